This is an optimization exercise on Yosys and OpenROAD, whose aim is small area and a short achievable clock period, not a production implementation. At most, simulation tests tie the RTL to the original design; equivalence was not proved. Order is by start time. A run may have started before the one above it ended, and the first run may already hold edits. Not every run is shown, and edits may drop behaviour that the tests do not exercise. Only the layout flow was run in runs 9 to 16; the RTL was not checked for function there. The flow treats the clock pin as an ideal source, which a real chip does not have.

[flow/design.v]
module data_mem_responder #(
    parameter int ADDR_WIDTH = 6,
    parameter int LATENCY    = 2
) (
    input  logic        CLK,
    input  logic        reset,
    input  logic [31:0] Addressmem,
    input  logic [31:0] WriteDataMem,
    input  logic        memWrite,
    input  logic        memRead,
    output logic [31:0] ReadDataMem,
    output logic        memReady,
    output logic        memError,
    output logic        memStall,
    output logic [1:0]  fsm_state_o
);
    localparam int         DEPTH  = 2 ** ADDR_WIDTH;
    localparam logic [3:0] LAT_M1 = 4'(LATENCY - 1);
    typedef enum logic [1:0] {
        IDLE = 2'd0,
        BUSY = 2'd1,
        RESP = 2'd2
    } state_t;
    state_t      state_q;
    logic [3:0]  cnt_q;
    logic [31:0] addr_q;
    logic [31:0] wdata_q;
    logic        wr_q;
    logic        rd_q;
    logic [31:0] rdata_q;
    logic        ready_q;
    logic        error_q;
    logic [31:0] mem [DEPTH];
    logic                  req;
    logic                  finish;
    logic [31:0]           acc_addr;
    logic [31:0]           acc_data;
    logic                  acc_wr;
    logic                  acc_rd;
    logic                  acc_err;
    logic [ADDR_WIDTH-1:0] acc_idx;
    assign req = memRead | memWrite;
    always_comb begin
        acc_addr = addr_q;
        acc_data = wdata_q;
        acc_wr   = wr_q;
        acc_rd   = rd_q;
        if (state_q == IDLE) begin
            acc_addr = Addressmem;
            acc_data = WriteDataMem;
            acc_wr   = memWrite;
            acc_rd   = memRead;
        end
    end
    assign acc_idx = acc_addr[ADDR_WIDTH+1:2];
    assign acc_err = (acc_addr[1:0] != 2'b00)
                   | ((acc_addr >> (ADDR_WIDTH + 2)) != 32'd0)
                   | (acc_wr & acc_rd);
    assign finish = ((state_q == IDLE) && req && (LATENCY == 1))
                  | ((state_q == BUSY) && (cnt_q == 4'd0));
    always_ff @(posedge CLK or negedge reset) begin
        if (!reset) begin
            state_q <= IDLE;
            cnt_q   <= 4'd0;
            addr_q  <= 32'd0;
            wdata_q <= 32'd0;
            wr_q    <= 1'b0;
            rd_q    <= 1'b0;
            rdata_q <= 32'd0;
            ready_q <= 1'b0;
            error_q <= 1'b0;
        end else begin
            ready_q <= 1'b0;
            error_q <= 1'b0;
            case (state_q)
                IDLE: begin
                    if (req) begin
                        addr_q  <= Addressmem;
                        wdata_q <= WriteDataMem;
                        wr_q    <= memWrite;
                        rd_q    <= memRead;
                        cnt_q   <= LAT_M1;
                        state_q <= (LATENCY == 1) ? RESP : BUSY;
                    end
                end
                BUSY: begin
                    if (cnt_q == 4'd0) begin
                        state_q <= RESP;
                    end else begin
                        cnt_q <= cnt_q - 4'd1;
                    end
                end
                RESP:    state_q <= IDLE;
                default: state_q <= IDLE;
            endcase
            if (finish) begin
                ready_q <= 1'b1;
                error_q <= acc_err;
                if (acc_err) begin
                    rdata_q <= 32'd0;
                end else if (acc_rd) begin
                    rdata_q <= mem[acc_idx];
                end
            end
        end
    end
    always_ff @(posedge CLK) begin
        if (reset && finish && acc_wr && !acc_err) begin
            mem[acc_idx] <= acc_data;
        end
    end
    assign ReadDataMem = rdata_q;
    assign memReady    = ready_q;
    assign memError    = error_q;
    assign memStall    = req & ~ready_q;
    assign fsm_state_o = state_q;
endmodule
[flow/run.sh]
#!/bin/bash
# synth_recipe.tcl (not shown) runs the flow's synth.tcl, then flattens the netlist and writes it again
# the make line also repeats each setting of config.mk as NAME=value (left out here)
make -C /OpenROAD-flow-scripts/flow DESIGN_CONFIG=/design/flow/config.mk WORK_HOME=/design/flow/orfs CLKGATE_MAP_FILE= SYNTH_SCRIPT=/design/flow/synth_recipe.tcl finish
[flow/config.mk]
export PLATFORM = sky130hd
export DESIGN_NAME = data_mem_responder
export DESIGN_NICKNAME = data_mem_responder
export VERILOG_FILES = /design/flow/design.v
export SDC_FILE = /design/flow/constraint.sdc
export NUM_CORES = 4
export LEC_CHECK = 0
export CAP_MARGIN = 20
export CORE_MARGIN = 2
export CORE_UTILIZATION = 30
export SLEW_MARGIN = 20
[flow/constraint.sdc]
create_clock -name core_clock -period 4.6 [get_ports {CLK}]
set_input_delay 0.9200 -clock core_clock [delete_from_list [all_inputs] [get_ports {CLK}]]
set_output_delay 0.9200 -clock core_clock [all_outputs]
set_load 0.01 [all_outputs]
==> out/qor.csv, run 1 <==
stage,metric,value,unit
routing,drt_iter0_drc,9839,
global_route,overflow,0,
sta,max_freq,253.5,MHz
cells_and_area,regArea,64150,um2
floorplanning,fp.dieH,528.3,um
logic_synthesis,synthDistinctLibCells,80,
logic_synthesis,synth_edf_count,2048,
cells_and_area,multiInputGateArea,17330,um2
cells_and_area,drive_gt1_share,14.55,%
critical_path,path_cells,nor4_1 > nand3_1 > nor3_1 > buf_4 > inv_1 > nor2_1 > buf_4 > nand2_1 > buf_12 > nor2_4 > buf_12,
critical_path,crit_path_start_kind,flop,
logic_synthesis,synth-simple-area-share,8.456,%
floorplanning,rows,192,
logic_synthesis,ys_async_sr_fraction,4.921,%
sta,setup_viol_count_final,0,
logic_synthesis,netlist_area,82460,um2
critical_path,crit_type,reg -> reg,
cells_and_area,final_common_cell,edfxtp_1,
sta,skew,0.05661,ns
logic_synthesis,synth-seq-area-share,77.80,%
critical_path,r2r_cells,11,
logic_synthesis,synth_comb_area_leader,compound AO/OA/AOI/OAI gates,
cells_and_area,syn2layout_area_growth,19.15,%
critical_path,end_kind,flop,
logic_synthesis,syn_area_per_cell,14.94,um2
logic_synthesis,synth_compound_area_share,9.514,%
routing,ant_nets,0,
hold_path,hp-class,reg -> reg,
logic_synthesis,synth.area.mux_share,2.083,%
critical_path,r2r_end,mem[39][31],
placement,io_buffers,104,
logic_synthesis,synth.net_count,5588,
outcome,status,no timing/DRC/antenna violations,
routing,vias_per_cell,5.791,
routing,post_drt_wl_per_cell,32.15,um
logic_synthesis,synth_cells,5519,
sta,finalSetupTns,0,ns
routing,wl,309300,um
logic_synthesis,synth_flop_cell,edfxtp_1,
hold_path,min_from,addr_q[8],
cells_and_area,fill_cells,25530,
logic_synthesis,synthXorXnorAreaFrac,0.02124,%
cells_and_area,fin_nets,5912,
sta,drv_slew,0,
clock_network,clock_path_buffers,3,
floorplanning,start_util,30.14,%
global_route,grt_usage,21.45,%
routing,vias,55710,
global_route,grt_pass1_vias,51740,
clock_network,cts_tree,built,
critical_path,r2r_slack,0.66,ns
logic_synthesis,yosys.area_share.adder,0.01517,%
global_route,grt_pass1_wl,420900,um
sta,min_period_over_period,85.76,%
clock_network,cts_resized,0,
critical_path,cp.required,5.12,ns
floorplanning,io_pins,105,
floorplanning,coreArea,273600,um2
placement,dp.cells,9217,
logic_synthesis,synth_seq_cells,2154,
floorplanning,die_area,279100,um2
placement,gp_congestion,0.8921,
critical_path,timing.critical_path.buf_inv,5,
clock_network,cts_max_level,4,
critical_path,critPathSlowestCell,nor2_4,
sta,hold_viol_final,0,
cells_and_area,layout_common_cells,"edfxtp_1 (2048), nand2_1 (1086), a21oi_1 (282)",
sta,relSlewSlack,16.68,%
logic_synthesis,yosys_warnings,1,
sta,rsz0062_at_grt,false,
critical_path,crit_fanout,18,
global_route,grt_max_degree,88,
routing,drc,0,
run,drv_cap,0,
clock_network,cts_sinks,2154,
floorplanning,fp.dieW,528.3,um
clock_network,clk_latency,0.90,ns
hold_path,hold_path_end,addr_q[8],
critical_path,worstReg2RegStart,addr_q[23],
critical_path,arrival,4.47,ns
clock_network,cts_buffers,212,
hold_path,hold_depth,1,
critical_path,cpLargestDelayFamily,simple AND/OR/NAND/NOR gates,
critical_path,cpPeakStageDelay,0.75,ns
placement,post-dp-hpwl,176700,um
clock_network,clk_pin_slew,0.06,ns
sta,post-route-min-period,3.945,ns
clock_network,clock-root-buffer,clkbuf_16,
routing,drtPass1Iterations,8,
sta,tightestPinTransition,1.239,ns
cells_and_area,fin_cells,9621,
global_route,antenna_found_initial,18,
cells_and_area,final_util,35.91,%
kinds of logic after synthesis:
logic type,after synthesis
flops,2154
mux,161
compound gates,1147
fa+ha+maj,1
xor+xnor,2
buf+inv,376
simple gates,1678
worst max-delay path by stage:
stage	from	to	slack [ns]	depth (start not counted)
final	addr_q[23]	mem[39][31]	0.66	11
after detailed placement	Addressmem[4]	rdata_q[21]	0.08	10
after global routing	addr_q[24]	mem[39][31]	0.51	11
after CTS	addr_q[23]	mem[47][27]	0.57	11
after floorplan	Addressmem[4]	mem[12][0]	0.21	9
after global placement	Addressmem[2]	rdata_q[30]	0.12	11
flip-flops by register name (all words and copies together) (netlist names):
register / count
cnt_q: 4
state_q: 2
error_q: 1
addr_q: 32
ready_q: 1
rdata_q: 32
wr_q: 1
mem: 2048
wdata_q: 32
rd_q: 1
layer usage:
layer	wire, um	global-route usage (%)
met2	136600	32.72
met4	16620	9.729
met3	41000	5.034
met1	114900	28.97
met5	56	0
layout make-up:
cell class / count / area share [%]
flip-flops and latches: 2154 / 65.30
multi-input cells: 2989 / 17.63
clock buffers: 278 / 5.777
repair buffers: 469 / 5.368
well taps: 3589 / 4.571
clock inverters: 122 / 1.282
inverters: 17 / 0.06495
diodes: 3 / 0.007641
cells in the mapped netlist, types with 7 or more instances:
cell type  instances  area [um2]
o21ai_0           51       255.2
nor3_1            35       175.2
o221ai_1          23       201.4
clkbuf_1         112       420.4
a32oi_1          180        1577
a2bb2oi_1         13       113.9
a211oi_1          49       367.9
o22a_1            34       297.8
and3_1            35       219.0
o22ai_1          229        1433
buf_4             25       187.7
inv_1             17       63.81
mux2i_1           85       850.8
dfrtp_1          106        2653
o2111ai_1         13       113.9
o41ai_1            7       61.31
mux2_2            75       844.6
a22oi_1            7       52.55
o211ai_1          13       97.59
or3_1             11       68.82
nand3_1          207        1036
o31ai_1           14       105.1
a21oi_1          282        1411
edfxtp_1        2048       61500
nor4_1            43       269.0
a2111oi_0         10       87.58
a32o_1            29       290.3
buf_2            164       820.8
a31oi_1          137       857.1
buf_1             54       202.7
nand2_1         1128        4234
nor2_1           182       683.2
stage by stage:
stage	area [um2]	hold WS, ns	setup WS, ns
global placement	91290	0.4885	0.1224
CTS	98230	0.5030	0.5681
detailed placement	91290	0.4981	0.08124
global route	98240	0.5248	0.5125
finish	98250	0.5067	0.6550
floorplan	82460	0.4653	0.2121
worst reg2reg max path, delay by kind of cell (launching register included):
family | cells | cell delay (ns)
flops | 1 | 0.37
buf+inv | 5 | 1.05
simple gates | 6 | 2.17
timing repair:
item,4_1_cts,5_1_grt
hold buffers,1,0
endpoints found under the hold margin,34,0
setup buffers,0,0
Power of run 1 is not shown: the default activity estimate is doubtful for this run.
==> inputs of run 2 (changes only) <==
==> flow/design.v (replaced) <==
module data_mem_responder #(
    parameter int ADDR_WIDTH = 6
) (
    input  logic        CLK,
    input  logic        reset,
    input  logic [31:0] Addressmem,
    input  logic [31:0] WriteDataMem,
    input  logic        memWrite,
    input  logic        memRead,
    output logic [31:0] ReadDataMem,
    output logic        memReady,
    output logic        memError,
    output logic        memStall,
    output logic [1:0]  fsm_state_o
);
    localparam int DEPTH = 2 ** ADDR_WIDTH;
    logic busy_q, ph_q, resp_q;
    logic wen_q;                        
    logic err_q;                        
    logic [ADDR_WIDTH-1:0] idx_q;       
    logic [31:0] rdata_q;
    logic [DEPTH*32-1:0] mem_q;
    logic req, err;
    assign req = memRead | memWrite;
    assign err = (Addressmem[1:0] != 2'b00)
               | (Addressmem[31:ADDR_WIDTH+2] != '0)
               | (memRead & memWrite);
    always_ff @(posedge CLK or negedge reset) begin
        if (!reset) begin
            busy_q <= 1'b0;
            ph_q   <= 1'b0;
            resp_q <= 1'b0;
            wen_q  <= 1'b0;
        end else begin
            busy_q <= (~busy_q & ~resp_q & req) | (busy_q & ~ph_q);
            ph_q   <= busy_q & ~ph_q;
            resp_q <= busy_q & ph_q;
            wen_q  <= busy_q & ~ph_q & memWrite & ~err;
        end
    end
    always_ff @(posedge CLK) begin
        idx_q <= Addressmem[ADDR_WIDTH+1:2];
        err_q <= err;
    end
    logic [DEPTH-1:0] sel;
    always_comb begin
        for (int w = 0; w < DEPTH; w++) sel[w] = (idx_q == w[ADDR_WIDTH-1:0]);
    end
    always_ff @(posedge CLK) begin
        for (int w = 0; w < DEPTH; w++) begin
            if (wen_q & sel[w]) mem_q[w*32 +: 32] <= WriteDataMem;
        end
    end
    logic [31:0] rd;
    always_comb begin
        rd = '0;
        for (int w = 0; w < DEPTH; w++) rd = rd | ({32{sel[w]}} & mem_q[w*32 +: 32]);
    end
    always_ff @(posedge CLK) begin
        rdata_q <= err_q ? 32'd0 : rd;
    end
    assign ReadDataMem = rdata_q;
    assign memReady    = resp_q;
    assign memError    = resp_q & err_q;
    assign memStall    = req & ~resp_q;
    assign fsm_state_o = {resp_q, busy_q};
endmodule
==> run 2 against run 1 <==
Final area decreased by 8.6%; critical path depth decreased by 4; synthesized cell count decreased by 25%; largest cell class unchanged.
==> out/qor.csv, run 2 <==
stage,metric,value,unit
outcome,status,no timing/DRC/antenna violations,
routing,drtPass1Iterations,9,
global_route,grt_pass1_vias,43310,
sta,finalSetupTns,0,ns
cells_and_area,drive_gt1_share,16.50,%
logic_synthesis,yosys_warnings,1,
clock_network,cts_buffers,199,
routing,top_layer,met5,
clock_network,clock_path_buffers,3,
sta,max_freq,225.5,MHz
logic_synthesis,synth-simple-area-share,5.519,%
critical_path,timing.critical_path.buf_inv,1,
global_route,antenna_found_initial,17,
cells_and_area,fin_nets,4516,
sta,hold_viol_final,0,
sta,tightestPinTransition,1.330,ns
floorplanning,coreArea,251200,um2
critical_path,cpPeakStageDelay,1.00,ns
cells_and_area,reg_top3,"mem_q: 2048 flops, rdata_q: 32 flops, idx_q: 6 flops",
routing,dr_wl_met2,118800,um
logic_synthesis,netlist_area,75740,um2
floorplanning,rows,184,
logic_synthesis,synth_area_leaders,"edfxtp_1 (81%), a22oi_1 (8.7%), and3_1 (1.2%), dfxtp_1 (1.0%), nand2_1 (0.94%)",
floorplanning,die_area,256500,um2
critical_path,crit_path_start_kind,flop,
clock_network,cts_max_level,4,
routing,wl_met1,97410,um
critical_path,cp.required,5.28,ns
logic_synthesis,synth_compound_area_share,10.36,%
sta,post-route-min-period,4.435,ns
routing,dr_wl_met3,34030,um
critical_path,crit_fanout,21,
sta,skew,0.1238,ns
cells_and_area,layout_common_cells,"edfxtp_1 (2048), a22oi_1 (878), buf_4 (239)",
global_route,grt_pass1_wl,358800,um
logic_synthesis,synth-seq-area-share,82.36,%
cells_and_area,top_register,mem_q,
sta,rsz0062_at_grt,false,
floorplanning,io_pins,105,
logic_synthesis,yosys.area.top_type,edfxtp_1,
logic_synthesis,synth_top_area_share,81.20,%
logic_synthesis,synth_edf_count,2048,
cells_and_area,final_common_cell,edfxtp_1,
placement,placed_cell_area,82880,um2
floorplanning,fp.dieW,506.5,um
logic_synthesis,synthMostInstantiatedCell,edfxtp_1,
routing,ant_nets,0,
global_route,grt_usage,20.11,%
critical_path,cpLargestDelayFamily,simple AND/OR/NAND/NOR gates,
routing,drc,0,
clock_network,cts_tree,built,
placement,gp_congestion,0.9107,
sta,setup_viol_count_final,0,
floorplanning,fp.dieH,506.5,um
sta,min_period_over_period,96.40,%
logic_synthesis,yosys-top-cells-count,"edfxtp_1 (2048), a22oi_1 (878), nand2_1 (190), and3_1 (140), buf_2 (122)",
clock_network,post_cts_buffers,0,
clock_network,cts_sinks,2091,
cells_and_area,syn2layout_area_growth,18.61,%
clock_network,clk_pin_slew,0.07,ns
logic_synthesis,synth_flop_cell,edfxtp_1,
floorplanning,start_util,30.15,%
routing,wl,265500,um
global_route,grt_max_degree,65,
sta,drv_slew,0,
clock_network,clk_latency,0.91,ns
logic_synthesis,synthXorXnorAreaFrac,0,%
logic_synthesis,yosys.area_share.adder,0,%
cells_and_area,largest_reg_flops,2048,
placement,io_buffers,104,
cells_and_area,finalInstanceArea,89840,um2
logic_synthesis,synth_cells,4123,
logic_synthesis,syn_area_per_cell,18.37,um2
routing,vias,45460,
critical_path,critPathSlowestCell,nor4_1,
clock_network,clock-root-buffer,clkbuf_16,
critical_path,crit_type,reg -> reg,
logic_synthesis,synth.net_count,4191,
logic_synthesis,synth_seq_cells,2091,
clock_network,holdBufCountCts,0,
run,drv_cap,0,
routing,post_drt_wl_per_cell,33.27,um
critical_path,path_cells,buf_4 > or4b_1 > nor2_4 > a2111oi_2 > nand3_1 > nor4_1 > a31oi_1,
clock_network,cts_resized,0,
critical_path,arrival,5.11,ns
logic_synthesis,synth.area.mux_share,0.06773,%
global_route,overflow,0,
placement,post-dp-hpwl,162000,um
logic_synthesis,synth_comb_area_leader,compound AO/OA/AOI/OAI gates,
routing,vias_per_cell,5.697,
logic_synthesis,synthDistinctLibCells,58,
critical_path,end_kind,flop,
hold_path,hp-class,in -> async,
sta,relSlewSlack,11.08,%
routing,drt_iter0_drc,7667,
logic_synthesis,ys_async_sr_fraction,0.1913,%
-- run 2: through the flow --
stage / worst slack [ns] / instances / hold WS, ns / utilization (%)
global route: 0.1451 / 7974 / 0.2938 / 35.76
global placement: 0.3482 / 7593 / 0.4325 / 32.97
CTS: 0.3826 / 7972 / 0.2521 / 35.75
finish: 0.1655 / 7979 / 0.3118 / 35.77
floorplan: 1.219 / 4123 / 0.4155 / -
detailed placement: 0.4680 / 7595 / 0.4488 / 33.00
-- run 2: worst paths after layout --
| kind | start | end | slack, ns | depth (start not counted) |
|---|---|---|---|---|
| worst max-delay path | idx_q[3] | rdata_q[16] | 0.17 | 7 |
| worst min-delay path | reset | busy_q | 0.31 | 1 |
| worst max register to register | idx_q[3] | rdata_q[16] | 0.17 | 7 |
| worst min register to register | ph_q | ph_q | 0.45 | 1 |
| max in group asynchronous | reset | wen_q | 4.12 | 1 |
| min in group core_clock | WriteDataMem[3] | mem_q[1379] | 0.39 | 1 |
-- run 2: kinds of logic (layout without fill, tap and decap cells) --
kind of cell,after synthesis,count (layout)
other,0,7
AO/OA/AOI/OAI,1015,1015
multiplexers,5,5
AND/OR/NAND/NOR,769,769
buffers and inverters,243,744
flip-flops,2091,2091
-- run 2: cell type report --
class / instances / area [um2]
Clock buffer: 258 / 5311
Tap cell: 3348 / 4189
Clock inverter: 119 / 1589
Inverter: 2 / 7.507
Timing Repair Buffer: 365 / 3341
Sequential cell: 2091 / 62380
Fill cell: 23130 / 161300
Antenna cell: 7 / 17.52
Multi-Input combinational cell: 1789 / 13000
-- run 2: metal layers --
metal,global-route usage (%),vias up
met3,5.213,727
met4,9.871,6
met5,0,-
met1,26.40,23470
li1,-,17880
met2,30.93,3379
-- run 2: worst register-to-register path, delay by kind of cell, from the launching register on --
family          cells  cell delay, ns
compound gates      2            0.66
simple gates        4            2.36
flops               1            0.86
buf+inv             1            0.32
Power of run 2 is not shown: the default activity estimate is doubtful for this run.
==> inputs of run 3 (changes only) <==
--- a/flow/config.mk
+++ b/flow/config.mk
@@ -7,5 +7,7 @@
 export LEC_CHECK = 0
 export CAP_MARGIN = 20
 export CORE_MARGIN = 2
-export CORE_UTILIZATION = 30
+export CORE_UTILIZATION = 45
+export SETUP_SLACK_MARGIN = 1.4
 export SLEW_MARGIN = 20
+export TNS_END_PERCENT = 100
==> run 3 against run 2 <==
First-iteration DRC count increased by 3.0%; highest routed layer unchanged; global-route usage increased by 10 points; final area decreased by 0.79%; core utilization increased by 18 points; area after synthesis unchanged.
==> out/qor.csv, run 3 <==
stage,metric,value,unit
critical_path,crit_path_start_kind,flop,
global_route,antenna_found_initial,9,
clock_network,cts_max_level,4,
cells_and_area,fin_nets,4602,
floorplanning,rows,150,
critical_path,r2r_cells,7,
sta,min_period_over_period,69.95,%
cells_and_area,syn2layout_area_growth,17.67,%
logic_synthesis,synthDistinctLibCells,58,
floorplanning,die_area,171600,um2
cells_and_area,layout_common_cells,"edfxtp_1 (2048), a22oi_1 (877), buf_4 (286)",
routing,ant_nets,0,
logic_synthesis,ys_async_sr_fraction,0.1913,%
critical_path,end_kind,flop,
global_route,overflow,0,
sta,finalSetupTns,0,ns
critical_path,worstReg2RegStart,idx_q[0],
cells_and_area,final_common_cell,edfxtp_1,
floorplanning,io_pins,105,
hold_path,hp-class,in -> async,
logic_synthesis,synth_flop_cell,edfxtp_1,
routing,drt_iter0_drc,7895,
routing,vias_per_cell,6.629,
outcome,status,no timing/DRC/antenna violations,
clock_network,cts_sinks,2091,
critical_path,r2r_end,rdata_q[1],
sta,max_freq,310.8,MHz
clock_network,clock_path_buffers,3,
global_route,grt_max_degree,65,
clock_network,holdBufCountCts,0,
cells_and_area,fin_cells,6916,
placement,dp.cells,6434,
cells_and_area,top_register,mem_q,
floorplanning,start_util,45.29,%
placement,io_buffers,104,
logic_synthesis,synth_area_leaders,"edfxtp_1 (81%), a22oi_1 (8.7%), and3_1 (1.2%), dfxtp_1 (1.0%), nand2_1 (0.94%)",
clock_network,cts_buffers,199,
placement,placed_cell_area,81410,um2
logic_synthesis,synth_cells,4123,
cells_and_area,drive_gt1_share,18.44,%
logic_synthesis,yosys.area.top_type,edfxtp_1,
logic_synthesis,netlist_area,75740,um2
logic_synthesis,yosys-top-cells-count,"edfxtp_1 (2048), a22oi_1 (878), nand2_1 (190), and3_1 (140), buf_2 (122)",
routing,vias,45840,
routing,post_drt_wl_per_cell,38.31,um
routing,drtPass1Iterations,8,
logic_synthesis,synthMostInstantiatedCell,edfxtp_1,
clock_network,clk_latency,0.86,ns
floorplanning,fp.dieH,414.3,um
floorplanning,coreArea,167200,um2
cells_and_area,final_util,53.30,%
clock_network,clk_pin_slew,0.07,ns
cells_and_area,reg_top3,"mem_q: 2048 flops, rdata_q: 32 flops, idx_q: 6 flops",
sta,drv_slew,0,
sta,relSlewSlack,13.80,%
placement,gp_congestion,0.9066,
critical_path,cpLargestDelayFamily,simple AND/OR/NAND/NOR gates,
sta,rsz0062_at_grt,true,
critical_path,critPathSlowestCell,nor2_2,
sta,setup_viol_count_final,0,
floorplanning,fp.dieW,414.3,um
sta,skew,0.04080,ns
sta,hold_viol_final,0,
cells_and_area,finalInstanceArea,89120,um2
logic_synthesis,synth_seq_cells,2091,
global_route,grt_pass1_vias,42790,
logic_synthesis,synth-seq-area-share,82.36,%
logic_synthesis,synth_top_area_share,81.20,%
logic_synthesis,synth.net_count,4191,
critical_path,r2r_slack,1.38,ns
global_route,grt_usage,30.34,%
critical_path,crit_type,reg -> reg,
critical_path,timing.critical_path.buf_inv,1,
logic_synthesis,syn_area_per_cell,18.37,um2
critical_path,arrival,3.98,ns
critical_path,crit_fanout,16,
critical_path,cpPeakStageDelay,1.15,ns
logic_synthesis,yosys_warnings,1,
run,drv_cap,0,
placement,post-dp-hpwl,158600,um
clock_network,clock-root-buffer,clkbuf_16,
global_route,grt_pass1_wl,357100,um
sta,post-route-min-period,3.218,ns
critical_path,path_cells,buf_4 > nand4b_4 > nor2_2 > a22oi_1 > nand4_1 > nor3_1 > a41oi_1,
critical_path,cp.required,5.36,ns
sta,tightestPinTransition,1.292,ns
logic_synthesis,synth_edf_count,2048,
routing,wl,265000,um
cells_and_area,largest_reg_flops,2048,
routing,drc,0,
clock_network,cts_tree,built,
[run 3: per-stage QoR]
stage / hold WS [ns] / worst slack, ns
detailed placement: 0.4445 / 0.3963
global route: 0.2959 / 1.378
finish: 0.2922 / 1.382
CTS: 0.2545 / 1.224
global placement: 0.4325 / 0.4251
floorplan: 0.4155 / 1.219
[run 3: kinds of logic (layout without fill, tap and decap cells)]
| logic type | Yosys count | count (layout) | share of synthesized area (%) |
|---|---|---|---|
| simple gates | 769 | 773 | 5.519 |
| mux | 5 | 5 | 0.06773 |
| other cells | 0 | 5 | 0 |
| compound gates | 1015 | 1015 | 10.36 |
| flops | 2091 | 2091 | 82.36 |
| buf+inv | 243 | 823 | 1.688 |
[run 3: what timing repair did]
| item | 4_1_cts | 5_1_grt |
|---|---|---|
| pin swaps | 22 | 5 |
| resized for setup | 52 | 21 |
| cloned | 4 | 0 |
| setup buffers | 89 | 10 |
| endpoints found under the setup margin | 354 | 41 |
[run 3: worst max-delay path by stage]
stage                   from           to  cells after the start
floorplan           idx_q[5]  mem_q[1536]                      8
global placement    idx_q[5]  rdata_q[16]                      7
detailed placement  idx_q[5]  rdata_q[16]                      7
CTS                 idx_q[3]  rdata_q[24]                      8
global route        idx_q[4]   mem_q[672]                      5
finish              idx_q[0]   rdata_q[1]                      7
[run 3: layer usage]
metal | GRT usage, % | part of all wire, %
met1 | 40.22 | 36
met3 | 7.150 | 12
met2 | 47.09 | 46
met4 | 15.41 | 5.9
met5 | 0 | 0.020
[run 3: final cells by class]
cell class                 instances  area (um2)
multi-input combinational       1793       13350
inverter                           2       7.507
tap                             2204        2758
sequential                      2091       62390
antenna                            5       12.51
clock buffer                     273        5475
timing repair buffer             447        4308
fill                           12980       78100
clock inverter                   101       819.5
Power of run 3 is not shown: the default activity estimate is doubtful for this run.
==> inputs of run 4 (changes only) <==
--- a/flow/config.mk
+++ b/flow/config.mk
@@ -8,6 +8,6 @@
 export CAP_MARGIN = 20
 export CORE_MARGIN = 2
 export CORE_UTILIZATION = 45
-export SETUP_SLACK_MARGIN = 1.4
+export SETUP_SLACK_MARGIN = 2.0
 export SLEW_MARGIN = 20
 export TNS_END_PERCENT = 100
==> run 4 against run 3 <==
Sequential cell count did not move; final cell count rose by 2.8%; critical path type unchanged; die area is the same; critical path depth grew 2; count of clock-buffer cells in the layout up 3.
==> out/qor.csv, run 4 <==
stage,metric,value,unit
floorplanning,rows,150,
sta,drv_slew,0,
outcome,status,no timing/DRC/antenna violations,
floorplanning,fp.dieW,414.3,um
sta,tightestPinTransition,1.169,ns
hold_path,hp-class,in -> async,
routing,drc,0,
placement,io_buffers,104,
clock_network,cts_tree,built,
critical_path,r2r_slack,1.87,ns
cells_and_area,fin_nets,4787,
floorplanning,fp.dieH,414.3,um
sta,finalSetupTns,0,ns
logic_synthesis,synthDistinctLibCells,58,
critical_path,crit_fanout,12,
global_route,grt_pass1_vias,44630,
sta,max_freq,365.8,MHz
placement,post-dp-hpwl,163900,um
logic_synthesis,synthMostInstantiatedCell,edfxtp_1,
clock_network,cts_max_level,4,
logic_synthesis,synth.area.mux_share,0.06773,%
sta,min_period_over_period,59.42,%
critical_path,end_kind,flop,
logic_synthesis,synth_seq_cells,2091,
global_route,antenna_found_initial,10,
routing,ant_nets,0,
floorplanning,coreArea,167200,um2
logic_synthesis,synth_edf_count,2048,
critical_path,crit_type,reg -> reg,
logic_synthesis,yosys.area.top_type,edfxtp_1,
clock_network,clk_latency,0.87,ns
logic_synthesis,synth_area_leaders,"edfxtp_1 (81%), a22oi_1 (8.7%), and3_1 (1.2%), dfxtp_1 (1.0%), nand2_1 (0.94%)",
cells_and_area,layout_common_cells,"edfxtp_1 (2048), a22oi_1 (863), buf_4 (379)",
cells_and_area,reg_top3,"mem_q: 2048 flops, rdata_q: 32 flops, idx_q: 6 flops",
critical_path,worstReg2RegStart,idx_q[2],
clock_network,clock_path_buffers,3,
critical_path,cp.required,5.29,ns
cells_and_area,final_common_cell,edfxtp_1,
logic_synthesis,synth.net_count,4191,
cells_and_area,syn2layout_area_growth,21.55,%
cells_and_area,drive_gt1_share,23.07,%
sta,hold_viol_final,0,
clock_network,cts_buffers,199,
logic_synthesis,synth-seq-area-share,82.36,%
critical_path,r2r_cells,9,
global_route,grt_pass1_wl,376700,um
logic_synthesis,syn_area_per_cell,18.37,um2
logic_synthesis,synth_cells,4123,
global_route,overflow,0,
sta,rsz0062_at_grt,true,
routing,drt_iter0_drc,8564,
cells_and_area,top_register,mem_q,
logic_synthesis,synth_compound_area_share,10.36,%
placement,gp_congestion,0.9020,
clock_network,holdBufCountCts,0,
logic_synthesis,yosys.area_share.adder,0,%
sta,setup_viol_count_final,0,
routing,vias,47980,
cells_and_area,largest_reg_flops,2048,
logic_synthesis,netlist_area,75740,um2
critical_path,crit_path_start_kind,flop,
logic_synthesis,synth_comb_area_leader,compound AO/OA/AOI/OAI gates,
global_route,grt_usage,32.17,%
logic_synthesis,synth_top_area_share,81.20,%
routing,post_drt_wl_per_cell,39.76,um
global_route,grt_max_degree,65,
logic_synthesis,yosys-top-cells-count,"edfxtp_1 (2048), a22oi_1 (878), nand2_1 (190), and3_1 (140), buf_2 (122)",
floorplanning,die_area,171600,um2
sta,relSlewSlack,22.07,%
logic_synthesis,synthXorXnorAreaFrac,0,%
routing,wl,282600,um
logic_synthesis,synth_flop_cell,edfxtp_1,
critical_path,r2r_end,rdata_q[24],
floorplanning,start_util,45.29,%
logic_synthesis,yosys_warnings,1,
routing,vias_per_cell,6.749,
clock_network,clock-root-buffer,clkbuf_16,
run,drv_cap,0,
floorplanning,io_pins,105,
logic_synthesis,ys_async_sr_fraction,0.1913,%
sta,skew,0.03874,ns
critical_path,arrival,3.42,ns
logic_synthesis,synth-simple-area-share,5.519,%
clock_network,clk_pin_slew,0.07,ns
sta,post-route-min-period,2.733,ns
routing,drtPass1Iterations,6,
clock_network,cts_sinks,2091,
==> run 4: cell count changes in the layout (fill, tap and decap cells not counted), moves of 12 or more <==
cell | previous run | this run
nor4_4 | 5 | 17
nand3_2 | 1 | 20
clkdlybuf4s50_1 | 72 | 33
buf_6 | 9 | 42
buf_12 | 58 | 101
buf_4 | 286 | 379
a2111oi_4 | 3 | 25
a22oi_2 | 1 | 15
dfxtp_1 | 33 | 19
nand3_1 | 56 | 34
dlygate4sd2_1 | 0 | 36
a22oi_1 | 877 | 863
nor4_1 | 47 | 32
==> run 4: what timing repair did <==
item / 4_1_cts / 5_1_grt
setup buffers: 166 / 57
pin swaps: 79 / 61
endpoints found under the setup margin: 1587 / 156
resized for setup: 244 / 102
gates cloned: 6 / 3
==> run 4: critical path: stages (launching register included) <==
cell	delay (ns)
dfxtp_4	0.46
or4_1	0.18
buf_6	0.28
nor2_4	0.08
buf_12	0.16
a2111oi_4	0.42
nand3_4	0.18
nor4_4	0.51
buf_4	0.19
a31oi_1	0.07
==> run 4: layer usage <==
layer | global-route usage [%] | share of wire, % | vias to the layer above
li1 | - | - | 18440
met1 | 42.31 | 35 | 24560
met2 | 48.92 | 45 | 4079
met3 | 8.413 | 13 | 887
met4 | 17.94 | 6.6 | 8
met5 | 0 | 0.018 | -
==> run 4: worst max path at each step <==
| stage | start | cells past startpoint | end |
|---|---|---|---|
| 2_1_floorplan | idx_q[5] | 6 | mem_q[224] |
| 5_1_grt | idx_q[5] | 7 | rdata_q[26] |
| 4_1_cts | idx_q[4] | 7 | rdata_q[8] |
| 3_3_place_gp | idx_q[2] | 7 | rdata_q[3] |
| 6_report | idx_q[2] | 9 | rdata_q[24] |
| 3_5_place_dp | idx_q[3] | 8 | rdata_q[8] |
==> run 4: cell families after synthesis <==
group / count (synthesis)
AOI/OAI and AO/OA: 1015
and+or+nand+nor: 769
DFF: 2091
muxes: 5
buffers and inverters: 243
==> run 4: final cells by class <==
cell class,instances,area [um2]
well taps,2204,2758
diodes,11,27.53
repair buffers,630,6384
clock inverters,99,877.1
inverters,2,7.507
multi-input cells,1795,14190
fillers,12680,75160
clock buffers,276,5390
flip-flops and latches,2091,62430
==> run 4: through the flow <==
step	area [um2]	utilization (%)	hold WS (ns)	std cells	setup WS (ns)
finish	92060	55.06	0.2724	7108	1.867
global route	92040	55.04	0.2804	7098	1.886
CTS	90900	54.36	0.2471	7036	1.842
detailed placement	81800	48.92	0.4480	6489	0.2557
global placement	81660	48.83	0.4343	6483	0.3259
floorplan	75940	-	0.4155	4123	1.491
Power of run 4 is not shown: the default activity estimate is doubtful for this run.
==> inputs of run 5 (changes only) <==
--- a/flow/design.v
+++ b/flow/design.v
@@ -14,10 +14,15 @@
     output logic [1:0]  fsm_state_o
 );
     localparam int DEPTH = 2 ** ADDR_WIDTH;
+    localparam int LO_W  = ADDR_WIDTH / 2;
+    localparam int HI_W  = ADDR_WIDTH - LO_W;
+    localparam int LO_N  = 2 ** LO_W;
+    localparam int HI_N  = 2 ** HI_W;
     logic busy_q, ph_q, resp_q;
     logic wen_q;                        
     logic err_q;                        
-    logic [ADDR_WIDTH-1:0] idx_q;       
+    logic [LO_N-1:0] lo_q;
+    logic [HI_N-1:0] hi_q;
     logic [31:0] rdata_q;
     logic [DEPTH*32-1:0] mem_q;
     logic req, err;
@@ -39,12 +44,14 @@
         end
     end
     always_ff @(posedge CLK) begin
-        idx_q <= Addressmem[ADDR_WIDTH+1:2];
+        for (int i = 0; i < LO_N; i++) lo_q[i] <= (Addressmem[LO_W+1:2] == i[LO_W-1:0]);
+        for (int j = 0; j < HI_N; j++)
+            hi_q[j] <= (Addressmem[ADDR_WIDTH+1:LO_W+2] == j[HI_W-1:0]) & ~err;
         err_q <= err;
     end
     logic [DEPTH-1:0] sel;
     always_comb begin
-        for (int w = 0; w < DEPTH; w++) sel[w] = (idx_q == w[ADDR_WIDTH-1:0]);
+        for (int w = 0; w < DEPTH; w++) sel[w] = hi_q[w / LO_N] & lo_q[w % LO_N];
     end
     always_ff @(posedge CLK) begin
         for (int w = 0; w < DEPTH; w++) begin
@@ -57,7 +64,7 @@
         for (int w = 0; w < DEPTH; w++) rd = rd | ({32{sel[w]}} & mem_q[w*32 +: 32]);
     end
     always_ff @(posedge CLK) begin
-        rdata_q <= err_q ? 32'd0 : rd;
+        rdata_q <= rd;
     end
     assign ReadDataMem = rdata_q;
     assign memReady    = resp_q;
--- a/flow/config.mk
+++ b/flow/config.mk
@@ -8,6 +8,6 @@
 export CAP_MARGIN = 20
 export CORE_MARGIN = 2
 export CORE_UTILIZATION = 45
-export SETUP_SLACK_MARGIN = 2.0
+export SETUP_SLACK_MARGIN = 2.4
 export SLEW_MARGIN = 20
 export TNS_END_PERCENT = 100
==> run 5 against run 4 <==
Still clean on timing, DRC and antenna; area after synthesis increased by 0.92%; global-route usage decreased by 3.3 points; setup slack improved by 0.22 ns; register-to-register slack improved by 0.26 ns; non-clock buffer count decreased by 176; sequential share of layout area increased by 0.19 points.
==> out/qor.csv, run 5 <==
stage,metric,value,unit
outcome,status,no timing/DRC/antenna violations,
logic_synthesis,syn_area_per_cell,18.17,um2
global_route,grt_usage,28.83,%
logic_synthesis,synth_seq_cells,2101,
logic_synthesis,synthDistinctLibCells,41,
run,drv_cap,0,
placement,gp_congestion,0.7995,
critical_path,r2r_end,rdata_q[8],
sta,relSlewSlack,25.55,%
placement,post-dp-hpwl,118800,um
critical_path,r2r_cells,8,
logic_synthesis,synth-seq-area-share,81.87,%
sta,drv_slew,0,
cells_and_area,syn2layout_area_growth,20.71,%
sta,min_period_over_period,54.67,%
critical_path,crit_fanout,3,
routing,wl,256600,um
global_route,grt_max_degree,65,
logic_synthesis,synth_cells,4206,
routing,drc,0,
clock_network,holdBufCountCts,0,
routing,ant_nets,0,
floorplanning,io_pins,105,
clock_network,cts_sinks,2101,
sta,finalSetupTns,0,ns
cells_and_area,fill_cells,12780,
sta,skew,0.02822,ns
logic_synthesis,synth_area_leaders,"edfxtp_1 (80%), a22oi_1 (6.0%), a222oi_1 (1.8%), a22o_1 (1.3%), dfxtp_1 (1.3%)",
critical_path,end_kind,primary output,
sta,setup_viol_count_final,0,
clock_network,clk_pin_slew,0.06,ns
global_route,overflow,0,
logic_synthesis,synthMostInstantiatedCell,edfxtp_1,
routing,post_drt_wl_per_cell,36.85,um
critical_path,cp.required,3.68,ns
hold_path,hp-class,in -> async,
cells_and_area,reg_top3,"mem_q: 2048 flops, rdata_q: 32 flops",
routing,vias,46460,
logic_synthesis,synth_flop_cell,edfxtp_1,
sta,post-route-min-period,2.515,ns
floorplanning,die_area,173200,um2
logic_synthesis,synth_edf_count,2048,
floorplanning,coreArea,169100,um2
sta,hold_viol_final,0,
clock_network,clock-root-buffer,clkbuf_16,
routing,drt_iter0_drc,7332,
sta,rsz0062_at_grt,true,
cells_and_area,final_common_cell,edfxtp_1,
floorplanning,start_util,45.21,%
logic_synthesis,yosys-top-cells-count,"edfxtp_1 (2048), a22oi_1 (614), nand2_1 (222), clkbuf_1 (207), a222oi_1 (134)",
routing,drtPass1Iterations,8,
clock_network,cts_buffers,202,
critical_path,arrival,1.59,ns
critical_path,critical_path.startpoint,resp_q,
clock_network,cts_tree,built,
cells_and_area,fin_nets,4634,
critical_path,crit_path_start_kind,flop,
sta,max_freq,397.7,MHz
clock_network,clock_path_buffers,3,
clock_network,cts_max_level,4,
global_route,grt_pass1_vias,43870,
clock_network,clk_latency,0.83,ns
routing,vias_per_cell,6.672,
global_route,busiest_layer,met2,
floorplanning,rows,151,
floorplanning,fp.dieH,416.1,um
global_route,antenna_found_initial,19,
global_route,grtUsageMet3,6.606,%
cells_and_area,largest_reg_flops,2048,
logic_synthesis,yosys_warnings,1,
cells_and_area,layout_common_cells,"edfxtp_1 (2048), a22oi_1 (576), nand2_1 (222)",
logic_synthesis,synth_top_area_share,80.45,%
sta,tightestPinTransition,1.117,ns
cells_and_area,top_register,mem_q,
cells_and_area,drive_gt1_share,21.55,%
logic_synthesis,synth.net_count,4274,
logic_synthesis,netlist_area,76440,um2
global_route,met2_usage,45.01,%
logic_synthesis,ys_async_sr_fraction,0.1904,%
global_route,gr-usage-met1,39.15,%
placement,io_buffers,104,
critical_path,r2r_slack,2.13,ns
logic_synthesis,yosys.area.top_type,edfxtp_1,
global_route,grt_pass1_wl,349800,um
critical_path,worstReg2RegStart,lo_q[4],
critical_path,crit_type,reg -> out,
floorplanning,fp.dieW,416.1,um
## run 5: kinds of logic after synthesis
family,count (synthesis),share of synthesized area (%)
AND/OR/NAND/NOR,518,3.406
flip-flops,2101,81.87
AO/OA/AOI/OAI,1221,12.62
buffers and inverters,366,2.103
## run 5: worst max-delay path, stage by stage (launching register included)
cell and delay [ns]:
dfrtp_1 0.41, buf_6 0.13, and2_4 0.12, buf_6 0.11
## run 5: area by class of cell
class	count	area, um2	share of cell area [%]
tap	2218	2775	3.008
clock inverter	101	772.0	0.8367
antenna	11	27.53	0.02983
inverter	42	170.2	0.1844
timing repair buffer	454	6110	6.621
multi-input combinational	1765	14150	15.34
clock buffer	271	5522	5.984
sequential	2101	62740	68.00
## run 5: how the worst max path moves through the flow
stage	to	slack, ns	cells after the start
finish	memError	2.09	3
global placement	memStall	1.45	4
global route	memError	2.04	3
floorplan	mem_q[224]	2.24	5
CTS	memError	2.04	3
detailed placement	memStall	1.48	4
## run 5: repair_timing
action                                 4_1_cts  5_1_grt
setup buffers                              149       30
cloned                                      64       10
endpoints found under the hold margin        0        0
resized for setup                          631       77
pin swaps                                  214       80
setup endpoints to repair                 1990      807
## run 5: layer usage
layer	part of all wire (%)	wire length (um)
met5	0.013	34
met4	4.8	12190
met3	11	29080
met2	46	119200
met1	37	96110
## run 5: stage by stage
step	std cells	instance area [um2]	hold WS, ns	utilization (%)	setup WS (ns)
after detailed placement	6327	79980	0.4344	47.30	1.481
final	6963	92270	0.2979	54.57	2.085
after global placement	6326	79960	0.4324	47.29	1.446
after CTS	6912	91450	0.2639	54.08	2.039
after floorplan	4206	76640	0.4120	-	2.239
after global routing	6955	92250	0.2984	54.56	2.041
Power of run 5 is not shown: the default activity estimate is doubtful for this run.
==> inputs of run 6 (changes only) <==
--- a/flow/config.mk
+++ b/flow/config.mk
@@ -8,6 +8,8 @@
 export CAP_MARGIN = 20
 export CORE_MARGIN = 2
 export CORE_UTILIZATION = 45
+export CTS_CLUSTER_DIAMETER = 80
+export CTS_CLUSTER_SIZE = 30
 export SETUP_SLACK_MARGIN = 2.4
 export SLEW_MARGIN = 20
 export TNS_END_PERCENT = 100
==> run 6 against run 5 <==
Still clean on timing, DRC and antenna; hold slack improved by 0.068 ns; via count is 3.5% lower; die area unchanged; final cell count down 3.8%; count of clock-buffer cells in the layout fell by 161; global-route usage is 0.97 points lower; register-to-register slack better by 0.04 ns; final area is 4.3% lower; critical path type unchanged; setup slack better by 0.0081 ns.
==> out/qor.csv, run 6 <==
stage,metric,value,unit
outcome,status,no timing/DRC/antenna violations,
clock_network,clock_path_buffers,3,
global_route,antenna_found_initial,22,
cells_and_area,syn2layout_area_growth,15.50,%
critical_path,arrival,1.59,ns
sta,skew,0.02780,ns
global_route,grt_pass1_wl,339500,um
critical_path,crit_fanout,2,
floorplanning,rows,151,
global_route,busiest_layer,met2,
logic_synthesis,synth_area_leaders,"edfxtp_1 (80%), a22oi_1 (6.0%), a222oi_1 (1.8%), a22o_1 (1.3%), dfxtp_1 (1.3%)",
global_route,grtUsageMet3,5.968,%
routing,ant_nets,0,
sta,setup_viol_count_final,0,
clock_network,clock-root-buffer,clkbuf_16,
sta,post-route-min-period,2.507,ns
clock_network,cts_sinks,2101,
routing,drtPass1Iterations,8,
cells_and_area,final_util,52.21,%
critical_path,cpMostUsedCell,buf_6,
sta,tightestPinTransition,1.096,ns
routing,drc,0,
cells_and_area,largest_reg_flops,2048,
logic_synthesis,synth_flop_cell,edfxtp_1,
cells_and_area,reg_top3,"mem_q: 2048 flops, rdata_q: 32 flops",
sta,min_period_over_period,54.49,%
global_route,met2_usage,44.05,%
logic_synthesis,synth_top_area_share,80.45,%
clock_network,holdBufCountCts,0,
logic_synthesis,synth.net_count,4274,
routing,vias_per_cell,6.692,
logic_synthesis,synth_seq_cells,2101,
routing,post_drt_wl_per_cell,36.82,um
logic_synthesis,synth-seq-area-share,81.87,%
cells_and_area,fill_cells,13110,
sta,max_freq,398.9,MHz
logic_synthesis,yosys.area.top_type,edfxtp_1,
placement,post-dp-hpwl,118800,um
global_route,grt_usage,27.86,%
placement,io_buffers,104,
critical_path,path_cells,buf_6 > buf_6 > nor2_4 > buf_6,
critical_path,timing.critical_path.buf_inv,3,
global_route,gr-usage-met1,38.27,%
logic_synthesis,syn_area_per_cell,18.17,um2
logic_synthesis,yosys_warnings,1,
cells_and_area,fin_nets,4484,
floorplanning,die_area,173200,um2
logic_synthesis,synth_edf_count,2048,
cells_and_area,top_register,mem_q,
sta,relSlewSlack,26.96,%
cells_and_area,layout_common_cells,"edfxtp_1 (2048), a22oi_1 (565), nand2_1 (217)",
global_route,grt_max_degree,65,
clock_network,cts_buffers,91,
routing,wl,246700,um
floorplanning,fp.dieW,416.1,um
floorplanning,io_pins,105,
logic_synthesis,netlist_area,76440,um2
logic_synthesis,synthMostInstantiatedCell,edfxtp_1,
run,drv_cap,0,
critical_path,crit_path_start_kind,flop,
placement,gp_congestion,0.7995,
hold_path,hp-class,in -> async,
logic_synthesis,synthDistinctLibCells,41,
cells_and_area,final_common_cell,edfxtp_1,
clock_network,clk_pin_slew,0.11,ns
critical_path,end_kind,primary output,
logic_synthesis,yosys-top-cells-count,"edfxtp_1 (2048), a22oi_1 (614), nand2_1 (222), clkbuf_1 (207), a222oi_1 (134)",
sta,rsz0062_at_grt,true,
global_route,overflow,0,
critical_path,crit_type,reg -> out,
critical_path,cp.required,3.68,ns
critical_path,r2r_cells,7,
floorplanning,start_util,45.21,%
critical_path,cpLargestDelayFamily,flip-flops,
routing,vias,44820,
routing,drt_iter0_drc,7239,
sta,drv_slew,0,
logic_synthesis,ys_async_sr_fraction,0.1904,%
sta,finalSetupTns,0,ns
clock_network,cts_max_level,3,
sta,hold_viol_final,0,
global_route,grt_pass1_vias,42400,
cells_and_area,drive_gt1_share,19.06,%
critical_path,cpPeakStageDelay,0.40,ns
critical_path,path_depth,4,
clock_network,clk_latency,0.75,ns
clock_network,cts_tree,built,
logic_synthesis,synth_cells,4206,
floorplanning,fp.dieH,416.1,um
critical_path,critPathSlowestCell,dfrtp_1,
floorplanning,coreArea,169100,um2
-- run 6: worst paths after layout --
check	start	end	slack (ns)
worst max-delay path	resp_q	memStall	2.09
worst min-delay path	reset	busy_q	0.37
worst max register to register	hi_q[2]	rdata_q[24]	2.17
worst min register to register	ph_q	ph_q	0.47
max in group asynchronous	reset	wen_q	4.03
min in group core_clock	WriteDataMem[28]	mem_q[156]	0.39
-- run 6: cell type report --
class | count | area (um2) | area share, %
flip-flops and latches | 2101 | 62740 | 71.06
clock inverters | 43 | 550.5 | 0.6235
clock buffers | 110 | 2422 | 2.744
multi-input cells | 1757 | 14170 | 16.05
repair buffers | 423 | 5449 | 6.172
diodes | 4 | 10.01 | 0.01134
inverters | 42 | 172.7 | 0.1956
well taps | 2218 | 2775 | 3.143
-- run 6: metrics by stage --
step / setup slack, ns / std cells / hold WS, ns / area [um2]
4_1_cts: 2.083 / 6660 / 0.3375 / 87390
6_report: 2.093 / 6698 / 0.3664 / 88290
3_3_place_gp: 1.446 / 6326 / 0.4324 / 79960
5_1_grt: 2.016 / 6696 / 0.3583 / 88290
3_5_place_dp: 1.481 / 6327 / 0.4344 / 79980
2_1_floorplan: 2.239 / 4206 / 0.4120 / 76640
-- run 6: per-layer routing --
layer	routed length, um	part of all wire [%]
met1	94490	38
met2	115800	47
met3	26030	11
met4	10310	4.2
met5	64	0.026
-- run 6: cells by family after synthesis --
group / share of synthesized area, %
DFF: 81.87
AOI/OAI and AO/OA: 12.62
and+or+nand+nor: 3.406
buffers and inverters: 2.103
-- run 6: repair_timing --
| action | CTS | global route |
|---|---|---|
| pin swaps | 172 | 115 |
| cloned | 50 | 6 |
| setup endpoints to repair | 1990 | 504 |
| setup buffers | 130 | 28 |
| resized for setup | 584 | 105 |
-- run 6: worst reg2reg max path, delay by kind of cell (launching register included) --
kind,cells,cell delay [ns]
AOI/OAI and AO/OA,2,0.72
and+or+nand+nor,2,0.62
buffers and inverters,3,0.51
DFF,1,0.48
Power of run 6 is not shown: the default activity estimate is doubtful for this run.
==> inputs of run 7 (changes only) <==
--- a/flow/design.v
+++ b/flow/design.v
@@ -18,9 +18,9 @@
     localparam int HI_W  = ADDR_WIDTH - LO_W;
     localparam int LO_N  = 2 ** LO_W;
     localparam int HI_N  = 2 ** HI_W;
-    logic busy_q, ph_q, resp_q;
+    logic idle_q, b1_q, b2_q, resp_q;
+    logic busy_q, nrdy_q, errr_q;
     logic wen_q;                        
-    logic err_q;                        
     logic [LO_N-1:0] lo_q;
     logic [HI_N-1:0] hi_q;
     logic [31:0] rdata_q;
@@ -32,22 +32,29 @@
                | (memRead & memWrite);
     always_ff @(posedge CLK or negedge reset) begin
         if (!reset) begin
+            idle_q <= 1'b1;
+            b1_q   <= 1'b0;
+            b2_q   <= 1'b0;
+            resp_q <= 1'b0;
             busy_q <= 1'b0;
-            ph_q   <= 1'b0;
-            resp_q <= 1'b0;
+            nrdy_q <= 1'b1;
+            errr_q <= 1'b0;
             wen_q  <= 1'b0;
         end else begin
-            busy_q <= (~busy_q & ~resp_q & req) | (busy_q & ~ph_q);
-            ph_q   <= busy_q & ~ph_q;
-            resp_q <= busy_q & ph_q;
-            wen_q  <= busy_q & ~ph_q & memWrite & ~err;
+            idle_q <= resp_q | (idle_q & ~req);
+            b1_q   <= idle_q & req;
+            b2_q   <= b1_q;
+            resp_q <= b2_q;
+            busy_q <= (idle_q & req) | b1_q;
+            nrdy_q <= ~b2_q;
+            errr_q <= b2_q & err;
+            wen_q  <= b1_q & memWrite & ~err;
         end
     end
     always_ff @(posedge CLK) begin
         for (int i = 0; i < LO_N; i++) lo_q[i] <= (Addressmem[LO_W+1:2] == i[LO_W-1:0]);
         for (int j = 0; j < HI_N; j++)
             hi_q[j] <= (Addressmem[ADDR_WIDTH+1:LO_W+2] == j[HI_W-1:0]) & ~err;
-        err_q <= err;
     end
     logic [DEPTH-1:0] sel;
     always_comb begin
@@ -68,7 +75,7 @@
     end
     assign ReadDataMem = rdata_q;
     assign memReady    = resp_q;
-    assign memError    = resp_q & err_q;
-    assign memStall    = req & ~resp_q;
+    assign memError    = errr_q;
+    assign memStall    = req & nrdy_q;
     assign fsm_state_o = {resp_q, busy_q};
 endmodule
==> run 7 against run 6 <==
Highest routed layer unchanged; count of clock-buffer cells in the layout up 6; critical path depth up 4; clock skew up 0.013 ns; critical path type is now reg -> reg; sequential share of layout area up 0.91 points.
==> out/qor.csv, run 7 <==
stage,metric,value,unit
cells_and_area,top_register,mem_q,
floorplanning,fp.dieH,416.4,um
global_route,overflow,0,
cells_and_area,syn2layout_area_growth,14.06,%
logic_synthesis,yosys.area.top_type,edfxtp_1,
critical_path,end_kind,flop,
logic_synthesis,yosys-top-cells-count,"edfxtp_1 (2048), a22oi_1 (614), nand2_1 (222), clkbuf_1 (212), a222oi_1 (134)",
critical_path,crit_fanout,17,
global_route,grt_pass1_vias,41460,
global_route,grt_pass1_wl,333000,um
sta,relSlewSlack,27.14,%
floorplanning,start_util,45.26,%
logic_synthesis,ys_async_sr_fraction,0.3802,%
run,drv_cap,0,
cells_and_area,finalInstanceArea,87290,um2
sta,setup_viol_count_final,0,
placement,gp_congestion,0.8061,
placement,placed_cell_area,80120,um2
logic_synthesis,synth_area_leaders,"edfxtp_1 (80%), a22oi_1 (6.0%), a222oi_1 (1.8%), a22o_1 (1.3%), dfxtp_1 (1.3%)",
critical_path,path_depth,8,
sta,post-route-min-period,2.507,ns
critical_path,crit_type,reg -> reg,
logic_synthesis,syn_area_per_cell,18.18,um2
logic_synthesis,synth.net_count,4277,
clock_network,clock_path_buffers,3,
clock_network,clk_pin_slew,0.12,ns
global_route,grt_max_degree,81,
sta,max_freq,399.0,MHz
logic_synthesis,yosys_warnings,1,
sta,hold_viol_final,0,
cells_and_area,reg_top3,"mem_q: 2048 flops, rdata_q: 32 flops",
critical_path,cpPeakStageDelay,0.50,ns
placement,post-dp-hpwl,120000,um
sta,tightestPinTransition,1.093,ns
logic_synthesis,synthMostInstantiatedCell,edfxtp_1,
sta,rsz0062_at_grt,true,
critical_path,arrival,3.14,ns
logic_synthesis,synthDistinctLibCells,43,
floorplanning,die_area,173400,um2
cells_and_area,layout_common_cells,"edfxtp_1 (2048), a22oi_1 (579), nand2_1 (222)",
hold_path,hp-class,reg -> reg,
sta,finalSetupTns,0,ns
critical_path,critPathSlowestCell,or4_4,
critical_path,path_cells,buf_12 > buf_12 > buf_16 > a22oi_1 > a21oi_1 > a221oi_1 > nand4_1 > or4_4,
cells_and_area,drive_gt1_share,17.86,%
sta,drv_slew,0,
routing,drc,0,
routing,vias_per_cell,6.631,
global_route,antenna_found_initial,16,
outcome,status,no timing/DRC/antenna violations,
critical_path,crit_path_start_kind,flop,
logic_synthesis,synth_seq_cells,2104,
logic_synthesis,synth_cells,4209,
sta,skew,0.04049,ns
routing,drt_iter0_drc,6778,
critical_path,cpLargestDelayFamily,simple AND/OR/NAND/NOR gates,
clock_network,clk_latency,0.76,ns
clock_network,cts_tree,built,
hold_path,hold_depth,0,
logic_synthesis,synth_edf_count,2048,
routing,ant_nets,0,
logic_synthesis,synth_top_area_share,80.36,%
floorplanning,io_pins,105,
placement,io_buffers,104,
critical_path,cp.required,5.23,ns
critical_path,timing.critical_path.buf_inv,3,
sta,min_period_over_period,54.49,%
routing,wl,242400,um
floorplanning,coreArea,169100,um2
cells_and_area,largest_reg_flops,2048,
cells_and_area,fin_nets,4448,
routing,vias,44200,
global_route,grt_usage,27.26,%
clock_network,clock-root-buffer,clkbuf_16,
floorplanning,fp.dieW,416.4,um
routing,drtPass1Iterations,8,
clock_network,cts_sinks,2104,
logic_synthesis,synth-seq-area-share,81.88,%
critical_path,cpMostUsedCell,buf_12,
routing,post_drt_wl_per_cell,36.36,um
floorplanning,rows,151,
logic_synthesis,netlist_area,76530,um2
cells_and_area,final_common_cell,edfxtp_1,
critical_path,r2r_cells,8,
clock_network,cts_buffers,86,
clock_network,cts_max_level,3,
logic_synthesis,synth_flop_cell,edfxtp_1,
==> run 7: cell types whose count changed after synthesis, moves of 2 or more <==
| cell | delta |
|---|---|
| and2_1 | -2 |
| and3b_1 | +2 |
| buf_1 | -6 |
| clkbuf_1 | +5 |
| dfrtp_1 | +2 |
| dfstp_2 | +2 |
| nor2b_1 | +2 |
| nor4b_1 | -2 |
==> run 7: logic make-up after synthesis <==
family                 synth area share [%]
AO/OA/AOI/OAI                         12.61
buffers and inverters                 2.098
flip-flops                            81.88
AND/OR/NAND/NOR                       3.415
==> run 7: through the flow <==
| step | utilization [%] | hold WS [ns] | std cells | setup WS [ns] |
|---|---|---|---|---|
| 2_1_floorplan | - | 0.3537 | 4209 | 2.230 |
| 3_3_place_gp | 47.36 | 0.3601 | 6324 | 1.467 |
| 3_5_place_dp | 47.38 | 0.3700 | 6325 | 1.468 |
| 4_1_cts | 51.17 | 0.3868 | 6626 | 2.087 |
| 5_1_grt | 51.61 | 0.4117 | 6660 | 2.056 |
| 6_report | 51.62 | 0.3833 | 6666 | 2.093 |
==> run 7: worst register-to-register path: cells and delay by family (launching register included) <==
family          cells  cell delay, ns
buf+inv             3            0.46
compound gates      3            0.65
flops               1            0.44
simple gates        2            0.85
==> run 7: layout make-up <==
cell class	count	area [um2]
Fill cell	13260	81800
Sequential cell	2104	62820
Multi-Input combinational cell	1753	13720
Timing Repair Buffer	394	5041
Tap cell	2218	2775
Clock buffer	116	2328
Clock inverter	32	416.7
Inverter	41	160.2
Antenna cell	8	20.02
==> run 7: final timing paths <==
check	slack, ns	to	start
max in group asynchronous	3.85	idle_q	reset
min in group asynchronous	0.43	wen_q	reset
setup / recovery	2.09	rdata_q[16]	hi_q[1]
hold reg to reg	0.38	resp_q	b2_q
setup reg to reg	2.09	rdata_q[16]	hi_q[1]
hold / removal	0.38	resp_q	b2_q
==> run 7: repair_timing <==
item	CTS	global route
gates resized for setup	535	63
cloned	34	7
hold buffers	0	0
pin swaps	181	97
endpoints found under the setup margin	2113	151
setup buffers	119	24
==> run 7: per-layer routing <==
layer / GRT usage (%) / part of all wire [%]
met4: 8.863 / 3.4
met5: 0 / 0.014
met3: 5.275 / 11
met1: 38.19 / 39
met2: 43.16 / 47
Power of run 7 is not shown: the default activity estimate is doubtful for this run.
==> inputs of run 8 (changes only) <==
==> flow/flow/run.sh (new file) <==
#!/bin/bash
# Standard layout, with the port buffers made from buf_4 instead of the library's default pick,
# and a clock tree built without dummy balancing loads.
set -e
cat >> config.mk <<'CFG'
export BUFFER_PORTS_ARGS = -buffer_cell sky130_fd_sc_hd__buf_4
export CTS_ARGS = -sink_clustering_enable -repair_clock_nets -sink_clustering_size 30 -sink_clustering_max_diameter 80 -dont_use_dummy_load
CFG
bash standard.sh > standard.log 2>&1
==> flow/standard.sh (new file) <==
#!/bin/bash
# synth_recipe.tcl (not shown) runs the flow's synth.tcl, then flattens the netlist and writes it again
# the make line also repeats each setting of config.mk as NAME=value (left out here)
make -C /OpenROAD-flow-scripts/flow DESIGN_CONFIG=/design/flow/config.mk WORK_HOME=/design/flow/orfs CLKGATE_MAP_FILE= SYNTH_SCRIPT=/design/flow/synth_recipe.tcl "${@:-finish}"
--- a/flow/config.mk
+++ b/flow/config.mk
@@ -7,9 +7,11 @@
 export LEC_CHECK = 0
 export CAP_MARGIN = 20
 export CORE_MARGIN = 2
-export CORE_UTILIZATION = 45
+export CORE_UTILIZATION = 60
 export CTS_CLUSTER_DIAMETER = 80
 export CTS_CLUSTER_SIZE = 30
 export SETUP_SLACK_MARGIN = 2.4
 export SLEW_MARGIN = 20
 export TNS_END_PERCENT = 100
+export BUFFER_PORTS_ARGS = -buffer_cell sky130_fd_sc_hd__buf_4
+export CTS_ARGS = -sink_clustering_enable -repair_clock_nets -sink_clustering_size 30 -sink_clustering_max_diameter 80 -dont_use_dummy_load
removed: flow/run.sh
==> run 8 against run 7 <==
Still clean; non-clock buffer count grew 1; critical path depth decreased by 1; via count is 4.1% higher; sequential share of layout area up 0.81 points; routed wire length is 6.1% higher; count of clock-buffer cells in the layout shrank 30; setup slack got worse by 0.21 ns; first-iteration DRC count increased by 37%; global-route usage increased by 11 points; register-to-register slack got worse by 0.21 ns; fmax decreased by 7.9%; die area shrank 25%.
==> out/qor.csv, run 8 <==
stage,metric,value,unit
critical_path,worstReg2RegStart,lo_q[2],
clock_network,clk_latency,0.76,ns
logic_synthesis,yosys.area.top_type,edfxtp_1,
critical_path,cp.required,5.20,ns
critical_path,crit_fanout,17,
critical_path,path_depth,7,
placement,io_buffers,104,
critical_path,critPathSlowestCell,or4_1,
global_route,grt_pass1_vias,41660,
sta,rsz0062_at_grt,true,
cells_and_area,top_register,mem_q,
clock_network,clock_path_buffers,3,
floorplanning,io_pins,105,
logic_synthesis,synth_flop_cell,edfxtp_1,
cells_and_area,drive_gt1_share,18.33,%
critical_path,cpLargestDelayFamily,simple AND/OR/NAND/NOR gates,
cells_and_area,reg_top3,"mem_q: 2048 flops, rdata_q: 32 flops",
hold_path,min_from,b2_q,
critical_path,end_kind,flop,
floorplanning,coreArea,127000,um2
critical_path,r2r_end,rdata_q[21],
cells_and_area,fin_nets,4468,
critical_path,crit_path_start_kind,flop,
sta,post-route-min-period,2.721,ns
logic_synthesis,synth_edf_count,2048,
logic_synthesis,synth_seq_cells,2104,
routing,ant_nets,0,
cells_and_area,fill_cells,8262,
run,drv_cap,0,
critical_path,path_cells,buf_12 > buf_6 > buf_16 > a22o_1 > a222oi_1 > nand4_1 > or4_1,
clock_network,cts_sinks,2104,
sta,finalSetupTns,0,ns
clock_network,cts_buffers,86,
logic_synthesis,synth_cells,4209,
hold_path,hp-class,reg -> reg,
global_route,grt_max_degree,77,
routing,post_drt_wl_per_cell,42.42,um
logic_synthesis,synth_area_leaders,"edfxtp_1 (80%), a22oi_1 (6.0%), a222oi_1 (1.8%), a22o_1 (1.3%), dfxtp_1 (1.3%)",
routing,drtPass1Iterations,9,
sta,relSlewSlack,27.10,%
logic_synthesis,synthMostInstantiatedCell,edfxtp_1,
clock_network,cts_tree,built,
logic_synthesis,synth_top_area_share,80.36,%
sta,fin_ws,1.879,ns
logic_synthesis,syn_area_per_cell,18.18,um2
routing,drt_iter0_drc,9314,
global_route,overflow,0,
global_route,antenna_found_initial,20,
sta,skew,0.09251,ns
floorplanning,die_area,130400,um2
clock_network,clock-root-buffer,clkbuf_16,
outcome,status,no timing/DRC/antenna violations,
critical_path,r2r_slack,1.88,ns
hold_path,hold_path_end,resp_q,
floorplanning,fp.dieW,361.1,um
logic_synthesis,synth.net_count,4277,
sta,min_period_over_period,59.15,%
cells_and_area,layout_common_cells,"edfxtp_1 (2048), a22oi_1 (576), buf_4 (228)",
sta,hold_viol_final,0,
sta,setup_viol_count_final,0,
sta,max_freq,367.6,MHz
critical_path,crit_type,reg -> reg,
placement,post-dp-hpwl,124600,um
floorplanning,fp.dieH,361.1,um
floorplanning,rows,131,
critical_path,cpPeakStageDelay,0.61,ns
logic_synthesis,netlist_area,76530,um2
routing,drc,0,
cells_and_area,final_common_cell,edfxtp_1,
floorplanning,start_util,60.25,%
logic_synthesis,synth-seq-area-share,81.88,%
routing,vias,46020,
global_route,grt_pass1_wl,345400,um
clock_network,clk_pin_slew,0.11,ns
cells_and_area,syn2layout_area_growth,12.72,%
sta,drv_slew,0,
logic_synthesis,yosys_warnings,1,
critical_path,timing.critical_path.buf_inv,3,
placement,pre_cts_slack,0.8781,ns
global_route,grt_usage,38.63,%
critical_path,arrival,3.32,ns
clock_network,cts_max_level,3,
critical_path,r2r_cells,7,
logic_synthesis,ys_async_sr_fraction,0.3802,%
logic_synthesis,synthDistinctLibCells,43,
placement,gp_congestion,0.8513,
hold_path,hold_depth,0,
sta,tightestPinTransition,1.094,ns
logic_synthesis,yosys-top-cells-count,"edfxtp_1 (2048), a22oi_1 (614), nand2_1 (222), clkbuf_1 (212), a222oi_1 (134)",
routing,wl,257200,um
cells_and_area,largest_reg_flops,2048,
routing,vias_per_cell,7.590,
## run 8: changes by cell type in the layout (fill, tap and decap cells not counted), moves of 14 or more
cell,change
buf_2,-31
clkdlybuf4s50_1,-33
clkbuf_1,-27
a221oi_2,-17
buf_12,-14
nand3_4,+15
buf_4,+86
a221oi_4,+20
## run 8: what timing repair did
action	CTS	global route
cloned	45	10
gates resized for setup	399	81
hold buffers	1	0
endpoints found under the hold margin	5	0
setup buffers	125	43
pin swaps	125	112
endpoints found under the setup margin	1756	218
## run 8: layer usage
layer  share of wire, %  GRT usage [%]  wire (um)  vias up
met4                4.0          13.69      10240        8
met1                 37          58.54      96110    23960
met5              0.020              0         52        -
met2                 44          55.50     112500     3609
met3                 15          9.203      38280      406
li1                   -              -          -    18030
## run 8: through the flow
stage	area (um2)	instances	hold WS (ns)	utilization [%]
3_3_place_gp	79050	5744	0.3682	62.23
4_1_cts	85350	6007	0.3861	67.19
6_report	86270	6063	0.4082	67.91
3_5_place_dp	79120	5750	0.3781	62.29
5_1_grt	86260	6060	0.4112	67.91
2_1_floorplan	76740	4209	0.3537	-
## run 8: worst register-to-register path, delay by kind of cell, from the launching register on
family | cells | cell delay, ns
AND/OR/NAND/NOR | 2 | 1.18
AO/OA/AOI/OAI | 2 | 0.53
buffers and inverters | 3 | 0.46
flip-flops | 1 | 0.42
## run 8: cell type report
class,instances,area [um2],area share (%)
sequential,2104,62790,72.78
multi-input combinational,1772,14230,16.50
inverter,41,160.2,0.1857
timing repair buffer,395,4847,5.619
tap,1662,2079,2.411
antenna,3,7.507,0.008702
clock buffer,86,2152,2.495
## run 8: worst max-delay path by stage
stage	slack, ns	from	endpoint
detailed placement	0.88	lo_q[5]	rdata_q[9]
floorplan	2.23	lo_q[0]	mem_q[1024]
global route	1.87	hi_q[2]	rdata_q[20]
CTS	2.02	hi_q[2]	rdata_q[20]
finish	1.88	lo_q[2]	rdata_q[21]
global placement	0.51	hi_q[1]	rdata_q[23]
## run 8: cell families (layout without fill, tap and decap cells)
family | count (synthesis) | after routing | synth area share (%)
AOI/OAI and AO/OA | 1221 | 1221 | 12.61
buffers and inverters | 365 | 522 | 2.098
DFF | 2104 | 2104 | 81.88
other | 0 | 3 | 0
and+or+nand+nor | 519 | 551 | 3.415
Power of run 8 is not shown: the default activity estimate is doubtful for this run.
==> inputs of run 9 (changes only) <==
--- a/flow/design.v
+++ b/flow/design.v
@@ -14,15 +14,10 @@
     output logic [1:0]  fsm_state_o
 );
     localparam int DEPTH = 2 ** ADDR_WIDTH;
-    localparam int LO_W  = ADDR_WIDTH / 2;
-    localparam int HI_W  = ADDR_WIDTH - LO_W;
-    localparam int LO_N  = 2 ** LO_W;
-    localparam int HI_N  = 2 ** HI_W;
     logic idle_q, b1_q, b2_q, resp_q;
     logic busy_q, nrdy_q, errr_q;
     logic wen_q;                        
-    logic [LO_N-1:0] lo_q;
-    logic [HI_N-1:0] hi_q;
+    logic [DEPTH-1:0] sel;
     logic [31:0] rdata_q;
     logic [DEPTH*32-1:0] mem_q;
     logic req, err;
@@ -52,13 +47,8 @@
         end
     end
     always_ff @(posedge CLK) begin
-        for (int i = 0; i < LO_N; i++) lo_q[i] <= (Addressmem[LO_W+1:2] == i[LO_W-1:0]);
-        for (int j = 0; j < HI_N; j++)
-            hi_q[j] <= (Addressmem[ADDR_WIDTH+1:LO_W+2] == j[HI_W-1:0]) & ~err;
-    end
-    logic [DEPTH-1:0] sel;
-    always_comb begin
-        for (int w = 0; w < DEPTH; w++) sel[w] = hi_q[w / LO_N] & lo_q[w % LO_N];
+        for (int w = 0; w < DEPTH; w++)
+            sel[w] <= (Addressmem[ADDR_WIDTH+1:2] == w[ADDR_WIDTH-1:0]) & ~err;
     end
     always_ff @(posedge CLK) begin
         for (int w = 0; w < DEPTH; w++) begin
==> flow/flow/run.sh (replaced) <==
#!/bin/bash
# Standard layout, with the port buffers made from buf_4 instead of the library's default pick.
set -e
cat >> config.mk <<'CFG'
export BUFFER_PORTS_ARGS = -buffer_cell sky130_fd_sc_hd__buf_4
CFG
bash standard.sh > standard.log 2>&1
==> flow/config.mk (replaced) <==
export PLATFORM = sky130hd
export DESIGN_NAME = data_mem_responder
export DESIGN_NICKNAME = data_mem_responder
export VERILOG_FILES = /design/flow/design.v
export SDC_FILE = /design/flow/constraint.sdc
export NUM_CORES = 4
export LEC_CHECK = 0
export CAP_MARGIN = 20
export CORE_MARGIN = 2
export CORE_UTILIZATION = 45
export CTS_CLUSTER_DIAMETER = 80
export CTS_CLUSTER_SIZE = 30
export SETUP_SLACK_MARGIN = 2.4
export SLEW_MARGIN = 20
export TNS_END_PERCENT = 100
export BUFFER_PORTS_ARGS = -buffer_cell sky130_fd_sc_hd__buf_4
==> run 9 against run 8 <==
Final area decreased by 0.54%; clock skew decreased by 0.046 ns; sequential share of layout area increased by 1.7 points; hold slack got worse by 0.0081 ns; critical path type unchanged.
==> out/qor.csv, run 9 <==
stage,metric,value,unit
routing,drtPass1Iterations,6,
logic_synthesis,synth-simple-area-share,2.505,%
sta,finalSetupTns,0,ns
floorplanning,die_area,172600,um2
logic_synthesis,synth.net_count,3848,
logic_synthesis,synth_comb_area_leader,compound AO/OA/AOI/OAI gates,
floorplanning,fp.dieH,415.4,um
clock_network,clk_latency,0.78,ns
cells_and_area,top_register,mem_q,
routing,drt_iter0_drc,6041,
global_route,overflow,0,
critical_path,crit_fanout,17,
sta,tightestPinTransition,1.136,ns
global_route,busiest_layer,met2,
logic_synthesis,yosys-top-cells-count,"edfxtp_1 (2048), a221oi_1 (510), a22o_1 (508), clkbuf_1 (159), nand4_1 (130)",
logic_synthesis,synth_edf_count,2048,
sta,relSlewSlack,24.28,%
floorplanning,io_pins,105,
floorplanning,start_util,45.45,%
cells_and_area,fin_nets,4051,
logic_synthesis,yosys.area_share.adder,0,%
logic_synthesis,netlist_area,76170,um2
logic_synthesis,synthXorXnorAreaFrac,0,%
sta,skew,0.04677,ns
clock_network,cts_sinks,2152,
logic_synthesis,synth_seq_cells,2152,
logic_synthesis,synth_flop_cell,edfxtp_1,
global_route,met2_usage,40.21,%
logic_synthesis,yosys_warnings,1,
critical_path,crit_path_start_kind,flop,
logic_synthesis,ys_async_sr_fraction,0.3717,%
logic_synthesis,syn_area_per_cell,20.15,um2
logic_synthesis,synth_cells,3780,
placement,gp_congestion,0.8824,
critical_path,path_cells,buf_12 > a22o_1 > a221oi_2 > nand4_1 > or4_1,
cells_and_area,syn2layout_area_growth,12.65,%
sta,min_period_over_period,55.90,%
logic_synthesis,synth.area.mux_share,0,%
cells_and_area,reg_top3,"mem_q: 2048 flops, sel: 64 flops, rdata_q: 32 flops",
critical_path,arrival,3.22,ns
cells_and_area,drive_gt1_share,20.78,%
hold_path,hp-class,in -> reg,
clock_network,clock_path_buffers,3,
global_route,grt_usage,25.34,%
floorplanning,coreArea,167600,um2
clock_network,cts_buffers,94,
run,drv_cap,0,
placement,post-dp-hpwl,122300,um
sta,hold_viol_final,0,
clock_network,cts_tree,built,
floorplanning,rows,150,
cells_and_area,final_common_cell,edfxtp_1,
routing,post_drt_wl_per_cell,35.79,um
global_route,grtUsageMet3,3.914,%
critical_path,critical_path.startpoint,sel[17],
global_route,antenna_found_initial,32,
logic_synthesis,yosys.area.top_type,edfxtp_1,
logic_synthesis,synth_compound_area_share,11.82,%
sta,rsz0062_at_grt,true,
hold_path,min_from,memWrite,
placement,io_buffers,104,
logic_synthesis,synth-seq-area-share,83.53,%
cells_and_area,largest_reg_flops,2048,
global_route,grt_pass1_wl,307100,um
logic_synthesis,synth_top_area_share,80.74,%
logic_synthesis,synthDistinctLibCells,30,
critical_path,cpPeakStageDelay,0.73,ns
critical_path,critPathSlowestCell,or4_1,
sta,max_freq,388.9,MHz
critical_path,cp.required,5.25,ns
critical_path,crit_type,reg -> reg,
clock_network,clk_pin_slew,0.11,ns
sta,post-route-min-period,2.571,ns
sta,setup_viol_count_final,0,
routing,vias,40840,
global_route,grt_pass1_vias,38330,
clock_network,clock-root-buffer,clkbuf_16,
outcome,status,no timing/DRC/antenna violations,
routing,wl,224500,um
clock_network,cts_max_level,3,
logic_synthesis,synth_area_leaders,"edfxtp_1 (81%), a221oi_1 (5.9%), a22o_1 (5.8%), dfxtp_1 (2.5%), nand4_1 (1.1%)",
global_route,grt_max_degree,65,
sta,drv_slew,0,
routing,drc,0,
routing,vias_per_cell,6.512,
cells_and_area,layout_common_cells,"edfxtp_1 (2048), a22o_1 (507), a221oi_1 (345)",
critical_path,worstReg2RegStart,sel[17],
global_route,gr-usage-met1,36.51,%
floorplanning,fp.dieW,415.4,um
critical_path,end_kind,flop,
logic_synthesis,synthMostInstantiatedCell,edfxtp_1,
routing,ant_nets,0,
[run 9: cell types whose count changed in the layout (fill, tap and decap cells not counted), moves of 65 or more]
cell / before / now
a22oi_1: 576 / 0
a22o_1: 117 / 507
a221oi_1: 11 / 345
nand2_1: 209 / 9
a221oi_2: 28 / 166
a222oi_1: 134 / 0
a32oi_1: 90 / 0
and3_4: 78 / 0
a21oi_1: 73 / 0
nand4_1: 65 / 130
[run 9: per-layer routing]
metal	part of all wire, %	vias to the layer above
met1	41	21700
met4	3.2	16
met5	0.052	-
li1	-	16670
met3	9.2	309
met2	47	2148
[run 9: area by class of cell]
cell class | instances | area [um2]
sequential | 2152 | 63910
timing repair buffer | 377 | 3871
fill | 13260 | 81790
clock inverter | 46 | 600.6
tap | 2204 | 2758
antenna | 12 | 30.03
multi-input combinational | 1357 | 12150
inverter | 1 | 3.754
clock buffer | 123 | 2482
[run 9: logic make-up (layout without fill, tap and decap cells)]
| kind of cell | Yosys count | after routing |
|---|---|---|
| flops | 2152 | 2152 |
| simple gates | 330 | 331 |
| buf+inv | 272 | 547 |
| compound gates | 1026 | 1026 |
| other cells | 0 | 12 |
[run 9: worst max-delay path, delay by kind of cell (launching register included)]
| kind | cells | cell delay, ns |
|---|---|---|
| compound gates | 2 | 0.48 |
| flops | 1 | 0.38 |
| buf+inv | 1 | 0.16 |
| simple gates | 2 | 1.42 |
[run 9: path summary, 6_finish.rpt]
kind                         endpoint  slack [ns]  cells past startpoint
max                        rdata_q[1]        2.03                      5
min                             wen_q        0.40                      2
max reg2reg                rdata_q[1]        2.03                      5
min reg2reg                    resp_q        0.40                      0
max in group asynchronous      idle_q        3.89                      2
min in group asynchronous        b1_q        0.49                      2
[run 9: through the flow]
stage | hold WS (ns) | area [um2] | worst slack [ns] | util, % | instances
after detailed placement | 0.3839 | 78980 | 1.528 | 47.13 | 5924
after CTS | 0.3666 | 85110 | 2.097 | 50.78 | 6227
after floorplan | 0.3537 | 76170 | 2.493 | - | 3780
after global routing | 0.3938 | 85770 | 2.084 | 51.18 | 6260
final | 0.4002 | 85800 | 2.029 | 51.20 | 6272
after global placement | 0.3604 | 78970 | 1.565 | 47.12 | 5924
[run 9: what timing repair did]
item / in CTS / in global routing
gates resized for setup: 462 / 57
hold buffers: 1 / 0
setup endpoints to repair: 1917 / 165
hold endpoints to repair: 6 / 0
setup buffers: 125 / 27
pin swaps: 105 / 61
gates cloned: 8 / 6
Power of run 9 is not shown: the default activity estimate is doubtful for this run.
==> inputs of run 10 (changes only) <==
--- a/flow/design.v
+++ b/flow/design.v
@@ -15,7 +15,7 @@
 );
     localparam int DEPTH = 2 ** ADDR_WIDTH;
     logic idle_q, b1_q, b2_q, resp_q;
-    logic busy_q, nrdy_q, errr_q;
+    logic busy_q, errr_q;
     logic wen_q;                        
     logic [DEPTH-1:0] sel;
     logic [31:0] rdata_q;
@@ -32,16 +32,14 @@
             b2_q   <= 1'b0;
             resp_q <= 1'b0;
             busy_q <= 1'b0;
-            nrdy_q <= 1'b1;
             errr_q <= 1'b0;
             wen_q  <= 1'b0;
         end else begin
-            idle_q <= resp_q | (idle_q & ~req);
+            idle_q <= (~idle_q & ~b1_q & ~b2_q) | (idle_q & ~req);   
             b1_q   <= idle_q & req;
             b2_q   <= b1_q;
             resp_q <= b2_q;
             busy_q <= (idle_q & req) | b1_q;
-            nrdy_q <= ~b2_q;
             errr_q <= b2_q & err;
             wen_q  <= b1_q & memWrite & ~err;
         end
@@ -66,6 +64,6 @@
     assign ReadDataMem = rdata_q;
     assign memReady    = resp_q;
     assign memError    = errr_q;
-    assign memStall    = req & nrdy_q;
+    assign memStall    = req & ~resp_q;
     assign fsm_state_o = {resp_q, busy_q};
 endmodule
==> run 10 against run 9 <==
Routed wire length decreased by 0.61%; via count decreased by 1.2%; non-clock buffer count decreased by 87; sequential share of layout area increased by 0.73 points; still clean on timing, DRC and antenna; critical path depth increased by 1; final cell count decreased by 1.2%; die area about the same.
==> out/qor.csv, run 10 <==
stage,metric,value,unit
logic_synthesis,synth_seq_cells,2151,
logic_synthesis,synth_edf_count,2048,
sta,tightestPinTransition,0.9215,ns
sta,skew,0.03388,ns
clock_network,cts_tree,built,
logic_synthesis,synth_cells,3781,
logic_synthesis,synth_compound_area_share,11.82,%
critical_path,end_kind,flop,
cells_and_area,largest_reg_flops,2048,
logic_synthesis,netlist_area,76140,um2
logic_synthesis,synth_comb_area_leader,compound AO/OA/AOI/OAI gates,
run,drv_cap,0,
logic_synthesis,yosys.area_share.adder,0,%
cells_and_area,drive_gt1_share,17.65,%
global_route,grt_max_degree,65,
placement,pre_cts_slack,1.378,ns
clock_network,cts_sinks,2151,
logic_synthesis,synthXorXnorAreaFrac,0,%
logic_synthesis,synth-simple-area-share,2.512,%
floorplanning,die_area,172500,um2
routing,drt_iter0_drc,5271,
floorplanning,coreArea,167600,um2
floorplanning,fp.dieH,415.4,um
floorplanning,start_util,45.43,%
sta,setup_viol_count_final,0,
cells_and_area,top_register,mem_q,
routing,drc,0,
sta,rsz0062_at_grt,true,
floorplanning,rows,150,
global_route,grt_usage,24.99,%
logic_synthesis,synth_flop_cell,edfxtp_1,
logic_synthesis,syn_area_per_cell,20.14,um2
logic_synthesis,ys_async_sr_fraction,0.3254,%
clock_network,clock_path_buffers,3,
clock_network,cts_buffers,97,
sta,finalSetupTns,0,ns
clock_network,clock-root-buffer,clkbuf_16,
sta,drv_slew,0,
cells_and_area,layout_common_cells,"edfxtp_1 (2048), a22o_1 (507), a221oi_1 (412)",
routing,post_drt_wl_per_cell,36.01,um
cells_and_area,syn2layout_area_growth,11.46,%
global_route,grt_pass1_vias,37930,
hold_path,hp-class,in -> reg,
critical_path,crit_fanout,5,
cells_and_area,reg_top3,"mem_q: 2048 flops, sel: 64 flops, rdata_q: 32 flops",
sta,max_freq,379.0,MHz
cells_and_area,final_common_cell,edfxtp_1,
logic_synthesis,yosys-top-cells-count,"edfxtp_1 (2048), a221oi_1 (510), a22o_1 (508), clkbuf_1 (159), nand4_1 (130)",
clock_network,cts_max_level,3,
routing,wl,223100,um
logic_synthesis,synth_area_leaders,"edfxtp_1 (81%), a221oi_1 (5.9%), a22o_1 (5.8%), dfxtp_1 (2.5%), nand4_1 (1.1%)",
clock_network,clk_latency,0.77,ns
sta,hold_ws,0.4210,ns
cells_and_area,fin_nets,3973,
outcome,status,no timing/DRC/antenna violations,
sta,min_period_over_period,57.35,%
sta,fin_ws,1.962,ns
sta,hold_viol_final,0,
critical_path,crit_type,reg -> reg,
clock_network,clk_pin_slew,0.11,ns
global_route,grt_pass1_wl,303800,um
logic_synthesis,synth.area.mux_share,0,%
floorplanning,io_pins,105,
logic_synthesis,synthDistinctLibCells,30,
critical_path,cp.required,5.25,ns
global_route,antenna_found_initial,23,
sta,relSlewSlack,38.57,%
placement,dp.cells,5909,
placement,post-dp-hpwl,120700,um
logic_synthesis,yosys.area.top_type,edfxtp_1,
global_route,overflow,0,
routing,vias_per_cell,6.509,
routing,drtPass1Iterations,6,
placement,io_buffers,104,
routing,ant_nets,0,
sta,post-route-min-period,2.638,ns
logic_synthesis,synthMostInstantiatedCell,edfxtp_1,
placement,gp_congestion,0.8574,
cells_and_area,fin_cells,6196,
logic_synthesis,synth-seq-area-share,83.52,%
logic_synthesis,yosys_warnings,1,
logic_synthesis,synth_top_area_share,80.77,%
critical_path,arrival,3.28,ns
critical_path,crit_path_start_kind,flop,
logic_synthesis,synth.net_count,3849,
routing,vias,40330,
floorplanning,fp.dieW,415.4,um
==> run 10: path summary, 6_finish.rpt <==
path                       startpoint     endpoint  slack (ns)  cells after the start
setup / recovery              sel[38]  rdata_q[20]        1.96                      6
hold / removal               memWrite        wen_q        0.42                      2
setup reg to reg              sel[38]  rdata_q[20]        1.96                      6
hold reg to reg                  b2_q       resp_q        0.42                      0
max in group asynchronous       reset       idle_q        3.91                      2
min in group asynchronous       reset         b2_q        0.48                      2
==> run 10: stage by stage <==
| step | util (%) | area (um2) |
|---|---|---|
| after global placement | 47.04 | 78850 |
| after detailed placement | 47.07 | 78880 |
| final | 50.64 | 84870 |
| after floorplan | - | 76140 |
| after global routing | 50.63 | 84860 |
| after CTS | 50.16 | 84060 |
==> run 10: cells by family (layout without fill, tap and decap cells) <==
family / Yosys count / count (layout)
flops: 2151 / 2151
compound gates: 1026 / 1026
simple gates: 332 / 338
buf+inv: 272 / 469
other cells: 0 / 8
==> run 10: metal layers <==
metal  routed length, um  GRT usage (%)
met3               20060          4.007
met4                6603          6.687
met5                  35              0
met2              105500          39.70
met1               90880          36.05
==> run 10: cell type report <==
type	count	area, um2
Fill cell	13320	82730
Sequential cell	2151	63840
Multi-Input combinational cell	1364	11820
Timing Repair Buffer	290	3112
Tap cell	2204	2758
Clock buffer	121	2560
Clock inverter	57	758.2
Antenna cell	8	20.02
Inverter	1	3.754
==> run 10: timing repair <==
action                     in CTS  in global routing
setup buffers                  54                 26
hold buffers                    1                  0
cloned                          9                 11
hold endpoints to repair        6                  0
resized for setup             357                 76
pin swaps                      81                 62
setup endpoints to repair    2054                670
==> run 10: worst max-delay path, stage by stage (launching register included) <==
cell	delay [ns]
dfxtp_4	0.43
buf_12	0.16
buf_12	0.13
a22o_1	0.20
a221oi_2	0.21
nand4_1	0.64
or4_1	0.72
Power of run 10 is not shown: the default activity estimate is doubtful for this run.
==> inputs of run 11 (changes only) <==
--- a/flow/config.mk
+++ b/flow/config.mk
@@ -10,6 +10,7 @@
 export CORE_UTILIZATION = 45
 export CTS_CLUSTER_DIAMETER = 80
 export CTS_CLUSTER_SIZE = 30
+export PLACE_DENSITY = 0.72
 export SETUP_SLACK_MARGIN = 2.4
 export SLEW_MARGIN = 20
 export TNS_END_PERCENT = 100
==> run 11 against run 10 <==
Die area unchanged; fmax increased by 2.1%; largest cell class unchanged; critical endpoint is now rdata_q[18]; sequential cell count unchanged; critical path type unchanged; core utilization increased by 0.19 points; register-to-register slack improved by 0.05 ns.
==> out/qor.csv, run 11 <==
stage,metric,value,unit
critical_path,r2r_slack,2.02,ns
sta,tightestPinTransition,1.163,ns
floorplanning,rows,150,
logic_synthesis,syn_area_per_cell,20.14,um2
logic_synthesis,synthMostInstantiatedCell,edfxtp_1,
routing,vias,41220,
routing,drt_iter0_drc,6817,
sta,hold_ws,0.4340,ns
placement,post-dp-hpwl,117500,um
routing,vias_per_cell,6.610,
logic_synthesis,netlist_area,76140,um2
logic_synthesis,synth_edf_count,2048,
sta,post-route-min-period,2.584,ns
floorplanning,fp.dieH,415.4,um
hold_path,hold_path_end,b2_q,
clock_network,clk_latency,0.74,ns
critical_path,crit_path_start_kind,flop,
clock_network,cts_tree,built,
critical_path,r2r_end,rdata_q[18],
logic_synthesis,synth_area_leaders,"edfxtp_1 (81%), a221oi_1 (5.9%), a22o_1 (5.8%), dfxtp_1 (2.5%), nand4_1 (1.1%)",
global_route,grt_pass1_vias,39190,
cells_and_area,drive_gt1_share,19.41,%
sta,skew,0.05162,ns
critical_path,worstReg2RegStart,sel[27],
clock_network,cts_sinks,2151,
run,drv_cap,0,
cells_and_area,fill_cells,12760,
outcome,status,no timing/DRC/antenna violations,
critical_path,cpLargestDelayFamily,simple AND/OR/NAND/NOR gates,
placement,gp_congestion,0.9330,
logic_synthesis,ys_async_sr_fraction,0.3254,%
critical_path,critPathSlowestCell,or4_1,
cells_and_area,largest_reg_flops,2048,
cells_and_area,final_common_cell,edfxtp_1,
cells_and_area,reg_top3,"mem_q: 2048 flops, sel: 64 flops, rdata_q: 32 flops",
global_route,grt_max_degree,65,
global_route,grt_pass1_wl,297200,um
clock_network,cts_max_level,3,
sta,max_freq,387.0,MHz
clock_network,clock_path_buffers,3,
logic_synthesis,synth-seq-area-share,83.52,%
floorplanning,io_pins,105,
routing,ant_nets,0,
cells_and_area,syn2layout_area_growth,11.87,%
cells_and_area,top_register,mem_q,
sta,rsz0062_at_grt,true,
global_route,grt_usage,24.22,%
floorplanning,start_util,45.43,%
floorplanning,coreArea,167600,um2
floorplanning,die_area,172500,um2
hold_path,hp-class,reg -> reg,
sta,fin_ws,2.016,ns
routing,post_drt_wl_per_cell,34.52,um
critical_path,arrival,3.20,ns
critical_path,end_kind,flop,
placement,io_buffers,104,
clock_network,clock-root-buffer,clkbuf_16,
cells_and_area,multiInputGateArea,12140,um2
sta,finalSetupTns,0,ns
routing,wl,215300,um
global_route,antenna_found_initial,27,
critical_path,crit_fanout,8,
critical_path,r2r_cells,5,
cells_and_area,layout_common_cells,"edfxtp_1 (2048), a22o_1 (504), a221oi_1 (357)",
logic_synthesis,synth_top_area_share,80.77,%
logic_synthesis,synth_seq_cells,2151,
hold_path,hold_depth,0,
logic_synthesis,synth_flop_cell,edfxtp_1,
logic_synthesis,synthDistinctLibCells,30,
critical_path,path_cells,buf_12 > a22o_1 > a221oi_4 > nand4_1 > or4_1,
logic_synthesis,yosys-top-cells-count,"edfxtp_1 (2048), a221oi_1 (510), a22o_1 (508), clkbuf_1 (159), nand4_1 (130)",
critical_path,cp.required,5.22,ns
critical_path,cpPeakStageDelay,0.72,ns
routing,drc,0,
cells_and_area,fin_cells,6236,
global_route,overflow,0,
critical_path,timing.critical_path.buf_inv,1,
placement,dp.cells,5923,
logic_synthesis,yosys.area.top_type,edfxtp_1,
placement,pre_cts_slack,1.486,ns
logic_synthesis,synth.net_count,3849,
hold_path,min_from,b1_q,
clock_network,clk_pin_slew,0.11,ns
sta,drv_slew,0,
clock_network,cts_buffers,85,
critical_path,crit_type,reg -> reg,
cells_and_area,regArea,63860,um2
sta,setup_viol_count_final,0,
logic_synthesis,yosys_warnings,1,
routing,drtPass1Iterations,6,
cells_and_area,fin_nets,4031,
floorplanning,fp.dieW,415.4,um
sta,relSlewSlack,22.44,%
sta,hold_viol_final,0,
logic_synthesis,synth_cells,3781,
sta,min_period_over_period,56.17,%
==> run 11: final cells by class <==
class / count / share of cell area [%]
Sequential cell: 2151 / 74.97
Multi-Input combinational cell: 1358 / 14.25
Timing Repair Buffer: 366 / 4.498
Tap cell: 2204 / 3.237
Clock buffer: 133 / 2.783
Clock inverter: 14 / 0.2306
Antenna cell: 9 / 0.02644
Inverter: 1 / 0.004406
==> run 11: cells by family (layout without fill, tap and decap cells) <==
logic type	Yosys count	after routing	synth area share [%]
buffers and inverters	272	514	2.148
AO/OA/AOI/OAI	1026	1026	11.82
flip-flops	2151	2151	83.52
AND/OR/NAND/NOR	332	332	2.512
other	0	9	0
==> run 11: worst register-to-register path: stages, from the launching register on <==
cell and delay, ns:
dfxtp_4 0.41, buf_12 0.16, a22o_1 0.27, a221oi_4 0.25
nand4_1 0.63, or4_1 0.73
==> run 11: how the worst max path moves through the flow <==
stage,from,end,cells after the start
final,sel[27],rdata_q[18],5
after global placement,Addressmem[9],sel[19],5
after detailed placement,Addressmem[1],sel[19],5
after CTS,sel[29],rdata_q[26],5
after floorplan,Addressmem[9],sel[16],6
after global routing,sel[6],rdata_q[26],4
==> run 11: layer usage <==
| layer | vias to the layer above | GRT usage [%] | part of all wire (%) |
|---|---|---|---|
| met2 | 2909 | 38.42 | 46 |
| met5 | - | 0 | 0.069 |
| met1 | 21290 | 32.74 | 36 |
| li1 | 16580 | - | - |
| met4 | 22 | 8.400 | 4.2 |
| met3 | 423 | 6.022 | 13 |
==> run 11: metrics by stage <==
stage | utilization, % | instance area (um2)
2_1_floorplan | - | 76140
3_3_place_gp | 47.08 | 78910
3_5_place_dp | 47.10 | 78940
4_1_cts | 50.43 | 84520
5_1_grt | 50.82 | 85170
6_report | 50.83 | 85180
==> run 11: what timing repair did <==
item                                     CTS  global route
endpoints found under the setup margin  2111            69
endpoints found under the hold margin      6             0
hold buffers                               1             0
gates resized for setup                  461            75
pin swaps                                101            84
cloned                                     7             1
setup buffers                            121            27
Power of run 11 is not shown: the default activity estimate is doubtful for this run.
==> inputs of run 12 (changes only) <==
--- a/flow/config.mk
+++ b/flow/config.mk
@@ -10,7 +10,7 @@
 export CORE_UTILIZATION = 45
 export CTS_CLUSTER_DIAMETER = 80
 export CTS_CLUSTER_SIZE = 30
-export PLACE_DENSITY = 0.72
+export PLACE_DENSITY = 0.85
 export SETUP_SLACK_MARGIN = 2.4
 export SLEW_MARGIN = 20
 export TNS_END_PERCENT = 100
==> run 12 against run 11 <==
Still clean on timing, DRC and antenna; sequential share of layout area up 1.3 points; die area unchanged; count of clock-buffer cells in the layout up 8; critical path depth unchanged; clock skew up 0.0058 ns; final area down 1.7%.
==> out/qor.csv, run 12 <==
stage,metric,value,unit
logic_synthesis,syn_area_per_cell,20.14,um2
floorplanning,io_pins,105,
critical_path,crit_type,reg -> reg,
global_route,overflow,0,
global_route,grt_pass1_vias,41120,
logic_synthesis,synthMostInstantiatedCell,edfxtp_1,
routing,drt_iter0_drc,8548,
cells_and_area,largest_reg_flops,2048,
logic_synthesis,synth_edf_count,2048,
cells_and_area,multiInputGateArea,12020,um2
floorplanning,rows,150,
logic_synthesis,synthDistinctLibCells,30,
clock_network,clk_latency,0.74,ns
logic_synthesis,ys_async_sr_fraction,0.3254,%
global_route,gr-usage-met1,29.37,%
logic_synthesis,synth_top_area_share,80.77,%
cells_and_area,drive_gt1_share,16.67,%
logic_synthesis,synth_flop_cell,edfxtp_1,
critical_path,path_cells,buf_12 > a22o_1 > a221oi_2 > nand4_1 > or4_4,
routing,drc,0,
placement,gp_congestion,0.8814,
global_route,antenna_found_initial,19,
clock_network,clock_path_buffers,3,
cells_and_area,syn2layout_area_growth,9.982,%
sta,relSlewSlack,30.17,%
global_route,grt_max_degree,65,
global_route,grt_usage,23.88,%
sta,finalSetupTns,0,ns
clock_network,cts_buffers,83,
global_route,met2_usage,37.99,%
clock_network,clock-root-buffer,clkbuf_16,
logic_synthesis,synth-simple-area-share,2.512,%
floorplanning,start_util,45.43,%
sta,min_period_over_period,55.67,%
floorplanning,fp.dieW,415.4,um
critical_path,crit_fanout,17,
placement,placed_cell_area,78920,um2
clock_network,clk_pin_slew,0.11,ns
logic_synthesis,synth_area_leaders,"edfxtp_1 (81%), a221oi_1 (5.9%), a22o_1 (5.8%), dfxtp_1 (2.5%), nand4_1 (1.1%)",
logic_synthesis,synth-seq-area-share,83.52,%
cells_and_area,regArea,63830,um2
critical_path,cp.required,5.22,ns
routing,ant_nets,0,
sta,drv_slew,0,
cells_and_area,top_register,mem_q,
critical_path,r2r_slack,2.04,ns
placement,post-dp-hpwl,117600,um
logic_synthesis,yosys-top-cells-count,"edfxtp_1 (2048), a221oi_1 (510), a22o_1 (508), clkbuf_1 (159), nand4_1 (130)",
clock_network,cts_tree,built,
logic_synthesis,synth_compound_area_share,11.82,%
floorplanning,fp.dieH,415.4,um
floorplanning,coreArea,167600,um2
routing,vias_per_cell,6.944,
logic_synthesis,synth.net_count,3849,
sta,hold_viol_final,0,
logic_synthesis,synth_seq_cells,2151,
routing,vias,42670,
cells_and_area,final_common_cell,edfxtp_1,
sta,tightestPinTransition,1.047,ns
logic_synthesis,yosys.area_share.adder,0,%
sta,max_freq,390.5,MHz
critical_path,cpPeakStageDelay,0.76,ns
logic_synthesis,synthXorXnorAreaFrac,0,%
cells_and_area,reg_top3,"mem_q: 2048 flops, sel: 64 flops, rdata_q: 32 flops",
routing,wl,218500,um
sta,setup_viol_count_final,0,
floorplanning,die_area,172500,um2
placement,io_buffers,104,
cells_and_area,finalInstanceArea,83750,um2
logic_synthesis,synth.area.mux_share,0,%
logic_synthesis,netlist_area,76140,um2
logic_synthesis,synth_comb_area_leader,compound AO/OA/AOI/OAI gates,
sta,rsz0062_at_grt,true,
sta,post-route-min-period,2.561,ns
logic_synthesis,synth_cells,3781,
critical_path,end_kind,flop,
critical_path,crit_path_start_kind,flop,
hold_path,hp-class,reg -> reg,
routing,drtPass1Iterations,6,
run,drv_cap,0,
global_route,busiest_layer,met2,
critical_path,critPathSlowestCell,or4_4,
global_route,grt_pass1_wl,298600,um
logic_synthesis,yosys.area.top_type,edfxtp_1,
global_route,grtUsageMet3,7.074,%
critical_path,arrival,3.18,ns
logic_synthesis,yosys_warnings,1,
routing,post_drt_wl_per_cell,35.56,um
cells_and_area,fin_nets,3934,
outcome,status,no timing/DRC/antenna violations,
cells_and_area,layout_common_cells,"edfxtp_1 (2048), a22o_1 (506), a221oi_1 (373)",
sta,skew,0.05740,ns
clock_network,cts_max_level,3,
cells_and_area,fill_cells,12220,
clock_network,cts_sinks,2151,
[run 12: changes by cell type in the layout (fill, tap and decap cells not counted), sizes merged]
cell and delta:
buf -95, clkbuf +10, clkinv -4, diode -4, bufbuf -3, clkinvlp +3
bufinv +2, inv -2, and2 +1
[run 12: cell families after synthesis]
group	Yosys count
flops	2151
compound gates	1026
simple gates	332
buf+inv	272
[run 12: final timing paths]
check / start / end / cells after the start
worst max-delay path: sel[49] / rdata_q[29] / 5
worst min-delay path: b2_q / resp_q / 0
worst max register to register: sel[49] / rdata_q[29] / 5
worst min register to register: b2_q / resp_q / 0
max in group asynchronous: reset / idle_q / 2
min in group asynchronous: reset / b2_q / 2
[run 12: layout make-up]
| cell class | instances | area share [%] |
|---|---|---|
| Sequential cell | 2151 | 76.22 |
| Inverter | 1 | 0.004482 |
| Multi-Input combinational cell | 1359 | 14.35 |
| Antenna cell | 5 | 0.01494 |
| Clock inverter | 13 | 0.2361 |
| Tap cell | 2204 | 3.293 |
| Clock buffer | 141 | 2.791 |
| Timing Repair Buffer | 270 | 3.094 |
[run 12: layer usage]
metal / vias to the layer above / routed length [um]
met4: 10 / 16140
met1: 21080 / 67740
met2: 4325 / 100200
li1: 16370 / -
met5: - / 73
met3: 882 / 34360
[run 12: per-stage QoR]
step	utilization (%)	worst slack, ns	cells	hold slack, ns
after floorplan	-	2.493	3781	0.3673
final	49.97	2.039	6144	0.4161
after global routing	49.96	2.113	6139	0.4286
after global placement	47.08	1.038	5922	0.3809
after detailed placement	47.09	1.105	5924	0.3889
after CTS	49.46	2.200	6111	0.4153
[run 12: timing repair]
action | CTS | global route
endpoints found under the hold margin | 6 | 0
hold buffers | 1 | 0
gates cloned | 6 | 3
endpoints found under the setup margin | 1963 | 121
gates resized for setup | 317 | 109
pin swaps | 71 | 67
setup buffers | 26 | 25
[run 12: worst max-delay path, delay by kind of cell, from the launching register on]
kind,cells,cell delay (ns)
simple gates,2,1.41
flops,1,0.37
buf+inv,1,0.17
compound gates,2,0.48
Power of run 12 is not shown: the default activity estimate is doubtful for this run.
==> inputs of run 13 (changes only) <==
--- a/flow/design.v
+++ b/flow/design.v
@@ -14,10 +14,15 @@
     output logic [1:0]  fsm_state_o
 );
     localparam int DEPTH = 2 ** ADDR_WIDTH;
+    localparam int LO_W  = ADDR_WIDTH / 2;
+    localparam int HI_W  = ADDR_WIDTH - LO_W;
+    localparam int LO_N  = 2 ** LO_W;
+    localparam int HI_N  = 2 ** HI_W;
     logic idle_q, b1_q, b2_q, resp_q;
     logic busy_q, errr_q;
     logic wen_q;                        
-    logic [DEPTH-1:0] sel;
+    logic [LO_N-1:0] lo_q;
+    logic [HI_N-1:0] hi_q;
     logic [31:0] rdata_q;
     logic [DEPTH*32-1:0] mem_q;
     logic req, err;
@@ -45,8 +50,13 @@
         end
     end
     always_ff @(posedge CLK) begin
-        for (int w = 0; w < DEPTH; w++)
-            sel[w] <= (Addressmem[ADDR_WIDTH+1:2] == w[ADDR_WIDTH-1:0]) & ~err;
+        for (int i = 0; i < LO_N; i++) lo_q[i] <= (Addressmem[LO_W+1:2] == i[LO_W-1:0]);
+        for (int j = 0; j < HI_N; j++)
+            hi_q[j] <= (Addressmem[ADDR_WIDTH+1:LO_W+2] == j[HI_W-1:0]) & ~err;
+    end
+    logic [DEPTH-1:0] sel;
+    always_comb begin
+        for (int w = 0; w < DEPTH; w++) sel[w] = hi_q[w / LO_N] & lo_q[w % LO_N];
     end
     always_ff @(posedge CLK) begin
         for (int w = 0; w < DEPTH; w++) begin
--- a/flow/config.mk
+++ b/flow/config.mk
@@ -10,7 +10,7 @@
 export CORE_UTILIZATION = 45
 export CTS_CLUSTER_DIAMETER = 80
 export CTS_CLUSTER_SIZE = 30
-export PLACE_DENSITY = 0.85
+export PLACE_DENSITY = 0.72
 export SETUP_SLACK_MARGIN = 2.4
 export SLEW_MARGIN = 20
 export TNS_END_PERCENT = 100
==> run 13 against run 12 <==
Sequential cell count decreased by 48; sequential share of layout area decreased by 3.9 points; fmax increased by 0.99%; clock skew decreased by 0.016 ns; global-route usage increased by 3.2 points; hold slack got worse by 0.030 ns; synthesized cell count increased by 11%; routed wire length increased by 12%; final area increased by 3.7%; register-to-register slack improved by 0.03 ns; core utilization increased by 1.4 points; critical path depth increased by 2.
==> out/qor.csv, run 13 <==
stage,metric,value,unit
placement,post-dp-hpwl,115900,um
logic_synthesis,synth_seq_cells,2103,
critical_path,crit_fanout,10,
logic_synthesis,synth_top_area_share,80.38,%
global_route,grt_max_degree,100,
critical_path,cp.required,5.08,ns
floorplanning,coreArea,169100,um2
run,drv_cap,0,
critical_path,cpPeakStageDelay,0.50,ns
floorplanning,rows,151,
placement,placed_cell_area,79600,um2
sta,rsz0062_at_grt,true,
sta,max_freq,394.4,MHz
cells_and_area,syn2layout_area_growth,13.54,%
critical_path,end_kind,flop,
critical_path,r2r_slack,2.06,ns
clock_network,clock_path_buffers,3,
global_route,antenna_found_initial,26,
critical_path,worstReg2RegStart,hi_q[3],
critical_path,r2r_cells,7,
cells_and_area,fill_cells,12920,
logic_synthesis,synthDistinctLibCells,42,
global_route,overflow,0,
critical_path,r2r_end,rdata_q[28],
routing,vias,45890,
clock_network,cts_tree,built,
placement,gp_congestion,0.8539,
logic_synthesis,ys_async_sr_fraction,0.3329,%
clock_network,clk_latency,0.74,ns
routing,wl,243900,um
sta,post-route-min-period,2.536,ns
floorplanning,io_pins,105,
cells_and_area,fin_cells,6641,
clock_network,clk_pin_slew,0.12,ns
routing,drtPass1Iterations,10,
global_route,grt_pass1_vias,43080,
routing,drt_iter0_drc,8787,
logic_synthesis,yosys-top-cells-count,"edfxtp_1 (2048), a22oi_1 (614), nand2_1 (222), clkbuf_1 (214), a222oi_1 (134)",
cells_and_area,drive_gt1_share,16.94,%
sta,tightestPinTransition,0.8946,ns
routing,drc,0,
critical_path,critPathSlowestCell,a222oi_1,
cells_and_area,top_register,mem_q,
logic_synthesis,synthMostInstantiatedCell,edfxtp_1,
placement,dp.cells,6279,
logic_synthesis,synth.net_count,4278,
clock_network,clock-root-buffer,clkbuf_16,
critical_path,cpLargestDelayFamily,compound AO/OA/AOI/OAI gates,
hold_path,hold_path_end,hi_q[5],
sta,skew,0.04173,ns
cells_and_area,finalInstanceArea,86870,um2
cells_and_area,layout_common_cells,"edfxtp_1 (2048), a22oi_1 (584), nand2_1 (221)",
logic_synthesis,netlist_area,76510,um2
sta,finalSetupTns,0,ns
outcome,status,no timing/DRC/antenna violations,
critical_path,timing.critical_path.buf_inv,4,
placement,io_buffers,104,
sta,drv_slew,0,
floorplanning,fp.dieH,416.3,um
logic_synthesis,synth-seq-area-share,81.87,%
critical_path,crit_type,reg -> reg,
cells_and_area,fin_nets,4423,
logic_synthesis,synth_cells,4210,
hold_path,hp-class,in -> reg,
sta,hold_ws,0.3860,ns
cells_and_area,final_common_cell,edfxtp_1,
global_route,grt_pass1_wl,333800,um
hold_path,min_from,Addressmem[6],
logic_synthesis,synth_area_leaders,"edfxtp_1 (80%), a22oi_1 (6.0%), a222oi_1 (1.8%), a22o_1 (1.3%), dfxtp_1 (1.3%)",
sta,hold_viol_final,0,
floorplanning,fp.dieW,416.3,um
routing,ant_nets,0,
hold_path,hold_depth,2,
critical_path,path_cells,buf_12 > buf_12 > buf_16 > a222oi_1 > inv_1 > a222oi_1 > nand4_1,
logic_synthesis,yosys.area.top_type,edfxtp_1,
cells_and_area,largest_reg_flops,2048,
clock_network,cts_buffers,82,
logic_synthesis,synth_flop_cell,edfxtp_1,
critical_path,arrival,3.01,ns
sta,min_period_over_period,55.13,%
logic_synthesis,synth_edf_count,2048,
routing,vias_per_cell,6.910,
logic_synthesis,syn_area_per_cell,18.17,um2
sta,setup_viol_count_final,0,
sta,relSlewSlack,40.36,%
cells_and_area,reg_top3,"mem_q: 2048 flops, rdata_q: 32 flops",
logic_synthesis,yosys_warnings,1,
routing,post_drt_wl_per_cell,36.72,um
critical_path,crit_path_start_kind,flop,
floorplanning,start_util,45.25,%
global_route,grt_usage,27.11,%
floorplanning,die_area,173300,um2
clock_network,cts_max_level,3,
clock_network,cts_sinks,2103,
## run 13: what timing repair did
item / 4_1_cts / 5_1_grt
setup buffers: 130 / 29
gates cloned: 43 / 7
setup endpoints to repair: 1964 / 174
pin swaps: 173 / 87
endpoints found under the hold margin: 6 / 0
hold buffers: 1 / 0
gates resized for setup: 372 / 62
## run 13: cells by family (layout without fill, tap and decap cells)
family / count (synthesis) / after routing / share of synthesized area [%]
flops: 2103 / 2103 / 81.87
simple gates: 521 / 537 / 3.423
compound gates: 1221 / 1221 / 12.61
buf+inv: 365 / 555 / 2.101
other cells: 0 / 7 / 0
## run 13: metal layers
layer	vias to the layer above	wire (um)	global-route usage, %	share of wire, %
met5	-	103	0	0.042
met4	18	15750	14.85	6.5
met3	703	35400	6.491	15
met2	4107	111100	41.87	46
met1	23090	81470	35.58	33
li1	17980	-	-	-
## run 13: worst max path at each step
stage	from	depth (start not counted)	endpoint
floorplan	hi_q[0]	5	mem_q[224]
global route	hi_q[1]	8	rdata_q[2]
detailed placement	hi_q[3]	6	rdata_q[3]
global placement	hi_q[3]	6	rdata_q[3]
CTS	hi_q[1]	6	rdata_q[13]
finish	hi_q[3]	7	rdata_q[28]
## run 13: layout make-up
class                           instances  area (um2)  area share [%]
Timing Repair Buffer                  369        4901           5.642
Tap cell                             2218        2775           3.195
Multi-Input combinational cell       1758       13780           15.87
Antenna cell                            7       17.52         0.02016
Inverter                               41       158.9          0.1829
Clock inverter                          8       125.1          0.1440
Sequential cell                      2103       62790           72.28
Clock buffer                          137        2322           2.673
## run 13: through the flow
stage	utilization, %	setup slack, ns
3_5_place_dp	47.07	1.303
2_1_floorplan	-	2.239
5_1_grt	51.37	2.028
3_3_place_gp	47.05	1.272
6_report	51.37	2.064
4_1_cts	50.92	2.137
Power of run 13 is not shown: the default activity estimate is doubtful for this run.
==> inputs of run 14 (changes only) <==
--- a/flow/config.mk
+++ b/flow/config.mk
@@ -10,7 +10,6 @@
 export CORE_UTILIZATION = 45
 export CTS_CLUSTER_DIAMETER = 80
 export CTS_CLUSTER_SIZE = 30
-export PLACE_DENSITY = 0.72
 export SETUP_SLACK_MARGIN = 2.4
 export SLEW_MARGIN = 20
 export TNS_END_PERCENT = 100
==> run 14 against run 13 <==
Still clean; count of clock-buffer cells in the layout is 15 lower; sequential share of layout area is 0.57 points lower; synthesized cell count stayed put; area after synthesis stayed put; die area stayed put; largest cell class unchanged.
==> out/qor.csv, run 14 <==
stage,metric,value,unit
routing,drtPass1Iterations,10,
logic_synthesis,synth.net_count,4278,
sta,tightestPinTransition,1.067,ns
run,drv_cap,0,
routing,post_drt_wl_per_cell,38.54,um
clock_network,cts_max_level,3,
floorplanning,fp.dieH,416.3,um
logic_synthesis,synth_top_area_share,80.38,%
cells_and_area,fin_nets,4424,
logic_synthesis,netlist_area,76510,um2
sta,hold_ws,0.3636,ns
logic_synthesis,synthDistinctLibCells,42,
critical_path,cpPeakStageDelay,0.55,ns
placement,io_buffers,104,
floorplanning,io_pins,105,
clock_network,cts_buffers,91,
cells_and_area,syn2layout_area_growth,14.45,%
logic_synthesis,synth_flop_cell,edfxtp_1,
logic_synthesis,synth-seq-area-share,81.87,%
critical_path,path_cells,buf_12 > buf_12 > a22o_1 > a222oi_1 > nand4_1 > or4_1,
logic_synthesis,yosys-top-cells-count,"edfxtp_1 (2048), a22oi_1 (614), nand2_1 (222), clkbuf_1 (214), a222oi_1 (134)",
sta,hold_viol_final,0,
floorplanning,start_util,45.25,%
cells_and_area,largest_reg_flops,2048,
floorplanning,coreArea,169100,um2
critical_path,cpMostUsedCell,buf_12,
global_route,antenna_found_initial,42,
logic_synthesis,synth_edf_count,2048,
routing,drt_iter0_drc,8175,
placement,post-dp-hpwl,123800,um
logic_synthesis,synth_seq_cells,2103,
critical_path,arrival,3.21,ns
critical_path,crit_type,reg -> reg,
global_route,grt_pass1_wl,348400,um
clock_network,clock-root-buffer,clkbuf_16,
clock_network,clk_pin_slew,0.12,ns
critical_path,crit_path_start_kind,flop,
cells_and_area,drive_gt1_share,18.68,%
logic_synthesis,yosys_warnings,1,
logic_synthesis,syn_area_per_cell,18.17,um2
critical_path,critPathSlowestCell,or4_1,
logic_synthesis,yosys.area.top_type,edfxtp_1,
logic_synthesis,ys_async_sr_fraction,0.3329,%
outcome,status,no timing/DRC/antenna violations,
global_route,overflow,0,
critical_path,crit_fanout,8,
logic_synthesis,synth_cells,4210,
sta,finalSetupTns,0,ns
global_route,grt_usage,28.88,%
sta,skew,0.04562,ns
sta,relSlewSlack,28.88,%
sta,drv_slew,0,
routing,vias_per_cell,6.839,
routing,wl,256400,um
logic_synthesis,synth_area_leaders,"edfxtp_1 (80%), a22oi_1 (6.0%), a222oi_1 (1.8%), a22o_1 (1.3%), dfxtp_1 (1.3%)",
cells_and_area,reg_top3,"mem_q: 2048 flops, rdata_q: 32 flops",
sta,setup_viol_count_final,0,
routing,vias,45500,
floorplanning,die_area,173300,um2
clock_network,clk_latency,0.77,ns
sta,min_period_over_period,55.75,%
sta,rsz0062_at_grt,true,
critical_path,end_kind,flop,
global_route,grt_max_degree,65,
routing,drc,0,
cells_and_area,layout_common_cells,"edfxtp_1 (2048), a22oi_1 (577), nand2_1 (221)",
routing,ant_nets,0,
clock_network,clock_path_buffers,3,
sta,max_freq,389.9,MHz
critical_path,cp.required,5.25,ns
sta,post-route-min-period,2.565,ns
cells_and_area,final_common_cell,edfxtp_1,
clock_network,cts_tree,built,
cells_and_area,top_register,mem_q,
placement,gp_congestion,0.8239,
floorplanning,fp.dieW,416.3,um
logic_synthesis,synthMostInstantiatedCell,edfxtp_1,
floorplanning,rows,151,
global_route,grt_pass1_vias,41700,
clock_network,cts_sinks,2103,
hold_path,hp-class,in -> reg,
[run 14: cell types whose count changed in the layout (fill, tap and decap cells not counted), moves of 11 or more]
cell | before | now
a221oi_1 | 23 | 8
a221o_1 | 30 | 15
buf_6 | 49 | 66
clkbuf_1 | 52 | 27
buf_4 | 193 | 168
inv_8 | 0 | 11
a221o_2 | 0 | 15
[run 14: final timing paths]
path / start / to / slack, ns / cells after the start
setup / recovery: lo_q[2] / rdata_q[1] / 2.04 / 6
hold / removal: Addressmem[6] / hi_q[5] / 0.36 / 2
setup reg to reg: lo_q[2] / rdata_q[1] / 2.04 / 6
hold reg to reg: b2_q / resp_q / 0.41 / 0
max in group asynchronous: reset / idle_q / 3.90 / 2
min in group asynchronous: reset / errr_q / 0.50 / 2
[run 14: logic make-up (layout without fill, tap and decap cells)]
group | Yosys count | in the layout | share of synthesized area [%]
AOI/OAI and AO/OA | 1221 | 1221 | 12.61
buffers and inverters | 365 | 548 | 2.101
DFF | 2103 | 2103 | 81.87
other | 0 | 14 | 0
and+or+nand+nor | 521 | 549 | 3.423
[run 14: timing repair]
action                                  4_1_cts  5_1_grt
setup buffers                               116       18
endpoints found under the setup margin     1991      142
gates resized for setup                     445       79
hold endpoints to repair                      6        0
cloned                                       50        6
pin swaps                                   124      100
hold buffers                                  1        0
[run 14: per-stage QoR]
| stage | setup WS [ns] | area (um2) | std cells | util [%] |
|---|---|---|---|---|
| after global routing | 2.063 | 87530 | 6642 | 51.77 |
| after floorplan | 2.239 | 76710 | 4210 | - |
| after CTS | 2.155 | 86850 | 6615 | 51.36 |
| after detailed placement | 1.428 | 79610 | 6290 | 47.08 |
| final | 2.035 | 87560 | 6653 | 51.78 |
| after global placement | 1.423 | 79600 | 6289 | 47.08 |
[run 14: critical path: cells and delay by family (launching register included)]
family	cells	cell delay, ns
AO/OA/AOI/OAI	2	0.60
buffers and inverters	2	0.31
flip-flops	1	0.47
AND/OR/NAND/NOR	2	1.05
[run 14: metal layers]
| layer | wire length [um] | track usage (%) |
|---|---|---|
| met1 | 96190 | 40.14 |
| met2 | 115400 | 43.29 |
| met3 | 33860 | 8.320 |
| met4 | 10800 | 10.96 |
| met5 | 165 | 0 |
[run 14: cell type report]
class,instances,area [um2]
Fill cell,13300,81530
Antenna cell,14,35.03
Sequential cell,2103,62780
Clock inverter,36,485.5
Tap cell,2218,2775
Clock buffer,122,2479
Inverter,41,166.4
Timing Repair Buffer,349,4624
Multi-Input combinational cell,1770,14210
Power of run 14 is not shown: the default activity estimate is doubtful for this run.
==> inputs of run 15 (changes only) <==
--- a/flow/config.mk
+++ b/flow/config.mk
@@ -5,12 +5,12 @@
 export SDC_FILE = /design/flow/constraint.sdc
 export NUM_CORES = 4
 export LEC_CHECK = 0
-export CAP_MARGIN = 20
+export CAP_MARGIN = 40
 export CORE_MARGIN = 2
 export CORE_UTILIZATION = 45
 export CTS_CLUSTER_DIAMETER = 80
 export CTS_CLUSTER_SIZE = 30
 export SETUP_SLACK_MARGIN = 2.4
-export SLEW_MARGIN = 20
+export SLEW_MARGIN = 70
 export TNS_END_PERCENT = 100
 export BUFFER_PORTS_ARGS = -buffer_cell sky130_fd_sc_hd__buf_4
==> run 15 against run 14 <==
Clock skew down 0.0059 ns; critical endpoint is now rdata_q[12]; final cell count up 3.3%; via count up 0.54%; sequential share of layout area down 3.9 points; register-to-register slack better by 0.02 ns; fmax up 0.73%; count of clock-buffer cells in the layout down 10; hold slack better by 0.0061 ns; sequential cell count unchanged.
==> out/qor.csv, run 15 <==
stage,metric,value,unit
global_route,grt_usage,27.23,%
sta,skew,0.03976,ns
routing,post_drt_wl_per_cell,35.64,um
hold_path,hold_depth,2,
critical_path,r2r_slack,2.05,ns
routing,wl,245000,um
routing,drc,0,
logic_synthesis,synth.net_count,4278,
floorplanning,coreArea,169100,um2
critical_path,crit_type,reg -> reg,
critical_path,end_kind,flop,
placement,post-dp-hpwl,150700,um
sta,rsz0062_at_grt,true,
floorplanning,fp.dieH,416.3,um
sta,hold_viol_final,0,
logic_synthesis,syn_area_per_cell,18.17,um2
hold_path,hp-class,in -> reg,
routing,vias_per_cell,6.656,
logic_synthesis,yosys.area_share.adder,0,%
clock_network,clock_path_buffers,3,
critical_path,r2r_cells,8,
routing,vias,45740,
outcome,status,no timing/DRC/antenna violations,
logic_synthesis,synth.area.mux_share,0,%
cells_and_area,drive_gt1_share,23.16,%
logic_synthesis,yosys-top-cells-count,"edfxtp_1 (2048), a22oi_1 (614), nand2_1 (222), clkbuf_1 (214), a222oi_1 (134)",
global_route,overflow,0,
logic_synthesis,synthDistinctLibCells,42,
routing,ant_nets,0,
floorplanning,start_util,45.25,%
critical_path,arrival,3.20,ns
logic_synthesis,synth_area_leaders,"edfxtp_1 (80%), a22oi_1 (6.0%), a222oi_1 (1.8%), a22o_1 (1.3%), dfxtp_1 (1.3%)",
floorplanning,rows,151,
run,drv_cap,0,
routing,drtPass1Iterations,8,
logic_synthesis,synth_compound_area_share,12.61,%
clock_network,cts_tree,built,
cells_and_area,reg_top3,"mem_q: 2048 flops, rdata_q: 32 flops",
sta,finalSetupTns,0,ns
placement,pre_cts_slack,1.496,ns
logic_synthesis,synth_seq_cells,2103,
logic_synthesis,synthMostInstantiatedCell,edfxtp_1,
sta,min_period_over_period,55.35,%
logic_synthesis,yosys.area.top_type,edfxtp_1,
routing,drt_iter0_drc,8007,
cells_and_area,final_common_cell,edfxtp_1,
cells_and_area,fin_nets,4651,
logic_synthesis,yosys_warnings,1,
placement,gp_congestion,0.8239,
hold_path,min_from,Addressmem[5],
clock_network,clk_pin_slew,0.12,ns
cells_and_area,largest_reg_flops,2048,
global_route,antenna_found_initial,26,
critical_path,worstReg2RegStart,lo_q[4],
critical_path,crit_path_start_kind,flop,
cells_and_area,top_register,mem_q,
sta,tightestPinTransition,0.4889,ns
sta,post-route-min-period,2.546,ns
logic_synthesis,synth-seq-area-share,81.87,%
sta,setup_viol_count_final,0,
critical_path,cpPeakStageDelay,0.55,ns
critical_path,r2r_end,rdata_q[12],
logic_synthesis,synth_edf_count,2048,
clock_network,cts_max_level,3,
floorplanning,fp.dieW,416.3,um
global_route,grt_pass1_wl,334400,um
clock_network,clk_latency,0.78,ns
logic_synthesis,synth_cells,4210,
floorplanning,io_pins,105,
critical_path,cpMostUsedCell,buf_16,
logic_synthesis,netlist_area,76510,um2
global_route,grt_pass1_vias,42220,
clock_network,cts_buffers,92,
critical_path,critPathSlowestCell,or4_1,
global_route,grt_max_degree,79,
critical_path,timing.critical_path.buf_inv,3,
floorplanning,die_area,173300,um2
clock_network,cts_sinks,2103,
sta,drv_slew,0,
sta,fin_ws,2.054,ns
cells_and_area,layout_common_cells,"edfxtp_1 (2048), a22oi_1 (567), nand2_1 (221)",
logic_synthesis,synth_flop_cell,edfxtp_1,
critical_path,cp.required,5.25,ns
logic_synthesis,synth_comb_area_leader,compound AO/OA/AOI/OAI gates,
hold_path,hold_path_end,hi_q[6],
cells_and_area,syn2layout_area_growth,21.10,%
placement,io_buffers,104,
critical_path,path_cells,buf_16 > and2_4 > buf_16 > buf_6 > a32oi_1 > nand4_1 > a221o_2 > or4_1,
sta,relSlewSlack,67.41,%
logic_synthesis,synth_top_area_share,80.38,%
clock_network,clock-root-buffer,clkbuf_16,
sta,max_freq,392.7,MHz
logic_synthesis,ys_async_sr_fraction,0.3329,%
logic_synthesis,synth-simple-area-share,3.423,%
critical_path,crit_fanout,7,
critical_path,cpLargestDelayFamily,simple AND/OR/NAND/NOR gates,
logic_synthesis,synthXorXnorAreaFrac,0,%
-- run 15: cell types whose count changed in the layout (fill, tap and decap cells not counted), sizes merged, moves of 2 or more --
cell,change
clkinvlp,+4
clkdlybuf4s18,+2
buf,+231
inv,+10
and3,-18
diode,-9
clkbuf,+8
clkinv,-3
bufinv,+2
and2,-8
-- run 15: how the worst max path moves through the flow --
stage                     startpoint          end  depth (start not counted)
after CTS                    hi_q[2]  rdata_q[12]                          8
after global placement       lo_q[5]  rdata_q[17]                          6
after global routing         hi_q[3]   rdata_q[9]                          7
final                        lo_q[4]  rdata_q[12]                          8
after detailed placement     hi_q[2]  rdata_q[14]                          8
after floorplan              hi_q[0]   mem_q[224]                          5
-- run 15: through the flow --
step / instance area, um2 / instances / utilization [%] / hold WS [ns]
after global placement: 79600 / 6289 / 47.08 / 0.3843
after floorplan: 76710 / 4210 / - / 0.3673
after detailed placement: 85260 / 6522 / 50.42 / 0.3928
after global routing: 92650 / 6872 / 54.79 / 0.3417
after CTS: 90890 / 6783 / 53.75 / 0.3262
final: 92650 / 6873 / 54.79 / 0.3697
-- run 15: metal layers --
layer	up-vias	GRT usage [%]	routed length, um
met5	-	0	139
met4	14	8.431	8636
met3	387	5.286	28360
met2	3044	42.33	113900
met1	23840	39.01	93930
li1	18460	-	-
-- run 15: repair_timing --
action	4_1_cts	5_1_grt
setup buffers	77	53
gates resized for setup	303	137
gates cloned	22	16
pin swaps	151	112
endpoints found under the hold margin	6	0
hold buffers	1	0
endpoints found under the setup margin	297	128
-- run 15: final cells by class --
cell class              count  area [um2]
diodes                      5       12.51
clock buffers             112        2420
clock inverters            49       605.6
fillers                 12640       76440
inverters                  41       158.9
multi-input cells        1744       14110
flip-flops and latches   2103       62780
well taps                2218        2775
repair buffers            601        9784
-- run 15: cells by family after synthesis --
kind of cell / after synthesis
flip-flops: 2103
buffers and inverters: 365
AND/OR/NAND/NOR: 521
AO/OA/AOI/OAI: 1221
Power of run 15 is not shown: the default activity estimate is doubtful for this run.
==> inputs of run 16 (changes only) <==
--- a/flow/design.v
+++ b/flow/design.v
@@ -14,15 +14,10 @@
     output logic [1:0]  fsm_state_o
 );
     localparam int DEPTH = 2 ** ADDR_WIDTH;
-    localparam int LO_W  = ADDR_WIDTH / 2;
-    localparam int HI_W  = ADDR_WIDTH - LO_W;
-    localparam int LO_N  = 2 ** LO_W;
-    localparam int HI_N  = 2 ** HI_W;
     logic idle_q, b1_q, b2_q, resp_q;
     logic busy_q, errr_q;
     logic wen_q;                        
-    logic [LO_N-1:0] lo_q;
-    logic [HI_N-1:0] hi_q;
+    logic [DEPTH-1:0] sel;
     logic [31:0] rdata_q;
     logic [DEPTH*32-1:0] mem_q;
     logic req, err;
@@ -50,13 +45,8 @@
         end
     end
     always_ff @(posedge CLK) begin
-        for (int i = 0; i < LO_N; i++) lo_q[i] <= (Addressmem[LO_W+1:2] == i[LO_W-1:0]);
-        for (int j = 0; j < HI_N; j++)
-            hi_q[j] <= (Addressmem[ADDR_WIDTH+1:LO_W+2] == j[HI_W-1:0]) & ~err;
-    end
-    logic [DEPTH-1:0] sel;
-    always_comb begin
-        for (int w = 0; w < DEPTH; w++) sel[w] = hi_q[w / LO_N] & lo_q[w % LO_N];
+        for (int w = 0; w < DEPTH; w++)
+            sel[w] <= (Addressmem[ADDR_WIDTH+1:2] == w[ADDR_WIDTH-1:0]) & ~err;
     end
     always_ff @(posedge CLK) begin
         for (int w = 0; w < DEPTH; w++) begin
==> run 16 against run 15 <==
Sequential cell count is 48 higher; fmax rose by 8.1%; non-clock buffer count shrank 71; count of clock-buffer cells in the layout up 15; critical endpoint is now rdata_q[13].
==> out/qor.csv, run 16 <==
stage,metric,value,unit
logic_synthesis,synth_area_leaders,"edfxtp_1 (81%), a221oi_1 (5.9%), a22o_1 (5.8%), dfxtp_1 (2.5%), nand4_1 (1.1%)",
critical_path,critical_path.startpoint,sel[63],
critical_path,timing.critical_path.buf_inv,3,
clock_network,clk_latency,0.77,ns
clock_network,cts_sinks,2151,
sta,post-route-min-period,2.355,ns
critical_path,cpPeakStageDelay,0.48,ns
global_route,grt_max_degree,65,
logic_synthesis,synth_flop_cell,edfxtp_1,
floorplanning,start_util,45.43,%
sta,finalSetupTns,0,ns
critical_path,crit_type,reg -> reg,
routing,vias,41570,
placement,pre_cts_slack,1.879,ns
critical_path,path_cells,buf_12 > a22o_1 > a221oi_2 > buf_2 > nand4_1 > buf_6 > or4_4,
sta,tightestPinTransition,0.5016,ns
logic_synthesis,yosys.area.top_type,edfxtp_1,
routing,drtPass1Iterations,5,
logic_synthesis,synth-simple-area-share,2.512,%
logic_synthesis,synthMostInstantiatedCell,edfxtp_1,
logic_synthesis,synth_top_area_share,80.77,%
floorplanning,fp.dieH,415.4,um
logic_synthesis,synth_comb_area_leader,compound AO/OA/AOI/OAI gates,
logic_synthesis,synth.net_count,3849,
placement,post-dp-hpwl,141700,um
placement,io_buffers,104,
clock_network,cts_tree,built,
sta,skew,0.04725,ns
cells_and_area,regArea,63850,um2
cells_and_area,fin_nets,4207,
floorplanning,die_area,172500,um2
critical_path,cp.required,5.23,ns
sta,hold_viol_final,0,
logic_synthesis,yosys-top-cells-count,"edfxtp_1 (2048), a221oi_1 (510), a22o_1 (508), clkbuf_1 (159), nand4_1 (130)",
logic_synthesis,synth_cells,3781,
clock_network,clock_path_buffers,3,
sta,min_period_over_period,51.20,%
sta,fin_ws,2.245,ns
sta,drv_slew,0,
sta,setup_viol_count_final,0,
routing,drc,0,
sta,relSlewSlack,66.46,%
clock_network,clk_pin_slew,0.11,ns
floorplanning,fp.dieW,415.4,um
logic_synthesis,synthXorXnorAreaFrac,0,%
routing,drt_iter0_drc,5318,
run,drv_cap,0,
critical_path,end_kind,flop,
critical_path,critPathSlowestCell,or4_4,
logic_synthesis,synth_compound_area_share,11.82,%
outcome,status,no timing/DRC/antenna violations,
logic_synthesis,ys_async_sr_fraction,0.3254,%
placement,dp.cells,6132,
placement,gp_congestion,0.8574,
global_route,grt_pass1_vias,39400,
logic_synthesis,synthDistinctLibCells,30,
logic_synthesis,syn_area_per_cell,20.14,um2
floorplanning,io_pins,105,
logic_synthesis,netlist_area,76140,um2
hold_path,hp-class,in -> reg,
logic_synthesis,yosys.area_share.adder,0,%
logic_synthesis,synth-seq-area-share,83.52,%
routing,vias_per_cell,6.462,
cells_and_area,multiInputGateArea,12280,um2
cells_and_area,drive_gt1_share,23.99,%
critical_path,crit_path_start_kind,flop,
clock_network,clock-root-buffer,clkbuf_16,
critical_path,arrival,2.98,ns
floorplanning,rows,150,
clock_network,cts_buffers,97,
cells_and_area,syn2layout_area_growth,18.78,%
floorplanning,coreArea,167600,um2
global_route,overflow,0,
cells_and_area,largest_reg_flops,2048,
logic_synthesis,synth.area.mux_share,0,%
sta,rsz0062_at_grt,true,
logic_synthesis,synth_seq_cells,2151,
critical_path,cpLargestDelayFamily,simple AND/OR/NAND/NOR gates,
routing,ant_nets,0,
routing,wl,226800,um
sta,max_freq,424.6,MHz
clock_network,cts_max_level,3,
routing,post_drt_wl_per_cell,35.25,um
logic_synthesis,synth_edf_count,2048,
cells_and_area,reg_top3,"mem_q: 2048 flops, sel: 64 flops, rdata_q: 32 flops",
cells_and_area,fin_cells,6433,
global_route,antenna_found_initial,25,
hold_path,min_from,memWrite,
critical_path,worstReg2RegStart,sel[63],
cells_and_area,top_register,mem_q,
cells_and_area,final_common_cell,edfxtp_1,
global_route,grt_usage,25.48,%
logic_synthesis,yosys_warnings,1,
cells_and_area,fill_cells,12590,
global_route,grt_pass1_wl,311700,um
cells_and_area,layout_common_cells,"edfxtp_1 (2048), a22o_1 (508), a221oi_1 (329)",
critical_path,crit_fanout,6,
## run 16: timing repair
| action | 4_1_cts | 5_1_grt |
|---|---|---|
| hold buffers | 1 | 0 |
| endpoints found under the hold margin | 6 | 0 |
| pin swaps | 74 | 92 |
| setup endpoints to repair | 64 | 62 |
| gates resized for setup | 333 | 120 |
| setup buffers | 52 | 13 |
| cloned | 9 | 10 |
## run 16: worst register-to-register path, cell delays in order, from the launching register on
cell and delay (ns):
dfxtp_4 0.44, buf_12 0.18, a22o_1 0.20, a221oi_2 0.19, buf_2 0.17, nand4_1 0.29, buf_6 0.27, or4_4 0.49
## run 16: per-stage QoR
| step | instance area (um2) | hold slack [ns] | utilization [%] |
|---|---|---|---|
| after floorplan | 76140 | 0.3673 | - |
| after global placement | 78850 | 0.3769 | 47.04 |
| after detailed placement | 83540 | 0.3948 | 49.85 |
| after CTS | 89060 | 0.3840 | 53.14 |
| after global routing | 90420 | 0.4026 | 53.95 |
| final | 90440 | 0.4190 | 53.96 |
## run 16: cell families (layout without fill, tap and decap cells)
family / after synthesis / in the layout
simple gates: 332 / 332
flops: 2151 / 2151
buf+inv: 272 / 710
other cells: 0 / 10
compound gates: 1026 / 1026
## run 16: routing by layer
| layer | global-route usage, % | wire (um) | vias up |
|---|---|---|---|
| met4 | 6.804 | 7020 | 6 |
| met1 | 36.12 | 91500 | 22050 |
| met2 | 41.18 | 108300 | 2178 |
| met3 | 4.097 | 19950 | 319 |
| met5 | 0 | 38 | - |
| li1 | - | - | 17020 |
## run 16: final timing paths
kind | endpoint | slack, ns | depth (start not counted)
hold / removal | wen_q | 0.42 | 2
max in group asynchronous | idle_q | 3.92 | 2
setup / recovery | rdata_q[13] | 2.24 | 7
hold reg to reg | b2_q | 0.43 | 0
min in group asynchronous | b2_q | 0.48 | 2
setup reg to reg | rdata_q[13] | 2.24 | 7
## run 16: layout make-up
cell class / count / share of cell area, %
flip-flops and latches: 2151 / 70.60
repair buffers: 530 / 9.095
inverters: 1 / 0.004150
multi-input cells: 1358 / 13.58
well taps: 2204 / 3.049
clock inverters: 52 / 0.7388
clock buffers: 127 / 2.914
diodes: 10 / 0.02767
Power of run 16 is not shown: the default activity estimate is doubtful for this run.
==> inputs of run 17 (changes only) <==
--- a/flow/design.v
+++ b/flow/design.v
@@ -53,13 +53,21 @@
             if (wen_q & sel[w]) mem_q[w*32 +: 32] <= WriteDataMem;
         end
     end
-    logic [31:0] rd;
+    localparam int HALF = DEPTH / 2;
+    logic [31:0] rd_lo, rd_hi;
+    logic [31:0] part_lo_q, part_hi_q;
     always_comb begin
-        rd = '0;
-        for (int w = 0; w < DEPTH; w++) rd = rd | ({32{sel[w]}} & mem_q[w*32 +: 32]);
+        rd_lo = '0;
+        rd_hi = '0;
+        for (int w = 0; w < HALF; w++) begin
+            rd_lo = rd_lo | ({32{sel[w]}} & mem_q[w*32 +: 32]);
+            rd_hi = rd_hi | ({32{sel[HALF+w]}} & mem_q[(HALF+w)*32 +: 32]);
+        end
     end
     always_ff @(posedge CLK) begin
-        rdata_q <= rd;
+        part_lo_q <= rd_lo;
+        part_hi_q <= rd_hi;
+        rdata_q   <= part_lo_q | part_hi_q;
     end
     assign ReadDataMem = rdata_q;
     assign memReady    = resp_q;
--- a/flow/config.mk
+++ b/flow/config.mk
@@ -5,12 +5,12 @@
 export SDC_FILE = /design/flow/constraint.sdc
 export NUM_CORES = 4
 export LEC_CHECK = 0
-export CAP_MARGIN = 40
+export CAP_MARGIN = 20
 export CORE_MARGIN = 2
 export CORE_UTILIZATION = 45
 export CTS_CLUSTER_DIAMETER = 80
 export CTS_CLUSTER_SIZE = 30
 export SETUP_SLACK_MARGIN = 2.4
-export SLEW_MARGIN = 70
+export SLEW_MARGIN = 20
 export TNS_END_PERCENT = 100
 export BUFFER_PORTS_ARGS = -buffer_cell sky130_fd_sc_hd__buf_4
==> run 17 against run 16 <==
Still clean on timing, DRC and antenna; die area grew 1.9%; synthesized cell count increased by 7.0%; core utilization is 4.8 points lower; critical path depth down 5; non-clock buffer count fell by 343; global-route usage is 1.4 points lower; fmax grew 2.6%; area after synthesis grew 1.9%; first-iteration DRC count up 12%; critical path type is now reg -> out; largest cell class unchanged.
==> out/qor.csv, run 17 <==
stage,metric,value,unit
outcome,status,no timing/DRC/antenna violations,
critical_path,cp.required,3.68,ns
clock_network,clk_pin_slew,0.11,ns
clock_network,cts_sinks,2215,
logic_synthesis,yosys_warnings,1,
global_route,grt_pass1_wl,297100,um
clock_network,clock_path_buffers,3,
global_route,grt_usage,24.05,%
logic_synthesis,yosys.area.top_type,edfxtp_1,
logic_synthesis,netlist_area,77580,um2
cells_and_area,final_util,49.19,%
global_route,overflow,0,
clock_network,clock-root-buffer,clkbuf_16,
critical_path,end_kind,primary output,
cells_and_area,layout_common_cells,"edfxtp_1 (2048), a22oi_1 (1019), nand4_1 (260)",
cells_and_area,fill_cells,14060,
clock_network,cts_tree,built,
logic_synthesis,synthDistinctLibCells,31,
global_route,busiest_layer,met2,
routing,ant_nets,0,
sta,post-route-min-period,2.295,ns
routing,vias,40290,
floorplanning,coreArea,171500,um2
critical_path,cpLargestDelayFamily,flip-flops,
run,drv_cap,0,
global_route,grt_pass1_vias,38050,
floorplanning,start_util,45.23,%
floorplanning,fp.dieW,419.2,um
global_route,met2_usage,39.35,%
sta,relSlewSlack,27.77,%
cells_and_area,reg_top3,"mem_q: 2048 flops, sel: 64 flops",
placement,io_buffers,104,
logic_synthesis,ys_async_sr_fraction,0.3160,%
critical_path,cpPeakStageDelay,0.41,ns
logic_synthesis,syn_area_per_cell,19.18,um2
logic_synthesis,synth_flop_cell,edfxtp_1,
critical_path,crit_path_start_kind,flop,
placement,gp_congestion,0.8105,
floorplanning,io_pins,105,
sta,skew,0.03961,ns
critical_path,timing.critical_path.buf_inv,1,
logic_synthesis,synth.net_count,4114,
global_route,gr-usage-met1,33.33,%
routing,vias_per_cell,6.202,
logic_synthesis,synth_area_leaders,"edfxtp_1 (79%), a22oi_1 (9.9%), dfxtp_1 (4.1%), nand4_1 (2.1%), buf_2 (0.82%)",
floorplanning,fp.dieH,419.2,um
global_route,antenna_found_initial,31,
floorplanning,rows,152,
cells_and_area,fin_nets,4149,
cells_and_area,syn2layout_area_growth,8.762,%
sta,drv_slew,0,
routing,drc,0,
placement,dp.cells,6264,
cells_and_area,top_register,mem_q,
logic_synthesis,synth_cells,4046,
routing,post_drt_wl_per_cell,33.33,um
critical_path,crit_fanout,3,
sta,tightestPinTransition,1.082,ns
sta,finalSetupTns,0,ns
placement,post-dp-hpwl,123000,um
sta,setup_viol_count_final,0,
global_route,grt_max_degree,67,
logic_synthesis,synth-seq-area-share,83.62,%
logic_synthesis,synth_top_area_share,79.27,%
critical_path,critPathSlowestCell,dfrtp_1,
sta,hold_viol_final,0,
sta,hold_ws,0.4096,ns
logic_synthesis,synth_seq_cells,2215,
critical_path,crit_type,reg -> out,
logic_synthesis,yosys-top-cells-count,"edfxtp_1 (2048), a22oi_1 (1020), nand4_1 (260), dfxtp_1 (160), buf_2 (127)",
clock_network,cts_buffers,101,
critical_path,arrival,1.37,ns
cells_and_area,fin_cells,6496,
clock_network,cts_max_level,3,
clock_network,clk_latency,0.77,ns
sta,rsz0062_at_grt,true,
hold_path,hp-class,in -> reg,
routing,wl,216500,um
routing,drtPass1Iterations,5,
global_route,grtUsageMet3,3.589,%
sta,max_freq,435.8,MHz
cells_and_area,drive_gt1_share,13.22,%
logic_synthesis,synthMostInstantiatedCell,edfxtp_1,
cells_and_area,final_common_cell,edfxtp_1,
cells_and_area,largest_reg_flops,2048,
routing,drt_iter0_drc,5952,
sta,min_period_over_period,49.88,%
critical_path,path_cells,nor2_1 > buf_4,
logic_synthesis,synth_edf_count,2048,
floorplanning,die_area,175700,um2
[run 17: worst paths after layout]
path / from / endpoint / slack (ns) / cells past startpoint
max: resp_q / memStall / 2.31 / 2
min: memWrite / wen_q / 0.41 / 3
max reg2reg: sel[1] / part_lo_q[27] / 2.33 / 4
min reg2reg: b2_q / resp_q / 0.45 / 0
max in group asynchronous: reset / idle_q / 3.88 / 2
min in group asynchronous: reset / wen_q / 0.49 / 2
[run 17: kinds of logic after synthesis]
logic type	share of synthesized area, %
and+or+nand+nor	4.383
buffers and inverters	2.030
DFF	83.62
AOI/OAI and AO/OA	9.962
[run 17: routing by layer]
layer / up-vias / share of wire (%)
li1: 17000 / -
met1: 21240 / 39
met2: 1780 / 49
met3: 265 / 7.9
met4: 4 / 3.4
met5: - / 0.012
[run 17: what timing repair did]
item                       4_1_cts  5_1_grt
setup endpoints to repair     2101      576
hold endpoints to repair         6        0
gates resized for setup         85       38
setup buffers                    1        0
gates cloned                     2       19
hold buffers                     1        0
pin swaps                        8       12
[run 17: worst min-delay path: stages]
cell and delay (ns):
buf_4 0.13, nand2_1 0.05, nor4_1 0.05
[run 17: metrics by stage]
stage	setup WS [ns]	instance area (um2)
floorplan	2.576	77580
global placement	1.291	80360
detailed placement	1.308	80370
CTS	2.246	84100
global route	2.228	84350
finish	2.305	84380
[run 17: final cells by class]
type / count / area, um2 / share of cell area [%]
repair buffers: 187 / 1498 / 1.775
well taps: 2310 / 2890 / 3.425
inverters: 1 / 3.754 / 0.004448
multi-input cells: 1575 / 11480 / 13.60
clock buffers: 124 / 2729 / 3.234
clock inverters: 67 / 809.5 / 0.9594
diodes: 17 / 42.54 / 0.05042
flip-flops and latches: 2215 / 64930 / 76.95
Power of run 17 is not shown: the default activity estimate is doubtful for this run.
==> inputs of run 18 (changes only) <==
==> flow/flow/run.sh (replaced) <==
#!/bin/bash
# Standard layout, with the port buffers made from buf_4 instead of the library's default pick,
# and a clock tree built without dummy balancing loads.
set -e
cat >> config.mk <<'CFG'
export BUFFER_PORTS_ARGS = -buffer_cell sky130_fd_sc_hd__buf_4
export CTS_ARGS = -sink_clustering_enable -repair_clock_nets -sink_clustering_size 30 -sink_clustering_max_diameter 80 -dont_use_dummy_load
CFG
bash standard.sh > standard.log 2>&1
--- a/flow/config.mk
+++ b/flow/config.mk
@@ -10,7 +10,8 @@
 export CORE_UTILIZATION = 45
 export CTS_CLUSTER_DIAMETER = 80
 export CTS_CLUSTER_SIZE = 30
-export SETUP_SLACK_MARGIN = 2.4
+export SETUP_SLACK_MARGIN = 2.25
 export SLEW_MARGIN = 20
 export TNS_END_PERCENT = 100
 export BUFFER_PORTS_ARGS = -buffer_cell sky130_fd_sc_hd__buf_4
+export CTS_ARGS = -sink_clustering_enable -repair_clock_nets -sink_clustering_size 30 -sink_clustering_max_diameter 80 -dont_use_dummy_load
==> run 18 against run 17 <==
Global-route usage is 0.15 points lower; sequential cell count stayed put; final cell count decreased by 1.8%; hold slack better by 0.011 ns; setup slack got worse by 0.31 ns; still clean on timing, DRC and antenna.
==> out/qor.csv, run 18 <==
stage,metric,value,unit
routing,drt_iter0_drc,5653,
floorplanning,io_pins,105,
global_route,grt_pass1_wl,295400,um
sta,skew,0.09591,ns
logic_synthesis,synth_compound_area_share,9.962,%
sta,drv_slew,0,
cells_and_area,layout_common_cells,"edfxtp_1 (2048), a22oi_1 (1020), nand4_1 (260)",
sta,setup_viol_count_final,0,
logic_synthesis,netlist_area,77580,um2
routing,vias,39760,
sta,tightestPinTransition,1.073,ns
cells_and_area,largest_reg_flops,2048,
clock_network,cts_max_level,3,
clock_network,clock-root-buffer,clkbuf_16,
cells_and_area,final_common_cell,edfxtp_1,
floorplanning,die_area,175700,um2
routing,drc,0,
placement,gp_congestion,0.8105,
clock_network,clk_pin_slew,0.11,ns
logic_synthesis,yosys.area.top_type,edfxtp_1,
cells_and_area,drive_gt1_share,10.55,%
logic_synthesis,ys_async_sr_fraction,0.3160,%
cells_and_area,fill_cells,14150,
clock_network,cts_sinks,2215,
cells_and_area,top_register,mem_q,
sta,rsz0062_at_grt,true,
sta,relSlewSlack,28.45,%
logic_synthesis,synth_area_leaders,"edfxtp_1 (79%), a22oi_1 (9.9%), dfxtp_1 (4.1%), nand4_1 (2.1%), buf_2 (0.82%)",
global_route,grt_pass1_vias,38010,
cells_and_area,finalInstanceArea,83000,um2
logic_synthesis,synth_cells,4046,
critical_path,crit_fanout,40,
routing,drtPass1Iterations,6,
placement,io_buffers,104,
global_route,grt_max_degree,67,
outcome,status,no timing/DRC/antenna violations,
routing,wl,212500,um
critical_path,crit_type,reg -> reg,
floorplanning,rows,152,
logic_synthesis,syn_area_per_cell,19.18,um2
placement,post-dp-hpwl,123000,um
cells_and_area,reg_top3,"mem_q: 2048 flops, sel: 64 flops",
floorplanning,start_util,45.23,%
logic_synthesis,yosys.area_share.adder,0,%
critical_path,arrival,2.97,ns
logic_synthesis,yosys-top-cells-count,"edfxtp_1 (2048), a22oi_1 (1020), nand4_1 (260), dfxtp_1 (160), buf_2 (127)",
logic_synthesis,synth-simple-area-share,4.383,%
logic_synthesis,synth_top_area_share,79.27,%
logic_synthesis,synth_seq_cells,2215,
clock_network,cts_tree,built,
critical_path,crit_path_start_kind,flop,
sta,post-route-min-period,2.607,ns
sta,min_period_over_period,56.68,%
logic_synthesis,synthMostInstantiatedCell,edfxtp_1,
logic_synthesis,synth_flop_cell,edfxtp_1,
global_route,grt_usage,23.90,%
logic_synthesis,synth.area.mux_share,0,%
cells_and_area,syn2layout_area_growth,6.977,%
routing,ant_nets,0,
logic_synthesis,synth.net_count,4114,
logic_synthesis,synthDistinctLibCells,31,
cells_and_area,fin_nets,4127,
routing,vias_per_cell,6.232,
critical_path,end_kind,flop,
critical_path,r2r_slack,1.99,ns
sta,hold_viol_final,0,
logic_synthesis,synthXorXnorAreaFrac,0,%
sta,finalSetupTns,0,ns
logic_synthesis,synth_edf_count,2048,
routing,post_drt_wl_per_cell,33.30,um
logic_synthesis,synth-seq-area-share,83.62,%
placement,placed_cell_area,80370,um2
floorplanning,coreArea,171500,um2
hold_path,hp-class,in -> reg,
critical_path,cp.required,4.96,ns
logic_synthesis,synth_comb_area_leader,compound AO/OA/AOI/OAI gates,
floorplanning,fp.dieW,419.2,um
run,drv_cap,0,
sta,max_freq,383.5,MHz
clock_network,clk_latency,0.77,ns
logic_synthesis,yosys_warnings,1,
clock_network,cts_buffers,101,
global_route,antenna_found_initial,42,
global_route,overflow,0,
clock_network,clock_path_buffers,3,
floorplanning,fp.dieH,419.2,um
==> run 18: path summary, 6_finish.rpt <==
kind                          endpoint          start  cells past startpoint
max in group asynchronous       idle_q          reset                      2
max reg2reg                 mem_q[574]          wen_q                      2
min reg2reg                rdata_q[28]  part_lo_q[28]                      1
min in group asynchronous        wen_q          reset                      2
max                         mem_q[574]          wen_q                      2
min                              wen_q       memWrite                      3
==> run 18: final cells by class <==
type / instances / area (um2) / area share (%)
clock buffer: 101 / 2527 / 3.045
sequential: 2215 / 64900 / 78.20
inverter: 1 / 3.754 / 0.004523
antenna: 13 / 32.53 / 0.03920
tap: 2310 / 2890 / 3.482
timing repair buffer: 186 / 1410 / 1.699
multi-input combinational: 1554 / 11230 / 13.53
==> run 18: metrics by stage <==
stage | utilization, % | std cells | hold slack, ns | setup WS, ns
6_report | 48.38 | 6380 | 0.4206 | 1.993
5_1_grt | 48.37 | 6371 | 0.3998 | 1.976
4_1_cts | 48.35 | 6366 | 0.3793 | 2.038
3_5_place_dp | 46.85 | 6264 | 0.4184 | 1.308
3_3_place_gp | 46.84 | 6263 | 0.4061 | 1.291
2_1_floorplan | - | 4046 | 0.3748 | 2.576
==> run 18: logic make-up after synthesis <==
kind of cell	after synthesis
simple gates	527
buf+inv	277
flops	2215
compound gates	1027
==> run 18: what timing repair did <==
action                                   CTS  global route
resized for setup                         19             9
setup buffers                              0             0
hold buffers                               1             0
hold endpoints to repair                   6             0
pin swaps                                  3             4
endpoints found under the setup margin  2029           606
==> run 18: layer usage <==
metal | wire length (um) | up-vias | GRT usage, %
met5 | 64 | - | 0
met4 | 7098 | 10 | 7.347
met3 | 17220 | 245 | 3.357
met2 | 104200 | 1779 | 39.39
met1 | 83920 | 20910 | 33.10
li1 | - | 16820 | -
==> run 18: worst max-delay path, stage by stage, from the launching register on <==
cell	delay, ns
dfrtp_4	0.82
buf_4	0.43
and2_2	0.84
Power of run 18 is not shown: the default activity estimate is doubtful for this run.
==> inputs of run 19 (changes only) <==
--- a/flow/config.mk
+++ b/flow/config.mk
@@ -10,7 +10,7 @@
 export CORE_UTILIZATION = 45
 export CTS_CLUSTER_DIAMETER = 80
 export CTS_CLUSTER_SIZE = 30
-export SETUP_SLACK_MARGIN = 2.25
+export SETUP_SLACK_MARGIN = 2.4
 export SLEW_MARGIN = 20
 export TNS_END_PERCENT = 100
 export BUFFER_PORTS_ARGS = -buffer_cell sky130_fd_sc_hd__buf_4
==> run 19 against run 18 <==
Critical endpoint is now part_lo_q[29]; register-to-register slack better by 0.30 ns; core utilization is 0.21 points higher; critical path depth is 2 higher; die area stayed put; via count is 1.4% higher; setup slack better by 0.30 ns; still clean on timing, DRC and antenna.
==> out/qor.csv, run 19 <==
stage,metric,value,unit
clock_network,clock-root-buffer,clkbuf_16,
sta,setup_viol_count_final,0,
clock_network,clk_latency,0.78,ns
cells_and_area,largest_reg_flops,2048,
logic_synthesis,synth_cells,4046,
cells_and_area,layout_common_cells,"edfxtp_1 (2048), a22oi_1 (1019), nand4_1 (260)",
sta,max_freq,433.8,MHz
placement,io_buffers,104,
floorplanning,io_pins,105,
critical_path,r2r_end,part_lo_q[29],
placement,pre_cts_slack,1.308,ns
cells_and_area,reg_top3,"mem_q: 2048 flops, sel: 64 flops",
sta,min_period_over_period,50.11,%
logic_synthesis,synth_flop_cell,edfxtp_1,
routing,vias_per_cell,6.292,
floorplanning,die_area,175700,um2
logic_synthesis,netlist_area,77580,um2
routing,drc,0,
cells_and_area,top_register,mem_q,
global_route,busiest_layer,met2,
floorplanning,coreArea,171500,um2
routing,drt_iter0_drc,6039,
global_route,antenna_found_initial,40,
global_route,met2_usage,39.87,%
critical_path,cp.required,5.21,ns
floorplanning,start_util,45.23,%
routing,drtPass1Iterations,6,
logic_synthesis,synthDistinctLibCells,31,
cells_and_area,regArea,64920,um2
clock_network,clock_path_buffers,3,
logic_synthesis,synth_top_area_share,79.27,%
routing,post_drt_wl_per_cell,33.93,um
cells_and_area,fin_nets,4153,
global_route,grt_usage,24.30,%
logic_synthesis,synth-seq-area-share,83.62,%
floorplanning,fp.dieH,419.2,um
logic_synthesis,ys_async_sr_fraction,0.3160,%
cells_and_area,drive_gt1_share,11.68,%
global_route,gr-usage-met1,33.71,%
global_route,overflow,0,
global_route,grtUsageMet3,3.475,%
cells_and_area,syn2layout_area_growth,7.451,%
cells_and_area,multiInputGateArea,11520,um2
placement,post-dp-hpwl,123000,um
sta,finalSetupTns,0,ns
global_route,grt_pass1_vias,38230,
sta,rsz0062_at_grt,true,
sta,tightestPinTransition,1.062,ns
critical_path,critPathSlowestCell,or4_1,
clock_network,cts_buffers,101,
critical_path,r2r_cells,4,
sta,fin_ws,2.295,ns
critical_path,path_cells,buf_4 > a22oi_1 > nand4_1 > or4_1,
logic_synthesis,synth_edf_count,2048,
critical_path,end_kind,flop,
hold_path,min_from,memWrite,
critical_path,crit_fanout,22,
routing,wl,217500,um
logic_synthesis,yosys-top-cells-count,"edfxtp_1 (2048), a22oi_1 (1020), nand4_1 (260), dfxtp_1 (160), buf_2 (127)",
cells_and_area,fill_cells,14120,
sta,skew,0.09628,ns
logic_synthesis,synthMostInstantiatedCell,edfxtp_1,
routing,vias,40330,
clock_network,clk_pin_slew,0.11,ns
floorplanning,fp.dieW,419.2,um
sta,relSlewSlack,29.22,%
logic_synthesis,synth_seq_cells,2215,
critical_path,crit_type,reg -> reg,
sta,hold_viol_final,0,
floorplanning,rows,152,
sta,post-route-min-period,2.305,ns
run,drv_cap,0,
critical_path,cpPeakStageDelay,0.62,ns
routing,ant_nets,0,
logic_synthesis,synth_area_leaders,"edfxtp_1 (79%), a22oi_1 (9.9%), dfxtp_1 (4.1%), nand4_1 (2.1%), buf_2 (0.82%)",
cells_and_area,final_common_cell,edfxtp_1,
clock_network,cts_max_level,3,
sta,drv_slew,0,
critical_path,r2r_slack,2.29,ns
hold_path,hold_path_end,wen_q,
global_route,grt_pass1_wl,299500,um
clock_network,cts_tree,built,
global_route,grt_max_degree,67,
logic_synthesis,syn_area_per_cell,19.18,um2
logic_synthesis,synth.net_count,4114,
critical_path,crit_path_start_kind,flop,
hold_path,hp-class,in -> reg,
logic_synthesis,yosys.area.top_type,edfxtp_1,
hold_path,hold_depth,3,
logic_synthesis,yosys_warnings,1,
placement,gp_congestion,0.8105,
critical_path,worstReg2RegStart,sel[26],
clock_network,cts_sinks,2215,
outcome,status,no timing/DRC/antenna violations,
critical_path,arrival,2.92,ns
[run 19: cell counts after synthesis]
Identical to the previous run, type by type.
[run 19: final cells by class]
| type | count | share of cell area, % |
|---|---|---|
| diodes | 17 | 0.05103 |
| clock buffers | 101 | 3.032 |
| inverters | 1 | 0.004503 |
| multi-input cells | 1579 | 13.82 |
| flip-flops and latches | 2215 | 77.88 |
| well taps | 2310 | 3.467 |
| repair buffers | 187 | 1.752 |
[run 19: cell families after synthesis]
family | synth area share, %
buffers and inverters | 2.030
AOI/OAI and AO/OA | 9.962
and+or+nand+nor | 4.383
DFF | 83.62
[run 19: repair_timing]
item	in CTS	in global routing
gates resized for setup	96	20
setup endpoints to repair	2101	191
hold buffers	1	0
cloned	17	8
endpoints found under the hold margin	6	0
setup buffers	1	0
pin swaps	12	7
[run 19: per-stage QoR]
step	util, %	area, um2	std cells	hold WS (ns)
CTS	48.50	83210	6384	0.3793
global placement	46.84	80360	6263	0.4061
finish	48.60	83360	6410	0.4072
floorplan	-	77580	4046	0.3748
global route	48.58	83330	6397	0.3934
detailed placement	46.85	80370	6264	0.4184
[run 19: critical path, delay by kind of cell (launching register included)]
family	cells	cell delay, ns
buffers and inverters	1	0.36
AOI/OAI and AO/OA	1	0.24
and+or+nand+nor	2	1.00
DFF	1	0.56
[run 19: worst max path at each step]
| stage | slack [ns] | end | from | depth (start not counted) |
|---|---|---|---|---|
| floorplan | 2.58 | memStall | memWrite | 2 |
| global placement | 1.29 | sel[51] | Addressmem[21] | 4 |
| detailed placement | 1.31 | sel[51] | Addressmem[21] | 4 |
| CTS | 2.29 | memStall | resp_q | 2 |
| global route | 2.28 | memStall | resp_q | 2 |
| finish | 2.29 | part_lo_q[29] | sel[26] | 4 |
[run 19: metal layers]
metal,vias up,part of all wire (%)
met2,1887,49
met4,16,3.4
li1,16910,-
met5,-,0.053
met1,21240,40
met3,278,7.9
Power of run 19 is not shown: the default activity estimate is doubtful for this run.
==> inputs of run 20 (changes only) <==
--- a/flow/config.mk
+++ b/flow/config.mk
@@ -10,7 +10,7 @@
 export CORE_UTILIZATION = 45
 export CTS_CLUSTER_DIAMETER = 80
 export CTS_CLUSTER_SIZE = 30
-export SETUP_SLACK_MARGIN = 2.4
+export SETUP_SLACK_MARGIN = 2.8
 export SLEW_MARGIN = 20
 export TNS_END_PERCENT = 100
 export BUFFER_PORTS_ARGS = -buffer_cell sky130_fd_sc_hd__buf_4
==> run 20 against run 19 <==
Still clean; clock skew is 0.0083 ns higher; first-iteration DRC count increased by 13%; setup slack better by 0.023 ns.
==> out/qor.csv, run 20 <==
stage,metric,value,unit
hold_path,min_from,part_hi_q[16],
sta,drv_slew,0,
sta,post-route-min-period,2.282,ns
sta,finalSetupTns,0,ns
critical_path,r2r_cells,6,
cells_and_area,top_register,mem_q,
critical_path,crit_end,memStall,
global_route,grt_pass1_vias,40310,
logic_synthesis,synth.net_count,4114,
cells_and_area,reg_top3,"mem_q: 2048 flops, sel: 64 flops",
global_route,grt_usage,26.05,%
floorplanning,start_util,45.23,%
critical_path,critical_path.startpoint,resp_q,
placement,io_buffers,104,
sta,hold_viol_final,0,
floorplanning,fp.dieW,419.2,um
global_route,antenna_found_initial,23,
critical_path,r2r_end,part_hi_q[27],
clock_network,clock-root-buffer,clkbuf_16,
clock_network,cts_sinks,2215,
clock_network,clk_latency,0.78,ns
routing,post_drt_wl_per_cell,34.54,um
logic_synthesis,syn_area_per_cell,19.18,um2
cells_and_area,layout_common_cells,"edfxtp_1 (2048), a22oi_1 (796), nand4_1 (260)",
floorplanning,io_pins,105,
critical_path,worstReg2RegStart,sel[40],
routing,wl,232500,um
sta,max_freq,438.2,MHz
logic_synthesis,synth_area_leaders,"edfxtp_1 (79%), a22oi_1 (9.9%), dfxtp_1 (4.1%), nand4_1 (2.1%), buf_2 (0.82%)",
logic_synthesis,synth_flop_cell,edfxtp_1,
floorplanning,fp.dieH,419.2,um
clock_network,cts_max_level,3,
logic_synthesis,synth_cells,4046,
sta,relSlewSlack,29.15,%
cells_and_area,final_common_cell,edfxtp_1,
logic_synthesis,synthMostInstantiatedCell,edfxtp_1,
critical_path,end_kind,primary output,
clock_network,cts_tree,built,
routing,vias_per_cell,6.310,
routing,ant_nets,0,
routing,drt_iter0_drc,6818,
placement,gp_congestion,0.8061,
clock_network,clock_path_buffers,3,
critical_path,cp.required,3.68,ns
routing,drc,0,
sta,skew,0.1045,ns
clock_network,cts_buffers,102,
sta,tightestPinTransition,1.063,ns
critical_path,crit_fanout,3,
logic_synthesis,yosys-top-cells-count,"edfxtp_1 (2048), a22oi_1 (1020), nand4_1 (260), dfxtp_1 (160), buf_2 (127)",
logic_synthesis,synth_edf_count,2048,
logic_synthesis,yosys.area.top_type,edfxtp_1,
logic_synthesis,synth-seq-area-share,83.62,%
global_route,grt_max_degree,66,
logic_synthesis,synthDistinctLibCells,31,
cells_and_area,syn2layout_area_growth,15.79,%
cells_and_area,largest_reg_flops,2048,
outcome,status,no timing/DRC/antenna violations,
logic_synthesis,yosys_warnings,1,
floorplanning,die_area,175700,um2
routing,vias,42470,
global_route,grt_pass1_wl,319300,um
logic_synthesis,synth_top_area_share,79.27,%
routing,drtPass1Iterations,6,
cells_and_area,fin_nets,4480,
critical_path,arrival,1.36,ns
logic_synthesis,ys_async_sr_fraction,0.3160,%
hold_path,hp-class,reg -> reg,
clock_network,clk_pin_slew,0.12,ns
logic_synthesis,netlist_area,77580,um2
logic_synthesis,synth_seq_cells,2215,
critical_path,crit_type,reg -> out,
run,drv_cap,0,
sta,min_period_over_period,49.61,%
floorplanning,rows,152,
global_route,overflow,0,
critical_path,r2r_slack,2.53,ns
cells_and_area,drive_gt1_share,25.85,%
sta,setup_viol_count_final,0,
sta,rsz0062_at_grt,true,
floorplanning,coreArea,171500,um2
placement,post-dp-hpwl,121000,um
critical_path,crit_path_start_kind,flop,
-- run 20: cell types whose count changed in the layout (fill, tap and decap cells not counted), sizes merged --
cell	before	now
clkbuf	101	104
and2	90	115
diode	17	11
bufbuf	0	1
buf	186	484
-- run 20: logic make-up after synthesis --
family,synth area share (%)
AOI/OAI and AO/OA,9.962
buffers and inverters,2.030
DFF,83.62
and+or+nand+nor,4.383
-- run 20: layout make-up --
class | count | area (um2)
well taps | 2310 | 2890
inverters | 1 | 3.754
multi-input cells | 1604 | 13180
clock buffers | 102 | 2552
flip-flops and latches | 2215 | 65120
repair buffers | 488 | 6067
diodes | 11 | 27.53
fillers | 13510 | 81710
-- run 20: repair_timing --
item / 4_1_cts / 5_1_grt
hold buffers: 1 / 0
cloned: 77 / 2
setup buffers: 225 / 38
setup endpoints to repair: 2198 / 220
pin swaps: 223 / 121
hold endpoints to repair: 6 / 0
gates resized for setup: 695 / 96
-- run 20: metrics by stage --
| stage | hold slack [ns] | setup slack [ns] | cells | instance area, um2 | util (%) |
|---|---|---|---|---|---|
| floorplan | 0.3748 | 2.612 | 4046 | 77900 | - |
| global placement | 0.4034 | 1.485 | 6274 | 80630 | 47.00 |
| detailed placement | 0.4066 | 1.377 | 6275 | 80660 | 47.02 |
| CTS | 0.4055 | 2.261 | 6680 | 89010 | 51.88 |
| global route | 0.4141 | 2.268 | 6723 | 89820 | 52.36 |
| finish | 0.4059 | 2.318 | 6731 | 89840 | 52.37 |
-- run 20: worst min path at each step --
stage / endpoint / cells after the start
detailed placement: rdata_q[31] / 1
CTS: rdata_q[16] / 1
floorplan: resp_q / 0
finish: rdata_q[16] / 1
global route: rdata_q[16] / 1
global placement: b2_q / 0
-- run 20: critical path, cell delays in order (launching register included) --
cell     delay, ns
dfrtp_1       0.42
nor2_4        0.09
buf_6         0.10
-- run 20: layer usage --
layer / vias to the layer above / global-route usage, % / routed length, um
li1: 17630 / - / -
met1: 22350 / 36.06 / 91030
met2: 2171 / 42.66 / 112800
met3: 323 / 3.302 / 18980
met4: 4 / 9.255 / 9683
met5: - / 0 / 23
Power of run 20 is not shown: the default activity estimate is doubtful for this run.
==> inputs of run 21 (changes only) <==
--- a/flow/config.mk
+++ b/flow/config.mk
@@ -7,10 +7,10 @@
 export LEC_CHECK = 0
 export CAP_MARGIN = 20
 export CORE_MARGIN = 2
-export CORE_UTILIZATION = 45
+export CORE_UTILIZATION = 62
 export CTS_CLUSTER_DIAMETER = 80
 export CTS_CLUSTER_SIZE = 30
-export SETUP_SLACK_MARGIN = 2.8
+export SETUP_SLACK_MARGIN = 2.4
 export SLEW_MARGIN = 20
 export TNS_END_PERCENT = 100
 export BUFFER_PORTS_ARGS = -buffer_cell sky130_fd_sc_hd__buf_4
==> run 21 against run 20 <==
Critical endpoint is now part_hi_q[25]; first-iteration DRC count is 8.4% lower; count of clock-buffer cells in the layout shrank 12; non-clock buffer count decreased by 259; fmax shrank 1.3%; critical path type is now reg -> reg; register-to-register slack worse by 0.24 ns; largest cell class unchanged; still clean; sequential cell count unchanged.
==> out/qor.csv, run 21 <==
stage,metric,value,unit
sta,finalSetupTns,0,ns
floorplanning,fp.dieW,357.7,um
critical_path,cpPeakStageDelay,0.71,ns
floorplanning,rows,129,
routing,vias,40760,
clock_network,cts_max_level,3,
sta,max_freq,432.3,MHz
logic_synthesis,synth_edf_count,2048,
critical_path,crit_fanout,17,
sta,drv_slew,0,
critical_path,crit_type,reg -> reg,
placement,gp_congestion,0.9043,
sta,relSlewSlack,24.67,%
clock_network,clock_path_buffers,3,
routing,vias_per_cell,7.094,
sta,hold_viol_final,0,
logic_synthesis,synth-seq-area-share,83.62,%
clock_network,cts_buffers,90,
critical_path,path_depth,3,
clock_network,cts_sinks,2215,
global_route,overflow,0,
global_route,grt_pass1_vias,38740,
clock_network,clk_latency,0.72,ns
clock_network,clk_pin_slew,0.11,ns
logic_synthesis,synth_area_leaders,"edfxtp_1 (79%), a22oi_1 (9.9%), dfxtp_1 (4.1%), nand4_1 (2.1%), buf_2 (0.82%)",
sta,skew,0.04496,ns
hold_path,min_from,part_hi_q[2],
sta,post-route-min-period,2.313,ns
logic_synthesis,synthMostInstantiatedCell,edfxtp_1,
sta,setup_viol_count_final,0,
critical_path,worstReg2RegStart,sel[47],
logic_synthesis,synth_cells,4046,
floorplanning,start_util,62.59,%
cells_and_area,fin_nets,4159,
global_route,grt_pass1_wl,297300,um
global_route,grt_usage,33.87,%
cells_and_area,drive_gt1_share,11.62,%
critical_path,critical_path.startpoint,sel[47],
logic_synthesis,syn_area_per_cell,19.18,um2
critical_path,cpLargestDelayFamily,simple AND/OR/NAND/NOR gates,
cells_and_area,reg_top3,"mem_q: 2048 flops, sel: 64 flops",
cells_and_area,final_common_cell,edfxtp_1,
cells_and_area,largest_reg_flops,2048,
logic_synthesis,yosys_warnings,1,
routing,drc,0,
sta,tightestPinTransition,1.130,ns
floorplanning,io_pins,105,
cells_and_area,layout_common_cells,"edfxtp_1 (2048), a22oi_1 (1007), nand4_1 (260)",
hold_path,hold_depth,1,
cells_and_area,syn2layout_area_growth,6.254,%
routing,ant_nets,0,
logic_synthesis,ys_async_sr_fraction,0.3160,%
logic_synthesis,synth_seq_cells,2215,
critical_path,arrival,2.91,ns
routing,post_drt_wl_per_cell,37.79,um
global_route,antenna_found_initial,28,
sta,min_period_over_period,50.29,%
logic_synthesis,yosys.area.top_type,edfxtp_1,
critical_path,critPathSlowestCell,or4_1,
critical_path,crit_path_start_kind,flop,
critical_path,end_kind,flop,
placement,post-dp-hpwl,132600,um
hold_path,hp-class,reg -> reg,
clock_network,clock-root-buffer,clkbuf_16,
logic_synthesis,synth.net_count,4114,
floorplanning,coreArea,124000,um2
global_route,grt_max_degree,67,
critical_path,r2r_cells,3,
logic_synthesis,yosys-top-cells-count,"edfxtp_1 (2048), a22oi_1 (1020), nand4_1 (260), dfxtp_1 (160), buf_2 (127)",
run,drv_cap,0,
critical_path,timing.critical_path.buf_inv,0,
logic_synthesis,netlist_area,77580,um2
logic_synthesis,synthDistinctLibCells,31,
floorplanning,fp.dieH,357.7,um
logic_synthesis,synth_flop_cell,edfxtp_1,
sta,fin_ws,2.287,ns
logic_synthesis,synth_top_area_share,79.27,%
floorplanning,die_area,128000,um2
sta,rsz0062_at_grt,true,
routing,drtPass1Iterations,6,
clock_network,cts_tree,built,
critical_path,path_cells,a22oi_1 > nand4_1 > or4_1,
outcome,status,no timing/DRC/antenna violations,
critical_path,cp.required,5.19,ns
cells_and_area,top_register,mem_q,
placement,pre_cts_slack,1.440,ns
routing,drt_iter0_drc,6248,
placement,io_buffers,104,
routing,wl,217100,um
run 21: cell families (layout without fill, tap and decap cells):
logic type | Yosys count | after routing | share of synthesized area (%)
buffers and inverters | 277 | 320 | 2.030
DFF | 2215 | 2215 | 83.62
other | 0 | 20 | 0
and+or+nand+nor | 527 | 527 | 4.383
AOI/OAI and AO/OA | 1027 | 1027 | 9.962
run 21: cell type report:
cell class	count	area [um2]
Clock buffer	90	2252
Fill cell	8195	41520
Inverter	1	3.754
Multi-Input combinational cell	1554	11290
Sequential cell	2215	64980
Timing Repair Buffer	229	1809
Tap cell	1637	2048
Antenna cell	20	50.05
run 21: stage by stage:
step / instances / hold slack [ns] / utilization (%) / cell area (um2)
2_1_floorplan: 4046 / 0.3748 / - / 77580
3_3_place_gp: 5619 / 0.4038 / 64.29 / 79690
3_5_place_dp: 5619 / 0.3987 / 64.29 / 79690
4_1_cts: 5718 / 0.4018 / 66.36 / 82260
5_1_grt: 5734 / 0.4197 / 66.48 / 82410
6_report: 5746 / 0.3929 / 66.50 / 82440
run 21: path summary, 6_finish.rpt:
kind | slack (ns) | end
min | 0.39 | rdata_q[2]
min reg2reg | 0.39 | rdata_q[2]
max reg2reg | 2.29 | part_hi_q[25]
max in group asynchronous | 3.79 | idle_q
min in group asynchronous | 0.56 | busy_q
max | 2.29 | part_hi_q[25]
run 21: routing by layer:
metal	vias to the layer above	global-route usage, %	routed length [um]
li1	16880	-	-
met3	346	6.840	21270
met5	-	0	90
met1	21220	44.47	77860
met2	2303	54.83	105800
met4	14	16.67	12060
run 21: timing repair:
action	CTS	global route
pin swaps	15	9
hold buffers	1	0
endpoints found under the setup margin	1306	181
setup buffers	8	8
hold endpoints to repair	2	0
cloned	0	0
resized for setup	95	24
Power of run 21 is not shown: the default activity estimate is doubtful for this run.
==> inputs of run 22 (changes only) <==
==> flow/flow/run.sh (replaced) <==
#!/bin/bash
# Standard layout, with the port buffers made from buf_4 instead of the library's default pick,
# a clock tree built without dummy balancing loads, and a second setup repair after CTS.
set -e
cat >> config.mk <<CFG
export BUFFER_PORTS_ARGS = -buffer_cell sky130_fd_sc_hd__buf_4
export CTS_ARGS = -sink_clustering_enable -repair_clock_nets -sink_clustering_size 30 -sink_clustering_max_diameter 80 -dont_use_dummy_load
export POST_CTS_TCL = $PWD/flow/post_cts.tcl
CFG
bash standard.sh > standard.log 2>&1
==> flow/flow/post_cts.tcl (new file) <==
# Second setup-repair pass after CTS, then legalize again.
estimate_parasitics -placement
repair_timing -setup -setup_margin 2.4 -repair_tns 100 -verbose
detailed_placement
check_placement -verbose
estimate_parasitics -placement
report_worst_slack
--- a/flow/config.mk
+++ b/flow/config.mk
@@ -15,3 +15,4 @@
 export TNS_END_PERCENT = 100
 export BUFFER_PORTS_ARGS = -buffer_cell sky130_fd_sc_hd__buf_4
 export CTS_ARGS = -sink_clustering_enable -repair_clock_nets -sink_clustering_size 30 -sink_clustering_max_diameter 80 -dont_use_dummy_load
+export POST_CTS_TCL = /design/flow/flow/post_cts.tcl
==> run 22 against run 21 <==
First-iteration DRC count unchanged; register-to-register slack barely moved; die area unchanged; synthesized cell count unchanged; setup slack did not move; sequential cell count stayed put; core utilization unchanged; area after synthesis did not move; hold slack is the same; largest cell class unchanged; clock skew unchanged; routed wire length unchanged.
==> out/qor.csv, run 22 <==
stage,metric,value,unit
sta,min_period_over_period,50.29,%
run,drv_cap,0,
sta,setup_viol_count_final,0,
sta,max_freq,432.3,MHz
clock_network,cts_sinks,2215,
logic_synthesis,synth_top_area_share,79.27,%
sta,drv_slew,0,
floorplanning,die_area,128000,um2
logic_synthesis,synthMostInstantiatedCell,edfxtp_1,
cells_and_area,top_register,mem_q,
cells_and_area,multiInputGateArea,11290,um2
cells_and_area,reg_top3,"mem_q: 2048 flops, sel: 64 flops",
clock_network,clk_pin_slew,0.11,ns
routing,vias,40760,
sta,hold_viol_final,0,
hold_path,hp-class,reg -> reg,
routing,post_drt_wl_per_cell,37.79,um
floorplanning,start_util,62.59,%
cells_and_area,layout_common_cells,"edfxtp_1 (2048), a22oi_1 (1007), nand4_1 (260)",
sta,rsz0062_at_grt,true,
sta,tightestPinTransition,1.130,ns
logic_synthesis,synth-seq-area-share,83.62,%
critical_path,arrival,2.91,ns
routing,drtPass1Iterations,6,
logic_synthesis,syn_area_per_cell,19.18,um2
logic_synthesis,netlist_area,77580,um2
critical_path,end_kind,flop,
logic_synthesis,synth_flop_cell,edfxtp_1,
global_route,grt_usage,33.87,%
sta,hold_ws,0.3929,ns
critical_path,crit_type,reg -> reg,
sta,post-route-min-period,2.313,ns
floorplanning,fp.dieW,357.7,um
logic_synthesis,synth_seq_cells,2215,
logic_synthesis,synthDistinctLibCells,31,
outcome,status,no timing/DRC/antenna violations,
routing,drt_iter0_drc,6248,
floorplanning,io_pins,105,
global_route,grt_max_degree,67,
logic_synthesis,synth_cells,4046,
cells_and_area,final_common_cell,edfxtp_1,
routing,vias_per_cell,7.094,
logic_synthesis,yosys_warnings,1,
logic_synthesis,synth_edf_count,2048,
floorplanning,rows,129,
clock_network,cts_tree,built,
logic_synthesis,yosys-top-cells-count,"edfxtp_1 (2048), a22oi_1 (1020), nand4_1 (260), dfxtp_1 (160), buf_2 (127)",
floorplanning,coreArea,124000,um2
logic_synthesis,synth.net_count,4114,
global_route,grt_pass1_wl,297300,um
cells_and_area,fill_cells,8195,
global_route,grt_pass1_vias,38740,
sta,relSlewSlack,24.67,%
cells_and_area,regArea,64980,um2
sta,finalSetupTns,0,ns
logic_synthesis,ys_async_sr_fraction,0.3160,%
critical_path,crit_path_start_kind,flop,
sta,skew,0.04496,ns
global_route,antenna_found_initial,28,
logic_synthesis,synth_area_leaders,"edfxtp_1 (79%), a22oi_1 (9.9%), dfxtp_1 (4.1%), nand4_1 (2.1%), buf_2 (0.82%)",
global_route,overflow,0,
cells_and_area,syn2layout_area_growth,6.254,%
routing,wl,217100,um
logic_synthesis,yosys.area.top_type,edfxtp_1,
routing,drc,0,
placement,post-dp-hpwl,132600,um
critical_path,cp.required,5.19,ns
clock_network,clk_latency,0.72,ns
floorplanning,fp.dieH,357.7,um
cells_and_area,largest_reg_flops,2048,
placement,gp_congestion,0.9043,
critical_path,crit_fanout,17,
routing,ant_nets,0,
cells_and_area,drive_gt1_share,11.62,%
placement,io_buffers,104,
cells_and_area,fin_nets,4159,
[run 22: worst paths after layout]
path                               from            end  slack, ns  cells after the start
max                             sel[47]  part_hi_q[25]       2.29                      3
min                        part_hi_q[2]     rdata_q[2]       0.39                      1
max reg2reg                     sel[47]  part_hi_q[25]       2.29                      3
min reg2reg                part_hi_q[2]     rdata_q[2]       0.39                      1
max in group asynchronous         reset         idle_q       3.79                      2
min in group asynchronous         reset         busy_q       0.56                      2
[run 22: cell families after synthesis]
| family | share of synthesized area, % |
|---|---|
| flops | 83.62 |
| compound gates | 9.962 |
| simple gates | 4.383 |
| buf+inv | 2.030 |
[run 22: layout make-up]
type	count	share of cell area [%]
tap	1637	2.485
inverter	1	0.004553
clock buffer	90	2.732
antenna	20	0.06071
sequential	2215	78.83
multi-input combinational	1554	13.70
timing repair buffer	229	2.195
[run 22: worst max-delay path: stages (launching register included)]
cell,delay [ns]
dfxtp_2,0.46
a22oi_1,0.36
nand4_1,0.67
or4_1,0.71
[run 22: stage by stage]
step                setup WS [ns]  utilization (%)  instances  cell area (um2)
finish                      2.287            66.50       5746            82440
global placement            1.444            64.29       5619            79690
global route                2.333            66.48       5734            82410
floorplan                   2.576                -       4046            77580
detailed placement          1.440            64.29       5619            79690
[run 22: routing by layer]
| layer | vias up | global-route usage [%] | wire length (um) | part of all wire (%) |
|---|---|---|---|---|
| li1 | 16880 | - | - | - |
| met1 | 21220 | 44.47 | 77860 | 36 |
| met2 | 2303 | 54.83 | 105800 | 49 |
| met3 | 346 | 6.840 | 21270 | 9.8 |
| met4 | 14 | 16.67 | 12060 | 5.6 |
| met5 | - | 0 | 90 | 0.041 |
Power of run 22 is not shown: the default activity estimate is doubtful for this run.
==> inputs of run 23 (changes only) <==
==> flow/flow/run.sh (replaced) <==
#!/bin/bash
# Standard layout, with the port buffers made from buf_4 instead of the library's default pick,
# and a clock tree of smaller sink clusters built without dummy balancing loads.
set -e
cat >> config.mk <<'CFG'
export BUFFER_PORTS_ARGS = -buffer_cell sky130_fd_sc_hd__buf_4
export CTS_ARGS = -sink_clustering_enable -repair_clock_nets -sink_clustering_size 25 -sink_clustering_max_diameter 60 -dont_use_dummy_load
CFG
bash standard.sh > standard.log 2>&1
==> flow/config.mk (replaced) <==
export PLATFORM = sky130hd
export DESIGN_NAME = data_mem_responder
export DESIGN_NICKNAME = data_mem_responder
export VERILOG_FILES = /design/flow/design.v
export SDC_FILE = /design/flow/constraint.sdc
export NUM_CORES = 4
export LEC_CHECK = 0
export CAP_MARGIN = 20
export CORE_MARGIN = 2
export CORE_UTILIZATION = 62
export SETUP_SLACK_MARGIN = 2.4
export SLEW_MARGIN = 20
export TNS_END_PERCENT = 100
export BUFFER_PORTS_ARGS = -buffer_cell sky130_fd_sc_hd__buf_4
export CTS_ARGS = -sink_clustering_enable -repair_clock_nets -sink_clustering_size 25 -sink_clustering_max_diameter 60 -dont_use_dummy_load
removed: flow/flow/post_cts.tcl
==> run 23 against run 22 <==
Core utilization rose by 1.1 points; first-iteration DRC count up 1.4%; via count is 1.0% higher; highest routed layer unchanged; critical path type is now reg -> out; still clean on timing, DRC and antenna; sequential share of layout area down 1.2 points.
==> out/qor.csv, run 23 <==
stage,metric,value,unit
outcome,status,no timing/DRC/antenna violations,
clock_network,clk_pin_slew,0.09,ns
sta,min_period_over_period,50.97,%
floorplanning,fp.dieH,357.7,um
logic_synthesis,synthMostInstantiatedCell,edfxtp_1,
sta,tightestPinTransition,1.136,ns
cells_and_area,syn2layout_area_growth,7.957,%
global_route,grt_max_degree,67,
critical_path,arrival,1.42,ns
logic_synthesis,syn_area_per_cell,19.18,um2
clock_network,clock_path_buffers,3,
sta,drv_slew,0,
cells_and_area,regArea,64990,um2
logic_synthesis,synth_cells,4046,
logic_synthesis,synthDistinctLibCells,31,
floorplanning,rows,129,
placement,post-dp-hpwl,132600,um
sta,setup_viol_count_final,0,
routing,vias_per_cell,7.103,
routing,post_drt_wl_per_cell,37.50,um
critical_path,crit_type,reg -> out,
floorplanning,coreArea,124000,um2
critical_path,cp.required,3.68,ns
global_route,antenna_found_initial,29,
clock_network,cts_buffers,142,
global_route,grt_pass1_vias,39280,
clock_network,clock-root-buffer,clkbuf_16,
global_route,grt_usage,34.26,%
floorplanning,die_area,128000,um2
logic_synthesis,synth_seq_cells,2215,
global_route,overflow,0,
cells_and_area,fill_cells,8062,
clock_network,cts_tree,built,
sta,hold_viol_final,0,
logic_synthesis,synth-seq-area-share,83.62,%
sta,post-route-min-period,2.345,ns
cells_and_area,final_common_cell,edfxtp_1,
logic_synthesis,yosys_warnings,1,
placement,gp_congestion,0.9043,
logic_synthesis,synth_edf_count,2048,
logic_synthesis,yosys.area.top_type,edfxtp_1,
cells_and_area,fin_nets,4203,
floorplanning,start_util,62.59,%
hold_path,hp-class,reg -> reg,
clock_network,clk_latency,0.81,ns
placement,io_buffers,104,
logic_synthesis,netlist_area,77580,um2
clock_network,cts_sinks,2215,
cells_and_area,layout_common_cells,"edfxtp_1 (2048), a22oi_1 (1009), nand4_1 (260)",
critical_path,end_kind,primary output,
global_route,grt_pass1_wl,300200,um
cells_and_area,multiInputGateArea,11280,um2
routing,vias,41180,
logic_synthesis,yosys-top-cells-count,"edfxtp_1 (2048), a22oi_1 (1020), nand4_1 (260), dfxtp_1 (160), buf_2 (127)",
routing,drtPass1Iterations,8,
routing,drc,0,
sta,relSlewSlack,24.25,%
sta,finalSetupTns,0,ns
routing,wl,217400,um
logic_synthesis,synth_flop_cell,edfxtp_1,
placement,placed_cell_area,79690,um2
floorplanning,io_pins,105,
routing,ant_nets,0,
critical_path,crit_path_start_kind,flop,
sta,skew,0.04465,ns
cells_and_area,top_register,mem_q,
floorplanning,fp.dieW,357.7,um
routing,drt_iter0_drc,6335,
logic_synthesis,synth_top_area_share,79.27,%
logic_synthesis,ys_async_sr_fraction,0.3160,%
logic_synthesis,synth_area_leaders,"edfxtp_1 (79%), a22oi_1 (9.9%), dfxtp_1 (4.1%), nand4_1 (2.1%), buf_2 (0.82%)",
sta,rsz0062_at_grt,true,
sta,max_freq,426.5,MHz
clock_network,cts_max_level,4,
logic_synthesis,synth.net_count,4114,
sta,hold_ws,0.4194,ns
cells_and_area,reg_top3,"mem_q: 2048 flops, sel: 64 flops",
cells_and_area,drive_gt1_share,12.85,%
run,drv_cap,0,
critical_path,crit_fanout,3,
cells_and_area,finalInstanceArea,83760,um2
cells_and_area,largest_reg_flops,2048,
## run 23: cell counts after synthesis
No cell type changed its count.
## run 23: final timing paths
path	start	to	slack, ns	depth (start not counted)
worst max-delay path	resp_q	memStall	2.26	2
worst min-delay path	part_lo_q[1]	rdata_q[1]	0.42	1
worst max register to register	sel[31]	part_lo_q[3]	2.35	4
worst min register to register	part_lo_q[1]	rdata_q[1]	0.42	1
max in group asynchronous	reset	idle_q	3.91	2
min in group asynchronous	reset	wen_q	0.48	2
## run 23: per-layer routing
metal | global-route usage, % | routed length (um)
met1 | 45.89 | 78060
met2 | 54.90 | 105300
met5 | 0 | 90
met4 | 17.14 | 12390
met3 | 6.219 | 21570
## run 23: timing repair
action | 4_1_cts | 5_1_grt
hold endpoints to repair | 6 | 0
gates cloned | 0 | 0
setup buffers | 8 | 0
hold buffers | 1 | 0
pin swaps | 14 | 5
setup endpoints to repair | 1503 | 256
resized for setup | 131 | 19
## run 23: cell families (layout without fill, tap and decap cells)
group                  after synthesis  count (layout)  share of synthesized area, %
buffers and inverters              277             364                         2.030
AOI/OAI and AO/OA                 1027            1027                         9.962
DFF                               2215            2215                         83.62
and+or+nand+nor                    527             527                         4.383
other                                0              28                             0
## run 23: area by class of cell
class | count | area share [%]
Tap cell | 1637 | 2.445
Antenna cell | 28 | 0.08366
Timing Repair Buffer | 221 | 2.160
Multi-Input combinational cell | 1554 | 13.47
Inverter | 1 | 0.004482
Sequential cell | 2215 | 77.59
Clock buffer | 142 | 4.243
## run 23: through the flow
stage	worst slack (ns)	cells	util (%)
floorplan	2.576	4046	-
finish	2.255	5798	67.57
global placement	1.444	5619	64.29
CTS	2.199	5770	67.48
detailed placement	1.440	5619	64.29
global route	2.200	5783	67.54
## run 23: critical path: stages (launching register included)
cell and delay (ns):
dfrtp_1 0.41, nor2_1 0.10, buf_4 0.13
Power of run 23 is not shown: the default activity estimate is doubtful for this run.

-- afterwards: timing with drivers on the ports --
The results above use ideal ports. As a check the final layouts listed here were re-extracted and re-timed, cells and wires unchanged. Step 1: set_driving_cell puts a clkbuf_16 on CLK and a buf_2 on each other input, an assumption about the parent block. Step 2 adds t to the input delays and takes it off the output delays; t is the mean of the earliest and latest rising clock arrival at the registers after step 1. Input paths then give back, and output paths get back, about the clock's delay inside the block. Slacks: ideal / step 1 / step 2; pairs: ideal / step 1.
run	t, ns	setup WS [ns]	hold slack, ns	worst data-port slew with drivers (ns)	pins driven straight from the clock port
run 1	0.967	0.655 / 0.655 / 0.004	0.507 / 0.467 / 0.507	0.12	1
run 2	0.948	0.165 / 0.165 / 0.165	0.312 / 0.247 / 0.452	0.20	1
run 3	0.929	1.382 / 1.382 / 1.382	0.292 / 0.230 / 0.448	0.07	1
run 4	0.939	1.867 / 1.867 / 1.867	0.272 / 0.219 / 0.454	0.13	1
run 5	0.917	2.085 / 1.989 / 1.677	0.298 / 0.236 / 0.439	0.17	1
run 6	0.843	2.093 / 1.997 / 1.877	0.366 / 0.304 / 0.471	0.17	1
run 7	0.837	2.093 / 2.042 / 1.883	0.383 / 0.363 / 0.383	0.17	1
run 8	0.797	1.879 / 1.879 / 1.879	0.408 / 0.388 / 0.408	0.07	1
run 9	0.840	2.029 / 2.029 / 1.798	0.400 / 0.345 / 0.400	0.13	1
run 10	0.835	1.962 / 1.962 / 1.758	0.421 / 0.379 / 0.423	0.17	1
run 11	0.802	2.016 / 2.016 / 2.016	0.434 / 0.407 / 0.434	0.16	1
run 12	0.786	2.039 / 2.039 / 1.737	0.416 / 0.397 / 0.416	0.09	1
run 13	0.809	2.064 / 2.064 / 1.998	0.386 / 0.330 / 0.422	0.18	1
run 14	0.829	2.035 / 2.035 / 1.587	0.364 / 0.316 / 0.409	0.06	1
run 15	0.840	2.054 / 2.054 / 1.851	0.370 / 0.311 / 0.405	0.09	1
run 16	0.831	2.245 / 2.184 / 1.835	0.419 / 0.375 / 0.427	0.16	1
run 17	0.839	2.305 / 2.221 / 1.710	0.410 / 0.349 / 0.447	0.09	1
run 18	0.810	1.993 / 1.993 / 1.462	0.421 / 0.360 / 0.437	0.09	1
run 19	0.817	2.295 / 2.262 / 1.663	0.407 / 0.344 / 0.436	0.09	1
run 20	0.814	2.318 / 2.241 / 2.184	0.406 / 0.398 / 0.406	0.22	1
run 21	0.770	2.287 / 2.287 / 1.682	0.393 / 0.393 / 0.393	0.13	1
run 22	0.770	2.287 / 2.287 / 1.682	0.393 / 0.393 / 0.393	0.13	1
run 23	0.857	2.255 / 2.179 / 1.760	0.419 / 0.374 / 0.419	0.13	1
After both steps setup and hold are still met in every run listed. The setup slack of run 1, which loses most, moves by 0.000 ns with the drivers and by -0.651 ns with both steps.
